Background: an optimization exercise with open tools, aiming at small area, a short achievable clock period and few clock cycles per item. Do not read the settings as production practice.
At most, simulation tests tie the RTL to the original design; equivalence was not proved.
The runs stand in the order in which they began. Some may have run side by side, so a run need not build on the results above it, and the first need not be the original design.
Some runs may be left out. An edit can pass the tests and still lose a function that they never use.
The RTL of runs 4, 7 to 11, 17 and 19 to 21 was laid out without a check of its function.

==> design.v <==
`timescale 1ns / 1ps
`default_nettype none
package sule_pkg;
  localparam int DATA_W           = 32;
  localparam int REQ_W            = 2;
  localparam int STAT_W           = 2;
  localparam int OUT_W            = 6;
  localparam int DEFAULT_CAPACITY = 32;
  localparam logic [REQ_W-1:0] REQ_INSERT = 2'd0;
  localparam logic [REQ_W-1:0] REQ_REMOVE = 2'd1;
  localparam logic [REQ_W-1:0] REQ_SEARCH = 2'd2;
  localparam logic [STAT_W-1:0] ST_DONE    = 2'd0;
  localparam logic [STAT_W-1:0] ST_PRESENT = 2'd1;
  localparam logic [STAT_W-1:0] ST_ABSENT  = 2'd2;
  localparam logic [STAT_W-1:0] ST_FULL    = 2'd3;
  typedef struct packed {
    logic              load;       
    logic              look_rd;    
    logic              step;       
    logic              sh_init;    
    logic              sh_rd;      
    logic              sh_wr;      
    logic              fix;        
    logic              res_set;    
    logic [STAT_W-1:0] res_code;
    logic              emit;       
  } cmd_t;
  typedef struct packed {
    logic srch_done;
    logic hit;
    logic full;
    logic is_ins;
    logic is_rem;
    logic sh_more;
    logic out_busy;
  } sts_t;
endpackage
`default_nettype wire
`timescale 1ns / 1ps
`default_nettype none
module sule_ctrl (
  input  wire logic          clk,
  input  wire logic          rst,
  input  wire logic          req_valid,
  output logic               req_stall,
  input  wire sule_pkg::sts_t sts,
  output sule_pkg::cmd_t     cmd
);
  localparam logic [3:0] S_IDLE  = 4'd0;
  localparam logic [3:0] S_LOOK  = 4'd1;
  localparam logic [3:0] S_CMP   = 4'd2;
  localparam logic [3:0] S_DEC   = 4'd3;
  localparam logic [3:0] S_SHCHK = 4'd4;
  localparam logic [3:0] S_SHRD  = 4'd5;
  localparam logic [3:0] S_SHWR  = 4'd6;
  localparam logic [3:0] S_FIX   = 4'd7;
  localparam logic [3:0] S_EMIT  = 4'd8;
  logic [3:0] state, state_next;
  assign req_stall = (state != S_IDLE);
  always_comb begin
    state_next = state;
    cmd        = '0;
    unique case (state)
      S_IDLE: begin
        if (req_valid) begin
          cmd.load   = 1'b1;
          state_next = S_LOOK;
        end
      end
      S_LOOK: begin
        if (sts.srch_done) begin
          state_next = S_DEC;
        end else begin
          cmd.look_rd = 1'b1;
          state_next  = S_CMP;
        end
      end
      S_CMP: begin
        cmd.step   = 1'b1;
        state_next = S_LOOK;
      end
      S_DEC: begin
        cmd.res_set = 1'b1;
        if (sts.is_ins) begin
          if (sts.hit) begin
            cmd.res_code = sule_pkg::ST_PRESENT;
            state_next   = S_EMIT;
          end else if (sts.full) begin
            cmd.res_code = sule_pkg::ST_FULL;
            state_next   = S_EMIT;
          end else begin
            cmd.res_code = sule_pkg::ST_DONE;
            cmd.sh_init  = 1'b1;
            state_next   = S_SHCHK;
          end
        end else if (sts.is_rem) begin
          if (sts.hit) begin
            cmd.res_code = sule_pkg::ST_DONE;
            cmd.sh_init  = 1'b1;
            state_next   = S_SHCHK;
          end else begin
            cmd.res_code = sule_pkg::ST_ABSENT;
            state_next   = S_EMIT;
          end
        end else begin
          cmd.res_code = sts.hit ? sule_pkg::ST_DONE : sule_pkg::ST_ABSENT;
          state_next   = S_EMIT;
        end
      end
      S_SHCHK: begin
        state_next = sts.sh_more ? S_SHRD : S_FIX;
      end
      S_SHRD: begin
        cmd.sh_rd  = 1'b1;
        state_next = S_SHWR;
      end
      S_SHWR: begin
        cmd.sh_wr  = 1'b1;
        state_next = S_SHCHK;
      end
      S_FIX: begin
        cmd.fix    = 1'b1;
        state_next = S_EMIT;
      end
      S_EMIT: begin
        if (!sts.out_busy) begin
          cmd.emit   = 1'b1;
          state_next = S_IDLE;
        end
      end
      default: begin
        state_next = S_IDLE;
      end
    endcase
  end
  always_ff @(posedge clk) begin
    if (rst) begin
      state <= S_IDLE;
    end else begin
      state <= state_next;
    end
  end
endmodule
`default_nettype wire
`timescale 1ns / 1ps
`default_nettype none
module sule_dp #(
  parameter int CAPACITY = sule_pkg::DEFAULT_CAPACITY
) (
  input  wire logic                            clk,
  input  wire logic                            rst,
  input  wire logic [sule_pkg::REQ_W-1:0]      req_type,
  input  wire logic signed [sule_pkg::DATA_W-1:0] value,
  input  wire logic                            rsp_stall,
  output logic                                 rsp_valid,
  output logic [sule_pkg::STAT_W-1:0]          status,
  output logic [sule_pkg::OUT_W-1:0]           position,
  output logic [sule_pkg::OUT_W-1:0]           count,
  input  wire sule_pkg::cmd_t                  cmd,
  output sule_pkg::sts_t                       sts
);
  localparam int AW = $clog2(CAPACITY);
  localparam int CW = $clog2(CAPACITY + 1);
  logic signed [sule_pkg::DATA_W-1:0] mem [CAPACITY];
  logic signed [sule_pkg::DATA_W-1:0] rdata;
  logic [sule_pkg::REQ_W-1:0]         req;
  logic signed [sule_pkg::DATA_W-1:0] val;
  logic [CW-1:0]            n_ent;
  logic [CW-1:0]            lo, hi, ptr;
  logic [AW-1:0]            mid_q;
  logic                     hit;
  logic [sule_pkg::STAT_W-1:0]        res_code;
  logic [CW:0]              mid_sum;
  logic [AW-1:0]            mid;
  logic                     is_ins, is_rem;
  logic [AW-1:0]            rd_addr, wr_addr, sh_rd_addr;
  logic                     rd_en, wr_en;
  logic signed [sule_pkg::DATA_W-1:0] wr_data;
  assign mid_sum = {1'b0, lo} + {1'b0, hi};
  assign mid     = mid_sum[AW:1];
  assign is_ins  = (req == sule_pkg::REQ_INSERT);
  assign is_rem  = (req == sule_pkg::REQ_REMOVE);
  assign sh_rd_addr = is_ins ? AW'(ptr - CW'(1)) : AW'(ptr + CW'(1));
  assign rd_en      = cmd.look_rd | cmd.sh_rd;
  assign rd_addr    = cmd.sh_rd ? sh_rd_addr : mid;
  assign wr_en      = cmd.sh_wr | (cmd.fix & is_ins);
  assign wr_addr    = cmd.sh_wr ? AW'(ptr) : AW'(lo);
  assign wr_data    = cmd.sh_wr ? rdata : val;
  always_ff @(posedge clk) begin
    if (rd_en) begin
      rdata <= mem[rd_addr];
    end
    if (wr_en) begin
      mem[wr_addr] <= wr_data;
    end
  end
  always_ff @(posedge clk) begin
    if (cmd.load) begin
      req <= req_type;
      val <= value;
      lo  <= '0;
      hi  <= n_ent;
      hit <= 1'b0;
    end
    if (cmd.look_rd) begin
      mid_q <= mid;
    end
    if (cmd.step) begin
      if (rdata < val) begin
        lo <= CW'(mid_q) + CW'(1);
      end else begin
        hi  <= CW'(mid_q);
        hit <= (rdata == val);
      end
    end
    if (cmd.sh_init) begin
      ptr <= is_ins ? n_ent : lo;
    end else if (cmd.sh_wr) begin
      ptr <= is_ins ? ptr - CW'(1) : ptr + CW'(1);
    end
    if (cmd.res_set) begin
      res_code <= cmd.res_code;
    end
  end
  always_ff @(posedge clk) begin
    if (rst) begin
      n_ent <= '0;
    end else if (cmd.fix) begin
      n_ent <= is_ins ? n_ent + CW'(1) : n_ent - CW'(1);
    end
  end
  always_ff @(posedge clk) begin
    if (rst) begin
      rsp_valid <= 1'b0;
    end else if (cmd.emit) begin
      rsp_valid <= 1'b1;
    end else if (!rsp_stall) begin
      rsp_valid <= 1'b0;
    end
  end
  always_ff @(posedge clk) begin
    if (cmd.emit) begin
      status   <= res_code;
      position <= sule_pkg::OUT_W'(lo);
      count    <= sule_pkg::OUT_W'(n_ent);
    end
  end
  always_comb begin
    sts.srch_done = (lo == hi);
    sts.hit       = hit;
    sts.full      = (n_ent == CW'(CAPACITY));
    sts.is_ins    = is_ins;
    sts.is_rem    = is_rem;
    sts.sh_more   = is_ins ? (ptr > lo) : (({1'b0, ptr} + (CW+1)'(1)) < {1'b0, n_ent});
    sts.out_busy  = rsp_valid & rsp_stall;
  end
endmodule
`default_nettype wire
`timescale 1ns / 1ps
`default_nettype none
module sorted_unique_list_engine #(
  parameter int CAPACITY = sule_pkg::DEFAULT_CAPACITY
) (
  input  wire logic                               clk,
  input  wire logic                               rst,
  input  wire logic                               req_valid,
  output logic                                    req_stall,
  input  wire logic [sule_pkg::REQ_W-1:0]         req_type,
  input  wire logic signed [sule_pkg::DATA_W-1:0] value,
  output logic                                    rsp_valid,
  input  wire logic                               rsp_stall,
  output logic [sule_pkg::STAT_W-1:0]             status,
  output logic [sule_pkg::OUT_W-1:0]              position,
  output logic [sule_pkg::OUT_W-1:0]              count
);
  sule_pkg::cmd_t cmd;
  sule_pkg::sts_t sts;
  sule_ctrl u_ctrl (
    .clk       (clk),
    .rst       (rst),
    .req_valid (req_valid),
    .req_stall (req_stall),
    .sts       (sts),
    .cmd       (cmd)
  );
  sule_dp #(
    .CAPACITY (CAPACITY)
  ) u_dp (
    .clk       (clk),
    .rst       (rst),
    .req_type  (req_type),
    .value     (value),
    .rsp_stall (rsp_stall),
    .rsp_valid (rsp_valid),
    .status    (status),
    .position  (position),
    .count     (count),
    .cmd       (cmd),
    .sts       (sts)
  );
endmodule
`default_nettype wire
==> run.sh <==
#!/bin/bash
# synth_recipe.tcl (not shown) runs the flow's synth.tcl, then flattens the netlist and writes it again
# the make line also repeats each setting of config.mk as NAME=value (left out here)
make -C /OpenROAD-flow-scripts/flow DESIGN_CONFIG=/design/flow/config.mk WORK_HOME=/design/flow/orfs CLKGATE_MAP_FILE= SYNTH_SCRIPT=/design/flow/synth_recipe.tcl finish
==> config.mk <==
export PLATFORM = sky130hd
export DESIGN_NAME = sorted_unique_list_engine
export DESIGN_NICKNAME = sorted_unique_list_engine
export VERILOG_FILES = /design/flow/design.v
export SDC_FILE = /design/flow/constraint.sdc
export NUM_CORES = 4
export LEC_CHECK = 0
export CAP_MARGIN = 20
export CORE_MARGIN = 2
export CORE_UTILIZATION = 40
export SLEW_MARGIN = 20
==> constraint.sdc <==
create_clock -name core_clock -period 8.0 [get_ports {clk}]
set_input_delay 1.6000 -clock core_clock [delete_from_list [all_inputs] [get_ports {clk}]]
set_output_delay 1.6000 -clock core_clock [all_outputs]
set_load 0.01 [all_outputs]
==> results.txt, run 1 <==
wirelength, routed = 121400 um
Routed Antenna Nets = 0
H-tree Lvls = 3
simple logic cell fraction of the synthesized area = 4.453%
placed inst area = 49670 sq um
ANT cells = 0
synthesized area = 47350 sq um
final net count = 3065
Peak Freq = 234.8 MHz
sequential share of the synthesized area = 71.86%
FF-to-FF path depth = 10
Final Critical Period = 4259 ps
RSZ-0062 raised after global routing = false
initial core utilization = 40.20%
commonest non-fill, non-tap cell in the layout = edfxtp_1
global route hottest layer = met2
Post-synth top flop = edfxtp_1
CTS root buffer = clkbuf_16
most frequent cells in the layout = 1117 x edfxtp_1, 397 x mux2i_1, 322 x a211oi_1
Slew Viols, Final = 0
worst slack, placed = 3818 ps
hpwl dp = 62270 um
Arrival @ worst endpoint = 4700 ps
Hold/Removal Path Class = flop to flop
Tcrit/Tclk final = 53.24%
GR Overflow Total = 0
largest family of logic cells by synthesized area = compound AO/OA/AOI/OAI gates
Multi-input gate area = 12620 sq um
CTS tree = built
synthesized net count = 3026
syn_area_per_cell = 16.15 sq um
met1 Use GR = 27.59%
mux contribution to synthesized area = 9.392%
Seq cells post-synth = 1141
status = finished clean
initial antenna violation count = 2
DIE AREA = 121100 sq um
largest net degree at the start of global routing = 220
Synth warnings = 2
chip width = 348.0 um
Setup crit end = u_dp.rdata[26]$_DFFE_PP_
Crit Path Max Fanout = 183
Pre-Repair DR Iteration Count = 6
Reg2Reg Setup Slack = 3740 ps
met2 Use GR = 32.36%
Clock Tree Buf Depth = 3
first-iteration detailed-routing DRC count = 2602
share of layout cells above drive strength 1 = 12.04%
die extent in y = 348.0 um
fin worst setup slack = 3741 ps
first-pass GRT wire length = 174600 um
clock sink count = 1141
Placer Congestion = 0.8646
Setup Buffers After CTS = 0
PortBufs = 53
Async S/R FF share, synth = 0%
final setup violation count = 0
Final Hold Viols = 0
number of enable flip-flop cells after synthesis = 1117
Avg WL per Cell = 26.39 um
adder-cell share of the synthesized area = 1.538%
CP Class = flop to flop
I/O pin count = 54
Reg area = 34020 sq um
Num CTS Buffers = 114
drt drc = 0
Worst setup EP type = flop
area delta synth->final = 12.97%
Finished Cell Area = 53490 sq um
Worst Clk Skew = 40.85 ps
number of fill cells = 9991
Worst Max-Slew Pin Slew = 1230 ps
vias in the first global route = 25294
GRT Util Overall = 19.72%
CP required = 8440 ps
worst r2r src = u_dp.ptr[0]$_DFFE_PP_
met3 usage = 2.510%
vias = 26014
hold buffers post-CTS = 0
xor/xnor share of the synthesized area = 0.4413%
CP startpoint kind = flop
max_cap viols = 0
worst-skew pair later-pin latency = 700 ps
Reg clk slew, reported paths = 70 ps
setup_tns = 0 ps
compound-cell area share of the yosys netlist = 9.601%
core area = 117800 sq um
Critical Path Start = u_dp.ptr[0]$_DFFE_PP_
reg2reg end = u_dp.rdata[26]$_DFFE_PP_
Slew Limit Headroom = 18.01%
vias per cell = 5.655
Syn Inst Count = 2931
Post-CTS Resized = 0
Synth cell types = 62
Core Rows = 126
[per-stage QoR]
stage | hold slack (ps) | util, % | instances
finish | 416.1 | 45.42 | 4600
global route | 424.9 | 45.42 | 4600
CTS | 419.9 | 45.28 | 4600
detailed placement | 404.5 | 42.18 | 4390
global placement | 402.3 | 42.15 | 4390
floorplan | 400.3 | - | 2931
[how the worst min path moves through the flow]
stage / from / endpoint / slack (ps) / cells after the start
after global placement: u_dp.res_code[0]$_SDFFCE_PN0N_ / u_dp.status[0]$_DFFE_PP_ / 400 / 0
final: u_dp.res_code[0]$_SDFFCE_PN0N_ / u_dp.status[0]$_DFFE_PP_ / 420 / 0
after CTS: u_dp.res_code[1]$_SDFFCE_PP0N_ / u_dp.status[1]$_DFFE_PP_ / 420 / 0
after floorplan: u_dp.res_code[0]$_SDFFCE_PN0N_ / u_dp.status[0]$_DFFE_PP_ / 400 / 0
after detailed placement: u_dp.res_code[1]$_SDFFCE_PP0N_ / u_dp.status[1]$_DFFE_PP_ / 400 / 0
after global routing: u_dp.res_code[0]$_SDFFCE_PN0N_ / u_dp.status[0]$_DFFE_PP_ / 420 / 0
[synthesized netlist by cell type, types with 2 or more instances]
library cell,count,area share [%]
fa_1,2,0.085
nand2b_1,3,0.040
a21oi_1,160,1.7
or2_2,2,0.026
a221oi_1,3,0.056
inv_1,54,0.43
a21o_1,6,0.095
a221oi_2,30,0.95
clkbuf_4,7,0.11
edfxtp_1,1117,71
a31oi_1,4,0.053
nand4_1,7,0.092
a21boi_0,3,0.048
clkbuf_1,72,0.57
xor2_1,9,0.17
buf_2,50,0.53
mux2_1,4,0.095
a211oi_2,2,0.053
nor2b_1,198,2.6
mux2_2,34,0.81
nor2_1,57,0.45
nand3_1,16,0.17
o31ai_1,4,0.063
buf_4,34,0.54
nand2_1,87,0.69
buf_1,4,0.032
o21ai_0,51,0.54
mux2i_1,397,8.4
nor4_1,4,0.053
nand3b_1,4,0.063
xnor2_1,13,0.24
nor3_1,9,0.095
a211oi_1,322,5.1
o32ai_1,34,0.63
buf_6,21,0.50
dfxtp_1,24,1.0
ha_1,55,1.5
or3_1,2,0.026
o21bai_1,3,0.048
[worst max-delay path, cell delays in order (launching register included)]
cell	delay (ps)
edfxtp_1	640
inv_1	200
ha_1	390
xnor2_1	180
a21oi_4	580
buf_12	670
mux2i_1	180
mux2i_1	210
mux2_2	210
o32ai_1	80
a221oi_2	410
[sequential cells by signal, summed over array words and instances (netlist names)]
| register | count |
|---|---|
| u_dp.mem | 1024 |
| u_dp.rdata | 32 |
| u_dp.val | 32 |
| u_dp.count | 6 |
| u_dp.hi | 6 |
| u_dp.lo | 6 |
| u_dp.n_ent | 6 |
| u_dp.position | 6 |
| u_dp.ptr | 6 |
| u_dp.mid_q | 5 |
| u_ctrl.state | 4 |
| u_dp.req | 2 |
| u_dp.res_code | 2 |
| u_dp.status | 2 |
| u_dp.hit | 1 |
| u_dp.rsp_valid | 1 |
[cell families (layout without fill, tap and decap cells)]
kind of cell    count (synthesis)  in the layout
mux                           437            437
flops                        1141           1141
compound gates                634            634
xor+xnor                       23             23
simple gates                  396            396
buf+inv                       243            376
fa+ha+maj                      57             57
[routing by layer]
metal | routed length, um | up-vias
met5 | 0 | -
met4 | 2948 | 0
met3 | 7480 | 166
met2 | 57640 | 914
met1 | 53300 | 13312
li1 | - | 11622
[area by class of cell]
| cell class | count | area share, % |
|---|---|---|
| flip-flops and latches | 1141 | 63.61 |
| multi-input cells | 1547 | 23.60 |
| clock buffers | 146 | 5.733 |
| well taps | 1536 | 3.593 |
| repair buffers | 111 | 1.970 |
| clock inverters | 64 | 1.109 |
| inverters | 55 | 0.3860 |
Testbench counts, summed over its fixed seeds: cycles 100,479, items 4,000.
Power of run 1 is not shown: the default activity estimate is doubtful for this run.
==> run 2, diff against run 1 <==
==> design.v (replaced) <==
`timescale 1ns / 1ps
`default_nettype none
package sule_pkg;
  localparam int DATA_W           = 32;
  localparam int REQ_W            = 2;
  localparam int STAT_W           = 2;
  localparam int OUT_W            = 6;
  localparam int DEFAULT_CAPACITY = 32;
  localparam logic [REQ_W-1:0] REQ_INSERT = 2'd0;
  localparam logic [REQ_W-1:0] REQ_REMOVE = 2'd1;
  localparam logic [REQ_W-1:0] REQ_SEARCH = 2'd2;
  localparam logic [STAT_W-1:0] ST_DONE    = 2'd0;
  localparam logic [STAT_W-1:0] ST_PRESENT = 2'd1;
  localparam logic [STAT_W-1:0] ST_ABSENT  = 2'd2;
  localparam logic [STAT_W-1:0] ST_FULL    = 2'd3;
endpackage
`default_nettype wire
`timescale 1ns / 1ps
`default_nettype none
module sule_ctrl #(
  parameter int CAPACITY = sule_pkg::DEFAULT_CAPACITY
) (
  input  wire logic                               clk,
  input  wire logic                               rst,
  input  wire logic                               req_valid,
  output logic                                    req_stall,
  input  wire logic [sule_pkg::REQ_W-1:0]         req_type,
  input  wire logic signed [sule_pkg::DATA_W-1:0] value,
  output logic                                    rsp_valid,
  input  wire logic                               rsp_stall,
  output logic [sule_pkg::STAT_W-1:0]             status,
  output logic [sule_pkg::OUT_W-1:0]              position,
  output logic [sule_pkg::OUT_W-1:0]              count,
  output logic signed [sule_pkg::DATA_W-1:0]      val,
  output logic                                    ins,
  output logic                                    rem,
  input  wire logic [CAPACITY-1:0]                lt,
  input  wire logic                               hit
);
  localparam int CW    = $clog2(CAPACITY + 1);
  localparam int DEPTH = 4;    
  localparam int RW    = sule_pkg::STAT_W + 2 * sule_pkg::OUT_W;
  logic                       s0_v;
  logic [sule_pkg::REQ_W-1:0] s0_type;
  logic                       accept;
  assign accept = req_valid & ~req_stall;
  always_ff @(posedge clk) begin
    val     <= value;
    s0_type <= req_type;
    if (rst) begin
      s0_v <= 1'b0;
    end else begin
      s0_v <= accept;
    end
  end
  logic [CW-1:0]               n_ent;
  logic                        full;
  logic                        is_ins, is_rem;
  logic                        ins_ok, rem_ok;
  logic [sule_pkg::STAT_W-1:0] st1;
  logic [CW-1:0]               n_next;
  assign full   = n_ent[CW-1];     
  assign is_ins = (s0_type == sule_pkg::REQ_INSERT);
  assign is_rem = (s0_type == sule_pkg::REQ_REMOVE);
  assign ins    = s0_v & is_ins;
  assign rem    = s0_v & is_rem;
  assign ins_ok = ins & ~hit & ~full;
  assign rem_ok = rem & hit;
  always_comb begin
    if (is_ins) begin
      st1 = hit  ? sule_pkg::ST_PRESENT :
            full ? sule_pkg::ST_FULL    : sule_pkg::ST_DONE;
    end else begin
      st1 = hit ? sule_pkg::ST_DONE : sule_pkg::ST_ABSENT;
    end
    n_next = n_ent;
    if (ins_ok) begin
      n_next = n_ent + CW'(1);
    end else if (rem_ok) begin
      n_next = n_ent - CW'(1);
    end
  end
  always_ff @(posedge clk) begin
    if (rst) begin
      n_ent <= '0;
    end else begin
      n_ent <= n_next;
    end
  end
  logic                        s1_v;
  logic [CAPACITY-1:0]         s1_lt;
  logic [sule_pkg::STAT_W-1:0] s1_st;
  logic [sule_pkg::OUT_W-1:0]  s1_cnt;
  always_ff @(posedge clk) begin
    s1_lt  <= lt;
    s1_st  <= st1;
    s1_cnt <= sule_pkg::OUT_W'(n_next);
    if (rst) begin
      s1_v <= 1'b0;
    end else begin
      s1_v <= s0_v;
    end
  end
  logic [2:0] c4 [8];
  logic [3:0] c8 [4];
  logic [4:0] c16 [2];
  logic [5:0] pos2;
  always_comb begin
    for (int g = 0; g < 8; g++) begin
      c4[g] = 3'(s1_lt[4*g]) + 3'(s1_lt[4*g+1]) + 3'(s1_lt[4*g+2]) + 3'(s1_lt[4*g+3]);
    end
    for (int g = 0; g < 4; g++) begin
      c8[g] = 4'(c4[2*g]) + 4'(c4[2*g+1]);
    end
    for (int g = 0; g < 2; g++) begin
      c16[g] = 5'(c8[2*g]) + 5'(c8[2*g+1]);
    end
    pos2 = 6'(c16[0]) + 6'(c16[1]);
  end
  logic [RW-1:0]    q_d [DEPTH];
  logic [DEPTH-1:0] q_v;
  logic [RW-1:0]    push_d;
  logic             pop;
  logic [RW-1:0]    src_d [DEPTH];
  logic [DEPTH-1:0] src_v;
  logic [DEPTH-1:0] put;
  assign push_d = {s1_st, pos2, s1_cnt};
  assign pop    = q_v[0] & ~rsp_stall;
  always_comb begin
    for (int j = 0; j < DEPTH; j++) begin
      if (pop) begin
        src_v[j] = (j + 1 < DEPTH) ? q_v[(j+1)%DEPTH] : 1'b0;
        src_d[j] = q_d[(j+1)%DEPTH];
      end else begin
        src_v[j] = q_v[j];
        src_d[j] = q_d[j];
      end
    end
    for (int j = 0; j < DEPTH; j++) begin
      put[j] = s1_v & ~src_v[j] & ((j == 0) ? 1'b1 : src_v[(j+DEPTH-1)%DEPTH]);
    end
  end
  always_ff @(posedge clk) begin
    for (int j = 0; j < DEPTH; j++) begin
      q_d[j] <= put[j] ? push_d : src_d[j];
    end
    if (rst) begin
      q_v <= '0;
    end else begin
      q_v <= src_v | put;
    end
  end
  assign rsp_valid = q_v[0];
  assign {status, position, count} = q_d[0];
  logic [2:0] inwork;
  logic [2:0] inwork_next;
  always_comb begin
    inwork_next = inwork + 3'(accept) - 3'(pop);
  end
  always_ff @(posedge clk) begin
    if (rst) begin
      inwork    <= '0;
      req_stall <= 1'b0;
    end else begin
      inwork    <= inwork_next;
      req_stall <= (inwork_next >= 3'(DEPTH));
    end
  end
endmodule
`default_nettype wire
`timescale 1ns / 1ps
`default_nettype none
module sule_dp #(
  parameter int CAPACITY = sule_pkg::DEFAULT_CAPACITY
) (
  input  wire logic                               clk,
  input  wire logic                               rst,
  input  wire logic signed [sule_pkg::DATA_W-1:0] val,    
  input  wire logic                               ins,    
  input  wire logic                               rem,    
  output logic [CAPACITY-1:0]                     lt,     
  output logic                                    hit     
);
  logic signed [sule_pkg::DATA_W-1:0] ent [CAPACITY];
  logic [CAPACITY-1:0]                vld;
  logic [CAPACITY-1:0]                eq;
  logic [CAPACITY-1:0]                all_below;
  logic [CAPACITY-1:0]                free1;
  always_comb begin
    for (int i = 0; i < CAPACITY; i++) begin
      eq[i] = vld[i] & (ent[i] == val);
      lt[i] = vld[i] & (ent[i] < val);
    end
    hit = |eq;
  end
  always_comb begin
    all_below[0] = 1'b1;
    for (int i = 1; i < CAPACITY; i++) begin
      all_below[i] = all_below[i-1] & vld[i-1];
    end
    free1 = ~vld & all_below;
  end
  always_ff @(posedge clk) begin
    for (int i = 0; i < CAPACITY; i++) begin
      if (free1[i]) begin
        ent[i] <= val;
      end
    end
  end
  always_ff @(posedge clk) begin
    if (rst) begin
      vld <= '0;
    end else begin
      vld <= (vld & ~({CAPACITY{rem}} & eq)) | ({CAPACITY{ins & ~hit}} & free1);
    end
  end
endmodule
`default_nettype wire
`timescale 1ns / 1ps
`default_nettype none
module sorted_unique_list_engine #(
  parameter int CAPACITY = sule_pkg::DEFAULT_CAPACITY
) (
  input  wire logic                               clk,
  input  wire logic                               rst,
  input  wire logic                               req_valid,
  output logic                                    req_stall,
  input  wire logic [sule_pkg::REQ_W-1:0]         req_type,
  input  wire logic signed [sule_pkg::DATA_W-1:0] value,
  output logic                                    rsp_valid,
  input  wire logic                               rsp_stall,
  output logic [sule_pkg::STAT_W-1:0]             status,
  output logic [sule_pkg::OUT_W-1:0]              position,
  output logic [sule_pkg::OUT_W-1:0]              count
);
  logic signed [sule_pkg::DATA_W-1:0] val;
  logic                               ins, rem;
  logic [CAPACITY-1:0]                lt;
  logic                               hit;
  sule_ctrl #(
    .CAPACITY (CAPACITY)
  ) u_ctrl (
    .clk       (clk),
    .rst       (rst),
    .req_valid (req_valid),
    .req_stall (req_stall),
    .req_type  (req_type),
    .value     (value),
    .rsp_valid (rsp_valid),
    .rsp_stall (rsp_stall),
    .status    (status),
    .position  (position),
    .count     (count),
    .val       (val),
    .ins       (ins),
    .rem       (rem),
    .lt        (lt),
    .hit       (hit)
  );
  sule_dp #(
    .CAPACITY (CAPACITY)
  ) u_dp (
    .clk (clk),
    .rst (rst),
    .val (val),
    .ins (ins),
    .rem (rem),
    .lt  (lt),
    .hit (hit)
  );
endmodule
`default_nettype wire
==> run 2 against run 1 <==
Cell count grew 50%. Critical path depth is 3 higher. Synthesized cell count rose by 52%. Wire length is 53% higher. Critical endpoint is now u_dp.vld[30]$_SDFF_PP0_. Global-route usage up 3.9 points. Worst setup slack got worse by 1500 ps. First-iteration DRC count up 37%. Still clean on timing, DRC and antenna. Clock-buffer cell count increased by 56. Sequential share of layout area shrank 13 points.
==> results.txt, run 2 <==
Syn Inst Count = 4469 (+52%)
Worst Max-Slew Pin Slew = 1127 ps (-102.9 ps)
Post-CTS Resized = 0 (unchanged)
Peak Freq = 172.9 MHz (-26%)
peak per-stage delay on the critical path = 970 ps (+300 ps)
Final Hold Viols = 0 (unchanged)
number of enable flip-flop cells after synthesis = 1080 (-3.3%)
Post-synth top flop = edfxtp_1
vias per cell = 5.770 (+2.0%)
I/O pin count = 54 (unchanged)
drt drc = 0 (unchanged)
largest cells by area after synthesis = edfxtp_1 53%, ha_1 21%, dfxtp_1 4.0%
CTS root buffer = clkbuf_16
Slew Limit Headroom = 24.69% (+6.7 points)
worst-skew pair later-pin latency = 780 ps (+80 ps)
Tcrit/Tclk final = 72.28% (+19 points)
Synth warnings = 8 (+6)
setup_tns = 0 ps (unchanged)
max_cap viols = 0 (unchanged)
Final Critical Period = 5783 ps (+1523 ps)
Routed Antenna Nets = 0 (unchanged)
Slew Viols, Final = 0 (unchanged)
CP startpoint kind = flop
synthesized net count = 5583 (+85%)
RSZ-0062 raised after global routing = false
Async S/R FF share, synth = 0% (unchanged)
share of layout cells above drive strength 1 = 9.074% (-3.0 points)
cells along the critical path = inv_2 > buf_4 > ha_1 > nand4_1 > nor2_1 > and4_1 > a21boi_0 > nand4_1 > or4b_4 > nor2_4 > buf_4 > a41oi_1 > nor3_1
area share of the largest cell type after synthesis = 52.97% (-18 points)
Worst Clk Skew = 35.08 ps (-5.769 ps)
Seq cells post-synth = 1201 (+5.3%)
status = finished clean
vias in the first global route = 39285 (+55%)
final setup violation count = 0 (unchanged)
Largest Register = u_dp.ent
Core Rows = 143 (+13%)
CP required = 8680 ps (+240 ps)
clock sink count = 1201 (+5.3%)
Reg clk slew, reported paths = 60 ps (about the same)
die extent in y = 395.2 um (+14%)
Arrival @ worst endpoint = 6470 ps (+1770 ps)
WHS = 518.3 ps (+102.2 ps)
Final Util = 45.70% (+0.28 points)
H-tree Lvls = 4 (+1)
chip width = 395.2 um (+14%)
initial core utilization = 40.31% (+0.10 points)
wirelength, routed = 185800 um (+53%)
Pre-Repair DR Iteration Count = 6 (unchanged)
Post-synth top cells = 1080 x edfxtp_1, 1050 x ha_1, 269 x a21oi_1
first-iteration detailed-routing DRC count = 3562 (+37%)
Synth cell types = 71 (+15%)
Crit Path Max Fanout = 33 (-82%)
GRT Util Overall = 23.58% (+3.9 points)
CP Class = flop to flop
vias = 39702 (+53%)
PortBufs = 53 (unchanged)
initial antenna violation count = 8 (+6)
top flop regs = u_dp.ent: 1024 flops, u_ctrl.q_d: 56 flops
Clock Tree Buf Depth = 3 (unchanged)
sequential share of the synthesized area = 56.92% (-15 points)
core area = 151900 sq um (+29%)
most frequent cells in the layout = 1080 x edfxtp_1, 1050 x ha_1, 269 x a21oi_1
hold buffers post-CTS = 0 (unchanged)
CTS tree = built
first-pass GRT wire length = 267200 um (+53%)
crit path max-delay cell type = dfxtp_2
top-count cell post-synth = edfxtp_1
final net count = 5855 (+91%)
hpwl dp = 122400 um (+97%)
DIE AREA = 156200 sq um (+29%)
synthesized area = 61230 sq um (+29%)
cell taking the most area after synthesis = edfxtp_1
largest net degree at the start of global routing = 45 (-80%)
Worst setup EP type = flop
Num CTS Buffers = 135 (+18%)
Setup Buffers After CTS = 0 (unchanged)
syn_area_per_cell = 13.70 sq um (-15%)
GR Overflow Total = 0 (unchanged)
Placer Congestion = 0.9042 (+4.6%)
commonest non-fill, non-tap cell in the layout = edfxtp_1
Hold/Removal Path Class = flop to flop
area delta synth->final = 13.38%
Largest register FFs = 1024 (unchanged)
Avg WL per Cell = 27.01 um (+2.4%)
[run 2: cell types whose count changed after synthesis, moves of 154 or more]
| cell | before | now |
|---|---|---|
| a211oi_1 | 322 | 21 |
| a21o_1 | 6 | 190 |
| ha_1 | 55 | 1050 |
| mux2i_1 | 397 | 28 |
| nand4_1 | 7 | 195 |
| o21ai_0 | 51 | 205 |
[run 2: final timing paths]
check,from,endpoint,slack (ps),depth (start not counted)
hold reg to reg,u_ctrl.s0_v$_SDFF_PP0_,u_ctrl.s1_v$_SDFF_PP0_,520,1
hold / removal,u_ctrl.s0_v$_SDFF_PP0_,u_ctrl.s1_v$_SDFF_PP0_,520,1
setup / recovery,u_ctrl.val[20]$_DFF_P_,u_dp.vld[30]$_SDFF_PP0_,2220,13
setup reg to reg,u_ctrl.val[20]$_DFF_P_,u_dp.vld[30]$_SDFF_PP0_,2220,13
[run 2: per-stage QoR]
step,std cells,setup WS (ps),instance area [sq um]
finish,6881,2217,69420
global route,6879,2079,69410
CTS,6875,2272,69320
detailed placement,6630,2296,65160
global placement,6630,2371,65160
floorplan,4469,2589,61230
[run 2: critical path: cells and delay by family, from the launching register on]
family | cells | cell delay, ps
adder cells (fa/ha/maj) | 1 | 360
flip-flops | 1 | 970
buffers and inverters | 3 | 1320
AO/OA/AOI/OAI | 2 | 720
AND/OR/NAND/NOR | 7 | 2250
[run 2: cells by family (layout without fill, tap and decap cells)]
group,after synthesis,in the layout,synth area share [%]
flops,1201,1201,56.92
fa+ha+maj,1076,1076,22.31
simple gates,1043,1043,9.141
compound gates,890,890,9.092
buf+inv,177,557,1.122
mux,73,73,1.285
xor+xnor,9,9,0.1287
other cells,0,2,0
[run 2: cell type report]
cell class,count,area [sq um]
fill,13503,82490
sequential,1201,34900
multi-input combinational,3091,25860
clock buffer,202,3856
tap,2030,2540
timing repair buffer,158,1379
inverter,154,578.1
clock inverter,43,300.3
antenna,2,5.005
[run 2: metal layers]
metal	GRT usage, %	wire, um	vias up
met5	0	27	-
met4	8.901	6906	4
met3	3.164	11820	298
met2	38.92	87100	1451
met1	31.58	79990	19898
li1	-	-	18051
Testbench counts for the RTL of run 2, summed over its fixed seeds: cycles 4,024, items 4,000.
Power of run 2 is not shown: the default activity estimate is doubtful for this run.
==> run 3, diff against run 2 <==
--- a/config.mk
+++ b/config.mk
@@ -7,2 +7,3 @@
 export LEC_CHECK = 0
+export ABC_CLOCK_PERIOD_IN_PS = 2800
 export CAP_MARGIN = 20
@@ -10,2 +11,3 @@
 export CORE_UTILIZATION = 40
+export SETUP_SLACK_MARGIN = 5.0
 export SLEW_MARGIN = 20
==> run 3 against run 2 <==
Wire length increased by 17%. Sequential share of layout area decreased by 4.6 points. Critical endpoint is now u_ctrl.q_d[0][10]$_DFFE_PP_. Non-clock buffer count increased by 330. Clock skew increased by 7.9 ps. Highest routed layer unchanged. Largest cell class unchanged. Still clean.
==> results.txt, run 3 <==
status = finished clean
Arrival @ worst endpoint = 5090 ps (-1380 ps)
area share of the largest cell type after synthesis = 52.97% (unchanged)
I/O pin count = 54 (unchanged)
vias = 42749 (+7.7%)
Hold/Removal Path Class = flop to flop
Pre-Repair DR Iteration Count = 5 (-1)
met1 Use GR = 35.79% (+4.2 points)
drt drc = 0 (unchanged)
Synth warnings = 8 (unchanged)
met2 Use GR = 43.07% (+4.1 points)
share of layout cells above drive strength 1 = 22.67% (+14 points)
Clock Tree Buf Depth = 3 (unchanged)
top flop regs = u_dp.ent: 1024 flops, u_ctrl.q_d: 56 flops
Syn Inst Count = 4469 (unchanged)
wirelength, routed = 218100 um (+17%)
first-pass GRT wire length = 301400 um (+13%)
Routed Antenna Nets = 0 (unchanged)
Post-synth top cells = 1080 x edfxtp_1, 1050 x ha_1, 269 x a21oi_1
Reg clk slew, reported paths = 60 ps (about the same)
most frequent cells in the layout = 1080 x edfxtp_1, 980 x ha_1, 225 x buf_4
number of enable flip-flop cells after synthesis = 1080 (unchanged)
top-count cell post-synth = edfxtp_1
die extent in y = 395.2 um (unchanged)
area delta synth->final = 25.15%
Placer Congestion = 0.8727 (-3.5%)
CP Class = flop to flop
Core Rows = 143 (unchanged)
Tcrit/Tclk final = 57.49% (-15 points)
cell taking the most area after synthesis = edfxtp_1
chip width = 395.2 um (unchanged)
final setup violation count = 0 (unchanged)
Largest register FFs = 1024 (unchanged)
crit path max-delay cell type = fa_2
peak per-stage delay on the critical path = 640 ps (-330 ps)
largest cells by area after synthesis = edfxtp_1 53%, ha_1 21%, dfxtp_1 4.0%
Async S/R FF share, synth = 0% (unchanged)
CTS tree = built
cells along the critical path = ha_4 > inv_2 > fa_2 > inv_2 > ha_4 > inv_2 > fa_2 > inv_2 > fa_1 > fa_2 > fa_2 > ha_4 > inv_2 > fa_2 > xor2_4 > o21ai_1
Worst Clk Skew = 42.97 ps (+7.886 ps)
Placed Cells incl. Taps = 6626 (-0.060%)
CP startpoint kind = flop
GRT Util Overall = 27.18% (+3.6 points)
Slew Limit Headroom = 22.34% (-2.4 points)
synthesized net count = 5583 (unchanged)
Num CTS Buffers = 137 (+1.5%)
Post-synth top flop = edfxtp_1
core area = 151900 sq um (unchanged)
CP required = 8490 ps (-190 ps)
CTS root buffer = clkbuf_16
Final Hold Viols = 0 (unchanged)
syn_area_per_cell = 13.70 sq um (unchanged)
Worst setup EP type = flop
met3 usage = 4.964% (+1.8 points)
initial antenna violation count = 24 (+16)
RSZ-0062 raised after global routing = true
Peak Freq = 217.4 MHz (+26%)
Avg WL per Cell = 30.18 um (+12%)
largest net degree at the start of global routing = 45 (unchanged)
commonest non-fill, non-tap cell in the layout = edfxtp_1
H-tree Lvls = 4 (unchanged)
Seq cells post-synth = 1201 (unchanged)
clock sink count = 1201 (unchanged)
Worst Max-Slew Pin Slew = 1161 ps (+33.71 ps)
non-filler instance count after layout = 7227 (+5.0%)
first-iteration detailed-routing DRC count = 4939 (+39%)
Largest Register = u_dp.ent
vias per cell = 5.915 (+2.5%)
Slew Viols, Final = 0 (unchanged)
Synth cell types = 71 (unchanged)
initial core utilization = 40.31% (unchanged)
GR Overflow Total = 0 (unchanged)
hpwl dp = 117900 um (-3.7%)
setup_tns = 0 ps (unchanged)
PortBufs = 53 (unchanged)
worst-skew pair later-pin latency = 780 ps (about the same)
vias in the first global route = 41768 (+6.3%)
global route hottest layer = met2
synthesized area = 61230 sq um (unchanged)
Final Critical Period = 4600 ps (-1183 ps)
final net count = 6191 (+5.7%)
sequential share of the synthesized area = 56.92% (unchanged)
Crit Path Max Fanout = 4 (-88%)
max_cap viols = 0 (unchanged)
DIE AREA = 156200 sq um (unchanged)
run 3: cell counts after synthesis:
Identical to the previous run, type by type.
run 3: critical path: cells and delay by family, from the launching register on:
family                   cells  cell delay, ps
flip-flops                   1             340
buffers and inverters        5             230
XOR/XNOR                     1             220
AO/OA/AOI/OAI                1              80
adder cells (fa/ha/maj)      9            3440
run 3: cell families after synthesis:
family / count (synthesis) / synth area share, %
buf+inv: 177 / 1.122
fa+ha+maj: 1076 / 22.31
xor+xnor: 9 / 0.1287
compound gates: 890 / 9.092
flops: 1201 / 56.92
simple gates: 1043 / 9.141
mux: 73 / 1.285
run 3: per-stage QoR:
| step | hold slack, ps | setup WS, ps | area (sq um) | util [%] |
|---|---|---|---|---|
| after global placement | 460.5 | 2028 | 65640 | 43.21 |
| final | 473.9 | 3400 | 76630 | 50.45 |
| after floorplan | 454.8 | 3740 | 61860 | - |
| after global routing | 481.6 | 3260 | 76610 | 50.43 |
| after detailed placement | 466.2 | 2003 | 65640 | 43.21 |
| after CTS | 479.8 | 3388 | 74950 | 49.34 |
run 3: layer usage:
metal / wire [um] / part of all wire, %
met1: 88080 / 40
met2: 97540 / 45
met3: 19410 / 8.9
met4: 13040 / 6.0
met5: 35 / 0.016
run 3: final timing paths:
check / from / end / slack, ps / cells after the start
setup / recovery: u_ctrl.s1_lt[8]$_DFF_P_ / u_ctrl.q_d[0][10]$_DFFE_PP_ / 3400 / 16
setup reg to reg: u_ctrl.s1_lt[8]$_DFF_P_ / u_ctrl.q_d[0][10]$_DFFE_PP_ / 3400 / 16
hold reg to reg: u_ctrl.val[20]$_DFF_P_ / u_dp.ent[12][20]$_DFFE_PP_ / 470 / 0
hold / removal: u_ctrl.val[20]$_DFF_P_ / u_dp.ent[12][20]$_DFFE_PP_ / 470 / 0
run 3: area by class of cell:
type,count,area [sq um]
Tap cell,2030,2540
Clock buffer,187,3801
Timing Repair inverter,1,7.507
Inverter,154,699.4
Multi-Input combinational cell,3094,28500
Sequential cell,1201,35030
Fill cell,12755,75280
Clock inverter,63,490.5
Antenna cell,9,22.52
Timing Repair Buffer,488,5542
run 3: what timing repair did:
action,CTS,global route
setup buffers,277,45
pin swaps,192,188
endpoints found under the setup margin,562,449
hold buffers,0,0
gates cloned,15,5
gates resized for setup,516,243
Power of run 3 is not shown: the default activity estimate is doubtful for this run.
==> run 4, diff against run 3 <==
--- a/design.v
+++ b/design.v
@@ -34,2 +34,3 @@
   output logic signed [sule_pkg::DATA_W-1:0]      val,
+  output logic [sule_pkg::DATA_W-1:0]             val_n,
   output logic                                    ins,
@@ -48,2 +49,3 @@
     val     <= value;
+    val_n   <= ~value;
     s0_type <= req_type;
@@ -178,2 +180,3 @@
   input  wire logic signed [sule_pkg::DATA_W-1:0] val,    
+  input  wire logic [sule_pkg::DATA_W-1:0]        val_n,  
   input  wire logic                               ins,    
@@ -188,6 +191,22 @@
   logic [CAPACITY-1:0]                free1;
+  function automatic logic [1:0] cmp_lt_eq(input logic [sule_pkg::DATA_W-1:0] a,
+                                           input logic [sule_pkg::DATA_W-1:0] b,
+                                           input logic [sule_pkg::DATA_W-1:0] bn);
+    logic [sule_pkg::DATA_W-1:0] l, q, au, bu, bnu;
+    au  = a ^ {1'b1, {(sule_pkg::DATA_W-1){1'b0}}};
+    bu  = b ^ {1'b1, {(sule_pkg::DATA_W-1){1'b0}}};
+    bnu = bn ^ {1'b1, {(sule_pkg::DATA_W-1){1'b0}}};
+    l   = ~au & bu;
+    q   = (au & bu) | (~au & bnu);
+    for (int w = sule_pkg::DATA_W / 2; w >= 1; w = w / 2) begin
+      for (int j = 0; j < w; j++) begin
+        l[j] = l[2*j+1] | (q[2*j+1] & l[2*j]);
+        q[j] = q[2*j+1] & q[2*j];
+      end
+    end
+    cmp_lt_eq = {l[0], q[0]};
+  endfunction
   always_comb begin
     for (int i = 0; i < CAPACITY; i++) begin
-      eq[i] = vld[i] & (ent[i] == val);
-      lt[i] = vld[i] & (ent[i] < val);
+      {lt[i], eq[i]} = cmp_lt_eq(ent[i], val, val_n) & {2{vld[i]}};
     end
@@ -236,2 +255,3 @@
   logic signed [sule_pkg::DATA_W-1:0] val;
+  logic [sule_pkg::DATA_W-1:0]        val_n;
   logic                               ins, rem;
@@ -254,2 +274,3 @@
     .val       (val),
+    .val_n     (val_n),
     .ins       (ins),
@@ -265,2 +286,3 @@
     .val (val),
+    .val_n (val_n),
     .ins (ins),
==> run 4 against run 3 <==
Still clean on timing, DRC and antenna. Sequential share of layout area decreased by 2.5 points. Clock-buffer cell count increased by 10. Core utilization increased by 0.86 points. Via count increased by 33%. Flip-flop and latch count increased by 32. Synthesized area increased by 5.9%. Wire length increased by 25%. Hold slack improved by 36 ps. Cell count increased by 18%. First-iteration DRC count increased by 89%. Critical path type unchanged.
==> results.txt, run 4 <==
area delta synth->final = 27.19%
most frequent cells in the layout = 1080 x edfxtp_1, 574 x nor2_1, 558 x mux2i_1
Worst Clk Skew = 24.67 ps (-18.29 ps)
crit path max-delay cell type = fa_1
Slew Limit Headroom = 20.36% (-2.0 points)
GR Overflow Total = 0 (unchanged)
Synth cell types = 78 (+9.9%)
vias per cell = 6.650 (+12%)
Final Util = 51.31% (+0.86 points)
GRT Util Overall = 31.48% (+4.3 points)
synthesized net count = 5956 (+6.7%)
core area = 160800 sq um (+5.8%)
Finished Cell Area = 82480 sq um (+7.6%)
Avg WL per Cell = 31.92 um (+5.8%)
Syn Inst Count = 5866 (+31%)
commonest non-fill, non-tap cell in the layout = edfxtp_1
hpwl dp = 145200 um (+23%)
area share of the largest cell type after synthesis = 50.01% (-3.0 points)
CP required = 8630 ps (+140 ps)
Seq cells post-synth = 1233 (+2.7%)
sequential share of the synthesized area = 54.74% (-2.2 points)
top-count cell post-synth = edfxtp_1
CTS tree = built
most used cell, CP = inv_2
Hold/Removal Path Class = flop to flop
peak per-stage delay on the critical path = 550 ps (-90 ps)
status = finished clean
cell taking the most area after synthesis = edfxtp_1
WHS = 509.6 ps (+35.69 ps)
initial core utilization = 40.34% (about the same)
number of enable flip-flop cells after synthesis = 1080 (unchanged)
Largest Register = u_dp.ent
RSZ-0062 raised after global routing = true
Routed Antenna Nets = 0 (unchanged)
first-pass GRT wire length = 374800 um (+24%)
Arrival @ worst endpoint = 5020 ps (-70 ps)
clock sink count = 1233 (+2.7%)
H-tree Lvls = 4 (unchanged)
chip width = 406.6 um (+2.9%)
wirelength, routed = 272200 um (+25%)
Placer Congestion = 0.9542 (+9.3%)
Peak Freq = 227.9 MHz (+4.8%)
syn_area_per_cell = 11.05 sq um (-19%)
largest net degree at the start of global routing = 60 (+33%)
CP startpoint kind = flop
placed inst area = 68240 sq um (+4.0%)
I/O pin count = 54 (unchanged)
PortBufs = 53 (unchanged)
Worst Max-Slew Pin Slew = 1192 ps (+31.17 ps)
WHS Path Cells = 2 (+2)
Final Hold Viols = 0 (unchanged)
CP Class = flop to flop
drt drc = 0 (unchanged)
Async S/R FF share, synth = 0% (unchanged)
Pre-Repair DR Iteration Count = 12 (+7)
Slew Viols, Final = 0 (unchanged)
die extent in y = 406.6 um (+2.9%)
largest cells by area after synthesis = edfxtp_1 50%, mux2i_1 9.0%, dfxtp_1 4.7%
Core Rows = 147 (+2.8%)
max_cap viols = 0 (unchanged)
Final Critical Period = 4388 ps (-211.9 ps)
Synth warnings = 8 (unchanged)
vias in the first global route = 52415 (+25%)
synthesized area = 64840 sq um (+5.9%)
worst-skew pair later-pin latency = 810 ps (+30 ps)
Crit Path Max Fanout = 4 (unchanged)
first-iteration detailed-routing DRC count = 9342 (+89%)
setup_tns = 0 ps (unchanged)
Post-synth top cells = 1080 x edfxtp_1, 596 x nor2_1, 580 x mux2i_1
cells along the critical path = ha_4 > inv_2 > fa_2 > inv_2 > ha_4 > inv_2 > fa_1 > inv_2 > fa_1 > fa_1 > fa_1 > ha_4 > inv_2 > fa_2 > xor2_4 > o31ai_2
DIE AREA = 165300 sq um (+5.8%)
Clock Tree Buf Depth = 3 (unchanged)
Tcrit/Tclk final = 54.85% (-2.6 points)
Post-synth top flop = edfxtp_1
FF-to-FF path depth = 16 (unchanged)
top flop regs = u_dp.ent: 1024 flops, u_ctrl.q_d: 56 flops
vias = 56694 (+33%)
final setup violation count = 0 (unchanged)
Num CTS Buffers = 142 (+3.6%)
share of layout cells above drive strength 1 = 22.88% (+0.21 points)
Reg clk slew, reported paths = 60 ps (about the same)
Worst setup EP type = flop
CTS root buffer = clkbuf_16
initial antenna violation count = 16 (-33%)
final net count = 6340 (+2.4%)
Largest register FFs = 1024 (unchanged)
## run 4: layout make-up
class | instances | area (sq um)
fill | 13604 | 78280
sequential | 1233 | 35680
multi-input combinational | 4061 | 30360
timing repair buffer | 618 | 8313
clock buffer | 197 | 3973
tap | 2160 | 2703
inverter | 189 | 845.8
clock inverter | 61 | 546.8
timing repair inverter | 5 | 51.30
antenna | 2 | 5.005
## run 4: timing repair
| action | in CTS | in global routing |
|---|---|---|
| pin swaps | 200 | 165 |
| setup buffers | 292 | 64 |
| hold buffers | 0 | 0 |
| hold endpoints to repair | 0 | 0 |
| endpoints found under the setup margin | 640 | 605 |
| gates cloned | 56 | 12 |
| resized for setup | 818 | 259 |
## run 4: metal layers
metal | global-route usage (%) | vias up | routed length [um]
li1 | - | 23635 | -
met1 | 41.43 | 28213 | 102100
met5 | 0 | - | 182
met3 | 8.587 | 824 | 34710
met4 | 17.93 | 8 | 18290
met2 | 46.64 | 4014 | 116900
## run 4: metrics by stage
step / setup slack [ps] / cells
floorplan: 3740 / 5866
global placement: 2779 / 7838
detailed placement: 3172 / 7841
CTS: 3553 / 8447
global route: 3463 / 8524
finish: 3612 / 8526
## run 4: final timing paths
check | startpoint | endpoint | slack [ps]
worst max register to register | u_ctrl.s1_lt[28]$_DFF_P_ | u_ctrl.q_d[1][10]$_DFFE_PP_ | 3610
worst min register to register | u_ctrl.inwork[1]$_SDFF_PP0_ | u_ctrl.inwork[2]$_SDFF_PP0_ | 510
worst max-delay path | u_ctrl.s1_lt[28]$_DFF_P_ | u_ctrl.q_d[1][10]$_DFFE_PP_ | 3610
worst min-delay path | u_ctrl.inwork[1]$_SDFF_PP0_ | u_ctrl.inwork[2]$_SDFF_PP0_ | 510
## run 4: critical path, delay by kind of cell, from the launching register on
kind	cells	cell delay (ps)
adders and majority gates	9	3270
AOI/OAI and AO/OA	1	240
xor gates and xnor gates	1	180
DFF	1	330
buffers and inverters	5	200
## run 4: logic make-up (layout without fill, tap and decap cells)
family | after synthesis | in the layout | synth area share, %
AOI/OAI and AO/OA | 1805 | 1805 | 18.81
other | 0 | 2 | 0
and+or+nand+nor | 1526 | 1533 | 10.94
xor gates and xnor gates | 7 | 7 | 0.09455
muxes | 664 | 664 | 10.42
buffers and inverters | 579 | 1070 | 3.699
DFF | 1233 | 1233 | 54.74
adders and majority gates | 52 | 52 | 1.304
Power of run 4 is not shown: the default activity estimate is doubtful for this run.
==> run 5, diff against run 4 <==
--- a/design.v
+++ b/design.v
@@ -34,3 +34,2 @@
   output logic signed [sule_pkg::DATA_W-1:0]      val,
-  output logic [sule_pkg::DATA_W-1:0]             val_n,
   output logic                                    ins,
@@ -38,6 +37,8 @@
   input  wire logic [CAPACITY-1:0]                lt,
-  input  wire logic                               hit
+  input  wire logic                               hit,
+  input  wire logic                               full
 );
   localparam int CW    = $clog2(CAPACITY + 1);
-  localparam int DEPTH = 4;    
+  localparam int NG    = CAPACITY / 8;    
+  localparam int DEPTH = 5;               
   localparam int RW    = sule_pkg::STAT_W + 2 * sule_pkg::OUT_W;
@@ -49,3 +50,2 @@
     val     <= value;
-    val_n   <= ~value;
     s0_type <= req_type;
@@ -57,21 +57,33 @@
   end
-  logic [CW-1:0]               n_ent;
-  logic                        full;
-  logic                        is_ins, is_rem;
-  logic                        ins_ok, rem_ok;
-  logic [sule_pkg::STAT_W-1:0] st1;
+  assign ins = s0_v & (s0_type == sule_pkg::REQ_INSERT);
+  assign rem = s0_v & (s0_type == sule_pkg::REQ_REMOVE);
+  logic                s1_v;
+  logic                s1_ins, s1_rem;
+  logic                s1_hit, s1_full;
+  logic [CAPACITY-1:0] s1_lt;
+  always_ff @(posedge clk) begin
+    s1_ins  <= (s0_type == sule_pkg::REQ_INSERT);
+    s1_rem  <= (s0_type == sule_pkg::REQ_REMOVE);
+    s1_hit  <= hit;
+    s1_full <= full;
+    s1_lt   <= lt;
+    if (rst) begin
+      s1_v <= 1'b0;
+    end else begin
+      s1_v <= s0_v;
+    end
+  end
+  logic [CW-1:0]               n_ent;    
   logic [CW-1:0]               n_next;
-  assign full   = n_ent[CW-1];     
-  assign is_ins = (s0_type == sule_pkg::REQ_INSERT);
-  assign is_rem = (s0_type == sule_pkg::REQ_REMOVE);
-  assign ins    = s0_v & is_ins;
-  assign rem    = s0_v & is_rem;
-  assign ins_ok = ins & ~hit & ~full;
-  assign rem_ok = rem & hit;
+  logic                        ins_ok, rem_ok;
+  logic [sule_pkg::STAT_W-1:0] st2;
+  logic [3:0]                  pc2 [NG];
+  assign ins_ok = s1_v & s1_ins & ~s1_hit & ~s1_full;
+  assign rem_ok = s1_v & s1_rem & s1_hit;
   always_comb begin
-    if (is_ins) begin
-      st1 = hit  ? sule_pkg::ST_PRESENT :
-            full ? sule_pkg::ST_FULL    : sule_pkg::ST_DONE;
+    if (s1_ins) begin
+      st2 = s1_hit  ? sule_pkg::ST_PRESENT :
+            s1_full ? sule_pkg::ST_FULL    : sule_pkg::ST_DONE;
     end else begin
-      st1 = hit ? sule_pkg::ST_DONE : sule_pkg::ST_ABSENT;
+      st2 = s1_hit ? sule_pkg::ST_DONE : sule_pkg::ST_ABSENT;
     end
@@ -83,2 +95,7 @@
     end
+    for (int g = 0; g < NG; g++) begin
+      pc2[g] = (4'(s1_lt[8*g])   + 4'(s1_lt[8*g+1]) + 4'(s1_lt[8*g+2])) +
+               (4'(s1_lt[8*g+3]) + 4'(s1_lt[8*g+4]) + 4'(s1_lt[8*g+5])) +
+               (4'(s1_lt[8*g+6]) + 4'(s1_lt[8*g+7]));
+    end
   end
@@ -91,31 +108,24 @@
   end
-  logic                        s1_v;
-  logic [CAPACITY-1:0]         s1_lt;
-  logic [sule_pkg::STAT_W-1:0] s1_st;
-  logic [sule_pkg::OUT_W-1:0]  s1_cnt;
+  logic                        s2_v;
+  logic [sule_pkg::STAT_W-1:0] s2_st;
+  logic [sule_pkg::OUT_W-1:0]  s2_cnt;
+  logic [3:0]                  s2_pc [NG];
   always_ff @(posedge clk) begin
-    s1_lt  <= lt;
-    s1_st  <= st1;
-    s1_cnt <= sule_pkg::OUT_W'(n_next);
+    s2_st  <= st2;
+    s2_cnt <= sule_pkg::OUT_W'(n_next);
+    for (int g = 0; g < NG; g++) begin
+      s2_pc[g] <= pc2[g];
+    end
     if (rst) begin
-      s1_v <= 1'b0;
+      s2_v <= 1'b0;
     end else begin
-      s1_v <= s0_v;
+      s2_v <= s1_v;
     end
   end
-  logic [2:0] c4 [8];
-  logic [3:0] c8 [4];
-  logic [4:0] c16 [2];
-  logic [5:0] pos2;
+  logic [5:0] pos3;
   always_comb begin
-    for (int g = 0; g < 8; g++) begin
-      c4[g] = 3'(s1_lt[4*g]) + 3'(s1_lt[4*g+1]) + 3'(s1_lt[4*g+2]) + 3'(s1_lt[4*g+3]);
-    end
-    for (int g = 0; g < 4; g++) begin
-      c8[g] = 4'(c4[2*g]) + 4'(c4[2*g+1]);
+    pos3 = '0;
+    for (int g = 0; g < NG; g++) begin
+      pos3 = pos3 + 6'(s2_pc[g]);
     end
-    for (int g = 0; g < 2; g++) begin
-      c16[g] = 5'(c8[2*g]) + 5'(c8[2*g+1]);
-    end
-    pos2 = 6'(c16[0]) + 6'(c16[1]);
   end
@@ -128,3 +138,3 @@
   logic [DEPTH-1:0] put;
-  assign push_d = {s1_st, pos2, s1_cnt};
+  assign push_d = {s2_st, pos3, s2_cnt};
   assign pop    = q_v[0] & ~rsp_stall;
@@ -141,3 +151,3 @@
     for (int j = 0; j < DEPTH; j++) begin
-      put[j] = s1_v & ~src_v[j] & ((j == 0) ? 1'b1 : src_v[(j+DEPTH-1)%DEPTH]);
+      put[j] = s2_v & ~src_v[j] & ((j == 0) ? 1'b1 : src_v[(j+DEPTH-1)%DEPTH]);
     end
@@ -180,3 +190,2 @@
   input  wire logic signed [sule_pkg::DATA_W-1:0] val,    
-  input  wire logic [sule_pkg::DATA_W-1:0]        val_n,  
   input  wire logic                               ins,    
@@ -184,6 +193,9 @@
   output logic [CAPACITY-1:0]                     lt,     
-  output logic                                    hit     
+  output logic                                    hit,    
+  output logic                                    full    
 );
+  localparam int AW = $clog2(CAPACITY);
   logic signed [sule_pkg::DATA_W-1:0] ent [CAPACITY];
   logic [CAPACITY-1:0]                vld;
+  logic [CAPACITY-1:0]                vld_eff;
   logic [CAPACITY-1:0]                eq;
@@ -191,22 +203,15 @@
   logic [CAPACITY-1:0]                free1;
-  function automatic logic [1:0] cmp_lt_eq(input logic [sule_pkg::DATA_W-1:0] a,
-                                           input logic [sule_pkg::DATA_W-1:0] b,
-                                           input logic [sule_pkg::DATA_W-1:0] bn);
-    logic [sule_pkg::DATA_W-1:0] l, q, au, bu, bnu;
-    au  = a ^ {1'b1, {(sule_pkg::DATA_W-1){1'b0}}};
-    bu  = b ^ {1'b1, {(sule_pkg::DATA_W-1){1'b0}}};
-    bnu = bn ^ {1'b1, {(sule_pkg::DATA_W-1){1'b0}}};
-    l   = ~au & bu;
-    q   = (au & bu) | (~au & bnu);
-    for (int w = sule_pkg::DATA_W / 2; w >= 1; w = w / 2) begin
-      for (int j = 0; j < w; j++) begin
-        l[j] = l[2*j+1] | (q[2*j+1] & l[2*j]);
-        q[j] = q[2*j+1] & q[2*j];
-      end
+  logic [AW-1:0]                      free_idx;
+  logic [AW-1:0]                      spec_idx;   
+  logic                               spec_bad;   
+  always_comb begin
+    for (int i = 0; i < CAPACITY; i++) begin
+      vld_eff[i] = vld[i] & ~(spec_bad & (spec_idx == AW'(i)));
     end
-    cmp_lt_eq = {l[0], q[0]};
-  endfunction
+    full = &vld_eff;
+  end
   always_comb begin
     for (int i = 0; i < CAPACITY; i++) begin
-      {lt[i], eq[i]} = cmp_lt_eq(ent[i], val, val_n) & {2{vld[i]}};
+      eq[i] = vld_eff[i] & (ent[i] == val);
+      lt[i] = vld_eff[i] & (ent[i] < val);
     end
@@ -217,5 +222,9 @@
     for (int i = 1; i < CAPACITY; i++) begin
-      all_below[i] = all_below[i-1] & vld[i-1];
+      all_below[i] = all_below[i-1] & vld_eff[i-1];
+    end
+    free1 = ~vld_eff & all_below;
+    free_idx = '0;
+    for (int i = 0; i < CAPACITY; i++) begin
+      free_idx = free_idx | ({AW{free1[i]}} & AW'(i));
     end
-    free1 = ~vld & all_below;
   end
@@ -229,6 +238,9 @@
   always_ff @(posedge clk) begin
+    spec_idx <= free_idx;
     if (rst) begin
-      vld <= '0;
+      vld      <= '0;
+      spec_bad <= 1'b0;
     end else begin
-      vld <= (vld & ~({CAPACITY{rem}} & eq)) | ({CAPACITY{ins & ~hit}} & free1);
+      vld      <= (vld_eff & ~({CAPACITY{rem}} & eq)) | ({CAPACITY{ins}} & free1);
+      spec_bad <= ins & hit & ~full;
     end
@@ -255,3 +267,2 @@
   logic signed [sule_pkg::DATA_W-1:0] val;
-  logic [sule_pkg::DATA_W-1:0]        val_n;
   logic                               ins, rem;
@@ -259,2 +270,3 @@
   logic                               hit;
+  logic                               full;
   sule_ctrl #(
@@ -274,3 +286,2 @@
     .val       (val),
-    .val_n     (val_n),
     .ins       (ins),
@@ -278,3 +289,4 @@
     .lt        (lt),
-    .hit       (hit)
+    .hit       (hit),
+    .full      (full)
   );
@@ -286,3 +298,2 @@
     .val (val),
-    .val_n (val_n),
     .ins (ins),
@@ -290,3 +301,4 @@
     .lt  (lt),
-    .hit (hit)
+    .hit (hit),
+    .full (full)
   );
==> run 5 against run 4 <==
Synthesized cell count fell by 21%. Clock-buffer cell count shrank 1. Non-clock buffer count decreased by 283. Wire length shrank 23%. Cell count fell by 15%. Highest routed layer unchanged. First-iteration DRC count decreased by 54%. Global-route usage fell by 5.9 points. Clock skew grew 9.3 ps.
==> results.txt, run 5 <==
Placer Congestion = 0.9700 (+1.7%)
vias = 42975 (-24%)
Largest Register = u_dp.ent
max_cap viols = 0 (unchanged)
commonest non-fill, non-tap cell in the layout = edfxtp_1
H-tree Lvls = 4 (unchanged)
die extent in y = 400.7 um (-1.5%)
RSZ-0062 raised after global routing = true
area share of the largest cell type after synthesis = 52.19% (+2.2 points)
final setup violation count = 0 (unchanged)
Async S/R FF share, synth = 0% (unchanged)
final net count = 6193 (-2.3%)
number of enable flip-flop cells after synthesis = 1094 (+1.3%)
Final Hold Viols = 0 (unchanged)
Synth cell types = 84 (+7.7%)
synthesized net count = 5744 (-3.6%)
Post-synth top flop = edfxtp_1
Tcrit/Tclk final = 40.75% (-14 points)
CP required = 8710 ps (+80 ps)
DIE AREA = 160500 sq um (-2.9%)
crit path max-delay cell type = or4_4
Avg WL per Cell = 29.00 um (-9.2%)
Hold Path Sink = u_ctrl.s2_cnt[5]$_DFF_P_
Peak Freq = 306.8 MHz (+35%)
first-iteration detailed-routing DRC count = 4265 (-54%)
FF-to-FF path depth = 11 (-5)
Crit Path Max Fanout = 13 (+9)
Routed Antenna Nets = 0 (unchanged)
cells along the critical path = clkinvlp_4 > buf_12 > ha_4 > nand2_1 > or3_4 > or4_4 > or4_4 > o221ai_2 > nor4_2 > nand4_1 > o311a_1
reg2reg end = u_dp.spec_bad$_SDFF_PP0_
Worst setup EP type = flop
CP startpoint kind = flop
worst-skew pair later-pin latency = 790 ps (-20 ps)
most used cell, CP = or4_4
vias in the first global route = 42008 (-20%)
setup_tns = 0 ps (unchanged)
Clock Tree Buf Depth = 3 (unchanged)
wirelength, routed = 210300 um (-23%)
clock sink count = 1244 (+0.89%)
Syn Inst Count = 4631 (-21%)
GR Overflow Total = 0 (unchanged)
Worst Clk Skew = 34.02 ps (+9.347 ps)
Final Critical Period = 3260 ps (-1128 ps)
Hold/Removal Path Class = flop to flop
cell taking the most area after synthesis = edfxtp_1
vias per cell = 5.927 (-11%)
Slew Viols, Final = 0 (unchanged)
status = finished clean
GRT Util Overall = 25.62% (-5.9 points)
Synth warnings = 7 (-1)
initial antenna violation count = 15 (-1)
Reg clk slew, reported paths = 60 ps (about the same)
Largest register FFs = 1024 (unchanged)
CTS tree = built
hpwl dp = 126200 um (-13%)
Post-synth top cells = 1094 x edfxtp_1, 1052 x ha_1, 297 x a21oi_1
ANT cells = 0 (-2)
Seq cells post-synth = 1244 (+0.89%)
PortBufs = 53 (unchanged)
CTS root buffer = clkbuf_16
worst r2r src = u_ctrl.val[31]$_DFF_P_
drt drc = 0 (unchanged)
share of layout cells above drive strength 1 = 16.91% (-6.0 points)
syn_area_per_cell = 13.59 sq um (+23%)
first-pass GRT wire length = 295700 um (-21%)
initial core utilization = 40.29% (-0.044 points)
Pre-Repair DR Iteration Count = 7 (-5)
peak per-stage delay on the critical path = 590 ps (+40 ps)
Reg2Reg Setup Slack = 4740 ps (+1130 ps)
Hold Startpoint = u_ctrl.n_ent[5]$_SDFF_PP0_
synthesized area = 62940 sq um (-2.9%)
most frequent cells in the layout = 1094 x edfxtp_1, 1029 x ha_1, 280 x a21oi_1
WHS Path Cells = 1 (-1)
chip width = 400.7 um (-1.5%)
largest net degree at the start of global routing = 52 (-13%)
core area = 156200 sq um (-2.8%)
largest cells by area after synthesis = edfxtp_1 52%, ha_1 21%, dfxtp_1 4.8%
I/O pin count = 54 (unchanged)
Worst Max-Slew Pin Slew = 1156 ps (-36.12 ps)
Slew Limit Headroom = 22.77% (+2.4 points)
sequential share of the synthesized area = 56.96% (+2.2 points)
Num CTS Buffers = 140 (-1.4%)
Core Rows = 145 (-1.4%)
Worst Path Buf+Inv = 2 (-3)
CP Class = flop to flop
Arrival @ worst endpoint = 3970 ps (-1050 ps)
CP delay by family, top = simple AND/OR/NAND/NOR gates
area delta synth->final = 20.10%
hold buffers post-CTS = 0 (unchanged)
top-count cell post-synth = edfxtp_1
top flop regs = u_dp.ent: 1024 flops, u_ctrl.q_d: 70 flops
==> run 5: cell count changes in the layout (fill, tap and decap cells not counted), sizes merged, moves of 125 or more <==
| cell | previous run | this run |
|---|---|---|
| ha | 26 | 1052 |
| mux2i | 580 | 4 |
| nor2 | 601 | 226 |
| a211oi | 378 | 43 |
| o21ai | 594 | 263 |
| buf | 540 | 287 |
| a21o | 12 | 173 |
| nand2 | 330 | 180 |
| o31ai | 153 | 10 |
| a21oi | 158 | 297 |
| nand4 | 70 | 195 |
==> run 5: cell families after synthesis <==
logic type,Yosys count,synth area share [%]
AOI/OAI and AO/OA,1005,9.953
xor gates and xnor gates,20,0.2783
adders and majority gates,1075,21.64
buffers and inverters,170,1.052
DFF,1244,56.96
muxes,73,1.298
and+or+nand+nor,1044,8.810
==> run 5: worst max-delay path by stage <==
stage / from / end / slack (ps) / cells past startpoint
3_3_place_gp: u_ctrl.val[10]$_DFF_P_ / u_dp.spec_bad$_SDFF_PP0_ / 3250 / 10
3_5_place_dp: u_ctrl.val[10]$_DFF_P_ / u_ctrl.s1_lt[22]$_DFF_P_ / 3160 / 9
2_1_floorplan: u_ctrl.val[31]$_DFF_P_ / u_dp.spec_bad$_SDFF_PP0_ / 4790 / 10
4_1_cts: u_ctrl.val[19]$_DFF_P_ / u_dp.spec_bad$_SDFF_PP0_ / 4820 / 12
5_1_grt: u_ctrl.val[26]$_DFF_P_ / u_dp.spec_bad$_SDFF_PP0_ / 4690 / 11
6_report: u_ctrl.val[31]$_DFF_P_ / u_dp.spec_bad$_SDFF_PP0_ / 4740 / 11
==> run 5: routing by layer <==
layer  global-route usage, %  share of wire (%)
met3                   3.940                7.4
met1                   33.59                 41
met4                   14.06                6.1
met2                   40.76                 45
met5                       0             0.0062
==> run 5: repair_timing <==
action                                  CTS  global route
cloned                                   14             5
gates resized for setup                 304           141
pin swaps                                51            54
endpoints found under the setup margin  861           297
setup buffers                           145            31
==> run 5: final cells by class <==
cell class	instances	area, sq um
fillers	13382	80610
flip-flops and latches	1244	35990
multi-input cells	3223	27950
clock buffers	196	3948
repair buffers	335	3852
well taps	2058	2575
clock inverters	59	650.6
inverters	135	621.8
repair inverters	1	7.507
==> run 5: through the flow <==
step / hold WS [ps] / instances / setup slack [ps] / utilization (%) / area [sq um]
2_1_floorplan: 405.9 / 4631 / 4788 / - / 63440
3_5_place_dp: 435.9 / 6801 / 3156 / 43.01 / 67190
5_1_grt: 480.4 / 7251 / 4687 / 48.39 / 75590
3_3_place_gp: 431.8 / 6798 / 3248 / 42.97 / 67120
6_report: 447.4 / 7251 / 4740 / 48.39 / 75590
4_1_cts: 449.2 / 7215 / 4824 / 47.77 / 74630
Testbench counts for the RTL of run 5, summed over its fixed seeds: cycles 4,032, items 4,000.
Power of run 5 is not shown: the default activity estimate is doubtful for this run.
==> run 6, diff against run 5 <==
--- a/config.mk
+++ b/config.mk
@@ -7,6 +7,6 @@
 export LEC_CHECK = 0
-export ABC_CLOCK_PERIOD_IN_PS = 2800
+export ABC_AREA = 1
 export CAP_MARGIN = 20
 export CORE_MARGIN = 2
-export CORE_UTILIZATION = 40
+export CORE_UTILIZATION = 50
 export SETUP_SLACK_MARGIN = 5.0
==> run 6 against run 5 <==
Wire length down 13%. Final area shrank 3.5%. Worst setup slack gained 260 ps. Still clean on timing, DRC and antenna. Cell count up 1.9%. Largest cell class unchanged. Clock-buffer cell count up 12.
==> results.txt, run 6 <==
status = finished clean
Arrival @ worst endpoint = 3620 ps (-350 ps)
Seq cells post-synth = 1244 (unchanged)
CP delay by family, top = buffers and inverters
core area = 125600 sq um (-20%)
Routed Antenna Nets = 0 (unchanged)
non-filler instance count after layout = 7386 (+1.9%)
Post-synth top flop = edfxtp_1
Worst Path Buf+Inv = 3 (+1)
cell taking the most area after synthesis = edfxtp_1
top flop regs = u_dp.ent: 1024 flops, u_ctrl.q_d: 70 flops
first-pass GRT wire length = 265400 um (-10%)
Final Hold Viols = 0 (unchanged)
Clock Tree Buf Depth = 3 (unchanged)
clock sink count = 1244 (unchanged)
vias per cell = 5.791 (-2.3%)
Worst setup EP type = flop
CP required = 8630 ps (-80 ps)
vias = 42772 (-0.47%)
initial antenna violation count = 9 (-6)
CP startpoint kind = input port
commonest non-fill, non-tap cell in the layout = edfxtp_1
Post-synth top cells = 1094 x edfxtp_1, 1052 x ha_1, 824 x nand2_1
setup_tns = 0 ps (unchanged)
initial core utilization = 50.40% (+10 points)
CP Class = input port to flop
hpwl dp = 116600 um (-7.6%)
RSZ-0062 raised after global routing = true
Slew Limit Headroom = 27.05% (+4.3 points)
final setup violation count = 0 (unchanged)
Placed Cells incl. Taps = 7066 (+3.9%)
chip width = 359.8 um (-10%)
drt drc = 0 (unchanged)
crit path max-delay cell type = inv_1
top-count cell post-synth = edfxtp_1
final net count = 6728 (+8.6%)
I/O pin count = 54 (unchanged)
Peak Freq = 333.8 MHz (+8.8%)
most frequent cells in the layout = 1094 x edfxtp_1, 1051 x ha_1, 814 x nand2_1
Placer Congestion = 0.9680 (-0.21%)
Num CTS Buffers = 142 (+1.4%)
CTS root buffer = clkbuf_16
vias in the first global route = 41414 (-1.4%)
syn_area_per_cell = 11.94 sq um (-12%)
largest net degree at the start of global routing = 41 (-21%)
number of fill cells = 10207 (-24%)
Syn Inst Count = 5299 (+14%)
Hold Startpoint = u_ctrl.n_ent[5]$_SDFF_PP0_
hold buffers post-CTS = 0 (unchanged)
GR Overflow Total = 0 (unchanged)
area share of the largest cell type after synthesis = 51.91% (-0.28 points)
Crit Path Max Fanout = 26 (+13)
Avg WL per Cell = 24.82 um (-14%)
die extent in y = 359.8 um (-10%)
synthesized net count = 6412 (+12%)
H-tree Lvls = 4 (unchanged)
max_cap viols = 0 (unchanged)
Largest register FFs = 1024 (unchanged)
sequential share of the synthesized area = 56.65% (-0.31 points)
number of enable flip-flop cells after synthesis = 1094 (unchanged)
Pre-Repair DR Iteration Count = 8 (+1)
Hold/Removal Path Class = flop to flop
Async S/R FF share, synth = 0% (unchanged)
DIE AREA = 129400 sq um (-19%)
Slew Viols, Final = 0 (unchanged)
Critical Path Start = rst
first-iteration detailed-routing DRC count = 3965 (-7.0%)
area delta synth->final = 15.24%
largest cells by area after synthesis = edfxtp_1 52%, ha_1 21%, nand2_1 4.9%
Largest Register = u_dp.ent
Worst Max-Slew Pin Slew = 1092 ps (-63.99 ps)
PortBufs = 53 (unchanged)
worst r2r src = u_ctrl.val[15]$_DFF_P_
CTS tree = built
Tcrit/Tclk final = 37.44% (-3.3 points)
Final Critical Period = 2995 ps (-264.3 ps)
synthesized area = 63290 sq um (+0.55%)
Reg clk slew, reported paths = 60 ps (about the same)
cells along the critical path = clkdlybuf4s50_1 > buf_4 > inv_1 > o211ai_1 > o31ai_1
GRT Util Overall = 27.91% (+2.3 points)
Core Rows = 130 (-10%)
peak per-stage delay on the critical path = 590 ps (about the same)
Synth warnings = 7 (unchanged)
share of layout cells above drive strength 1 = 10.62% (-6.3 points)
Synth cell types = 53 (-37%)
wirelength, routed = 183300 um (-13%)
Worst Clk Skew = 28.73 ps (-5.294 ps)
worst-skew pair later-pin latency = 770 ps (-20 ps)
-- run 6: cell types whose count changed after synthesis, sizes merged, moves of 30 or more --
cell / delta
nand2: +663
inv: +251
a21oi: +236
mux2: -69
nor2b: -99
o21a: -30
nand2b: -42
nor2: +171
o21ai: +34
a21o: -172
nand4: -93
nand3: +75
-- run 6: worst paths after layout --
kind                                   end  cells after the start  slack [ps]
hold reg to reg   u_ctrl.s2_cnt[5]$_DFF_P_                      1         450
setup reg to reg   u_ctrl.s1_lt[1]$_DFF_P_                     11        5060
setup / recovery   u_dp.vld[16]$_SDFF_PP0_                      5        5000
hold / removal    u_ctrl.s2_cnt[5]$_DFF_P_                      1         450
-- run 6: logic make-up (layout without fill, tap and decap cells) --
family | count (synthesis) | in the layout | synth area share (%)
and+or+nand+nor | 1554 | 1559 | 10.50
other | 0 | 1 | 0
DFF | 1244 | 1244 | 56.65
AOI/OAI and AO/OA | 995 | 995 | 8.584
xor gates and xnor gates | 21 | 21 | 0.2906
buffers and inverters | 410 | 841 | 2.450
adders and majority gates | 1075 | 1075 | 21.53
-- run 6: metal layers --
metal,vias up,track usage [%],share of wire (%)
met5,-,0,0.0071
met4,2,11.12,4.5
met3,308,3.922,6.2
met2,1397,45.86,46
met1,20961,37.41,43
li1,20104,-,-
-- run 6: what timing repair did --
item / 4_1_cts / 5_1_grt
setup endpoints to repair: 940 / 597
cloned: 3 / 8
gates resized for setup: 257 / 131
setup buffers: 32 / 12
pin swaps: 9 / 18
-- run 6: metrics by stage --
stage / setup WS [ps] / util (%) / hold WS [ps] / cell area [sq um]
final: 5005 / 58.08 / 447.2 / 72930
after global routing: 4915 / 58.08 / 450.7 / 72930
after CTS: 4701 / 57.50 / 449.1 / 72200
after detailed placement: 3588 / 53.03 / 439.8 / 66590
after global placement: 3609 / 53.02 / 433.4 / 66570
after floorplan: 4744 / - / 413.5 / 63360
-- run 6: cell type report --
type | instances | area [sq um] | share of cell area [%]
flip-flops and latches | 1244 | 35920 | 49.25
multi-input cells | 3650 | 26510 | 36.35
clock buffers | 208 | 4125 | 5.656
repair buffers | 189 | 2247 | 3.081
well taps | 1650 | 2064 | 2.831
inverters | 388 | 1593 | 2.184
clock inverters | 56 | 473.0 | 0.6485
diodes | 1 | 2.502 | 0.003431
Power of run 6 is not shown: the default activity estimate is doubtful for this run.
==> run 7, diff against run 6 <==
--- a/design.v
+++ b/design.v
@@ -204,7 +204,8 @@
   logic [AW-1:0]                      free_idx;
-  logic [AW-1:0]                      spec_idx;   
-  logic                               spec_bad;   
+  logic [AW-1:0]                      hit_idx;
+  logic [AW-1:0]                      kill_idx;   
+  logic                               kill;       
   always_comb begin
     for (int i = 0; i < CAPACITY; i++) begin
-      vld_eff[i] = vld[i] & ~(spec_bad & (spec_idx == AW'(i)));
+      vld_eff[i] = vld[i] & ~(kill & (kill_idx == AW'(i)));
     end
@@ -218,2 +219,6 @@
     hit = |eq;
+    hit_idx = '0;
+    for (int i = 0; i < CAPACITY; i++) begin
+      hit_idx = hit_idx | ({AW{eq[i]}} & AW'(i));
+    end
   end
@@ -238,9 +243,9 @@
   always_ff @(posedge clk) begin
-    spec_idx <= free_idx;
+    kill_idx <= ins ? free_idx : hit_idx;
     if (rst) begin
-      vld      <= '0;
-      spec_bad <= 1'b0;
+      vld  <= '0;
+      kill <= 1'b0;
     end else begin
-      vld      <= (vld_eff & ~({CAPACITY{rem}} & eq)) | ({CAPACITY{ins}} & free1);
-      spec_bad <= ins & hit & ~full;
+      vld  <= vld_eff | ({CAPACITY{ins}} & free1);
+      kill <= hit & ((ins & ~full) | rem);
     end
==> run 7 against run 6 <==
Still clean. Maximum frequency fell by 0.58%. Flip-flop and latch count did not move. First-iteration DRC count rose by 4.0%. Wire length rose by 6.2%. Clock skew rose by 12 ps. Worst setup slack got worse by 17 ps. Critical path type is now flop to flop. Highest routed layer is now met4.
==> results.txt, run 7 <==
initial core utilization = 50.22% (-0.18 points)
hold buffers post-CTS = 0 (unchanged)
status = finished clean
Async S/R FF share, synth = 0% (unchanged)
vias per cell = 5.863 (+1.2%)
wirelength, routed = 194700 um (+6.2%)
DIE AREA = 128500 sq um (-0.74%)
Num CTS Buffers = 140 (-1.4%)
clock sink count = 1244 (unchanged)
Synth cell types = 55 (+3.8%)
drt drc = 0 (unchanged)
largest net degree at the start of global routing = 52 (+27%)
synthesized net count = 6255 (-2.4%)
area share of the largest cell type after synthesis = 52.30% (+0.39 points)
Tcrit/Tclk final = 37.66% (+0.22 points)
Worst Clk Skew = 41.04 ps (+12.32 ps)
top-count cell post-synth = edfxtp_1
GR Overflow Total = 0 (unchanged)
worst-skew pair later-pin latency = 800 ps (+30 ps)
synthesized area = 62810 sq um (-0.75%)
vias = 42917 (+0.34%)
area delta synth->final = 18.96%
chip width = 358.4 um (-0.37%)
GRT Util Overall = 29.44% (+1.5 points)
commonest non-fill, non-tap cell in the layout = edfxtp_1
Placer Congestion = 0.9652 (-0.29%)
Worst Max-Slew Pin Slew = 929.8 ps (-161.9 ps)
Largest Register = u_dp.ent
setup_tns = 0 ps (unchanged)
Final Critical Period = 3013 ps (+17.35 ps)
Crit Path Max Fanout = 16 (-38%)
CP startpoint kind = flop
largest cells by area after synthesis = edfxtp_1 52%, ha_1 21%, dfxtp_1 4.8%
Avg WL per Cell = 26.60 um (+7.2%)
core area = 125100 sq um (-0.39%)
first-pass GRT wire length = 273700 um (+3.1%)
vias in the first global route = 42014 (+1.4%)
Final Hold Viols = 0 (unchanged)
RSZ-0062 raised after global routing = true
CTS root buffer = clkbuf_16
Post-synth top flop = edfxtp_1
Largest register FFs = 1024 (unchanged)
syn_area_per_cell = 12.22 sq um (+2.3%)
CTS tree = built
Synth warnings = 7 (unchanged)
Syn Inst Count = 5142 (-3.0%)
I/O pin count = 54 (unchanged)
initial antenna violation count = 9 (unchanged)
Arrival @ worst endpoint = 3490 ps (-130 ps)
ANT cells = 0 (-1)
max_cap viols = 0 (unchanged)
hpwl dp = 115500 um (-0.99%)
CP required = 8480 ps (-150 ps)
Clock Tree Buf Depth = 3 (unchanged)
Slew Limit Headroom = 37.94% (+11 points)
cell taking the most area after synthesis = edfxtp_1
number of fill cells = 9876 (-3.2%)
Worst setup EP type = flop
Reg clk slew, reported paths = 60 ps (about the same)
most frequent cells in the layout = 1094 x edfxtp_1, 1043 x ha_1, 720 x nand2_1
sequential share of the synthesized area = 57.08% (+0.43 points)
Peak Freq = 331.9 MHz (-0.58%)
die extent in y = 358.4 um (-0.37%)
number of enable flip-flop cells after synthesis = 1094 (unchanged)
H-tree Lvls = 4 (unchanged)
CP Class = flop to flop
top flop regs = u_dp.ent: 1024 flops, u_ctrl.q_d: 70 flops
Seq cells post-synth = 1244 (unchanged)
Core Rows = 130 (unchanged)
final net count = 6676 (-0.77%)
Routed Antenna Nets = 0 (unchanged)
first-iteration detailed-routing DRC count = 4125 (+4.0%)
final setup violation count = 0 (unchanged)
Pre-Repair DR Iteration Count = 5 (-3)
Slew Viols, Final = 0 (unchanged)
share of layout cells above drive strength 1 = 13.99% (+3.4 points)
WHS Path Cells = 1 (unchanged)
PortBufs = 53 (unchanged)
Hold/Removal Path Class = flop to flop
WHS = 454.4 ps (+7.240 ps)
Post-synth top cells = 1094 x edfxtp_1, 1052 x ha_1, 743 x nand2_1
FF-to-FF path depth = 13 (+2)
[run 7: layout make-up]
type | count | area, sq um | area share, %
repair buffers | 296 | 3817 | 5.109
clock buffers | 192 | 3938 | 5.270
repair inverters | 1 | 5.005 | 0.006698
multi-input cells | 3471 | 26880 | 35.98
clock inverters | 57 | 429.2 | 0.5743
flip-flops and latches | 1244 | 35940 | 48.09
well taps | 1650 | 2064 | 2.763
inverters | 409 | 1652 | 2.210
[run 7: timing repair]
item / CTS / global route
setup buffers: 61 / 50
endpoints found under the setup margin: 1055 / 573
hold endpoints to repair: 0 / 0
resized for setup: 370 / 191
pin swaps: 36 / 65
gates cloned: 15 / 22
[run 7: path summary, 6_finish.rpt]
kind / from / endpoint / slack, ps
max: u_dp.kill$_SDFF_PP0_ / u_dp.ent[31][9]$_DFFE_PP_ / 4990
min: u_ctrl.n_ent[5]$_SDFF_PP0_ / u_ctrl.s2_cnt[5]$_DFF_P_ / 450
max reg2reg: u_dp.kill$_SDFF_PP0_ / u_dp.ent[31][9]$_DFFE_PP_ / 4990
min reg2reg: u_ctrl.n_ent[5]$_SDFF_PP0_ / u_ctrl.s2_cnt[5]$_DFF_P_ / 450
[run 7: metrics by stage]
step | cells | worst slack (ps) | utilization [%] | instance area [sq um]
floorplan | 5142 | 4746 | - | 62960
global placement | 6918 | 3679 | 52.99 | 66280
detailed placement | 6920 | 3615 | 53.05 | 66350
CTS | 7245 | 4825 | 58.33 | 72960
global route | 7320 | 4942 | 59.74 | 74720
finish | 7320 | 4987 | 59.74 | 74720
[run 7: cell families after synthesis]
kind of cell / after synthesis / share of synthesized area (%)
XOR/XNOR: 26 / 0.3625
AO/OA/AOI/OAI: 970 / 8.372
AND/OR/NAND/NOR: 1396 / 9.906
flip-flops: 1244 / 57.08
buffers and inverters: 431 / 2.591
adder cells (fa/ha/maj): 1075 / 21.69
[run 7: per-layer routing]
metal,vias to the layer above,global-route usage [%],wire [um]
met5,-,0,0
met4,0,11.26,8017
met3,281,4.574,13010
met2,1477,48.07,90620
met1,21198,39.66,83070
li1,19961,-,-
[run 7: worst max-delay path: stages, from the launching register on]
cell       delay, ps
dfxtp_1          340
inv_1            100
nor2_4            90
inv_2            160
o21ai_2          120
nor2_4           260
nand2_2          120
nor2_4           260
nand4_1          200
nor2_4           250
nand3_1          150
nor2_4           250
buf_4            170
clkbuf_16        210
Power of run 7 is not shown: the default activity estimate is doubtful for this run.
==> run 8, diff against run 7 <==
--- a/design.v
+++ b/design.v
@@ -155,3 +155,3 @@
   always_ff @(posedge clk) begin
-    for (int j = 0; j < DEPTH; j++) begin
+    for (int j = 1; j < DEPTH; j++) begin
       q_d[j] <= put[j] ? push_d : src_d[j];
@@ -159,5 +159,7 @@
     if (rst) begin
-      q_v <= '0;
+      q_d[0] <= '0;
+      q_v    <= '0;
     end else begin
-      q_v <= src_v | put;
+      q_d[0] <= put[0] ? push_d : src_d[0];
+      q_v    <= src_v | put;
     end
@@ -166,14 +168,14 @@
   assign {status, position, count} = q_d[0];
-  logic [2:0] inwork;
-  logic [2:0] inwork_next;
-  always_comb begin
-    inwork_next = inwork + 3'(accept) - 3'(pop);
-  end
+  logic [DEPTH-1:0] inwork;
+  logic             up, down;
+  assign up        = accept & ~pop;
+  assign down      = pop & ~accept;
+  assign req_stall = inwork[DEPTH-1];
   always_ff @(posedge clk) begin
     if (rst) begin
-      inwork    <= '0;
-      req_stall <= 1'b0;
-    end else begin
-      inwork    <= inwork_next;
-      req_stall <= (inwork_next >= 3'(DEPTH));
+      inwork <= '0;
+    end else if (up) begin
+      inwork <= {inwork[DEPTH-2:0], 1'b1};
+    end else if (down) begin
+      inwork <= {1'b0, inwork[DEPTH-1:1]};
     end
--- a/config.mk
+++ b/config.mk
@@ -10,3 +10,3 @@
 export CORE_MARGIN = 2
-export CORE_UTILIZATION = 50
+export CORE_UTILIZATION = 60
 export SETUP_SLACK_MARGIN = 5.0
==> run 8 against run 7 <==
Wire length shrank 2.5%. Hold slack worse by 5.6 ps. Sequential share of layout area up 0.57 points. Global-route usage grew 5.0 points.
==> results.txt, run 8 <==
largest net degree at the start of global routing = 63 (+21%)
die extent in y = 328.0 um (-8.5%)
Post-synth top cells = 1080 x edfxtp_1, 1051 x ha_1, 682 x nand2_1
Slew Viols, Final = 0 (unchanged)
Clock Tree Buf Depth = 3 (unchanged)
area delta synth->final = 16.97%
Placer Congestion = 1.019 (+5.6%)
Core Rows = 118 (-9.2%)
top flop regs = u_dp.ent: 1024 flops, u_ctrl.q_d: 70 flops
Largest Register = u_dp.ent
sequential share of the synthesized area = 56.75% (-0.33 points)
Worst Max-Slew Pin Slew = 1099 ps (+169.2 ps)
synthesized net count = 6248 (-0.11%)
final setup violation count = 0 (unchanged)
worst-skew pair later-pin latency = 750 ps (-50 ps)
Final Critical Period = 3068 ps (+55.56 ps)
top-count cell post-synth = edfxtp_1
number of enable flip-flop cells after synthesis = 1080 (-1.3%)
Worst setup EP type = flop
drt drc = 0 (unchanged)
commonest non-fill, non-tap cell in the layout = edfxtp_1
Routed Antenna Nets = 0 (unchanged)
synthesized area = 62970 sq um (+0.25%)
Num CTS Buffers = 137 (-2.1%)
core area = 103800 sq um (-17%)
Crit Path Max Fanout = 18 (+2)
top sig layer = met4
GRT Util Overall = 34.40% (+5.0 points)
chip width = 328.0 um (-8.5%)
non-filler instance count after layout = 7035 (-3.9%)
Avg WL per Cell = 27.00 um (+1.5%)
Reg clk slew, reported paths = 60 ps (about the same)
Seq cells post-synth = 1245 (+0.080%)
number of fill cells = 7189 (-27%)
Syn Inst Count = 5137 (-0.097%)
share of layout cells above drive strength 1 = 13.03% (-0.95 points)
RSZ-0062 raised after global routing = true
syn_area_per_cell = 12.26 sq um (+0.34%)
Largest register FFs = 1024 (unchanged)
crit path max-delay cell type = nor4_2
Slew Limit Headroom = 26.65% (-11 points)
CP Class = flop to flop
Tcrit/Tclk final = 38.35% (+0.69 points)
initial core utilization = 60.67% (+10 points)
cell taking the most area after synthesis = edfxtp_1
I/O pin count = 54 (unchanged)
CTS root buffer = clkbuf_16
wirelength, routed = 189900 um (-2.5%)
initial antenna violation count = 11 (+2)
WL met3 = 15830 um (+22%)
met1 wire length = 78490 um (-5.5%)
WHS = 448.8 ps (-5.633 ps)
Peak Freq = 325.9 MHz (-1.8%)
CP delay by family, top = simple AND/OR/NAND/NOR gates
Arrival @ worst endpoint = 3730 ps (+240 ps)
CTS tree = built
Synth warnings = 7 (unchanged)
Worst Path Buf+Inv = 4 (unchanged)
hpwl dp = 112600 um (-2.5%)
Hold/Removal Path Class = flop to flop
vias = 43876 (+2.2%)
cells along the critical path = clkinvlp_4 > buf_4 > buf_4 > ha_1 > nand2_1 > inv_1 > nand3_1 > nor4_2 > nand3_1 > nand2_1 > nor2_1 > nand4_1 > nor2_1 > nand3_1 > nand2_1 > a21oi_2
area share of the largest cell type after synthesis = 51.50% (-0.80 points)
H-tree Lvls = 4 (unchanged)
Final Hold Viols = 0 (unchanged)
Synth cell types = 66 (+20%)
PortBufs = 53 (unchanged)
peak per-stage delay on the critical path = 400 ps (+60 ps)
most frequent cells in the layout = 1080 x edfxtp_1, 1046 x ha_1, 674 x nand2_1
Pre-Repair DR Iteration Count = 5 (unchanged)
GR Overflow Total = 0 (unchanged)
Post-synth top flop = edfxtp_1
Worst Clk Skew = 23.09 ps (-17.95 ps)
first-pass GRT wire length = 268300 um (-1.9%)
DIE AREA = 107600 sq um (-16%)
status = finished clean
Placed Cells incl. Taps = 6634 (-4.1%)
vias per cell = 6.237 (+6.4%)
setup_tns = 0 ps (unchanged)
vias in the first global route = 42015 (+0.0024%)
met2 wire length = 86620 um (-4.4%)
Async S/R FF share, synth = 0% (unchanged)
CP startpoint kind = flop
ANT cells = 0 (unchanged)
clock sink count = 1245 (+0.080%)
max_cap viols = 0 (unchanged)
largest cells by area after synthesis = edfxtp_1 52%, ha_1 21%, dfxtp_1 5.2%
first-iteration detailed-routing DRC count = 4618 (+12%)
hold buffers post-CTS = 0 (unchanged)
final net count = 6670 (-0.090%)
CP required = 8660 ps (+180 ps)
-- run 8: worst paths after layout --
path,startpoint,end,slack (ps),depth (start not counted)
max reg2reg,u_ctrl.val[22]$_DFF_P_,u_dp.kill$_SDFF_PP0_,4930,16
max,u_ctrl.val[22]$_DFF_P_,u_dp.kill$_SDFF_PP0_,4930,16
min reg2reg,u_ctrl.s1_v$_SDFF_PP0_,u_ctrl.s2_v$_SDFF_PP0_,450,2
min,u_ctrl.s1_v$_SDFF_PP0_,u_ctrl.s2_v$_SDFF_PP0_,450,2
-- run 8: metrics by stage --
step                      cell area (sq um)  setup WS, ps  util [%]
after global placement                66020          3135     63.61
after floorplan                       63120          4748         -
after CTS                             72480          4807     69.83
final                                 73660          4932     70.96
after global routing                  73660          4801     70.96
after detailed placement              66080          3092     63.67
-- run 8: final cells by class --
type,instances,area (sq um),area share [%]
multi-input combinational,3469,26680,36.22
timing repair buffer,301,3726,5.059
tap,1380,1727,2.344
sequential,1245,35840,48.66
clock buffer,190,3782,5.135
timing repair inverter,2,15.01,0.02038
clock inverter,45,251.5,0.3414
inverter,403,1632,2.215
-- run 8: worst min-delay path: stages, from the launching register on --
cell and delay, ps:
dfxtp_1 320, inv_1 50, nor2_1 30
-- run 8: logic make-up (layout without fill, tap and decap cells) --
family | Yosys count | after routing | share of synthesized area (%)
buf+inv | 432 | 941 | 2.585
fa+ha+maj | 1073 | 1073 | 21.58
xor+xnor | 23 | 23 | 0.3199
simple gates | 1364 | 1373 | 9.965
compound gates | 1000 | 1000 | 8.797
flops | 1245 | 1245 | 56.75
-- run 8: what timing repair did --
| action | 4_1_cts | 5_1_grt |
|---|---|---|
| setup buffers | 78 | 52 |
| pin swaps | 38 | 28 |
| endpoints found under the setup margin | 815 | 589 |
| gates cloned | 19 | 16 |
| gates resized for setup | 300 | 122 |
-- run 8: per-layer routing --
layer,vias up,track usage [%]
met1,21586,47.64
met4,0,14.35
li1,20037,-
met2,1876,54.67
met3,377,5.036
met5,-,0
Power of run 8 is not shown: the default activity estimate is doubtful for this run.
==> run 9, diff against run 8 <==
--- a/design.v
+++ b/design.v
@@ -239,3 +239,3 @@
     for (int i = 0; i < CAPACITY; i++) begin
-      if (free1[i]) begin
+      if (!vld_eff[i]) begin
         ent[i] <= val;
==> run 9 against run 8 <==
Flip-flop and latch count unchanged. Critical path type unchanged. Still clean. Global-route usage decreased by 2.0 points. Die area about the same. Register-to-register slack about the same. Synthesized cell count increased by 1.1%. Non-clock buffer count decreased by 102. Critical path depth unchanged. Final area decreased by 1.8%. Worst setup slack improved by 14 ps.
==> results.txt, run 9 <==
Seq cells post-synth = 1245 (unchanged)
CTS root buffer = clkbuf_16
Num CTS Buffers = 135 (-1.5%)
Tcrit/Tclk final = 38.18% (-0.17 points)
CP required = 8670 ps (about the same)
peak per-stage delay on the critical path = 360 ps (-40 ps)
largest cells by area after synthesis = edfxtp_1 52%, ha_1 21%, dfxtp_1 5.3%
synthesized net count = 6304 (+0.90%)
Routed Antenna Nets = 0 (unchanged)
drt drc = 0 (unchanged)
initial antenna violation count = 5 (-6)
first-pass GRT wire length = 255700 um (-4.7%)
largest net degree at the start of global routing = 48 (-24%)
Async S/R FF share, synth = 0% (unchanged)
final net count = 6614 (-0.84%)
Reg clk slew, reported paths = 60 ps (about the same)
DIE AREA = 107500 sq um (about the same)
Crit Path Max Fanout = 33 (+15)
FF-to-FF path depth = 16 (unchanged)
hold buffers post-CTS = 0 (unchanged)
PortBufs = 53 (unchanged)
Reg2Reg Setup Slack = 4950 ps (about the same)
H-tree Lvls = 4 (unchanged)
Slew Limit Headroom = 37.06% (+10 points)
wirelength, routed = 176100 um (-7.3%)
first-iteration detailed-routing DRC count = 4202 (-9.0%)
Synth cell types = 54 (-18%)
area share of the largest cell type after synthesis = 51.55% (about the same)
setup_tns = 0 ps (unchanged)
Core Rows = 118 (unchanged)
most used cell, CP = nor2_1
commonest non-fill, non-tap cell in the layout = edfxtp_1
core area = 103800 sq um (unchanged)
top flop regs = u_dp.ent: 1024 flops, u_ctrl.q_d: 70 flops
reg2reg end = u_dp.kill$_SDFF_PP0_
most frequent cells in the layout = 1080 x edfxtp_1, 1046 x ha_1, 727 x nand2_1
Pre-Repair DR Iteration Count = 6 (+1)
cells along the critical path = buf_12 > inv_2 > buf_8 > ha_1 > nand2_1 > nor2_1 > nand4_1 > nor3_4 > nand2_2 > nand3_1 > nor2_1 > nand2_1 > nor2_1 > nand3b_1 > nand2_1 > nor2_1
share of layout cells above drive strength 1 = 10.83% (-2.2 points)
chip width = 327.8 um (about the same)
GRT Util Overall = 32.43% (-2.0 points)
Clock Tree Buf Depth = 3 (unchanged)
Post-synth top flop = edfxtp_1
clock sink count = 1245 (unchanged)
Placer Congestion = 0.9233 (-9.4%)
vias in the first global route = 41296 (-1.7%)
Worst setup EP type = flop
worst-skew pair later-pin latency = 740 ps (about the same)
Worst Clk Skew = 22.83 ps (-0.2593 ps)
Synth warnings = 7 (unchanged)
crit path max-delay cell type = ha_1
vias per cell = 6.103 (-2.1%)
Syn Inst Count = 5193 (+1.1%)
worst r2r src = u_ctrl.val[5]$_DFF_P_
Slew Viols, Final = 0 (unchanged)
GR Overflow Total = 0 (unchanged)
Peak Freq = 327.4 MHz (+0.45%)
synthesized area = 62910 sq um (about the same)
Hold/Removal Path Class = flop to flop
Final Hold Viols = 0 (unchanged)
CTS tree = built
RSZ-0062 raised after global routing = true
area delta synth->final = 14.96%
Largest register FFs = 1024 (unchanged)
Final Critical Period = 3055 ps (-13.81 ps)
Largest Register = u_dp.ent
CP startpoint kind = flop
number of fill cells = 7349 (+2.2%)
syn_area_per_cell = 12.11 sq um (-1.2%)
Worst Max-Slew Pin Slew = 944.0 ps (-155.1 ps)
status = finished clean
initial core utilization = 60.61% (about the same)
cell taking the most area after synthesis = edfxtp_1
vias = 42622 (-2.9%)
number of enable flip-flop cells after synthesis = 1080 (unchanged)
Setup crit end = u_dp.kill$_SDFF_PP0_
sequential share of the synthesized area = 56.80% (about the same)
Critical Path Start = u_ctrl.val[5]$_DFF_P_
final setup violation count = 0 (unchanged)
I/O pin count = 54 (unchanged)
Arrival @ worst endpoint = 3720 ps (about the same)
CP Class = flop to flop
max_cap viols = 0 (unchanged)
top-count cell post-synth = edfxtp_1
hpwl dp = 107200 um (-4.8%)
Post-synth top cells = 1080 x edfxtp_1, 1051 x ha_1, 737 x nand2_1
Avg WL per Cell = 25.21 um (-6.6%)
die extent in y = 327.8 um (about the same)
==> run 9: changes by cell type after synthesis, sizes merged, moves of 6 or more <==
| cell | change |
|---|---|
| a211oi | -7 |
| nand3 | +33 |
| nand4 | -18 |
| nor3 | -9 |
| a31oi | -6 |
| o21a | -7 |
| o21bai | +12 |
| inv | -17 |
| nor2 | +54 |
| o221ai | -10 |
| a21boi | +6 |
| nand2 | +55 |
| o211ai | +12 |
| o21ai | -9 |
==> run 9: cell families (layout without fill, tap and decap cells) <==
group | Yosys count | after routing | synth area share (%)
AO/OA/AOI/OAI | 981 | 982 | 8.590
XOR/XNOR | 17 | 17 | 0.2367
other | 0 | 1 | 0
adder cells (fa/ha/maj) | 1073 | 1073 | 21.60
AND/OR/NAND/NOR | 1461 | 1461 | 10.28
buffers and inverters | 416 | 825 | 2.496
flip-flops | 1245 | 1245 | 56.80
==> run 9: metrics by stage <==
stage / setup slack (ps) / hold slack [ps] / utilization (%) / std cells / instance area [sq um]
floorplan: 4968 / 412.1 / - / 5193 / 63020
finish: 4946 / 459.4 / 69.68 / 6984 / 72330
global placement: 3411 / 442.1 / 63.57 / 6682 / 65980
global route: 4840 / 476.6 / 69.68 / 6983 / 72320
CTS: 4820 / 455.8 / 68.89 / 6944 / 71500
detailed placement: 3681 / 437.6 / 63.58 / 6682 / 65990
==> run 9: timing repair <==
item	in CTS	in global routing
cloned	6	8
hold endpoints to repair	0	0
setup buffers	19	31
endpoints found under the setup margin	172	125
resized for setup	269	129
pin swaps	22	30
==> run 9: worst min-delay path by stage <==
stage / start / end / slack, ps / cells past startpoint
floorplan: u_ctrl.s0_type[1]$_DFF_P_ / u_ctrl.s1_rem$_DFF_P_ / 410 / 1
global placement: u_ctrl.s0_type[1]$_DFF_P_ / u_ctrl.s1_rem$_DFF_P_ / 440 / 1
detailed placement: u_ctrl.s0_type[1]$_DFF_P_ / u_ctrl.s1_rem$_DFF_P_ / 440 / 1
CTS: u_ctrl.s0_type[1]$_DFF_P_ / u_ctrl.s1_rem$_DFF_P_ / 460 / 1
global route: u_ctrl.inwork[4]$_SDFFE_PP0P_ / u_ctrl.s0_v$_SDFF_PP0_ / 480 / 1
finish: u_ctrl.s0_v$_SDFF_PP0_ / u_ctrl.s1_v$_SDFF_PP0_ / 460 / 2
==> run 9: area by class of cell <==
cell class / instances / area (sq um) / area share (%)
inverters: 386 / 1519 / 2.100
flip-flops and latches: 1245 / 35810 / 49.52
well taps: 1380 / 1727 / 2.387
multi-input cells: 3533 / 26680 / 36.88
clock inverters: 40 / 339.1 / 0.4688
clock buffers: 197 / 3872 / 5.354
diodes: 1 / 2.502 / 0.003460
repair buffers: 199 / 2355 / 3.256
repair inverters: 3 / 22.52 / 0.03114
==> run 9: worst max-delay path, delay by kind of cell (launching register included) <==
kind	cells	cell delay (ps)
and+or+nand+nor	12	1570
buffers and inverters	3	650
adders and majority gates	1	360
DFF	1	340
==> run 9: routing by layer <==
| layer | global-route usage [%] | wire [um] | up-vias | part of all wire (%) |
|---|---|---|---|---|
| met5 | 0 | 0 | - | 0 |
| met4 | 13.82 | 7426 | 0 | 4.2 |
| met3 | 4.589 | 13760 | 334 | 7.8 |
| met2 | 51.04 | 80090 | 1683 | 45 |
| met1 | 45.36 | 74790 | 20730 | 42 |
| li1 | - | - | 19875 | - |
Power of run 9 is not shown: the default activity estimate is doubtful for this run.
==> run 10, diff against run 9 <==
--- a/config.mk
+++ b/config.mk
@@ -10,3 +10,4 @@
 export CORE_MARGIN = 2
-export CORE_UTILIZATION = 60
+export CORE_UTILIZATION = 70
+export CTS_BUF_LIST = sky130_fd_sc_hd__clkbuf_4 sky130_fd_sc_hd__clkbuf_8
 export SETUP_SLACK_MARGIN = 5.0
==> run 10 against run 9 <==
Clock skew is 13 ps higher. Critical endpoint unchanged. Cell count shrank 0.92%. Non-clock buffer count is 17 higher. Die area down 14%. Synthesized cell count unchanged.
==> results.txt, run 10 <==
sequential share of the synthesized area = 56.80% (unchanged)
Seq cells post-synth = 1245 (unchanged)
die extent in y = 303.8 um (-7.3%)
number of enable flip-flop cells after synthesis = 1080 (unchanged)
first-pass GRT wire length = 257300 um (+0.63%)
largest family of logic cells by synthesized area = adder cells
I/O pin count = 54 (unchanged)
vias per cell = 6.400 (+4.9%)
wirelength, routed = 175700 um (-0.19%)
reg2reg end = u_dp.kill$_SDFF_PP0_
WHS Path Cells = 0 (-2)
max_cap viols = 0 (unchanged)
RSZ-0062 raised after global routing = true
largest cells by area after synthesis = edfxtp_1 52%, ha_1 21%, dfxtp_1 5.3%
CTS tree = built
Pre-Repair DR Iteration Count = 6 (unchanged)
Core Rows = 109 (-7.6%)
clock sink count = 1245 (unchanged)
Placer Congestion = 0.9502 (+2.9%)
Hold Path Sink = u_dp.ent[18][0]$_DFFE_PN_
drt drc = 0 (unchanged)
Post-synth top flop = edfxtp_1
first-iteration detailed-routing DRC count = 5184 (+23%)
Crit Path Max Fanout = 32 (-3.0%)
Largest register FFs = 1024 (unchanged)
GR Overflow Total = 0 (unchanged)
chip width = 303.8 um (-7.3%)
H-tree Lvls = 4 (unchanged)
share of layout cells above drive strength 1 = 13.63% (+2.8 points)
CP required = 8820 ps (+150 ps)
largest net degree at the start of global routing = 64 (+33%)
FF-to-FF path depth = 15 (-1)
core area = 88780 sq um (-14%)
DIE AREA = 92290 sq um (-14%)
PortBufs = 53 (unchanged)
hpwl dp = 106300 um (-0.84%)
most frequent cells in the layout = 1080 x edfxtp_1, 1043 x ha_1, 728 x nand2_1
CTS root buffer = clkbuf_8
top-count cell post-synth = edfxtp_1
Num CTS Buffers = 198 (+47%)
Arrival @ worst endpoint = 4000 ps (+280 ps)
hold buffers post-CTS = 0 (unchanged)
compound-cell area share of the yosys netlist = 8.590% (unchanged)
Final Hold Viols = 0 (unchanged)
Worst Clk Skew = 36.32 ps (+13.49 ps)
Tcrit/Tclk final = 39.71% (+1.5 points)
worst r2r src = u_ctrl.val[27]$_DFF_P_
initial core utilization = 70.86% (+10 points)
Clock Tree Buf Depth = 3 (unchanged)
final net count = 6695 (+1.2%)
Avg WL per Cell = 25.39 um (+0.74%)
Reg clk slew, reported paths = 60 ps (about the same)
vias in the first global route = 43768 (+6.0%)
Slew Limit Headroom = 26.47% (-11 points)
final setup violation count = 0 (unchanged)
Worst setup EP type = flop
Largest Register = u_dp.ent
number of fill cells = 5207 (-29%)
Hold Startpoint = u_ctrl.val[0]$_DFF_P_
xor/xnor share of the synthesized area = 0.2367% (unchanged)
syn_area_per_cell = 12.11 sq um (unchanged)
Post-synth top cells = 1080 x edfxtp_1, 1051 x ha_1, 737 x nand2_1
Synth cell types = 54 (unchanged)
Synth warnings = 7 (unchanged)
area share of the largest cell type after synthesis = 51.55% (unchanged)
Async S/R FF share, synth = 0% (unchanged)
cell taking the most area after synthesis = edfxtp_1
Slew Viols, Final = 0 (unchanged)
synthesized net count = 6304 (unchanged)
area delta synth->final = 14.15%
top flop regs = u_dp.ent: 1024 flops, u_ctrl.q_d: 70 flops
setup_tns = 0 ps (unchanged)
status = finished clean
mux contribution to synthesized area = 0% (unchanged)
synthesized area = 62910 sq um (unchanged)
Routed Antenna Nets = 0 (unchanged)
CP Class = flop to flop
Hold/Removal Path Class = flop to flop
adder-cell share of the synthesized area = 21.60% (unchanged)
Peak Freq = 314.8 MHz (-3.9%)
simple logic cell fraction of the synthesized area = 10.28% (unchanged)
Worst Max-Slew Pin Slew = 1103 ps (+158.8 ps)
GRT Util Overall = 37.43% (+5.0 points)
initial antenna violation count = 9 (+4)
Syn Inst Count = 5193 (unchanged)
Final Critical Period = 3177 ps (+122.5 ps)
CP startpoint kind = flop
vias = 44291 (+3.9%)
commonest non-fill, non-tap cell in the layout = edfxtp_1
Reg2Reg Setup Slack = 4820 ps (-120 ps)
worst-skew pair later-pin latency = 890 ps (+150 ps)
==> run 10: final cells by class <==
cell class | count | area (sq um) | area share (%)
antenna | 4 | 10.01 | 0.01394
clock buffer | 317 | 3806 | 5.300
clock inverter | 50 | 269.0 | 0.3746
inverter | 386 | 1550 | 2.159
multi-input combinational | 3535 | 26570 | 36.99
sequential | 1245 | 35850 | 49.93
tap | 1165 | 1458 | 2.030
timing repair buffer | 216 | 2288 | 3.187
timing repair inverter | 2 | 12.51 | 0.01742
==> run 10: worst max-delay path, stage by stage (launching register included) <==
cell      delay [ps]
dfxtp_4          360
inv_2             50
buf_4            590
ha_1             290
nand2_1          120
nor2_1           160
nand4_1          260
nor3_4           390
nand2_1          120
nor2_2           280
a21oi_1           70
nand3b_1         100
nor2_1            50
nand3b_1         100
nand2_1           60
nor2_1           100
==> run 10: how the worst max path moves through the flow <==
stage                           start                     endpoint  slack, ps  cells after the start
2_1_floorplan               rsp_stall   u_ctrl.q_d[3][0]$_DFFE_PP_       4970                      8
3_3_place_gp                rsp_stall  u_ctrl.q_d[3][12]$_DFFE_PP_       3330                      7
3_5_place_dp                rsp_stall   u_ctrl.q_d[3][9]$_DFFE_PP_       3230                      7
4_1_cts        u_ctrl.val[19]$_DFF_P_         u_dp.kill$_SDFF_PP0_       4880                     16
5_1_grt        u_ctrl.val[27]$_DFF_P_         u_dp.kill$_SDFF_PP0_       4780                     15
6_report       u_ctrl.val[27]$_DFF_P_         u_dp.kill$_SDFF_PP0_       4820                     15
==> run 10: what timing repair did <==
action / CTS / global route
pin swaps: 24 / 25
gates resized for setup: 292 / 95
cloned: 5 / 6
endpoints found under the setup margin: 198 / 162
setup buffers: 44 / 31
==> run 10: logic make-up after synthesis <==
family | count (synthesis)
and+or+nand+nor | 1461
xor gates and xnor gates | 17
DFF | 1245
adders and majority gates | 1073
buffers and inverters | 416
AOI/OAI and AO/OA | 981
==> run 10: routing by layer <==
| layer | track usage, % | part of all wire, % | up-vias |
|---|---|---|---|
| met1 | 50.56 | 38 | 21343 |
| met2 | 58.83 | 45 | 2404 |
| met4 | 19.14 | 5.5 | 2 |
| li1 | - | - | 20056 |
| met5 | 0 | 0.0080 | - |
| met3 | 6.644 | 11 | 486 |
==> run 10: per-stage QoR <==
stage	std cells	setup WS (ps)	instance area [sq um]	hold slack (ps)	util, %
floorplan	5193	4968	63020	412.1	-
global placement	6462	3327	65670	432.5	73.96
detailed placement	6463	3230	65710	437.9	74.01
CTS	6879	4878	71060	450.4	80.04
global route	6919	4782	71810	454.6	80.88
finish	6920	4823	71810	453.8	80.89
Power of run 10 is not shown: the default activity estimate is doubtful for this run.
==> run 11, diff against run 10 <==
--- a/config.mk
+++ b/config.mk
@@ -10,4 +10,5 @@
 export CORE_MARGIN = 2
-export CORE_UTILIZATION = 70
-export CTS_BUF_LIST = sky130_fd_sc_hd__clkbuf_4 sky130_fd_sc_hd__clkbuf_8
+export CORE_UTILIZATION = 60
+export CTS_CLUSTER_DIAMETER = 100
+export CTS_CLUSTER_SIZE = 30
 export SETUP_SLACK_MARGIN = 5.0
==> run 11 against run 10 <==
Still clean. Core utilization is 14 points lower. Flip-flop and latch count stayed put. Register-to-register slack better by 110 ps. Maximum frequency is 3.7% higher. Cell count is 0.92% lower. Via count is 5.2% lower. Sequential share of layout area is 1.3 points higher. Global-route usage is 5.6 points lower.
==> results.txt, run 11 <==
PortBufs = 53 (unchanged)
area delta synth->final = 11.15%
core area = 103800 sq um (+17%)
Routed Antenna Nets = 0 (unchanged)
Critical Path Start = u_ctrl.val[5]$_DFF_P_
Async S/R FF share, synth = 0% (unchanged)
Slew Limit Headroom = 28.11% (+1.6 points)
CP Class = flop to flop
drt drc = 0 (unchanged)
final setup violation count = 0 (unchanged)
Crit Path Max Fanout = 27 (-16%)
WHS = 465.3 ps (+11.50 ps)
Final Util = 67.37% (-14 points)
simple logic cell fraction of the synthesized area = 10.28% (unchanged)
worst-skew pair later-pin latency = 720 ps (-170 ps)
GR Overflow Total = 0 (unchanged)
Synth cell types = 54 (unchanged)
sequential share of the synthesized area = 56.80% (unchanged)
Hold Startpoint = u_ctrl.s0_type[1]$_DFF_P_
syn_area_per_cell = 12.11 sq um (unchanged)
Worst Max-Slew Pin Slew = 1078 ps (-24.60 ps)
Peak Freq = 326.4 MHz (+3.7%)
die extent in y = 327.8 um (+7.9%)
H-tree Lvls = 2 (-2)
CP required = 8660 ps (-160 ps)
Final Hold Viols = 0 (unchanged)
Worst setup EP type = flop
mux contribution to synthesized area = 0% (unchanged)
Largest register FFs = 1024 (unchanged)
setup_tns = 0 ps (unchanged)
vias in the first global route = 40092 (-8.4%)
CTS root buffer = clkbuf_16
synthesized net count = 6304 (unchanged)
GRT Util Overall = 31.80% (-5.6 points)
clock sink count = 1245 (unchanged)
Seq cells post-synth = 1245 (unchanged)
first-pass GRT wire length = 251100 um (-2.4%)
FF-to-FF path depth = 16 (+1)
Final Critical Period = 3064 ps (-113.0 ps)
Post-synth top flop = edfxtp_1
hold buffers post-CTS = 0 (unchanged)
number of fill cells = 7572 (+45%)
first-iteration detailed-routing DRC count = 4442 (-14%)
Reg2Reg Setup Slack = 4940 ps (+110 ps)
CTS tree = built
status = finished clean
Tcrit/Tclk final = 38.30% (-1.4 points)
RSZ-0062 raised after global routing = true
max_cap viols = 0 (unchanged)
xor/xnor share of the synthesized area = 0.2367% (unchanged)
non-filler instance count after layout = 6856 (-0.92%)
share of layout cells above drive strength 1 = 9.445% (-4.2 points)
Syn Inst Count = 5193 (unchanged)
most frequent cells in the layout = 1080 x edfxtp_1, 1046 x ha_1, 724 x nand2_1
largest cells by area after synthesis = edfxtp_1 52%, ha_1 21%, dfxtp_1 5.3%
compound-cell area share of the yosys netlist = 8.590% (unchanged)
Placer Congestion = 0.9233 (-2.8%)
area share of the largest cell type after synthesis = 51.55% (unchanged)
Placed Cells incl. Taps = 6682 (+3.4%)
Reg clk slew, reported paths = 120 ps (+60 ps)
adder-cell share of the synthesized area = 21.60% (unchanged)
worst r2r src = u_ctrl.val[5]$_DFF_P_
top flop regs = u_dp.ent: 1024 flops, u_ctrl.q_d: 70 flops
synthesized area = 62910 sq um (unchanged)
reg2reg end = u_dp.kill$_SDFF_PP0_
number of enable flip-flop cells after synthesis = 1080 (unchanged)
Core Rows = 118 (+8.3%)
chip width = 327.8 um (+7.9%)
DIE AREA = 107500 sq um (+16%)
Pre-Repair DR Iteration Count = 5 (-1)
Arrival @ worst endpoint = 3720 ps (-280 ps)
WHS Path Cells = 1 (+1)
vias = 41972 (-5.2%)
top-count cell post-synth = edfxtp_1
cell taking the most area after synthesis = edfxtp_1
Hold Path Sink = u_ctrl.s1_rem$_DFF_P_
final net count = 6545 (-2.2%)
vias per cell = 6.122 (-4.4%)
Slew Viols, Final = 0 (unchanged)
I/O pin count = 54 (unchanged)
Post-synth top cells = 1080 x edfxtp_1, 1051 x ha_1, 737 x nand2_1
Avg WL per Cell = 25.57 um (+0.71%)
hpwl dp = 107200 um (+0.85%)
commonest non-fill, non-tap cell in the layout = edfxtp_1
Synth warnings = 7 (unchanged)
Worst Clk Skew = 47.67 ps (+11.35 ps)
Largest Register = u_dp.ent
Multi-input gate area = 26730 sq um (+0.60%)
Num CTS Buffers = 49 (-75%)
Clock Tree Buf Depth = 3 (unchanged)
initial antenna violation count = 11 (+2)
Reg area = 35830 sq um (about the same)
CP startpoint kind = flop
wirelength, routed = 175300 um (-0.22%)
largest net degree at the start of global routing = 48 (-25%)
initial core utilization = 60.61% (-10 points)
largest family of logic cells by synthesized area = adder cells
Hold/Removal Path Class = flop to flop
==> run 11: worst max-delay path by stage <==
stage / to / slack [ps] / depth (start not counted)
final: u_dp.kill$_SDFF_PP0_ / 4940 / 16
after global routing: u_dp.kill$_SDFF_PP0_ / 4890 / 16
after CTS: u_dp.kill$_SDFF_PP0_ / 4860 / 16
after detailed placement: u_dp.kill$_SDFF_PP0_ / 3680 / 14
after global placement: u_dp.kill$_SDFF_PP0_ / 3410 / 14
after floorplan: u_ctrl.q_d[3][0]$_DFFE_PP_ / 4970 / 8
==> run 11: critical path, cell delays in order, from the launching register on <==
cell      delay [ps]
dfxtp_4          420
buf_12           190
inv_2            130
buf_8            240
ha_1             360
nand2_1           50
nor2_1           130
nand4_1          260
nor3_4           340
nand2_2          180
nand3_1          110
nor2_1            80
nand2_1          160
nor2_1            60
nand3b_1         100
nand2_1           50
nor2_1           110
==> run 11: logic make-up (layout without fill, tap and decap cells) <==
group | count (synthesis) | count (layout)
AO/OA/AOI/OAI | 981 | 982
XOR/XNOR | 17 | 17
adder cells (fa/ha/maj) | 1073 | 1073
buffers and inverters | 416 | 696
flip-flops | 1245 | 1245
other | 0 | 2
AND/OR/NAND/NOR | 1461 | 1461
==> run 11: through the flow <==
stage	instance area, sq um	worst slack [ps]
floorplan	63020	4968
global placement	65980	3411
detailed placement	65990	3681
CTS	68830	4860
global route	69920	4888
finish	69930	4936
==> run 11: timing repair <==
item	in CTS	in global routing
resized for setup	255	156
pin swaps	20	32
setup buffers	28	36
cloned	6	11
endpoints found under the setup margin	175	132
==> run 11: per-layer routing <==
layer | routed length (um) | up-vias | part of all wire (%) | track usage [%]
met3 | 12410 | 283 | 7.1 | 3.158
met4 | 7855 | 0 | 4.5 | 12.77
met2 | 80210 | 1484 | 46 | 50.68
met5 | 0 | - | 0 | 0
met1 | 74860 | 20548 | 43 | 45.17
li1 | - | 19657 | - | -
==> run 11: cell type report <==
class	instances	area share, %
diodes	2	0.007157
clock buffers	82	2.006
clock inverters	9	0.1789
inverters	386	2.172
multi-input cells	3533	38.22
flip-flops and latches	1245	51.24
well taps	1380	2.469
repair buffers	216	3.672
repair inverters	3	0.03221
Power of run 11 is not shown: the default activity estimate is doubtful for this run.
==> run 12, diff against run 11 <==
--- a/design.v
+++ b/design.v
@@ -40,6 +40,5 @@
 );
-  localparam int CW    = $clog2(CAPACITY + 1);
   localparam int NG    = CAPACITY / 8;    
   localparam int DEPTH = 5;               
-  localparam int RW    = sule_pkg::STAT_W + 2 * sule_pkg::OUT_W;
+  localparam int RW    = sule_pkg::STAT_W + sule_pkg::OUT_W + 2;
   logic                       s0_v;
@@ -75,4 +74,2 @@
   end
-  logic [CW-1:0]               n_ent;    
-  logic [CW-1:0]               n_next;
   logic                        ins_ok, rem_ok;
@@ -89,8 +86,2 @@
     end
-    n_next = n_ent;
-    if (ins_ok) begin
-      n_next = n_ent + CW'(1);
-    end else if (rem_ok) begin
-      n_next = n_ent - CW'(1);
-    end
     for (int g = 0; g < NG; g++) begin
@@ -101,12 +92,5 @@
   end
-  always_ff @(posedge clk) begin
-    if (rst) begin
-      n_ent <= '0;
-    end else begin
-      n_ent <= n_next;
-    end
-  end
   logic                        s2_v;
   logic [sule_pkg::STAT_W-1:0] s2_st;
-  logic [sule_pkg::OUT_W-1:0]  s2_cnt;
+  logic [1:0]                  s2_dc;    
   logic [3:0]                  s2_pc [NG];
@@ -114,3 +98,3 @@
     s2_st  <= st2;
-    s2_cnt <= sule_pkg::OUT_W'(n_next);
+    s2_dc  <= {ins_ok, rem_ok};
     for (int g = 0; g < NG; g++) begin
@@ -138,3 +122,3 @@
   logic [DEPTH-1:0] put;
-  assign push_d = {s2_st, pos3, s2_cnt};
+  assign push_d = {s2_st, pos3, s2_dc};
   assign pop    = q_v[0] & ~rsp_stall;
@@ -154,2 +138,7 @@
   end
+  logic [RW-1:0]              head_d;
+  logic                       head_new;
+  logic [sule_pkg::OUT_W-1:0] cnt_q;
+  assign head_d   = put[0] ? push_d : src_d[0];
+  assign head_new = put[0] | (pop & q_v[(1)%DEPTH]);
   always_ff @(posedge clk) begin
@@ -161,5 +150,9 @@
       q_v    <= '0;
+      cnt_q  <= '0;
     end else begin
-      q_d[0] <= put[0] ? push_d : src_d[0];
+      q_d[0] <= head_d;
       q_v    <= src_v | put;
+      if (head_new) begin
+        cnt_q <= cnt_q + sule_pkg::OUT_W'(head_d[1]) - sule_pkg::OUT_W'(head_d[0]);
+      end
     end
@@ -167,3 +160,5 @@
   assign rsp_valid = q_v[0];
-  assign {status, position, count} = q_d[0];
+  assign status    = q_d[0][RW-1 -: sule_pkg::STAT_W];
+  assign position  = q_d[0][2 +: sule_pkg::OUT_W];
+  assign count     = cnt_q;
   logic [DEPTH-1:0] inwork;
--- a/config.mk
+++ b/config.mk
@@ -11,4 +11,4 @@
 export CORE_UTILIZATION = 60
-export CTS_CLUSTER_DIAMETER = 100
-export CTS_CLUSTER_SIZE = 30
+export CTS_CLUSTER_DIAMETER = 70
+export CTS_CLUSTER_SIZE = 25
 export SETUP_SLACK_MARGIN = 5.0
==> run 12 against run 11 <==
Still clean on timing, DRC and antenna. Hold slack got worse by 37 ps. Die area decreased by 1.2%. Synthesized cell count decreased by 1.4%. Clock-buffer cell count increased by 9. Critical endpoint unchanged. Final area increased by 0.70%. Core utilization increased by 0.96 points. Via count about the same.
==> results.txt, run 12 <==
status = finished clean
Placer Congestion = 1.007 (+9.1%)
Slew Limit Headroom = 40.74% (+13 points)
vias per cell = 6.154 (+0.52%)
final setup violation count = 0 (unchanged)
Worst Path Buf+Inv = 2 (-1)
Avg WL per Cell = 25.81 um (+0.93%)
top flop regs = u_dp.ent: 1024 flops, u_ctrl.q_d: 50 flops
CP delay by family, top = simple AND/OR/NAND/NOR gates
GR Overflow Total = 0 (unchanged)
vias = 41952 (-0.048%)
CP required = 8620 ps (-40 ps)
first-pass GRT wire length = 250500 um (-0.23%)
Post-synth top cells = 1064 x edfxtp_1, 1055 x ha_1, 735 x nand2_1
most frequent cells in the layout = 1064 x edfxtp_1, 1048 x ha_1, 723 x nand2_1
max_cap viols = 0 (unchanged)
Synth cell types = 56 (+3.7%)
I/O pin count = 54 (unchanged)
wirelength, routed = 176000 um (+0.35%)
clock sink count = 1221 (-1.9%)
initial antenna violation count = 6 (-5)
Slew Viols, Final = 0 (unchanged)
cells along the critical path = inv_2 > buf_6 > ha_1 > nand2_1 > nor4_1 > nand3_1 > nand2_1 > nor2_1 > nand2_1 > nor2_1 > nand2_1 > nand2_1 > nor2_1
area delta synth->final = 13.32%
number of enable flip-flop cells after synthesis = 1064 (-1.5%)
drt drc = 0 (unchanged)
first-iteration detailed-routing DRC count = 4171 (-6.1%)
largest net degree at the start of global routing = 46 (-4.2%)
vias in the first global route = 40160 (+0.17%)
Placed Cells incl. Taps = 6610 (-1.1%)
core area = 103100 sq um (-0.71%)
Final Hold Viols = 0 (unchanged)
Routed Antenna Nets = 0 (unchanged)
Arrival @ worst endpoint = 3690 ps (-30 ps)
most used cell, CP = nand2_1
commonest non-fill, non-tap cell in the layout = edfxtp_1
share of layout cells above drive strength 1 = 10.67% (+1.2 points)
Tcrit/Tclk final = 38.44% (+0.14 points)
hpwl dp = 106400 um (-0.75%)
Peak Freq = 325.2 MHz (-0.37%)
Reg clk slew, reported paths = 90 ps (-30 ps)
synthesized net count = 6234 (-1.1%)
top-count cell post-synth = edfxtp_1
Synth warnings = 7 (unchanged)
PortBufs = 53 (unchanged)
H-tree Lvls = 3 (+1)
met1 wire length = 74440 um (-0.57%)
Clock Tree Buf Depth = 3 (unchanged)
synthesized area = 62140 sq um (-1.2%)
Final Util = 68.33% (+0.96 points)
Hold/Removal Path Class = flop to flop
CP Class = flop to flop
GRT Util Overall = 32.02% (+0.22 points)
WL met3 = 12990 um (+4.6%)
initial core utilization = 60.30% (-0.31 points)
syn_area_per_cell = 12.14 sq um (+0.22%)
CTS tree = built
non-filler instance count after layout = 6817 (-0.57%)
Pre-Repair DR Iteration Count = 7 (+2)
CP startpoint kind = flop
worst-skew pair later-pin latency = 680 ps (-40 ps)
CTS root buffer = clkbuf_16
Seq cells post-synth = 1221 (-1.9%)
Largest register FFs = 1024 (unchanged)
DIE AREA = 106200 sq um (-1.2%)
die extent in y = 325.8 um (-0.61%)
cell taking the most area after synthesis = edfxtp_1
met2 wire length = 81620 um (+1.8%)
RSZ-0062 raised after global routing = true
Worst Clk Skew = 29.80 ps (-17.88 ps)
crit path max-delay cell type = nor4_1
Post-synth top flop = edfxtp_1
peak per-stage delay on the critical path = 500 ps (+80 ps)
Worst setup EP type = flop
Num CTS Buffers = 75 (+53%)
Crit Path Max Fanout = 23 (-15%)
setup_tns = 0 ps (unchanged)
top sig layer = met4
largest cells by area after synthesis = edfxtp_1 51%, ha_1 21%, dfxtp_1 5.1%
Final Critical Period = 3075 ps (+11.24 ps)
Largest Register = u_dp.ent
Async S/R FF share, synth = 0% (unchanged)
area share of the largest cell type after synthesis = 51.42% (-0.13 points)
Worst Max-Slew Pin Slew = 882.2 ps (-196.0 ps)
Core Rows = 118 (unchanged)
Syn Inst Count = 5118 (-1.4%)
chip width = 325.8 um (-0.61%)
final net count = 6492 (-0.81%)
sequential share of the synthesized area = 56.47% (-0.33 points)
## run 12: final cells by class
cell class | instances | area [sq um]
sequential | 1221 | 35190
fill | 7622 | 32640
multi-input combinational | 3475 | 26690
timing repair buffer | 206 | 2496
clock buffer | 91 | 2066
tap | 1380 | 1727
inverter | 396 | 1574
clock inverter | 46 | 665.6
timing repair inverter | 1 | 5.005
antenna | 1 | 2.502
## run 12: logic make-up after synthesis
family	after synthesis	synth area share, %
and+or+nand+nor	1398	10.07
buffers and inverters	426	2.636
DFF	1221	56.47
AOI/OAI and AO/OA	978	8.600
xor gates and xnor gates	17	0.2396
adders and majority gates	1078	21.98
## run 12: what timing repair did
action	4_1_cts	5_1_grt
resized for setup	263	152
gates cloned	2	15
pin swaps	20	36
endpoints found under the setup margin	153	67
setup buffers	18	34
hold buffers	0	0
## run 12: path summary, 6_finish.rpt
path,cells past startpoint,end,start,slack (ps)
max reg2reg,13,u_dp.kill$_SDFF_PP0_,u_ctrl.val[18]$_DFF_P_,4920
min,2,u_ctrl.s2_dc[0]$_DFF_P_,u_ctrl.s1_rem$_DFF_P_,430
min reg2reg,2,u_ctrl.s2_dc[0]$_DFF_P_,u_ctrl.s1_rem$_DFF_P_,430
max,13,u_dp.kill$_SDFF_PP0_,u_ctrl.val[18]$_DFF_P_,4920
## run 12: layer usage
layer | track usage, % | vias up
li1 | - | 19477
met3 | 4.037 | 286
met4 | 11.43 | 0
met5 | 0 | -
met2 | 52.35 | 1517
met1 | 44.33 | 20672
## run 12: tightest hold or removal path: stages (launching register included)
cell	delay, ps
dfxtp_1	300
nand2_1	60
nor2_1	30
## run 12: through the flow
| step | area [sq um] | worst slack (ps) | hold WS [ps] |
|---|---|---|---|
| floorplan | 62340 | 4380 | 402.6 |
| global placement | 65210 | 3440 | 411.3 |
| global route | 70420 | 4827 | 436.4 |
| finish | 70420 | 4925 | 428.4 |
| detailed placement | 65220 | 3449 | 418.8 |
| CTS | 69250 | 4875 | 431.8 |
Testbench counts for the RTL of run 12, summed over its fixed seeds: cycles 4,032, items 4,000.
Power of run 12 is not shown: the default activity estimate is doubtful for this run.
==> run 13, diff against run 12 <==
--- a/config.mk
+++ b/config.mk
@@ -11,4 +11,4 @@
 export CORE_UTILIZATION = 60
-export CTS_CLUSTER_DIAMETER = 70
-export CTS_CLUSTER_SIZE = 25
+export CTS_CLUSTER_DIAMETER = 100
+export CTS_CLUSTER_SIZE = 30
 export SETUP_SLACK_MARGIN = 5.0
==> run 13 against run 12 <==
Worst setup slack better by 74 ps. Sequential share of layout area is 0.93 points higher. Wire length is 1.0% lower. Clock skew is 7.5 ps higher. Hold slack better by 1.2 ps. Cell count is 0.76% lower. Die area stayed put. Non-clock buffer count is 2 lower. Critical path depth is 7 higher. Register-to-register slack better by 70 ps. Critical endpoint is now u_ctrl.cnt_q[5]$_SDFFE_PP0P_. Highest routed layer unchanged.
==> results.txt, run 13 <==
status = finished clean
DIE AREA = 106200 sq um (unchanged)
number of fill cells = 7793 (+2.2%)
Worst Max-Slew Pin Slew = 882.9 ps (+0.6948 ps)
setup_tns = 0 ps (unchanged)
largest cells by area after synthesis = edfxtp_1 51%, ha_1 21%, dfxtp_1 5.1%
initial core utilization = 60.30% (unchanged)
peak per-stage delay on the critical path = 220 ps (-280 ps)
Final Critical Period = 3002 ps (-73.61 ps)
vias in the first global route = 39838 (-0.80%)
CP delay by family, top = simple AND/OR/NAND/NOR gates
hpwl dp = 106400 um (unchanged)
H-tree Lvls = 2 (-1)
chip width = 325.8 um (unchanged)
Seq cells post-synth = 1221 (unchanged)
first-pass GRT wire length = 249100 um (-0.59%)
number of enable flip-flop cells after synthesis = 1064 (unchanged)
Hold/Removal Path Class = flop to flop
CP Class = input port to flop
vias per cell = 6.151 (about the same)
Finished Cell Area = 69150 sq um (-1.8%)
Arrival @ worst endpoint = 3610 ps (-80 ps)
Async S/R FF share, synth = 0% (unchanged)
CP required = 8600 ps (-20 ps)
Slew Limit Headroom = 40.69% (-0.047 points)
initial antenna violation count = 6 (unchanged)
Reg clk slew, reported paths = 120 ps (+30 ps)
WHS = 429.6 ps (+1.171 ps)
first-iteration detailed-routing DRC count = 4217 (+1.1%)
most frequent cells in the layout = 1064 x edfxtp_1, 1049 x ha_1, 722 x nand2_1
Placer Congestion = 1.007 (unchanged)
Post-synth top flop = edfxtp_1
Crit Path Max Fanout = 5 (-78%)
CTS root buffer = clkbuf_16
Slew Viols, Final = 0 (unchanged)
Worst Path Buf+Inv = 6 (+4)
sequential share of the synthesized area = 56.47% (unchanged)
core area = 103100 sq um (unchanged)
syn_area_per_cell = 12.14 sq um (unchanged)
Avg WL per Cell = 25.74 um (-0.28%)
wirelength, routed = 174100 um (-1.0%)
die extent in y = 325.8 um (unchanged)
drt drc = 0 (unchanged)
synthesized area = 62140 sq um (unchanged)
Pre-Repair DR Iteration Count = 5 (-2)
vias = 41614 (-0.81%)
Routed Antenna Nets = 0 (unchanged)
Clock Tree Buf Depth = 3 (unchanged)
clock sink count = 1221 (unchanged)
cell taking the most area after synthesis = edfxtp_1
I/O pin count = 54 (unchanged)
CTS tree = built
placed inst area = 65220 sq um (unchanged)
Synth cell types = 56 (unchanged)
Final Hold Viols = 0 (unchanged)
PortBufs = 53 (unchanged)
CP startpoint kind = input port
Core Rows = 118 (unchanged)
Syn Inst Count = 5118 (unchanged)
Largest Register = u_dp.ent
share of layout cells above drive strength 1 = 9.584% (-1.1 points)
synthesized net count = 6234 (unchanged)
RSZ-0062 raised after global routing = true
Post-synth top cells = 1064 x edfxtp_1, 1055 x ha_1, 735 x nand2_1
max_cap viols = 0 (unchanged)
Peak Freq = 333.1 MHz (+2.5%)
Reg2Reg Setup Slack = 5000 ps (+70 ps)
Num CTS Buffers = 48 (-36%)
Worst Clk Skew = 37.33 ps (+7.539 ps)
cells along the critical path = buf_8 > nor2_4 > buf_6 > nand2_4 > nand3_2 > o21ai_4 > inv_2 > ha_4 > inv_4 > ha_4 > nand3_2 > and2_4 > inv_2 > a21oi_2 > inv_1 > a21oi_2 > or2_4 > nand3_4 > o21ai_2 > a21oi_1
final net count = 6462 (-0.46%)
Critical Path Start = rsp_stall
worst r2r src = u_ctrl.val[20]$_DFF_P_
area share of the largest cell type after synthesis = 51.42% (unchanged)
GR Overflow Total = 0 (unchanged)
top flop regs = u_dp.ent: 1024 flops, u_ctrl.q_d: 50 flops
Synth warnings = 7 (unchanged)
GRT Util Overall = 31.81% (-0.22 points)
commonest non-fill, non-tap cell in the layout = edfxtp_1
Largest register FFs = 1024 (unchanged)
Tcrit/Tclk final = 37.52% (-0.92 points)
hold buffers post-CTS = 0 (unchanged)
Hold Startpoint = u_ctrl.s1_rem$_DFF_P_
worst-skew pair later-pin latency = 700 ps (+20 ps)
largest net degree at the start of global routing = 46 (unchanged)
area delta synth->final = 11.28%
final setup violation count = 0 (unchanged)
crit path max-delay cell type = ha_4
top-count cell post-synth = edfxtp_1
Worst setup EP type = flop
## run 13: what timing repair did
item                                    in CTS  in global routing
gates cloned                                 2                 14
setup buffers                               18                 32
endpoints found under the setup margin     154                 63
pin swaps                                   16                 36
gates resized for setup                    268                154
## run 13: final timing paths
path                                                endpoint  cells after the start
worst max register to register          u_dp.kill$_SDFF_PP0_                     14
worst min-delay path                 u_ctrl.s2_dc[0]$_DFF_P_                      2
worst min register to register       u_ctrl.s2_dc[0]$_DFF_P_                      2
worst max-delay path            u_ctrl.cnt_q[5]$_SDFFE_PP0P_                     20
## run 13: per-stage QoR
| step | cells | utilization (%) | worst slack [ps] |
|---|---|---|---|
| global placement | 6609 | 63.28 | 3440 |
| global route | 6764 | 67.10 | 4868 |
| CTS | 6718 | 66.01 | 4897 |
| detailed placement | 6610 | 63.29 | 3449 |
| finish | 6765 | 67.10 | 4998 |
| floorplan | 5118 | - | 4380 |
## run 13: layer usage
metal	GRT usage, %	share of wire, %	vias up
li1	-	-	19382
met3	4.080	7.1	254
met1	44.37	43	20524
met4	10.57	3.8	0
met2	51.91	46	1454
met5	0	0	-
## run 13: final cells by class
class	count	area, sq um	share of cell area (%)
flip-flops and latches	1221	35200	50.90
diodes	1	2.502	0.003619
clock buffers	82	1445	2.090
well taps	1380	1727	2.497
repair buffers	204	2470	3.572
multi-input cells	3475	26670	38.56
clock inverters	6	78.83	0.1140
inverters	396	1565	2.264
## run 13: kinds of logic after synthesis
kind of cell	after synthesis	share of synthesized area, %
xor+xnor	17	0.2396
fa+ha+maj	1078	21.98
buf+inv	426	2.636
compound gates	978	8.600
flops	1221	56.47
simple gates	1398	10.07
## run 13: worst reg2reg max path, delay by kind of cell, from the launching register on
family                     cells  cell delay, ps
buffers and inverters          3             700
and+or+nand+nor               10            1450
DFF                            1             350
adders and majority gates      1             470
Power of run 13 is not shown: the default activity estimate is doubtful for this run.
==> run 14, diff against run 13 <==
--- a/config.mk
+++ b/config.mk
@@ -13,3 +13,3 @@
 export CTS_CLUSTER_SIZE = 30
-export SETUP_SLACK_MARGIN = 5.0
+export SETUP_SLACK_MARGIN = 4.6
 export SLEW_MARGIN = 20
==> run 14 against run 13 <==
Critical path depth is 3 lower. Global-route usage decreased by 0.68 points. Flip-flop and latch count did not move. Wire length decreased by 5.0%. Core utilization is 1.7 points lower. Still clean. Sequential share of layout area is 1.2 points higher.
==> results.txt, run 14 <==
status = finished clean
wirelength, routed = 165400 um (-5.0%)
I/O pin count = 54 (unchanged)
vias per cell = 6.073 (-1.3%)
Avg WL per Cell = 24.67 um (-4.2%)
die extent in y = 325.8 um (unchanged)
reg2reg end = u_dp.kill$_SDFF_PP0_
Reg clk slew, reported paths = 110 ps (about the same)
crit path max-delay cell type = nor4_1
Async S/R FF share, synth = 0% (unchanged)
vias in the first global route = 39690 (-0.37%)
drt drc = 0 (unchanged)
setup_tns = 0 ps (unchanged)
Seq cells post-synth = 1221 (unchanged)
Placer Congestion = 0.9323 (-7.5%)
first-iteration detailed-routing DRC count = 4020 (-4.7%)
Peak Freq = 290.0 MHz (-13%)
peak per-stage delay on the critical path = 390 ps (+170 ps)
worst r2r src = u_ctrl.val[24]$_DFF_P_
Syn Inst Count = 5118 (unchanged)
area delta synth->final = 8.503%
hpwl dp = 106800 um (+0.40%)
Hold/Removal Path Class = flop to flop
RSZ-0062 raised after global routing = true
max_cap viols = 0 (unchanged)
CTS tree = built
FF-to-FF path depth = 17 (+3)
sequential share of the synthesized area = 56.47% (unchanged)
Largest Register = u_dp.ent
Hold Startpoint = u_ctrl.s1_rem$_DFF_P_
share of layout cells above drive strength 1 = 6.816% (-2.8 points)
H-tree Lvls = 2 (unchanged)
Post-synth top cells = 1064 x edfxtp_1, 1055 x ha_1, 735 x nand2_1
CP Class = flop to flop
Final Critical Period = 3448 ps (+446.4 ps)
cell taking the most area after synthesis = edfxtp_1
cells along the critical path = buf_8 > inv_2 > buf_4 > ha_1 > nand2_1 > nor2_1 > nand2_1 > nor4_1 > nand3_1 > buf_4 > nand2_1 > nor2_1 > nand2_1 > nor2_1 > nand2_1 > nand2_1 > nor2_1
vias = 40726 (-2.1%)
WHS Path Cells = 2 (unchanged)
Num CTS Buffers = 48 (unchanged)
syn_area_per_cell = 12.14 sq um (unchanged)
Routed Antenna Nets = 0 (unchanged)
ANT cells = 0 (-1)
Post-synth top flop = edfxtp_1
final setup violation count = 0 (unchanged)
initial core utilization = 60.30% (unchanged)
Clock Tree Buf Depth = 3 (unchanged)
top flop regs = u_dp.ent: 1024 flops, u_ctrl.q_d: 50 flops
top-count cell post-synth = edfxtp_1
most frequent cells in the layout = 1064 x edfxtp_1, 1052 x ha_1, 732 x nand2_1
commonest non-fill, non-tap cell in the layout = edfxtp_1
Synth warnings = 7 (unchanged)
largest cells by area after synthesis = edfxtp_1 51%, ha_1 21%, dfxtp_1 5.1%
worst-skew pair later-pin latency = 690 ps (about the same)
synthesized net count = 6234 (unchanged)
area share of the largest cell type after synthesis = 51.42% (unchanged)
synthesized area = 62140 sq um (unchanged)
first-pass GRT wire length = 245100 um (-1.6%)
PortBufs = 53 (unchanged)
Arrival @ worst endpoint = 4070 ps (+460 ps)
Tcrit/Tclk final = 43.10% (+5.6 points)
Core Rows = 118 (unchanged)
Synth cell types = 56 (unchanged)
Slew Limit Headroom = 39.55% (-1.1 points)
CP startpoint kind = flop
Worst Clk Skew = 21.73 ps (-15.60 ps)
WL met3 = 12050 um (-2.5%)
met2 wire length = 75910 um (-5.6%)
DIE AREA = 106200 sq um (unchanged)
number of enable flip-flop cells after synthesis = 1064 (unchanged)
largest net degree at the start of global routing = 54 (+17%)
Worst Max-Slew Pin Slew = 899.9 ps (+16.99 ps)
Largest register FFs = 1024 (unchanged)
Crit Path Max Fanout = 33 (+28)
met1 wire length = 70060 um (-6.1%)
CTS root buffer = clkbuf_16
top sig layer = met4
GR Overflow Total = 0 (unchanged)
chip width = 325.8 um (unchanged)
GRT Util Overall = 31.12% (-0.68 points)
Hold Path Sink = u_ctrl.s2_dc[0]$_DFF_P_
core area = 103100 sq um (unchanged)
final net count = 6404 (-0.90%)
CP required = 8620 ps (+20 ps)
initial antenna violation count = 5 (-1)
Final Hold Viols = 0 (unchanged)
Pre-Repair DR Iteration Count = 5 (unchanged)
Slew Viols, Final = 0 (unchanged)
Reg2Reg Setup Slack = 4550 ps (-450 ps)
clock sink count = 1221 (unchanged)
most used cell, CP = nand2_1
Worst setup EP type = flop
run 14: logic make-up after synthesis:
group,after synthesis,synth area share [%]
and+or+nand+nor,1398,10.07
DFF,1221,56.47
adders and majority gates,1078,21.98
AOI/OAI and AO/OA,978,8.600
buffers and inverters,426,2.636
xor gates and xnor gates,17,0.2396
run 14: repair_timing:
action,CTS,global route
gates resized for setup,91,66
setup buffers,7,5
hold buffers,0,0
pin swaps,4,4
endpoints found under the setup margin,85,64
run 14: worst max-delay path: cells and delay by family, from the launching register on:
kind                       cells  cell delay [ps]
DFF                            1              350
buffers and inverters          4             1140
and+or+nand+nor               12             1500
adders and majority gates      1              360
run 14: layout make-up:
class / instances / area (sq um)
tap: 1380 / 1727
multi-input combinational: 3471 / 26040
clock inverter: 8 / 73.82
inverter: 396 / 1526
timing repair buffer: 150 / 1485
clock buffer: 80 / 1428
fill: 7949 / 35630
sequential: 1221 / 35150
run 14: routing by layer:
metal	GRT usage (%)	vias to the layer above
met3	3.976	267
li1	-	19245
met2	50.46	1389
met5	0	-
met1	43.10	19825
met4	11.89	0
run 14: worst max-delay path by stage:
stage                                 from                      endpoint  cells after the start
finish              u_ctrl.val[24]$_DFF_P_          u_dp.kill$_SDFF_PP0_                     17
global route        u_ctrl.val[24]$_DFF_P_          u_dp.kill$_SDFF_PP0_                     17
CTS                 u_ctrl.val[14]$_DFF_P_          u_dp.kill$_SDFF_PP0_                     17
detailed placement  u_ctrl.val[31]$_DFF_P_       u_ctrl.s1_lt[0]$_DFF_P_                     12
global placement                 rsp_stall  u_ctrl.cnt_q[5]$_SDFFE_PP0P_                     20
floorplan                        rsp_stall  u_ctrl.cnt_q[5]$_SDFFE_PP0P_                     18
run 14: through the flow:
stage | std cells | hold slack [ps] | setup WS (ps) | utilization (%) | area (sq um)
3_3_place_gp | 6606 | 412.3 | 3491 | 63.23 | 65160
6_report | 6706 | 435.8 | 4552 | 65.43 | 67420
3_5_place_dp | 6606 | 426.8 | 3435 | 63.23 | 65160
4_1_cts | 6701 | 442.7 | 4605 | 65.15 | 67140
2_1_floorplan | 5118 | 402.6 | 4380 | - | 62290
5_1_grt | 6706 | 473.1 | 4443 | 65.43 | 67420
Power of run 14 is not shown: the default activity estimate is doubtful for this run.
==> run 15, diff against run 14 <==
--- a/config.mk
+++ b/config.mk
@@ -8,3 +8,3 @@
 export ABC_AREA = 1
-export CAP_MARGIN = 20
+export CAP_MARGIN = 5
 export CORE_MARGIN = 2
@@ -13,3 +13,3 @@
 export CTS_CLUSTER_SIZE = 30
-export SETUP_SLACK_MARGIN = 4.6
-export SLEW_MARGIN = 20
+export SETUP_SLACK_MARGIN = 5.0
+export SLEW_MARGIN = 5
==> run 15 against run 14 <==
Wire length up 5.2%. Flip-flop and latch count unchanged. Core utilization up 1.6 points. Final area up 2.4%.
==> results.txt, run 15 <==
Placer Congestion = 1.007 (+8.1%)
worst r2r src = u_ctrl.val[24]$_DFF_P_
syn_area_per_cell = 12.14 sq um (unchanged)
CP Class = flop to flop
Worst Clk Skew = 32.28 ps (+10.55 ps)
Final Util = 66.98% (+1.6 points)
Post-synth top cells = 1064 x edfxtp_1, 1055 x ha_1, 735 x nand2_1
Avg WL per Cell = 25.75 um (+4.4%)
synthesized area = 62140 sq um (unchanged)
Slew Viols, Final = 0 (unchanged)
wirelength, routed = 174000 um (+5.2%)
first-iteration detailed-routing DRC count = 4022 (+0.050%)
Num CTS Buffers = 48 (unchanged)
CTS root buffer = clkbuf_16
top-count cell post-synth = edfxtp_1
largest cells by area after synthesis = edfxtp_1 51%, ha_1 21%, dfxtp_1 5.1%
number of enable flip-flop cells after synthesis = 1064 (unchanged)
Final Critical Period = 3066 ps (-382.3 ps)
Hold/Removal Path Class = flop to flop
Arrival @ worst endpoint = 3710 ps (-360 ps)
reg2reg end = u_dp.kill$_SDFF_PP0_
peak per-stage delay on the critical path = 360 ps (-30 ps)
CP startpoint kind = flop
Worst setup EP type = flop
Tcrit/Tclk final = 38.32% (-4.8 points)
H-tree Lvls = 2 (unchanged)
Peak Freq = 326.2 MHz (+12%)
CP delay by family, top = simple AND/OR/NAND/NOR gates
Pre-Repair DR Iteration Count = 5 (unchanged)
area share of the largest cell type after synthesis = 51.42% (unchanged)
GR Overflow Total = 0 (unchanged)
status = finished clean
core area = 103100 sq um (unchanged)
first-pass GRT wire length = 248600 um (+1.5%)
cell taking the most area after synthesis = edfxtp_1
initial antenna violation count = 9 (+4)
final net count = 6453 (+0.77%)
Reg2Reg Setup Slack = 4930 ps (+380 ps)
Crit Path Max Fanout = 33 (unchanged)
hold buffers post-CTS = 0 (unchanged)
worst-skew pair later-pin latency = 710 ps (+20 ps)
Largest Register = u_dp.ent
share of layout cells above drive strength 1 = 9.395% (+2.6 points)
area delta synth->final = 11.07%
Routed Antenna Nets = 0 (unchanged)
commonest non-fill, non-tap cell in the layout = edfxtp_1
clock sink count = 1221 (unchanged)
WHS Path Cells = 2 (unchanged)
sequential share of the synthesized area = 56.47% (unchanged)
Worst Max-Slew Pin Slew = 1216 ps (+315.9 ps)
setup_tns = 0 ps (unchanged)
Synth warnings = 7 (unchanged)
Post-synth top flop = edfxtp_1
RSZ-0062 raised after global routing = true
GRT Util Overall = 31.72% (+0.60 points)
final setup violation count = 0 (unchanged)
Final Hold Viols = 0 (unchanged)
Reg clk slew, reported paths = 120 ps (about the same)
Syn Inst Count = 5118 (unchanged)
drt drc = 0 (unchanged)
Core Rows = 118 (unchanged)
Worst Path Buf+Inv = 4 (unchanged)
Slew Limit Headroom = 18.10% (-21 points)
hpwl dp = 106400 um (-0.38%)
WHS = 427.4 ps (-8.461 ps)
CTS tree = built
die extent in y = 325.8 um (unchanged)
largest net degree at the start of global routing = 46 (-15%)
DIE AREA = 106200 sq um (unchanged)
Synth cell types = 56 (unchanged)
initial core utilization = 60.30% (unchanged)
vias in the first global route = 39598 (-0.23%)
chip width = 325.8 um (unchanged)
PortBufs = 53 (unchanged)
I/O pin count = 54 (unchanged)
Seq cells post-synth = 1221 (unchanged)
Hold Startpoint = u_ctrl.s1_rem$_DFF_P_
cells along the critical path = buf_12 > inv_4 > buf_8 > ha_1 > inv_1 > nor3_1 > nand2_2 > nor4_4 > nand3_2 > nand2_1 > nor2_1 > nand4_1 > nor2_1 > nand2_1 > nand2_1 > nor2_1
most frequent cells in the layout = 1064 x edfxtp_1, 1048 x ha_1, 723 x nand2_1
Largest register FFs = 1024 (unchanged)
vias per cell = 6.153 (+1.3%)
synthesized net count = 6234 (unchanged)
Async S/R FF share, synth = 0% (unchanged)
number of fill cells = 7758 (-2.4%)
crit path max-delay cell type = dfxtp_2
Clock Tree Buf Depth = 3 (unchanged)
Hold Path Sink = u_ctrl.s2_dc[0]$_DFF_P_
FF-to-FF path depth = 16 (-1)
CP required = 8640 ps (+20 ps)
vias = 41573 (+2.1%)
max_cap viols = 0 (unchanged)
top flop regs = u_dp.ent: 1024 flops, u_ctrl.q_d: 50 flops
## run 15: tightest hold or removal path, delay by kind of cell (launching register included)
kind | cells | cell delay [ps]
flops | 1 | 310
simple gates | 2 | 80
## run 15: layout make-up
class,instances,area (sq um),share of cell area [%]
Clock buffer,77,1351,1.958
Antenna cell,1,2.502,0.003625
Sequential cell,1221,35200,50.99
Timing Repair Buffer,196,2420,3.506
Clock inverter,11,110.1,0.1595
Inverter,396,1570,2.275
Multi-Input combinational cell,3474,26650,38.61
Tap cell,1380,1727,2.502
## run 15: what timing repair did
item / CTS / global route
gates resized for setup: 280 / 137
pin swaps: 23 / 35
setup buffers: 20 / 23
gates cloned: 2 / 13
endpoints found under the setup margin: 156 / 62
## run 15: worst max-delay path by stage
stage / start / depth (start not counted) / end / slack [ps]
finish: u_ctrl.val[24]$_DFF_P_ / 16 / u_dp.kill$_SDFF_PP0_ / 4930
global route: rsp_stall / 20 / u_ctrl.cnt_q[5]$_SDFFE_PP0P_ / 4830
CTS: u_ctrl.val[23]$_DFF_P_ / 16 / u_dp.kill$_SDFF_PP0_ / 4910
detailed placement: rsp_stall / 20 / u_ctrl.cnt_q[5]$_SDFFE_PP0P_ / 3450
global placement: rsp_stall / 20 / u_ctrl.cnt_q[5]$_SDFFE_PP0P_ / 3440
floorplan: rsp_stall / 18 / u_ctrl.cnt_q[5]$_SDFFE_PP0P_ / 4380
## run 15: kinds of logic (layout without fill, tap and decap cells)
| family | Yosys count | count (layout) | share of synthesized area (%) |
|---|---|---|---|
| and+or+nand+nor | 1398 | 1401 | 10.07 |
| other | 0 | 1 | 0 |
| DFF | 1221 | 1221 | 56.47 |
| AOI/OAI and AO/OA | 978 | 978 | 8.600 |
| buffers and inverters | 426 | 680 | 2.636 |
| xor gates and xnor gates | 17 | 17 | 0.2396 |
| adders and majority gates | 1078 | 1078 | 21.98 |
## run 15: per-stage QoR
step / instance area, sq um / instances / setup slack, ps
4_1_cts: 67970 / 6719 / 4911
6_report: 69020 / 6756 / 4934
2_1_floorplan: 62340 / 5118 / 4380
5_1_grt: 69020 / 6755 / 4834
3_5_place_dp: 65210 / 6609 / 3449
3_3_place_gp: 65210 / 6609 / 3440
## run 15: routing by layer
metal  up-vias  wire, um  global-route usage (%)
li1      19360         -                       -
met1     20440     74000                   44.27
met2      1513     80220                   51.38
met3       260     12590                   3.690
met4         0      7163                   11.96
met5         -         0                       0
Power of run 15 is not shown: the default activity estimate is doubtful for this run.
==> run 16, diff against run 15 <==
--- a/design.v
+++ b/design.v
@@ -194,3 +194,6 @@
   localparam int AW = $clog2(CAPACITY);
-  logic signed [sule_pkg::DATA_W-1:0] ent [CAPACITY];
+  localparam logic [sule_pkg::DATA_W-1:0] STORE_FLIP = {1'b0, {(sule_pkg::DATA_W-1){1'b1}}};
+  localparam logic [sule_pkg::DATA_W-1:0] QUERY_FLIP = {1'b1, {(sule_pkg::DATA_W-1){1'b0}}};
+  logic [sule_pkg::DATA_W-1:0] ent [CAPACITY];
+  logic [sule_pkg::DATA_W-1:0] qry;
   logic [CAPACITY-1:0]                vld;
@@ -210,6 +213,19 @@
   end
+  function automatic logic [1:0] cmp_lt_eq(input logic [sule_pkg::DATA_W-1:0] st,
+                                           input logic [sule_pkg::DATA_W-1:0] qy);
+    logic [sule_pkg::DATA_W-1:0] l, q;
+    l = st & qy;
+    q = st ^ qy;
+    for (int w = sule_pkg::DATA_W / 2; w >= 1; w = w / 2) begin
+      for (int j = 0; j < w; j++) begin
+        l[j] = l[2*j+1] | (q[2*j+1] & l[2*j]);
+        q[j] = q[2*j+1] & q[2*j];
+      end
+    end
+    cmp_lt_eq = {l[0], q[0]};
+  endfunction
+  assign qry = val ^ QUERY_FLIP;
   always_comb begin
     for (int i = 0; i < CAPACITY; i++) begin
-      eq[i] = vld_eff[i] & (ent[i] == val);
-      lt[i] = vld_eff[i] & (ent[i] < val);
+      {lt[i], eq[i]} = cmp_lt_eq(ent[i], qry) & {2{vld_eff[i]}};
     end
@@ -235,3 +251,3 @@
       if (!vld_eff[i]) begin
-        ent[i] <= val;
+        ent[i] <= val ^ STORE_FLIP;
       end
--- a/config.mk
+++ b/config.mk
@@ -8,8 +8,8 @@
 export ABC_AREA = 1
-export CAP_MARGIN = 5
+export CAP_MARGIN = 20
 export CORE_MARGIN = 2
 export CORE_UTILIZATION = 60
-export CTS_CLUSTER_DIAMETER = 100
+export CTS_CLUSTER_DIAMETER = 70
 export CTS_CLUSTER_SIZE = 30
 export SETUP_SLACK_MARGIN = 5.0
-export SLEW_MARGIN = 5
+export SLEW_MARGIN = 20
==> run 16 against run 15 <==
Still clean. Clock skew decreased by 3.0 ps. Non-clock buffer count down 23. Cell count shrank 2.9%. Global-route usage increased by 1.4 points. Die area fell by 1.3%. Flip-flop and latch count unchanged. Register-to-register slack gained 120 ps. Wire length decreased by 0.57%. Hold slack improved by 8.9 ps. Critical path depth down 4. Via count down 2.3%.
==> results.txt, run 16 <==
status = finished clean
GRT Util Overall = 33.16% (+1.4 points)
largest cells by area after synthesis = edfxtp_1 52%, ha_1 22%, dfxtp_1 5.1%
CP startpoint kind = flop
peak per-stage delay on the critical path = 730 ps (+370 ps)
CP required = 8630 ps (about the same)
RSZ-0062 raised after global routing = false
first-iteration detailed-routing DRC count = 3537 (-12%)
number of fill cells = 7508 (-3.2%)
hold buffers post-CTS = 0 (unchanged)
final setup violation count = 0 (unchanged)
Tcrit/Tclk final = 36.87% (-1.5 points)
Routed Antenna Nets = 0 (unchanged)
Syn Inst Count = 4911 (-4.0%)
setup_tns = 0 ps (unchanged)
cells along the critical path = buf_4 > ha_1 > nand2_1 > nor4_1 > nand2_1 > nand2_1 > nor2_1 > nand2_1 > nor2_1 > nand3_1 > nand2_1 > nor2_1
Peak Freq = 339.1 MHz (+4.0%)
sequential share of the synthesized area = 57.21% (+0.74 points)
Synth cell types = 52 (-7.1%)
Crit Path Max Fanout = 33 (unchanged)
initial antenna violation count = 4 (-5)
area share of the largest cell type after synthesis = 52.09% (+0.67 points)
Worst Max-Slew Pin Slew = 1182 ps (-33.57 ps)
reg2reg end = u_dp.kill$_SDFF_PP0_
simple logic cell fraction of the synthesized area = 9.648% (-0.42 points)
CP delay by family, top = simple AND/OR/NAND/NOR gates
max_cap viols = 0 (unchanged)
clock sink count = 1221 (unchanged)
worst r2r src = u_ctrl.val[1]$_DFF_P_
ANT cells = 0 (-1)
commonest non-fill, non-tap cell in the layout = edfxtp_1
adder-cell share of the synthesized area = 22.27% (+0.29 points)
initial core utilization = 60.38% (+0.076 points)
Async S/R FF share, synth = 0% (unchanged)
area delta synth->final = 10.76%
H-tree Lvls = 3 (+1)
largest family of logic cells by synthesized area = adder cells
most used cell, CP = nand2_1
Core Rows = 117 (-0.85%)
Synth warnings = 7 (unchanged)
vias per cell = 6.189 (+0.57%)
Seq cells post-synth = 1221 (unchanged)
Worst Clk Skew = 29.28 ps (-2.993 ps)
vias in the first global route = 39051 (-1.4%)
mux contribution to synthesized area = 0% (unchanged)
synthesized area = 61340 sq um (-1.3%)
DIE AREA = 104800 sq um (-1.3%)
first-pass GRT wire length = 251200 um (+1.0%)
largest net degree at the start of global routing = 54 (+17%)
CTS root buffer = clkbuf_16
syn_area_per_cell = 12.49 sq um (+2.9%)
drt drc = 0 (unchanged)
die extent in y = 323.7 um (-0.64%)
I/O pin count = 54 (unchanged)
CTS tree = built
hpwl dp = 112200 um (+5.5%)
top flop regs = u_dp.ent: 1024 flops, u_ctrl.q_d: 50 flops
CP Class = flop to flop
Reg clk slew, reported paths = 90 ps (-30 ps)
worst slack, placed = 3583 ps (+133.9 ps)
compound-cell area share of the yosys netlist = 8.716% (+0.12 points)
xor/xnor share of the synthesized area = 0.1571% (-0.083 points)
Hold Startpoint = u_ctrl.s1_rem$_DFF_P_
top-count cell post-synth = edfxtp_1
Post-synth top flop = edfxtp_1
Final Hold Viols = 0 (unchanged)
FF-to-FF path depth = 12 (-4)
final net count = 6247 (-3.2%)
worst-skew pair later-pin latency = 690 ps (-20 ps)
Reg2Reg Setup Slack = 5050 ps (+120 ps)
cell taking the most area after synthesis = edfxtp_1
WHS Path Cells = 2 (unchanged)
Hold/Removal Path Class = flop to flop
Largest Register = u_dp.ent
fin worst setup slack = 5051 ps (+116.5 ps)
Num CTS Buffers = 76 (+58%)
Pre-Repair DR Iteration Count = 6 (+1)
share of layout cells above drive strength 1 = 9.087% (-0.31 points)
number of enable flip-flop cells after synthesis = 1064 (unchanged)
Arrival @ worst endpoint = 3580 ps (-130 ps)
wirelength, routed = 173000 um (-0.57%)
Hold Path Sink = u_ctrl.s2_dc[0]$_DFF_P_
vias = 40609 (-2.3%)
PortBufs = 53 (unchanged)
Placer Congestion = 0.9507 (-5.6%)
Post-synth top cells = 1064 x edfxtp_1, 1055 x ha_1, 662 x nand2_1
Largest register FFs = 1024 (unchanged)
GR Overflow Total = 0 (unchanged)
most frequent cells in the layout = 1064 x edfxtp_1, 1049 x ha_1, 651 x nand2_1
synthesized net count = 6027 (-3.3%)
Worst Path Buf+Inv = 1 (-3)
Avg WL per Cell = 26.36 um (+2.4%)
Final Critical Period = 2949 ps (-116.5 ps)
Clock Tree Buf Depth = 3 (unchanged)
Slew Viols, Final = 0 (unchanged)
crit path max-delay cell type = nor4_1
Slew Limit Headroom = 21.19% (+3.1 points)
chip width = 323.7 um (-0.64%)
core area = 101600 sq um (-1.4%)
Worst setup EP type = flop
-- run 16: area by class of cell --
cell class / count / area, sq um / area share [%]
clock buffer: 88 / 2110 / 3.105
clock inverter: 53 / 651.9 / 0.9595
inverter: 282 / 1064 / 1.565
multi-input combinational: 3377 / 25620 / 37.71
sequential: 1221 / 35170 / 51.77
tap: 1368 / 1712 / 2.519
timing repair buffer: 173 / 1610 / 2.370
-- run 16: logic make-up (layout without fill, tap and decap cells) --
kind of cell / after synthesis / count (layout)
AND/OR/NAND/NOR: 1333 / 1333
flip-flops: 1221 / 1221
buffers and inverters: 313 / 596
XOR/XNOR: 11 / 11
adder cells (fa/ha/maj): 1078 / 1078
AO/OA/AOI/OAI: 955 / 955
-- run 16: metrics by stage --
stage                     cell area, sq um  util (%)  hold WS (ps)  instances
final                                67940     66.87         436.3       6562
after global routing                 67940     66.87         461.8       6562
after CTS                            67570     66.51         438.4       6551
after floorplan                      61480         -         402.6       4911
after global placement               64420     63.41         410.3       6397
after detailed placement             64430     63.42         423.5       6397
-- run 16: worst min-delay path: stages (launching register included) --
cell     delay [ps]
dfxtp_1         310
nand2_1          60
nor2_1           40
-- run 16: per-layer routing --
layer	share of wire (%)	vias up	wire length [um]	global-route usage [%]
met5	0.017	-	29	0
met3	6.2	314	10760	4.302
met1	42	20093	73210	44.48
met2	47	1289	81890	55.70
li1	-	18909	-	-
met4	4.1	4	7095	11.68
-- run 16: timing repair --
item | in CTS | in global routing
setup buffers | 13 | 11
endpoints found under the hold margin | 0 | 0
gates resized for setup | 103 | 76
setup endpoints to repair | 135 | 65
gates cloned | 0 | 0
pin swaps | 13 | 17
-- run 16: worst max path at each step --
stage | start | to | slack, ps | cells after the start
3_5_place_dp | rsp_stall | u_ctrl.cnt_q[5]$_SDFFE_PP0P_ | 3580 | 17
3_3_place_gp | rsp_stall | u_ctrl.cnt_q[5]$_SDFFE_PP0P_ | 3560 | 17
4_1_cts | u_ctrl.val[17]$_DFF_P_ | u_dp.kill$_SDFF_PP0_ | 4990 | 13
6_report | u_ctrl.val[1]$_DFF_P_ | u_dp.kill$_SDFF_PP0_ | 5050 | 12
5_1_grt | u_ctrl.s2_pc[0][0]$_DFF_P_ | u_ctrl.q_d[2][7]$_DFFE_PP_ | 4990 | 12
2_1_floorplan | rsp_stall | u_ctrl.cnt_q[5]$_SDFFE_PP0P_ | 4460 | 17
Testbench counts for the RTL of run 16, summed over its fixed seeds: cycles 4,032, items 4,000.
Power of run 16 is not shown: the default activity estimate is doubtful for this run.
==> run 17, diff against run 16 <==
--- a/design.v
+++ b/design.v
@@ -139,6 +139,18 @@
   logic [RW-1:0]              head_d;
-  logic                       head_new;
   logic [sule_pkg::OUT_W-1:0] cnt_q;
-  assign head_d   = put[0] ? push_d : src_d[0];
-  assign head_new = put[0] | (pop & q_v[(1)%DEPTH]);
+  logic [sule_pkg::OUT_W-1:0] cnt_inc, cnt_dec, cnt_push, cnt_next, cnt_next2;
+  assign head_d = put[0] ? push_d : src_d[0];
+  always_comb begin
+    cnt_inc   = cnt_q + sule_pkg::OUT_W'(1);
+    cnt_dec   = cnt_q - sule_pkg::OUT_W'(1);
+    cnt_push  = push_d[1] ? cnt_inc : push_d[0] ? cnt_dec : cnt_q;
+    cnt_next2 = q_d[(1)%DEPTH][1] ? cnt_inc : q_d[(1)%DEPTH][0] ? cnt_dec : cnt_q;
+    if (put[0]) begin
+      cnt_next = cnt_push;
+    end else if (pop & q_v[(1)%DEPTH]) begin
+      cnt_next = cnt_next2;
+    end else begin
+      cnt_next = cnt_q;
+    end
+  end
   always_ff @(posedge clk) begin
@@ -154,5 +166,3 @@
       q_v    <= src_v | put;
-      if (head_new) begin
-        cnt_q <= cnt_q + sule_pkg::OUT_W'(head_d[1]) - sule_pkg::OUT_W'(head_d[0]);
-      end
+      cnt_q  <= cnt_next;
     end
==> run 17 against run 16 <==
Still clean. Maximum frequency decreased by 4.7%. Cell count rose by 0.21%. Via count is 1.0% higher. Global-route usage grew 0.21 points. Hold slack got worse by 22 ps. Final area grew 0.24%. First-iteration DRC count is 4.0% higher. Die area about the same. Sequential share of layout area down 0.13 points. Register-to-register slack got worse by 140 ps. Critical endpoint unchanged. Highest routed layer unchanged.
==> results.txt, run 17 <==
Synth cell types = 60 (+15%)
Crit Path Max Fanout = 33 (unchanged)
top flop regs = u_dp.ent: 1024 flops, u_ctrl.q_d: 50 flops
chip width = 323.8 um (about the same)
Core Rows = 117 (unchanged)
Async S/R FF share, synth = 0% (unchanged)
most frequent cells in the layout = 1064 x edfxtp_1, 1047 x ha_1, 660 x nand2_1
area share of the largest cell type after synthesis = 52.06% (about the same)
Routed Antenna Nets = 0 (unchanged)
Largest register FFs = 1024 (unchanged)
Hold/Removal Path Class = flop to flop
PortBufs = 53 (unchanged)
hold buffers post-CTS = 0 (unchanged)
RSZ-0062 raised after global routing = true
largest net degree at the start of global routing = 58 (+7.4%)
area delta synth->final = 10.95%
share of layout cells above drive strength 1 = 9.163% (+0.075 points)
clock sink count = 1221 (unchanged)
Seq cells post-synth = 1221 (unchanged)
Clock Tree Buf Depth = 3 (unchanged)
Placer Congestion = 0.9688 (+1.9%)
core area = 101600 sq um (unchanged)
Tcrit/Tclk final = 38.68% (+1.8 points)
synthesized area = 61380 sq um (about the same)
Largest Register = u_dp.ent
commonest non-fill, non-tap cell in the layout = edfxtp_1
cells along the critical path = buf_4 > ha_1 > nand2_1 > inv_1 > nand2_1 > nor4_2 > nand3_1 > nand2_1 > nor2_1 > nand3_1 > nor2_1 > nand2_1 > nand2_1 > nor2_1
first-pass GRT wire length = 252000 um (+0.31%)
most used cell, CP = nand2_1
DIE AREA = 104900 sq um (about the same)
setup_tns = 0 ps (unchanged)
CTS root buffer = clkbuf_16
wirelength, routed = 176200 um (+1.9%)
final setup violation count = 0 (unchanged)
sequential share of the synthesized area = 57.18% (about the same)
initial antenna violation count = 9 (+5)
syn_area_per_cell = 12.49 sq um (about the same)
Peak Freq = 323.2 MHz (-4.7%)
CP Class = flop to flop
GRT Util Overall = 33.37% (+0.21 points)
Post-synth top flop = edfxtp_1
final net count = 6254 (+0.11%)
cell taking the most area after synthesis = edfxtp_1
initial core utilization = 60.41% (about the same)
Final Hold Viols = 0 (unchanged)
largest cells by area after synthesis = edfxtp_1 52%, ha_1 21%, dfxtp_1 5.1%
vias in the first global route = 38895 (-0.40%)
drt drc = 0 (unchanged)
Worst Max-Slew Pin Slew = 1120 ps (-62.06 ps)
first-iteration detailed-routing DRC count = 3678 (+4.0%)
top-count cell post-synth = edfxtp_1
worst-skew pair later-pin latency = 700 ps (about the same)
hpwl dp = 112900 um (+0.59%)
Pre-Repair DR Iteration Count = 6 (unchanged)
die extent in y = 323.8 um (about the same)
synthesized net count = 6027 (unchanged)
Slew Limit Headroom = 25.22% (+4.0 points)
CP required = 8620 ps (about the same)
max_cap viols = 0 (unchanged)
H-tree Lvls = 3 (unchanged)
Avg WL per Cell = 26.80 um (+1.7%)
Final Critical Period = 3094 ps (+144.9 ps)
vias = 41031 (+1.0%)
Reg clk slew, reported paths = 90 ps (about the same)
peak per-stage delay on the critical path = 630 ps (-100 ps)
I/O pin count = 54 (unchanged)
Syn Inst Count = 4916 (+0.10%)
crit path max-delay cell type = nor4_2
Slew Viols, Final = 0 (unchanged)
Synth warnings = 7 (unchanged)
GR Overflow Total = 0 (unchanged)
Worst setup EP type = flop
Num CTS Buffers = 75 (-1.3%)
number of enable flip-flop cells after synthesis = 1064 (unchanged)
vias per cell = 6.240 (+0.82%)
status = finished clean
Arrival @ worst endpoint = 3710 ps (+130 ps)
Post-synth top cells = 1064 x edfxtp_1, 1051 x ha_1, 668 x nand2_1
CTS tree = built
Worst Clk Skew = 29.51 ps (+0.2273 ps)
CP startpoint kind = flop
run 17: final timing paths:
path,startpoint,endpoint,slack [ps],cells after the start
min reg2reg,u_ctrl.s1_rem$_DFF_P_,u_ctrl.s2_dc[0]$_DFF_P_,410,2
min,u_ctrl.s1_rem$_DFF_P_,u_ctrl.s2_dc[0]$_DFF_P_,410,2
max,u_ctrl.val[27]$_DFF_P_,u_dp.kill$_SDFF_PP0_,4910,14
max reg2reg,u_ctrl.val[27]$_DFF_P_,u_dp.kill$_SDFF_PP0_,4910,14
run 17: cells by family (layout without fill, tap and decap cells):
kind of cell	after synthesis	count (layout)	synth area share (%)
flops	1221	1221	57.18
simple gates	1328	1328	9.685
buf+inv	319	609	2.018
fa+ha+maj	1073	1073	22.14
other cells	0	2	0
compound gates	962	962	8.792
xor+xnor	13	13	0.1855
run 17: layout make-up:
| type | instances | area [sq um] |
|---|---|---|
| Multi-Input combinational cell | 3376 | 25810 |
| Antenna cell | 2 | 5.005 |
| Timing Repair inverter | 1 | 7.507 |
| Inverter | 291 | 1092 |
| Clock inverter | 52 | 648.1 |
| Timing Repair Buffer | 177 | 1650 |
| Tap cell | 1368 | 1712 |
| Sequential cell | 1221 | 35170 |
| Fill cell | 7656 | 33500 |
| Clock buffer | 88 | 2008 |
run 17: routing by layer:
metal	global-route usage [%]	wire (um)	part of all wire [%]	up-vias
li1	-	-	-	18974
met1	45.76	74510	42	20265
met2	54.46	82020	47	1507
met3	5.001	12940	7.3	283
met4	11.71	6767	3.8	2
met5	0	11	0.0062	-
run 17: through the flow:
stage	area [sq um]	util, %	cells	setup WS (ps)	hold slack [ps]
after detailed placement	64460	63.45	6406	3743	415.9
after floorplan	61440	-	4916	4928	402.6
after global placement	64430	63.42	6404	3682	414.9
final	68100	67.03	6576	4906	414.5
after global routing	68090	67.03	6574	4877	433.7
after CTS	67600	66.53	6560	4839	421.1
run 17: timing repair:
action / in CTS / in global routing
setup buffers: 14 / 12
cloned: 0 / 2
resized for setup: 111 / 89
endpoints found under the hold margin: 0 / 0
setup endpoints to repair: 134 / 81
pin swaps: 16 / 9
run 17: worst max-delay path, delay by kind of cell, from the launching register on:
kind,cells,cell delay (ps)
buf+inv,2,610
simple gates,11,1780
flops,1,330
fa+ha+maj,1,260
Power of run 17 is not shown: the default activity estimate is doubtful for this run.
==> run 18, diff against run 17 <==
--- a/design.v
+++ b/design.v
@@ -139,18 +139,6 @@
   logic [RW-1:0]              head_d;
+  logic                       head_new;
   logic [sule_pkg::OUT_W-1:0] cnt_q;
-  logic [sule_pkg::OUT_W-1:0] cnt_inc, cnt_dec, cnt_push, cnt_next, cnt_next2;
-  assign head_d = put[0] ? push_d : src_d[0];
-  always_comb begin
-    cnt_inc   = cnt_q + sule_pkg::OUT_W'(1);
-    cnt_dec   = cnt_q - sule_pkg::OUT_W'(1);
-    cnt_push  = push_d[1] ? cnt_inc : push_d[0] ? cnt_dec : cnt_q;
-    cnt_next2 = q_d[(1)%DEPTH][1] ? cnt_inc : q_d[(1)%DEPTH][0] ? cnt_dec : cnt_q;
-    if (put[0]) begin
-      cnt_next = cnt_push;
-    end else if (pop & q_v[(1)%DEPTH]) begin
-      cnt_next = cnt_next2;
-    end else begin
-      cnt_next = cnt_q;
-    end
-  end
+  assign head_d   = put[0] ? push_d : src_d[0];
+  assign head_new = put[0] | (pop & q_v[(1)%DEPTH]);
   always_ff @(posedge clk) begin
@@ -166,3 +154,5 @@
       q_v    <= src_v | put;
-      cnt_q  <= cnt_next;
+      if (head_new) begin
+        cnt_q <= cnt_q + sule_pkg::OUT_W'(head_d[1]) - sule_pkg::OUT_W'(head_d[0]);
+      end
     end
--- a/config.mk
+++ b/config.mk
@@ -10,3 +10,3 @@
 export CORE_MARGIN = 2
-export CORE_UTILIZATION = 60
+export CORE_UTILIZATION = 66
 export CTS_CLUSTER_DIAMETER = 70
==> run 18 against run 17 <==
Still clean on timing, DRC and antenna. First-iteration DRC count is 16% higher. Sequential share of layout area is 0.42 points higher. Synthesized area hardly changed. Cell count is 2.3% lower. Largest cell class unchanged. Die area is 9.0% lower. Critical endpoint is now u_ctrl.q_d[0][7]$_SDFFE_PP0P_. Critical path depth stayed put. Non-clock buffer count is 10 higher.
==> results.txt, run 18 <==
initial antenna violation count = 7 (-2)
Final Critical Period = 2992 ps (-102.2 ps)
Hold Startpoint = u_ctrl.s1_rem$_DFF_P_
Final Hold Viols = 0 (unchanged)
final net count = 6246 (-0.13%)
CTS root buffer = clkbuf_16
max_cap viols = 0 (unchanged)
chip width = 308.9 um (-4.6%)
CP startpoint kind = flop
Syn Inst Count = 4911 (-0.10%)
largest cells by area after synthesis = edfxtp_1 52%, ha_1 22%, dfxtp_1 5.1%
Clock Tree Buf Depth = 3 (unchanged)
Reg2Reg Setup Slack = 5010 ps (+100 ps)
die extent in y = 308.9 um (-4.6%)
CP required = 8650 ps (+30 ps)
synthesized net count = 6027 (unchanged)
Peak Freq = 334.2 MHz (+3.4%)
share of layout cells above drive strength 1 = 9.377% (+0.21 points)
Pre-Repair DR Iteration Count = 7 (+1)
Hold Path Sink = u_ctrl.s2_dc[0]$_DFF_P_
Slew Limit Headroom = 37.12% (+12 points)
hpwl dp = 110500 um (-2.1%)
Post-synth top cells = 1064 x edfxtp_1, 1055 x ha_1, 662 x nand2_1
initial core utilization = 66.72% (+6.3 points)
Synth warnings = 7 (unchanged)
first-iteration detailed-routing DRC count = 4260 (+16%)
Avg WL per Cell = 26.62 um (-0.67%)
wirelength, routed = 171100 um (-2.9%)
vias in the first global route = 39926 (+2.7%)
Worst Clk Skew = 38.01 ps (+8.496 ps)
sequential share of the synthesized area = 57.21% (about the same)
Core Rows = 111 (-5.1%)
area delta synth->final = 10.21%
Num CTS Buffers = 61 (-19%)
Crit Path Max Fanout = 5 (-85%)
final setup violation count = 0 (unchanged)
cell taking the most area after synthesis = edfxtp_1
worst-skew pair later-pin latency = 730 ps (+30 ps)
DIE AREA = 95390 sq um (-9.0%)
GRT Util Overall = 35.96% (+2.6 points)
synthesized area = 61340 sq um (about the same)
hold buffers post-CTS = 0 (unchanged)
setup_tns = 0 ps (unchanged)
H-tree Lvls = 2 (-1)
CTS tree = built
reg2reg end = u_ctrl.q_d[0][7]$_SDFFE_PP0P_
I/O pin count = 54 (unchanged)
WHS Path Cells = 2 (unchanged)
Arrival @ worst endpoint = 3640 ps (-70 ps)
Largest Register = u_dp.ent
FF-to-FF path depth = 14 (unchanged)
Worst Max-Slew Pin Slew = 942.2 ps (-177.9 ps)
number of enable flip-flop cells after synthesis = 1064 (unchanged)
Slew Viols, Final = 0 (unchanged)
commonest non-fill, non-tap cell in the layout = edfxtp_1
PortBufs = 53 (unchanged)
Post-synth top flop = edfxtp_1
most frequent cells in the layout = 1064 x edfxtp_1, 1048 x ha_1, 651 x nand2_1
Reg clk slew, reported paths = 110 ps (+20 ps)
Tcrit/Tclk final = 37.40% (-1.3 points)
RSZ-0062 raised after global routing = true
worst r2r src = u_ctrl.s2_pc[0][0]$_DFF_P_
area share of the largest cell type after synthesis = 52.09% (about the same)
status = finished clean
top flop regs = u_dp.ent: 1024 flops, u_ctrl.q_d: 50 flops
Seq cells post-synth = 1221 (unchanged)
Async S/R FF share, synth = 0% (unchanged)
first-pass GRT wire length = 249400 um (-1.0%)
Largest register FFs = 1024 (unchanged)
number of fill cells = 6223 (-19%)
vias = 41345 (+0.77%)
GR Overflow Total = 0 (unchanged)
Hold/Removal Path Class = flop to flop
largest net degree at the start of global routing = 54 (-6.9%)
Placer Congestion = 0.9895 (+2.1%)
Synth cell types = 52 (-13%)
clock sink count = 1221 (unchanged)
syn_area_per_cell = 12.49 sq um (about the same)
core area = 91940 sq um (-9.5%)
top-count cell post-synth = edfxtp_1
Worst setup EP type = flop
vias per cell = 6.433 (+3.1%)
drt drc = 0 (unchanged)
CP Class = flop to flop
Routed Antenna Nets = 0 (unchanged)
==> run 18: kinds of logic (layout without fill, tap and decap cells) <==
family	after synthesis	after routing	share of synthesized area [%]
AOI/OAI and AO/OA	955	955	8.716
buffers and inverters	313	585	1.995
DFF	1221	1221	57.21
adders and majority gates	1078	1078	22.27
xor gates and xnor gates	11	11	0.1571
other	0	1	0
and+or+nand+nor	1333	1333	9.648
==> run 18: area by class of cell <==
class	count	area, sq um	area share [%]
Multi-Input combinational cell	3377	25810	38.17
Tap cell	1243	1555	2.301
Clock buffer	70	1655	2.449
Antenna cell	1	2.502	0.003702
Inverter	282	1070	1.583
Clock inverter	46	578.1	0.8551
Timing Repair Buffer	187	1743	2.578
Sequential cell	1221	35190	52.06
==> run 18: worst max-delay path: stages (launching register included) <==
cell and delay [ps]:
dfxtp_2 340, ha_4 160, fa_2 610, inv_2 50, fa_1 460, inv_2 80
ha_4 130, inv_2 40, fa_2 370, o21ai_2 170, a21oi_2 70, buf_6 130
o21ai_4 130, a21oi_2 40, nor2_1 120
==> run 18: through the flow <==
step | cells | area (sq um) | utilization [%] | worst slack [ps] | hold slack [ps]
after floorplan | 4911 | 61480 | - | 4463 | 402.6
after global placement | 6271 | 64250 | 69.88 | 3544 | 410.6
after detailed placement | 6272 | 64270 | 69.90 | 3499 | 418.6
after CTS | 6403 | 67030 | 72.91 | 4863 | 438.2
after global routing | 6426 | 67600 | 73.52 | 4938 | 462.9
final | 6427 | 67600 | 73.53 | 5008 | 437.8
==> run 18: worst max-delay path by stage <==
| stage | slack (ps) | cells past startpoint | end | startpoint |
|---|---|---|---|---|
| final | 5010 | 14 | u_ctrl.q_d[0][7]$_SDFFE_PP0P_ | u_ctrl.s2_pc[0][0]$_DFF_P_ |
| after global routing | 4940 | 14 | u_ctrl.q_d[0][7]$_SDFFE_PP0P_ | u_ctrl.s2_pc[0][0]$_DFF_P_ |
| after CTS | 4860 | 18 | u_ctrl.cnt_q[5]$_SDFFE_PP0P_ | rsp_stall |
| after detailed placement | 3500 | 17 | u_ctrl.cnt_q[5]$_SDFFE_PP0P_ | rsp_stall |
| after global placement | 3540 | 17 | u_ctrl.cnt_q[5]$_SDFFE_PP0P_ | rsp_stall |
| after floorplan | 4460 | 17 | u_ctrl.cnt_q[5]$_SDFFE_PP0P_ | rsp_stall |
==> run 18: timing repair <==
| item | 4_1_cts | 5_1_grt |
|---|---|---|
| gates cloned | 0 | 1 |
| setup buffers | 15 | 22 |
| gates resized for setup | 139 | 84 |
| pin swaps | 13 | 30 |
| setup endpoints to repair | 144 | 89 |
==> run 18: layer usage <==
metal  part of all wire (%)  global-route usage [%]
met1                     41                   49.46
met2                     45                   57.37
met3                    9.0                   5.536
met4                    5.4                   15.55
met5                  0.015                       0
Testbench counts for the RTL of run 18, summed over its fixed seeds: cycles 4,032, items 4,000.
Power of run 18 is not shown: the default activity estimate is doubtful for this run.
==> run 19, diff against run 18 <==
--- a/design.v
+++ b/design.v
@@ -37,3 +37,3 @@
   input  wire logic [CAPACITY-1:0]                lt,
-  input  wire logic                               hit,
+  input  wire logic                               hit,    
   input  wire logic                               full
@@ -62,2 +62,3 @@
   logic [CAPACITY-1:0] s1_lt;
+  assign s1_hit = hit;    
   always_ff @(posedge clk) begin
@@ -65,3 +66,2 @@
     s1_rem  <= (s0_type == sule_pkg::REQ_REMOVE);
-    s1_hit  <= hit;
     s1_full <= full;
@@ -139,6 +139,18 @@
   logic [RW-1:0]              head_d;
-  logic                       head_new;
   logic [sule_pkg::OUT_W-1:0] cnt_q;
-  assign head_d   = put[0] ? push_d : src_d[0];
-  assign head_new = put[0] | (pop & q_v[(1)%DEPTH]);
+  logic [sule_pkg::OUT_W-1:0] cnt_inc, cnt_dec, cnt_push, cnt_next, cnt_next2;
+  assign head_d = put[0] ? push_d : src_d[0];
+  always_comb begin
+    cnt_inc   = cnt_q + sule_pkg::OUT_W'(1);
+    cnt_dec   = cnt_q - sule_pkg::OUT_W'(1);
+    cnt_push  = push_d[1] ? cnt_inc : push_d[0] ? cnt_dec : cnt_q;
+    cnt_next2 = q_d[(1)%DEPTH][1] ? cnt_inc : q_d[(1)%DEPTH][0] ? cnt_dec : cnt_q;
+    if (put[0]) begin
+      cnt_next = cnt_push;
+    end else if (pop & q_v[(1)%DEPTH]) begin
+      cnt_next = cnt_next2;
+    end else begin
+      cnt_next = cnt_q;
+    end
+  end
   always_ff @(posedge clk) begin
@@ -154,5 +166,3 @@
       q_v    <= src_v | put;
-      if (head_new) begin
-        cnt_q <= cnt_q + sule_pkg::OUT_W'(head_d[1]) - sule_pkg::OUT_W'(head_d[0]);
-      end
+      cnt_q  <= cnt_next;
     end
@@ -203,9 +213,12 @@
   logic [CAPACITY-1:0]                free1;
-  logic [AW-1:0]                      free_idx;
-  logic [AW-1:0]                      hit_idx;
-  logic [AW-1:0]                      kill_idx;   
-  logic                               kill;       
+  localparam int NHP = CAPACITY / 4;
+  logic [CAPACITY-1:0]                kill_oh;   
+  logic                               kill_rq;   
+  logic [NHP-1:0]                     hit_part;  
+  logic                               kill;
   always_comb begin
+    hit  = |hit_part;
+    kill = kill_rq & hit;
     for (int i = 0; i < CAPACITY; i++) begin
-      vld_eff[i] = vld[i] & ~(kill & (kill_idx == AW'(i)));
+      vld_eff[i] = vld[i] & ~(kill & kill_oh[i]);
     end
@@ -231,7 +244,2 @@
     end
-    hit = |eq;
-    hit_idx = '0;
-    for (int i = 0; i < CAPACITY; i++) begin
-      hit_idx = hit_idx | ({AW{eq[i]}} & AW'(i));
-    end
   end
@@ -243,6 +251,2 @@
     free1 = ~vld_eff & all_below;
-    free_idx = '0;
-    for (int i = 0; i < CAPACITY; i++) begin
-      free_idx = free_idx | ({AW{free1[i]}} & AW'(i));
-    end
   end
@@ -256,9 +260,12 @@
   always_ff @(posedge clk) begin
-    kill_idx <= ins ? free_idx : hit_idx;
+    kill_oh <= rem ? eq : free1;
+    for (int k = 0; k < NHP; k++) begin
+      hit_part[k] <= |eq[4*k +: 4];
+    end
     if (rst) begin
-      vld  <= '0;
-      kill <= 1'b0;
+      vld     <= '0;
+      kill_rq <= 1'b0;
     end else begin
-      vld  <= vld_eff | ({CAPACITY{ins}} & free1);
-      kill <= hit & ((ins & ~full) | rem);
+      vld     <= vld_eff | ({CAPACITY{ins}} & free1);
+      kill_rq <= ins | rem;
     end
--- a/config.mk
+++ b/config.mk
@@ -10,3 +10,3 @@
 export CORE_MARGIN = 2
-export CORE_UTILIZATION = 66
+export CORE_UTILIZATION = 60
 export CTS_CLUSTER_DIAMETER = 70
==> run 19 against run 18 <==
Non-clock buffer count is 17 lower. Largest cell class unchanged. Critical path depth stayed put. Maximum frequency is 0.47% lower. Global-route usage is 3.8 points lower. Critical endpoint unchanged.
==> results.txt, run 19 <==
status = finished clean
DIE AREA = 105800 sq um (+11%)
xor/xnor share of the synthesized area = 0.1838% (+0.027 points)
Multi-input gate area = 25760 sq um (-0.17%)
drt drc = 0 (unchanged)
Post-synth top cells = 1064 x edfxtp_1, 1051 x ha_1, 634 x nand2_1
Avg WL per Cell = 26.53 um (-0.35%)
Worst Clk Skew = 41.36 ps (+3.352 ps)
vias per cell = 6.259 (-2.7%)
Routed Antenna Nets = 0 (unchanged)
area delta synth->final = 10.54%
largest family of logic cells by synthesized area = adder cells
Peak Freq = 332.7 MHz (-0.47%)
wirelength, routed = 173500 um (+1.4%)
number of enable flip-flop cells after synthesis = 1064 (unchanged)
Clock Tree Buf Depth = 3 (unchanged)
vias in the first global route = 39291 (-1.6%)
top flop regs = u_dp.ent: 1024 flops, u_ctrl.q_d: 50 flops
Reg clk slew, reported paths = 100 ps (about the same)
core area = 102000 sq um (+11%)
chip width = 325.3 um (+5.3%)
GR Overflow Total = 0 (unchanged)
Largest Register = u_dp.ent
cell taking the most area after synthesis = edfxtp_1
setup_tns = 0 ps (unchanged)
CP required = 8600 ps (-50 ps)
Hold/Removal Path Class = flop to flop
Syn Inst Count = 4892 (-0.39%)
I/O pin count = 54 (unchanged)
CTS root buffer = clkbuf_16
clock sink count = 1255 (+2.8%)
most frequent cells in the layout = 1064 x edfxtp_1, 1047 x ha_1, 627 x nand2_1
Core Rows = 117 (+5.4%)
CP Class = flop to flop
Largest register FFs = 1024 (unchanged)
Pre-Repair DR Iteration Count = 5 (-2)
first-iteration detailed-routing DRC count = 3698 (-13%)
number of fill cells = 7567 (+22%)
Post-synth top flop = edfxtp_1
GRT Util Overall = 32.17% (-3.8 points)
synthesized net count = 6003 (-0.40%)
Num CTS Buffers = 75 (+23%)
final setup violation count = 0 (unchanged)
global route hottest layer = met2
compound-cell area share of the yosys netlist = 8.783% (+0.067 points)
Synth warnings = 7 (unchanged)
Synth cell types = 57 (+9.6%)
Async S/R FF share, synth = 0% (unchanged)
sequential share of the synthesized area = 57.74% (+0.53 points)
Worst Max-Slew Pin Slew = 1113 ps (+170.7 ps)
syn_area_per_cell = 12.66 sq um (+1.4%)
ANT cells = 0 (-1)
RSZ-0062 raised after global routing = true
Final Critical Period = 3006 ps (+14.06 ps)
first-pass GRT wire length = 249900 um (+0.22%)
Arrival @ worst endpoint = 3610 ps (-30 ps)
Tcrit/Tclk final = 37.58% (+0.18 points)
commonest non-fill, non-tap cell in the layout = edfxtp_1
initial core utilization = 60.72% (-6.0 points)
simple logic cell fraction of the synthesized area = 9.387% (-0.26 points)
hpwl dp = 106700 um (-3.5%)
die extent in y = 325.3 um (+5.3%)
Crit Path Max Fanout = 5 (unchanged)
vias = 40931 (-1.0%)
largest cells by area after synthesis = edfxtp_1 52%, ha_1 21%, dfxtp_1 6.2%
adder-cell share of the synthesized area = 21.94% (-0.33 points)
PortBufs = 53 (unchanged)
share of layout cells above drive strength 1 = 8.952% (-0.42 points)
CTS tree = built
largest net degree at the start of global routing = 57 (+5.6%)
worst-skew pair later-pin latency = 690 ps (-40 ps)
initial antenna violation count = 7 (unchanged)
hold buffers post-CTS = 0 (unchanged)
met3 usage = 3.586% (-2.0 points)
Placer Congestion = 0.8682 (-12%)
final net count = 6224 (-0.35%)
Final Hold Viols = 0 (unchanged)
synthesized area = 61960 sq um (+1.0%)
top-count cell post-synth = edfxtp_1
Slew Viols, Final = 0 (unchanged)
H-tree Lvls = 3 (+1)
Seq cells post-synth = 1255 (+2.8%)
CP startpoint kind = flop
Reg area = 35870 sq um (+1.9%)
area share of the largest cell type after synthesis = 51.57% (-0.52 points)
met1 Use GR = 43.44% (-6.0 points)
met2 Use GR = 52.35% (-5.0 points)
max_cap viols = 0 (unchanged)
Worst setup EP type = flop
mux contribution to synthesized area = 0% (unchanged)
Slew Limit Headroom = 25.81% (-11 points)
run 19: changes by cell type after synthesis, moves of 11 or more:
cell	delta
nor4_1	+21
nand4_1	-33
dfxtp_1	+34
nor2_1	-44
nand3_2	+12
nand2_1	-28
nor3_1	-16
inv_2	-12
nand3_1	+30
o21ai_1	+12
a21oi_1	-11
run 19: worst paths after layout:
check | slack (ps) | endpoint | depth (start not counted) | startpoint
worst max-delay path | 4990 | u_ctrl.q_d[0][7]$_SDFFE_PP0P_ | 14 | u_ctrl.s2_pc[0][0]$_DFF_P_
worst min register to register | 460 | u_ctrl.s2_dc[0]$_DFF_P_ | 2 | u_ctrl.s1_rem$_DFF_P_
worst max register to register | 4990 | u_ctrl.q_d[0][7]$_SDFFE_PP0P_ | 14 | u_ctrl.s2_pc[0][0]$_DFF_P_
worst min-delay path | 460 | u_ctrl.s2_dc[0]$_DFF_P_ | 2 | u_ctrl.s1_rem$_DFF_P_
run 19: cells by family after synthesis:
| group | Yosys count |
|---|---|
| AND/OR/NAND/NOR | 1277 |
| XOR/XNOR | 13 |
| flip-flops | 1255 |
| AO/OA/AOI/OAI | 963 |
| adder cells (fa/ha/maj) | 1073 |
| buffers and inverters | 311 |
run 19: per-layer routing:
layer,part of all wire (%),wire length [um]
met3,6.2,10680
met4,5.4,9373
met2,47,81200
met1,42,72250
met5,0,0
run 19: final cells by class:
| type | instances | area share (%) |
|---|---|---|
| sequential | 1255 | 52.37 |
| clock inverter | 53 | 0.9354 |
| inverter | 272 | 1.507 |
| timing repair inverter | 4 | 0.04019 |
| clock buffer | 83 | 2.876 |
| tap | 1368 | 2.499 |
| timing repair buffer | 170 | 2.152 |
| multi-input combinational | 3335 | 37.62 |
run 19: repair_timing:
item | in CTS | in global routing
setup buffers | 13 | 22
gates cloned | 3 | 10
resized for setup | 111 | 84
pin swaps | 14 | 26
endpoints found under the setup margin | 274 | 120
run 19: critical path, stage by stage (launching register included):
cell	delay (ps)
dfxtp_2	350
ha_4	160
fa_2	520
inv_2	40
fa_1	430
inv_1	70
ha_2	200
inv_2	50
fa_2	440
o21ai_2	160
a21oi_2	70
buf_6	140
o21ai_4	120
a21oi_2	40
nor2_1	110
run 19: per-stage QoR:
stage | utilization, % | std cells | instance area (sq um) | worst slack, ps | hold slack (ps)
floorplan | - | 4892 | 62020 | 4951 | 398.0
global placement | 63.53 | 6356 | 64820 | 3964 | 440.5
detailed placement | 63.54 | 6356 | 64830 | 3949 | 442.1
CTS | 66.57 | 6508 | 67920 | 4928 | 463.4
global route | 67.12 | 6540 | 68480 | 4898 | 482.0
finish | 67.12 | 6540 | 68480 | 4994 | 460.9
Power of run 19 is not shown: the default activity estimate is doubtful for this run.
==> run 20, diff against run 19 <==
--- a/design.v
+++ b/design.v
@@ -139,18 +139,6 @@
   logic [RW-1:0]              head_d;
+  logic                       head_new;
   logic [sule_pkg::OUT_W-1:0] cnt_q;
-  logic [sule_pkg::OUT_W-1:0] cnt_inc, cnt_dec, cnt_push, cnt_next, cnt_next2;
-  assign head_d = put[0] ? push_d : src_d[0];
-  always_comb begin
-    cnt_inc   = cnt_q + sule_pkg::OUT_W'(1);
-    cnt_dec   = cnt_q - sule_pkg::OUT_W'(1);
-    cnt_push  = push_d[1] ? cnt_inc : push_d[0] ? cnt_dec : cnt_q;
-    cnt_next2 = q_d[(1)%DEPTH][1] ? cnt_inc : q_d[(1)%DEPTH][0] ? cnt_dec : cnt_q;
-    if (put[0]) begin
-      cnt_next = cnt_push;
-    end else if (pop & q_v[(1)%DEPTH]) begin
-      cnt_next = cnt_next2;
-    end else begin
-      cnt_next = cnt_q;
-    end
-  end
+  assign head_d   = put[0] ? push_d : src_d[0];
+  assign head_new = put[0] | (pop & q_v[(1)%DEPTH]);
   always_ff @(posedge clk) begin
@@ -166,3 +154,5 @@
       q_v    <= src_v | put;
-      cnt_q  <= cnt_next;
+      if (head_new) begin
+        cnt_q <= cnt_q + sule_pkg::OUT_W'(head_d[1]) - sule_pkg::OUT_W'(head_d[0]);
+      end
     end
==> run 20 against run 19 <==
Sequential share of layout area fell by 0.098 points. Core utilization rose by 0.19 points. Non-clock buffer count rose by 11. Final area rose by 0.15%. Die area fell by 0.39%. Register-to-register slack improved by 30 ps. Flip-flop and latch count did not move. Maximum frequency fell by 4.0%. Clock-buffer cell count fell by 2. Global-route usage rose by 1.9 points. Synthesized area fell by 0.40%.
==> results.txt, run 20 <==
status = finished clean
met1 Use GR = 48.22% (+4.8 points)
Worst Clk Skew = 28.17 ps (-13.19 ps)
WHS Path Cells = 2 (unchanged)
H-tree Lvls = 3 (unchanged)
Post-synth top flop = edfxtp_1
top-count cell post-synth = edfxtp_1
clock sink count = 1255 (unchanged)
FF-to-FF path depth = 9 (-5)
Clock Tree Buf Depth = 3 (unchanged)
Worst setup EP type = flop
most frequent cells in the layout = 1064 x edfxtp_1, 1050 x ha_1, 617 x nand2_1
CTS tree = built
Post-synth top cells = 1064 x edfxtp_1, 1055 x ha_1, 632 x nand2_1
worst-skew pair later-pin latency = 690 ps (about the same)
Routed Antenna Nets = 0 (unchanged)
RSZ-0062 raised after global routing = true
first-pass GRT wire length = 259900 um (+4.0%)
final setup violation count = 0 (unchanged)
placed inst area = 64800 sq um (about the same)
Hold/Removal Path Class = flop to flop
Largest register FFs = 1024 (unchanged)
Reg clk slew, reported paths = 100 ps (about the same)
drt drc = 0 (unchanged)
number of enable flip-flop cells after synthesis = 1064 (unchanged)
DIE AREA = 105400 sq um (-0.39%)
hpwl dp = 115000 um (+7.7%)
Pre-Repair DR Iteration Count = 6 (+1)
Slew Limit Headroom = 19.91% (-5.9 points)
met3 usage = 5.404% (+1.8 points)
share of layout cells above drive strength 1 = 9.440% (+0.49 points)
synthesized net count = 5940 (-1.0%)
CP Class = input port to flop
PortBufs = 53 (unchanged)
largest net degree at the start of global routing = 56 (-1.8%)
worst r2r src = u_ctrl.val[5]$_DFF_P_
CP required = 8580 ps (-20 ps)
Core Rows = 117 (unchanged)
GRT Util Overall = 34.06% (+1.9 points)
Syn Inst Count = 4824 (-1.4%)
Synth cell types = 57 (unchanged)
Largest Register = u_dp.ent
cell taking the most area after synthesis = edfxtp_1
Worst Max-Slew Pin Slew = 1192 ps (+79.31 ps)
max_cap viols = 0 (unchanged)
hold buffers post-CTS = 0 (unchanged)
WHS = 430.4 ps (-30.51 ps)
core area = 101900 sq um (-0.14%)
Slew Viols, Final = 0 (unchanged)
area delta synth->final = 11.14%
met2 Use GR = 53.05% (+0.70 points)
Hold Path Sink = u_ctrl.s2_dc[0]$_DFF_P_
Crit Path Max Fanout = 12 (+7)
final net count = 6162 (-1.0%)
Tcrit/Tclk final = 39.12% (+1.5 points)
Placer Congestion = 0.8833 (+1.7%)
area share of the largest cell type after synthesis = 51.78% (+0.21 points)
sequential share of the synthesized area = 57.97% (+0.23 points)
CTS root buffer = clkbuf_16
Avg WL per Cell = 27.86 um (+5.0%)
Final Critical Period = 3130 ps (+123.6 ps)
initial core utilization = 60.57% (-0.15 points)
I/O pin count = 54 (unchanged)
vias per cell = 6.351 (+1.5%)
wirelength, routed = 180400 um (+4.0%)
CP startpoint kind = input port
syn_area_per_cell = 12.79 sq um (+1.0%)
Final Hold Viols = 0 (unchanged)
vias = 41131 (+0.49%)
Finished Cell Area = 68580 sq um (+0.15%)
vias in the first global route = 39216 (-0.19%)
Seq cells post-synth = 1255 (unchanged)
Reg2Reg Setup Slack = 5020 ps (+30 ps)
setup_tns = 0 ps (unchanged)
die extent in y = 324.7 um (-0.20%)
synthesized area = 61710 sq um (-0.40%)
reg2reg end = u_ctrl.s1_lt[11]$_DFF_P_
chip width = 324.7 um (-0.20%)
top flop regs = u_dp.ent: 1024 flops, u_ctrl.q_d: 50 flops
Num CTS Buffers = 75 (unchanged)
GR Overflow Total = 0 (unchanged)
commonest non-fill, non-tap cell in the layout = edfxtp_1
Async S/R FF share, synth = 0% (unchanged)
Hold Startpoint = u_ctrl.s1_rem$_DFF_P_
largest cells by area after synthesis = edfxtp_1 52%, ha_1 21%, dfxtp_1 6.2%
Peak Freq = 319.5 MHz (-4.0%)
first-iteration detailed-routing DRC count = 4435 (+20%)
global route hottest layer = met2
Arrival @ worst endpoint = 3710 ps (+100 ps)
Synth warnings = 7 (unchanged)
initial antenna violation count = 10 (+3)
[run 20: cell count changes after synthesis, moves of 13 or more]
| cell | previous run | this run |
|---|---|---|
| nor4_1 | 42 | 27 |
| a21oi_1 | 546 | 503 |
| o21ai_0 | 194 | 174 |
| nor2_1 | 182 | 163 |
| nand3_2 | 14 | 1 |
| nor3_1 | 59 | 75 |
| nand4_1 | 108 | 123 |
[run 20: worst max-delay path by stage]
| stage | from | to | cells past startpoint |
|---|---|---|---|
| floorplan | rsp_stall | u_ctrl.cnt_q[5]$_SDFFE_PP0P_ | 17 |
| detailed placement | rsp_stall | u_ctrl.cnt_q[5]$_SDFFE_PP0P_ | 18 |
| global route | rsp_stall | u_ctrl.cnt_q[5]$_SDFFE_PP0P_ | 18 |
| finish | rsp_stall | u_ctrl.cnt_q[5]$_SDFFE_PP0P_ | 19 |
| global placement | rsp_stall | u_ctrl.cnt_q[5]$_SDFFE_PP0P_ | 18 |
| CTS | rsp_stall | u_ctrl.cnt_q[5]$_SDFFE_PP0P_ | 19 |
[run 20: cell type report]
type                            instances  area, sq um
Clock buffer                           81         1984
Fill cell                            7563        33300
Sequential cell                      1255        35850
Timing Repair Buffer                  181         1695
Multi-Input combinational cell       3270        25570
Inverter                              261        991.0
Clock inverter                         56        759.5
Antenna cell                            2        5.005
Tap cell                             1368         1712
Timing Repair inverter                  2        12.51
[run 20: stage by stage]
step                      worst slack (ps)  utilization (%)  std cells
after floorplan                       4315                -       4824
after global placement                3399            63.52       6298
after detailed placement              3439            63.60       6302
after CTS                             4778            66.89       6452
after global routing                  4774            67.31       6474
final                                 4870            67.31       6476
[run 20: logic make-up (layout without fill, tap and decap cells)]
| group | Yosys count | in the layout | share of synthesized area [%] |
|---|---|---|---|
| AO/OA/AOI/OAI | 915 | 915 | 8.526 |
| XOR/XNOR | 11 | 11 | 0.1561 |
| adder cells (fa/ha/maj) | 1078 | 1078 | 22.14 |
| buffers and inverters | 301 | 581 | 1.914 |
| flip-flops | 1255 | 1255 | 57.97 |
| other | 0 | 2 | 0 |
| AND/OR/NAND/NOR | 1264 | 1266 | 9.294 |
[run 20: layer usage]
layer  share of wire, %  up-vias  routed length (um)
li1                   -    18765                   -
met1                 42    20341               76300
met2                 45     1658               81080
met3                8.2      359               14760
met4                4.6        8                8228
met5              0.024        -                  44
[run 20: what timing repair did]
action,in CTS,in global routing
setup endpoints to repair,237,140
pin swaps,14,24
gates resized for setup,141,69
cloned,1,3
setup buffers,12,19
[run 20: worst max-delay path: stages]
cell and delay (ps):
clkbuf_4 140, nor2_4 170, inv_6 90, nand2_1 80, nand3_2 100, o21ai_4 80
inv_2 60, ha_4 250, inv_2 30, ha_4 140, inv_2 70, nor2_2 40
a211oi_2 220, o21bai_1 110, a21oi_2 160, or2_4 130, nand3_2 50, o21ai_1 120
a21oi_1 50
Power of run 20 is not shown: the default activity estimate is doubtful for this run.
==> run 21, diff against run 20 <==
--- a/design.v
+++ b/design.v
@@ -139,6 +139,18 @@
   logic [RW-1:0]              head_d;
-  logic                       head_new;
   logic [sule_pkg::OUT_W-1:0] cnt_q;
-  assign head_d   = put[0] ? push_d : src_d[0];
-  assign head_new = put[0] | (pop & q_v[(1)%DEPTH]);
+  logic [sule_pkg::OUT_W-1:0] cnt_inc, cnt_dec, cnt_push, cnt_next, cnt_next2;
+  assign head_d = put[0] ? push_d : src_d[0];
+  always_comb begin
+    cnt_inc   = cnt_q + sule_pkg::OUT_W'(1);
+    cnt_dec   = cnt_q - sule_pkg::OUT_W'(1);
+    cnt_push  = push_d[1] ? cnt_inc : push_d[0] ? cnt_dec : cnt_q;
+    cnt_next2 = q_d[(1)%DEPTH][1] ? cnt_inc : q_d[(1)%DEPTH][0] ? cnt_dec : cnt_q;
+    if (put[0]) begin
+      cnt_next = cnt_push;
+    end else if (pop & q_v[(1)%DEPTH]) begin
+      cnt_next = cnt_next2;
+    end else begin
+      cnt_next = cnt_q;
+    end
+  end
   always_ff @(posedge clk) begin
@@ -154,5 +166,3 @@
       q_v    <= src_v | put;
-      if (head_new) begin
-        cnt_q <= cnt_q + sule_pkg::OUT_W'(head_d[1]) - sule_pkg::OUT_W'(head_d[0]);
-      end
+      cnt_q  <= cnt_next;
     end
@@ -208,2 +218,3 @@
   logic                               kill;
+  logic [CAPACITY-1:0]                pre;
   always_comb begin
@@ -218,12 +229,12 @@
                                            input logic [sule_pkg::DATA_W-1:0] qy);
-    logic [sule_pkg::DATA_W-1:0] l, q;
+    logic [sule_pkg::DATA_W-1:0] l, g;
     l = st & qy;
-    q = st ^ qy;
+    g = ~(st | qy);
     for (int w = sule_pkg::DATA_W / 2; w >= 1; w = w / 2) begin
       for (int j = 0; j < w; j++) begin
-        l[j] = l[2*j+1] | (q[2*j+1] & l[2*j]);
-        q[j] = q[2*j+1] & q[2*j];
+        l[j] = l[2*j+1] | (~g[2*j+1] & l[2*j]);
+        g[j] = g[2*j+1] | (~l[2*j+1] & g[2*j]);
       end
     end
-    cmp_lt_eq = {l[0], q[0]};
+    cmp_lt_eq = {l[0], ~(l[0] | g[0])};
   endfunction
@@ -236,7 +247,12 @@
   always_comb begin
-    all_below[0] = 1'b1;
-    for (int i = 1; i < CAPACITY; i++) begin
-      all_below[i] = all_below[i-1] & vld_eff[i-1];
+    pre = vld_eff;
+    for (int k = 0; k < AW; k++) begin
+      for (int i = 0; i < CAPACITY; i++) begin
+        if (((i >> k) & 1) == 1) begin
+          pre[i] = pre[i] & pre[((i >> k) << k) - 1];
+        end
+      end
     end
-    free1 = ~vld_eff & all_below;
+    all_below = {pre[CAPACITY-2:0], 1'b1};
+    free1     = ~vld_eff & all_below;
   end
==> flow/run.sh (new file) <==
#!/bin/bash
set -euo pipefail
W=$(pwd)
rm -rf "$W/orfs_scripts"
cp -r "$FLOW_HOME/scripts" "$W/orfs_scripts"
cp "$W/flow/abc_area.script" "$W/orfs_scripts/abc_area.script"
bash standard.sh SCRIPTS_DIR="$W/orfs_scripts" synth > make_synth.log 2>&1
bash standard.sh finish > make_finish.log 2>&1
==> flow/abc_area.script (new file) <==
strash
&get -n
&nf -a
&put
==> standard.sh (new file) <==
#!/bin/bash
# synth_recipe.tcl (not shown) runs the flow's synth.tcl, then flattens the netlist and writes it again
# the make line also repeats each setting of config.mk as NAME=value (left out here)
make -C /OpenROAD-flow-scripts/flow DESIGN_CONFIG=/design/flow/config.mk WORK_HOME=/design/flow/orfs CLKGATE_MAP_FILE= SYNTH_SCRIPT=/design/flow/synth_recipe.tcl "${@:-finish}"
removed: run.sh
==> run 21 against run 20 <==
Global-route usage up 0.43 points. Flip-flop and latch count unchanged. Final area down 3.7%. Register-to-register slack worse by 80 ps. Synthesized cell count up 23%. Critical endpoint is now u_dp.vld[25]$_SDFF_PP0_. Largest cell class unchanged. Synthesized area down 6.1%. Critical path depth down 10. Clock-buffer cell count up 5. Maximum frequency up 2.2%. Wire length down 2.2%. Die area down 6.0%.
==> results.txt, run 21 <==
GR Overflow Total = 0 (unchanged)
FF-to-FF path depth = 9 (unchanged)
Hold Startpoint = u_ctrl.s1_v$_SDFF_PP0_
CP required = 8600 ps (+20 ps)
status = finished clean
clock sink count = 1255 (unchanged)
Peak Freq = 326.4 MHz (+2.2%)
Largest Register = u_dp.ent
max_cap viols = 0 (unchanged)
cell taking the most area after synthesis = edfxtp_1
Routed Antenna Nets = 0 (unchanged)
initial antenna violation count = 3 (-7)
Core Rows = 114 (-2.6%)
Reg clk slew, reported paths = 100 ps (about the same)
Post-synth top flop = edfxtp_1
wirelength, routed = 176400 um (-2.2%)
CTS tree = built
Hold Path Sink = u_ctrl.s2_dc[1]$_DFF_P_
DIE AREA = 99130 sq um (-6.0%)
synthesized area = 57970 sq um (-6.1%)
H-tree Lvls = 3 (unchanged)
CP startpoint kind = flop
Largest register FFs = 1024 (unchanged)
vias in the first global route = 41984 (+7.1%)
hold buffers post-CTS = 0 (unchanged)
Worst Clk Skew = 40.74 ps (+12.57 ps)
vias = 47470 (+15%)
vias per cell = 6.253 (-1.5%)
Final Critical Period = 3063 ps (-66.30 ps)
Hold/Removal Path Class = flop to flop
Slew Limit Headroom = 42.22% (+22 points)
Avg WL per Cell = 23.23 um (-17%)
peak per-stage delay on the critical path = 630 ps (+380 ps)
final setup violation count = 0 (unchanged)
sequential share of the synthesized area = 61.71% (+3.7 points)
Synth cell types = 36 (-37%)
Tcrit/Tclk final = 38.29% (-0.83 points)
RSZ-0062 raised after global routing = true
CP Class = flop to flop
Synth warnings = 7 (unchanged)
CTS root buffer = clkbuf_16
largest cells by area after synthesis = edfxtp_1 55%, o21ai_0 9.0%, a21oi_1 8.7%
cells along the critical path = nor4_4 > a21bo_4 > buf_12 > buf_12 > o21ai_4 > or4_4 > or4_4 > o41a_1 > nor2_1
most frequent cells in the layout = 1074 x nand2_1, 1064 x edfxtp_1, 1059 x nor2_1
drt drc = 0 (unchanged)
die extent in y = 314.8 um (-3.0%)
syn_area_per_cell = 9.742 sq um (-24%)
area share of the largest cell type after synthesis = 55.11% (+3.3 points)
WHS Path Cells = 2 (unchanged)
Pre-Repair DR Iteration Count = 9 (+3)
final net count = 6342 (+2.9%)
commonest non-fill, non-tap cell in the layout = nand2_1
synthesized net count = 6038 (+1.6%)
Worst setup EP type = flop
number of enable flip-flop cells after synthesis = 1064 (unchanged)
Placer Congestion = 0.8994 (+1.8%)
share of layout cells above drive strength 1 = 9.140% (-0.30 points)
first-pass GRT wire length = 250800 um (-3.5%)
PortBufs = 53 (unchanged)
I/O pin count = 54 (unchanged)
GRT Util Overall = 34.50% (+0.43 points)
Reg2Reg Setup Slack = 4940 ps (-80 ps)
Clock Tree Buf Depth = 3 (unchanged)
chip width = 314.8 um (-3.0%)
setup_tns = 0 ps (unchanged)
reg2reg end = u_dp.vld[25]$_SDFF_PP0_
initial core utilization = 60.21% (-0.35 points)
first-iteration detailed-routing DRC count = 6562 (+48%)
Arrival @ worst endpoint = 3660 ps (-50 ps)
core area = 96280 sq um (-5.5%)
largest net degree at the start of global routing = 66 (+18%)
area delta synth->final = 13.97%
Syn Inst Count = 5951 (+23%)
top flop regs = u_dp.ent: 1024 flops, u_ctrl.q_d: 50 flops
Slew Viols, Final = 0 (unchanged)
Num CTS Buffers = 74 (-1.3%)
top-count cell post-synth = nand2_1
Final Util = 68.63% (+1.3 points)
Post-synth top cells = 1082 x nand2_1, 1064 x edfxtp_1, 1061 x nor2_1
hpwl dp = 107900 um (-6.2%)
Worst Max-Slew Pin Slew = 865.5 ps (-326.7 ps)
Final Hold Viols = 0 (unchanged)
CP delay by family, top = simple AND/OR/NAND/NOR gates
crit path max-delay cell type = or4_4
worst-skew pair later-pin latency = 700 ps (about the same)
Seq cells post-synth = 1255 (unchanged)
Async S/R FF share, synth = 0% (unchanged)
Crit Path Max Fanout = 6 (-6)
Worst Path Buf+Inv = 2 (-3)
worst r2r src = u_dp.hit_part[0]$_DFF_P_
==> run 21: final cells by class <==
type	instances	area, sq um
sequential	1255	35870
fill	7134	30210
multi-input combinational	4585	23100
timing repair buffer	230	2404
clock buffer	86	2001
tap	1276	1597
clock inverter	48	635.6
inverter	107	437.9
timing repair inverter	2	17.52
antenna	2	5.005
==> run 21: stage by stage <==
step / worst slack, ps / cell area [sq um] / instances / hold WS (ps)
after floorplan: 3754 / 58110 / 5951 / 402.9
after global placement: 3673 / 61200 / 7371 / 445.5
after detailed placement: 3591 / 61200 / 7371 / 447.6
after CTS: 4934 / 64930 / 7540 / 458.4
after global routing: 4866 / 66070 / 7589 / 478.5
final: 4937 / 66070 / 7591 / 458.1
==> run 21: tightest hold or removal path: stages (launching register included) <==
cell and delay, ps:
dfxtp_1 320, nand2_1 60, nor3_1 40
==> run 21: cell families (layout without fill, tap and decap cells) <==
logic type / count (synthesis) / in the layout / synth area share, %
AOI/OAI and AO/OA: 2113 / 2114 / 18.67
xor gates and xnor gates: 19 / 19 / 0.2870
adders and majority gates: 49 / 49 / 1.342
buffers and inverters: 115 / 473 / 0.7964
DFF: 1255 / 1255 / 61.71
muxes: 65 / 65 / 1.228
other: 0 / 2 / 0
and+or+nand+nor: 2335 / 2338 / 15.97
==> run 21: routing by layer <==
metal	GRT usage, %	vias to the layer above	share of wire, %
met5	0	-	0
met1	49.50	22432	39
met2	50.67	2520	43
met4	16.33	0	4.5
li1	-	22161	-
met3	7.045	357	13
==> run 21: how the worst max path moves through the flow <==
| stage | startpoint | to | cells past startpoint |
|---|---|---|---|
| global placement | u_dp.hit_part[0]$_DFF_P_ | u_dp.vld[25]$_SDFF_PP0_ | 10 |
| floorplan | u_dp.hit_part[4]$_DFF_P_ | u_dp.kill_oh[31]$_DFF_P_ | 7 |
| detailed placement | u_dp.hit_part[0]$_DFF_P_ | u_dp.vld[25]$_SDFF_PP0_ | 10 |
| finish | u_dp.hit_part[0]$_DFF_P_ | u_dp.vld[25]$_SDFF_PP0_ | 9 |
| global route | u_ctrl.s2_pc[0][0]$_DFF_P_ | u_ctrl.q_d[0][5]$_SDFFE_PP0P_ | 13 |
| CTS | u_ctrl.s2_pc[0][0]$_DFF_P_ | u_ctrl.q_d[0][7]$_SDFFE_PP0P_ | 13 |
==> run 21: timing repair <==
item | 4_1_cts | 5_1_grt
setup buffers | 30 | 44
hold endpoints to repair | 0 | 0
cloned | 5 | 5
gates resized for setup | 304 | 217
pin swaps | 19 | 37
setup endpoints to repair | 180 | 121
Power of run 21 is not shown: the default activity estimate is doubtful for this run.
==> run 22, diff against run 21 <==
==> design.v: back to that of run 16 <==
==> run.sh (new file) <==
#!/bin/bash
# synth_recipe.tcl (not shown) runs the flow's synth.tcl, then flattens the netlist and writes it again
# the make line also repeats each setting of config.mk as NAME=value (left out here)
make -C /OpenROAD-flow-scripts/flow DESIGN_CONFIG=/design/flow/config.mk WORK_HOME=/design/flow/orfs CLKGATE_MAP_FILE= SYNTH_SCRIPT=/design/flow/synth_recipe.tcl finish
--- a/config.mk
+++ b/config.mk
@@ -10,3 +10,3 @@
 export CORE_MARGIN = 2
-export CORE_UTILIZATION = 60
+export CORE_UTILIZATION = 55
 export CTS_CLUSTER_DIAMETER = 70
removed: flow/run.sh
removed: flow/abc_area.script
removed: standard.sh
==> run 22 against run 21 <==
Wire length is 1.4% lower. Critical path depth rose by 3. Worst setup slack improved by 28 ps. Register-to-register slack gained 30 ps. Largest cell class unchanged.
==> results.txt, run 22 <==
Num CTS Buffers = 84 (+14%)
first-iteration detailed-routing DRC count = 3211 (-51%)
Hold/Removal Path Class = flop to flop
status = finished clean
CTS root buffer = clkbuf_16
GRT Util Overall = 30.55% (-3.9 points)
CP Class = flop to flop
largest net degree at the start of global routing = 54 (-18%)
final net count = 6263 (-1.2%)
core area = 110700 sq um (+15%)
number of enable flip-flop cells after synthesis = 1064 (unchanged)
syn_area_per_cell = 12.49 sq um (+28%)
share of layout cells above drive strength 1 = 9.772% (+0.63 points)
final setup violation count = 0 (unchanged)
Slew Limit Headroom = 33.15% (-9.1 points)
area share of the largest cell type after synthesis = 52.09% (-3.0 points)
CP required = 8640 ps (+40 ps)
Multi-input gate area = 25750 sq um (+11%)
CTS tree = built
Peak Freq = 329.4 MHz (+0.91%)
clock sink count = 1221 (-2.7%)
wirelength, routed = 173900 um (-1.4%)
Syn Inst Count = 4911 (-17%)
chip width = 338.0 um (+7.3%)
DIE AREA = 114200 sq um (+15%)
top flop regs = u_dp.ent: 1024 flops, u_ctrl.q_d: 50 flops
Placer Congestion = 0.9660 (+7.4%)
Crit Path Max Fanout = 33 (+27)
Arrival @ worst endpoint = 3680 ps (+20 ps)
Slew Viols, Final = 0 (unchanged)
Pre-Repair DR Iteration Count = 6 (-3)
Worst Max-Slew Pin Slew = 1003 ps (+137.2 ps)
drt drc = 0 (unchanged)
GR Overflow Total = 0 (unchanged)
Seq cells post-synth = 1221 (-2.7%)
sequential share of the synthesized area = 57.21% (-4.5 points)
Largest Register = u_dp.ent
Post-synth top flop = edfxtp_1
PortBufs = 53 (unchanged)
synthesized area = 61340 sq um (+5.8%)
Synth cell types = 52 (+44%)
top-count cell post-synth = edfxtp_1
Final Hold Viols = 0 (unchanged)
Core Rows = 122 (+7.0%)
hpwl dp = 113600 um (+5.3%)
first-pass GRT wire length = 252400 um (+0.63%)
I/O pin count = 54 (unchanged)
Worst setup EP type = flop
Avg WL per Cell = 25.92 um (+12%)
Tcrit/Tclk final = 37.95% (-0.34 points)
vias per cell = 6.017 (-3.8%)
H-tree Lvls = 3 (unchanged)
Synth warnings = 7 (unchanged)
cell taking the most area after synthesis = edfxtp_1
Worst Clk Skew = 34.09 ps (-6.653 ps)
number of fill cells = 8729 (+22%)
Post-synth top cells = 1064 x edfxtp_1, 1055 x ha_1, 662 x nand2_1
initial core utilization = 55.43% (-4.8 points)
hold buffers post-CTS = 0 (unchanged)
max_cap viols = 0 (unchanged)
Reg area = 35170 sq um (-2.0%)
commonest non-fill, non-tap cell in the layout = edfxtp_1
Largest register FFs = 1024 (unchanged)
initial antenna violation count = 5 (+2)
worst-skew pair later-pin latency = 710 ps (about the same)
synthesized net count = 6027 (-0.18%)
Clock Tree Buf Depth = 3 (unchanged)
vias = 40360 (-15%)
die extent in y = 338.0 um (+7.3%)
Reg2Reg Setup Slack = 4960 ps (+30 ps)
Final Critical Period = 3036 ps (-27.54 ps)
vias in the first global route = 38834 (-7.5%)
Reg clk slew, reported paths = 90 ps (about the same)
largest cells by area after synthesis = edfxtp_1 52%, ha_1 22%, dfxtp_1 5.1%
most frequent cells in the layout = 1064 x edfxtp_1, 1048 x ha_1, 646 x nand2_1
Routed Antenna Nets = 0 (unchanged)
setup_tns = 0 ps (unchanged)
RSZ-0062 raised after global routing = true
CP startpoint kind = flop
Async S/R FF share, synth = 0% (unchanged)
area delta synth->final = 11.50%
run 22: changes by cell type after synthesis, moves of 63 or more:
cell / change
a21oi_1: -455
clkinv_1: -106
ha_1: +1028
inv_1: +268
nand2_1: -420
nand3_1: +124
nand4_1: +123
nor2_1: -835
nor2b_1: -63
nor3_1: +65
o21ai_0: -840
run 22: cells by family (layout without fill, tap and decap cells):
kind of cell	count (synthesis)	in the layout	synth area share (%)
AOI/OAI and AO/OA	955	956	8.716
xor gates and xnor gates	11	11	0.1571
adders and majority gates	1078	1078	22.27
buffers and inverters	313	619	1.995
DFF	1221	1221	57.21
other	0	1	0
and+or+nand+nor	1333	1334	9.648
run 22: repair_timing:
action | 4_1_cts | 5_1_grt
cloned | 0 | 2
setup endpoints to repair | 156 | 93
setup buffers | 13 | 11
resized for setup | 107 | 95
pin swaps | 17 | 27
run 22: cell type report:
type	instances	area share [%]
clock buffer	96	3.306
tap	1488	2.722
sequential	1221	51.42
clock inverter	62	1.078
timing repair buffer	179	2.252
multi-input combinational	3379	37.65
inverter	282	1.566
antenna	1	0.003659
run 22: worst paths after layout:
| check | start | to | cells past startpoint |
|---|---|---|---|
| worst max-delay path | u_ctrl.val[25]$_DFF_P_ | u_dp.kill$_SDFF_PP0_ | 12 |
| worst min-delay path | u_ctrl.s1_rem$_DFF_P_ | u_ctrl.s2_dc[0]$_DFF_P_ | 2 |
| worst max register to register | u_ctrl.val[25]$_DFF_P_ | u_dp.kill$_SDFF_PP0_ | 12 |
| worst min register to register | u_ctrl.s1_rem$_DFF_P_ | u_ctrl.s2_dc[0]$_DFF_P_ | 2 |
run 22: per-stage QoR:
| step | hold WS, ps | util [%] | worst slack (ps) | instance area (sq um) | cells |
|---|---|---|---|---|---|
| after floorplan | 402.6 | - | 4463 | 61480 | 4911 |
| final | 469.9 | 61.80 | 4964 | 68390 | 6708 |
| after detailed placement | 451.0 | 58.38 | 3542 | 64610 | 6523 |
| after CTS | 464.3 | 61.47 | 4880 | 68030 | 6694 |
| after global placement | 454.1 | 58.38 | 3525 | 64610 | 6523 |
| after global routing | 490.0 | 61.80 | 4854 | 68390 | 6707 |
run 22: layer usage:
metal  global-route usage (%)  wire [um]  part of all wire [%]
met5                        0         34                 0.020
met4                    9.390       6195                   3.6
met3                    3.844       8585                   4.9
met2                    51.47      83380                    48
met1                    41.38      75680                    44
run 22: critical path, cell delays in order (launching register included):
cell,delay (ps)
dfxtp_2,320
buf_4,580
ha_1,270
inv_1,40
nor4_1,640
nand4_1,320
nand2_1,230
nor2_1,110
nand2_1,80
nor2_1,50
nand3_1,110
nand2_1,70
nor2_1,110
Testbench counts for the RTL of run 22, summed over its fixed seeds: cycles 4,032, items 4,000.
Power of run 22 is not shown: the default activity estimate is doubtful for this run.

[re-timing with driven ports]
No port has a modelled driver above. Below, the same layouts with a new extraction and two added sets of constraints.
Step 1 sets driving cells, clkbuf_16 on the clock port and buf_2 on the other inputs (assumed; they add their load-dependent delay and slew).
Step 2 also shifts input and output timing later by t, the mid clock arrival at the registers, as if the neighbouring blocks saw the same clock.
Three values: no drivers, after step 1, after step 2; two values: the first two.
run | shift t [ns] | slack for setup (ns) | hold WS [ns] | worst setup path at the end | cell pins on the clock port's net
run 1 | 0.758 | 3.741 / 3.741 / 3.741 | 0.416 / 0.416 / 0.416 | register to register | 1
run 2 | 0.845 | 2.217 / 2.217 / 2.217 | 0.518 / 0.518 / 0.518 | register to register | 1
run 3 | 0.839 | 3.400 / 3.400 / 3.400 | 0.474 / 0.474 / 0.474 | register to register | 1
run 4 | 0.879 | 3.612 / 3.612 / 3.612 | 0.510 / 0.510 / 0.510 | register to register | 1
run 5 | 0.863 | 4.740 / 4.740 / 4.360 | 0.447 / 0.447 / 0.447 | input to register | 1
run 6 | 0.840 | 5.005 / 4.948 / 4.220 | 0.447 / 0.447 / 0.447 | input to register | 1
run 7 | 0.853 | 4.987 / 4.955 / 4.291 | 0.454 / 0.454 / 0.454 | input to register | 1
run 8 | 0.820 | 4.932 / 4.932 / 4.273 | 0.449 / 0.449 / 0.449 | input to register | 1
run 9 | 0.811 | 4.945 / 4.945 / 4.507 | 0.459 / 0.459 / 0.459 | input to register | 1
run 10 | 0.952 | 4.823 / 4.823 / 4.332 | 0.454 / 0.454 / 0.454 | input to register | 1
run 11 | 0.780 | 4.936 / 4.936 / 4.299 | 0.465 / 0.465 / 0.465 | input to register | 1
run 12 | 0.744 | 4.925 / 4.925 / 4.287 | 0.428 / 0.428 / 0.428 | input to register | 1
run 13 | 0.761 | 4.998 / 4.977 / 4.272 | 0.430 / 0.430 / 0.430 | input to register | 1
run 14 | 0.757 | 4.552 / 4.552 / 4.025 | 0.436 / 0.436 / 0.436 | input to register | 1
run 15 | 0.774 | 4.934 / 4.934 / 4.252 | 0.427 / 0.427 / 0.427 | input to register | 1
run 16 | 0.754 | 5.051 / 4.980 / 4.350 | 0.436 / 0.436 / 0.436 | input to register | 1
run 17 | 0.755 | 4.906 / 4.906 / 4.465 | 0.414 / 0.414 / 0.414 | input to register | 1
run 18 | 0.789 | 5.008 / 4.971 / 4.304 | 0.438 / 0.438 / 0.438 | input to register | 1
run 19 | 0.748 | 4.994 / 4.971 / 4.613 | 0.461 / 0.461 / 0.461 | input to register | 1
run 20 | 0.750 | 4.870 / 4.881 / 4.131 | 0.430 / 0.430 / 0.430 | input to register | 1
run 21 | 0.750 | 4.937 / 4.937 / 4.326 | 0.458 / 0.458 / 0.458 | input to register | 1
run 22 | 0.764 | 4.964 / 4.964 / 4.250 | 0.470 / 0.470 / 0.470 | input to register | 1
After both steps setup and hold are still met in every run listed. The setup slack of run 6, which loses most, moves by -0.057 ns with the drivers and by -0.785 ns with both steps.
